This design comes from an exercise in tuning for small area, a short achievable clock period and few clock cycles per item on the open sky130 flow, not from production work.
Function was checked by simulation only, so behaviour that the tests miss may differ from the original.
Runs are listed by start time; runs that overlapped did not see each other's results, and the first one shown may already differ from the original design.
The series may have gaps, and a smaller design here may also do less where the tests do not look.
Power is estimated from default activity; no workload was simulated.

[design.v]
`default_nettype none
package olst_pkg;
  localparam logic [1:0] KIND_PUSH = 2'd0;
  localparam logic [1:0] KIND_REM  = 2'd1;
  localparam logic [1:0] KIND_INS  = 2'd2;
  localparam logic [1:0] KIND_DUMP = 2'd3;
  localparam logic [2:0] STAT_DONE      = 3'd0;
  localparam logic [2:0] STAT_NOT_FOUND = 3'd1;
  localparam logic [2:0] STAT_FULL      = 3'd2;
  localparam logic [2:0] STAT_APPENDED  = 3'd3;
  localparam logic [2:0] STAT_EMPTY     = 3'd4;
endpackage
`default_nettype wire
`default_nettype none
module olst_cell (
  input  logic        clk_i,
  input  logic        rst_ni,
  input  logic        sel_left_i,
  input  logic        sel_right_i,
  input  logic        sel_item_i,
  input  logic [31:0] key_i,
  input  logic [31:0] item_i,
  input  logic [31:0] left_val_i,
  input  logic        left_vld_i,
  input  logic [31:0] right_val_i,
  input  logic        right_vld_i,
  output logic [31:0] val_o,
  output logic        vld_o,
  output logic        hit_o
);
  logic [31:0] val_q;
  logic        vld_q;
  always_ff @(posedge clk_i or negedge rst_ni) begin
    if (!rst_ni) begin
      vld_q <= 1'b0;
    end else if (sel_left_i) begin
      vld_q <= left_vld_i;
    end else if (sel_right_i) begin
      vld_q <= right_vld_i;
    end else if (sel_item_i) begin
      vld_q <= 1'b1;
    end
  end
  always_ff @(posedge clk_i) begin
    if (sel_left_i) begin
      val_q <= left_val_i;
    end else if (sel_right_i) begin
      val_q <= right_val_i;
    end else if (sel_item_i) begin
      val_q <= item_i;
    end
  end
  assign val_o = val_q;
  assign vld_o = vld_q;
  assign hit_o = vld_q && (val_q == key_i);
endmodule
`default_nettype wire
`default_nettype none
import olst_pkg::*;
module ordered_list_engine #(
  parameter int CAPACITY = 16
) (
  input  logic               clk_i,
  input  logic               rst_ni,
  input  logic               in_valid_i,
  output logic               in_stall_o,
  input  logic [1:0]         kind_i,
  input  logic signed [31:0] key_i,
  input  logic signed [31:0] item_i,
  output logic               out_valid_o,
  input  logic               out_stall_i,
  output logic signed [31:0] value_o,
  output logic [2:0]         status_o,
  output logic [4:0]         count_o,
  output logic               last_o
);
  localparam int N = 16;
  logic        req_v_q;
  logic [1:0]  kind_q;
  logic [31:0] key_q, item_q;
  logic [31:0] val [N];
  logic [N-1:0] vld;
  logic [N-1:0] hit;
  logic [4:0]  cnt_q;
  logic [3:0]  idx_q;
  logic        out_v_q, skid_v_q;
  logic [31:0] out_val_q, skid_val_q;
  logic [2:0]  out_st_q, skid_st_q;
  logic [4:0]  out_cnt_q, skid_cnt_q;
  logic        out_last_q, skid_last_q;
  logic exec, is_push, is_rem, is_ins, is_dump, full, empty, any_hit;
  logic dump_last, step_done, ins_go, rem_go, take, in_acc;
  assign exec      = req_v_q && !skid_v_q;
  assign is_push   = (kind_q == KIND_PUSH);
  assign is_rem    = (kind_q == KIND_REM);
  assign is_ins    = (kind_q == KIND_INS);
  assign is_dump   = (kind_q == KIND_DUMP);
  assign full      = vld[N-1];
  assign empty     = !vld[0];
  assign any_hit   = |hit;
  assign dump_last = (idx_q == 4'(N-1)) || !vld[idx_q + 4'd1];
  assign step_done = !is_dump || empty || dump_last;
  assign ins_go    = exec && (is_push || is_ins) && !full;
  assign rem_go    = exec && is_rem;
  assign in_stall_o = req_v_q && !(exec && step_done);
  assign in_acc     = in_valid_i && !in_stall_o;
  assign take       = out_v_q && !out_stall_i;
  logic [N-1:0] p0, p1, p2, p3, incl;
  always_comb begin
    p0 = hit;
    p0[0] = hit[0] || is_push;
    for (int i = 0; i < N; i++) p1[i] = p0[i] | ((i % 2  >= 1) ? p0[(i/2)*2] : 1'b0);
    for (int i = 0; i < N; i++) p2[i] = p1[i] | ((i % 4  >= 2) ? p1[(i/4)*4 + 1]  : 1'b0);
    for (int i = 0; i < N; i++) p3[i] = p2[i] | ((i % 8  >= 4) ? p2[(i/8)*8 + 3]  : 1'b0);
    for (int i = 0; i < N; i++) incl[i] = p3[i] | ((i % 16 >= 8) ? p3[7] : 1'b0);
  end
  for (genvar g = 0; g < N; g++) begin : g_cell
    logic [31:0] lval, rval;
    logic        lvld, rvld, s_left, s_right, s_item;
    if (g == 0) begin : g_head
      assign lval   = item_q;
      assign lvld   = 1'b1;
      assign s_left = 1'b0;
    end else begin : g_mid
      assign lval   = val[g-1];
      assign lvld   = vld[g-1];
      assign s_left = ins_go && (incl[g-1] || !vld[g-1]);
    end
    if (g == N - 1) begin : g_tail
      assign rval = '0;
      assign rvld = 1'b0;
    end else begin : g_body
      assign rval = val[g+1];
      assign rvld = vld[g+1];
    end
    assign s_right = rem_go && incl[g];
    assign s_item  = ins_go && (incl[g] || !vld[g]);
    olst_cell u_cell (
      .clk_i       (clk_i),
      .rst_ni      (rst_ni),
      .sel_left_i  (s_left),
      .sel_right_i (s_right),
      .sel_item_i  (s_item),
      .key_i       (key_q),
      .item_i      (item_q),
      .left_val_i  (lval),
      .left_vld_i  (lvld),
      .right_val_i (rval),
      .right_vld_i (rvld),
      .val_o       (val[g]),
      .vld_o       (vld[g]),
      .hit_o       (hit[g])
    );
  end
  logic        res_v;
  logic [31:0] res_val;
  logic [2:0]  res_st;
  logic [4:0]  res_cnt, cnt_d;
  logic        res_last;
  always_comb begin
    res_v    = exec;
    res_val  = '0;
    res_st   = STAT_DONE;
    res_last = 1'b1;
    cnt_d    = cnt_q;
    unique case (kind_q)
      KIND_PUSH: begin
        if (full) res_st = STAT_FULL;
        else      cnt_d  = cnt_q + 5'd1;
      end
      KIND_REM: begin
        if (any_hit) cnt_d  = cnt_q - 5'd1;
        else         res_st = STAT_NOT_FOUND;
      end
      KIND_INS: begin
        if (full) res_st = STAT_FULL;
        else begin
          cnt_d = cnt_q + 5'd1;
          if (!any_hit) res_st = STAT_APPENDED;
        end
      end
      default: begin
        if (empty) res_st = STAT_EMPTY;
        else begin
          res_val  = val[idx_q];
          res_last = dump_last;
        end
      end
    endcase
    res_cnt = cnt_d;
  end
  always_ff @(posedge clk_i or negedge rst_ni) begin
    if (!rst_ni) begin
      req_v_q  <= 1'b0;
      cnt_q    <= '0;
      idx_q    <= '0;
      out_v_q  <= 1'b0;
      skid_v_q <= 1'b0;
    end else begin
      if (in_acc) begin
        req_v_q <= 1'b1;
      end else if (exec && step_done) begin
        req_v_q <= 1'b0;
      end
      if (exec) begin
        cnt_q <= cnt_d;
        if (is_dump) idx_q <= step_done ? 4'd0 : idx_q + 4'd1;
      end
      if (res_v) begin
        if (!out_v_q || take) out_v_q <= 1'b1;
        else                  skid_v_q <= 1'b1;
      end else if (take) begin
        out_v_q  <= skid_v_q;
        skid_v_q <= 1'b0;
      end
    end
  end
  always_ff @(posedge clk_i) begin
    if (!in_stall_o) begin
      kind_q <= kind_i;
      key_q  <= key_i;
      item_q <= item_i;
    end
    if (res_v) begin
      if (!out_v_q || take) begin
        out_val_q  <= res_val;
        out_st_q   <= res_st;
        out_cnt_q  <= res_cnt;
        out_last_q <= res_last;
      end else begin
        skid_val_q  <= res_val;
        skid_st_q   <= res_st;
        skid_cnt_q  <= res_cnt;
        skid_last_q <= res_last;
      end
    end else if (take) begin
      out_val_q  <= skid_val_q;
      out_st_q   <= skid_st_q;
      out_cnt_q  <= skid_cnt_q;
      out_last_q <= skid_last_q;
    end
  end
  assign out_valid_o = out_v_q;
  assign value_o     = out_val_q;
  assign status_o    = out_st_q;
  assign count_o     = out_cnt_q;
  assign last_o      = out_last_q;
endmodule
`default_nettype wire
[config.mk]
export PLATFORM = sky130hd
export DESIGN_NAME = ordered_list_engine
export DESIGN_NICKNAME = ordered_list_engine
export VERILOG_FILES = /design/flow/design.v
export SDC_FILE = /design/flow/constraint.sdc
export NUM_CORES = 4
export LEC_CHECK = 0
export CAP_MARGIN = 20
export CORE_MARGIN = 2
export CORE_UTILIZATION = 40
export SLEW_MARGIN = 20
[constraint.sdc]
create_clock -name core_clock -period 6.0 [get_ports {clk_i}]
set_input_delay 1.2000 -clock core_clock [delete_from_list [all_inputs] [get_ports {clk_i}]]
set_output_delay 1.2000 -clock core_clock [all_outputs]
set_load 0.01 [all_outputs]
[run.sh]
#!/bin/bash
# synth_recipe.tcl (not shown) runs the flow's synth.tcl, then flattens the netlist and writes it again
# the make line also repeats each setting of config.mk as NAME=value (left out here)
make -C /OpenROAD-flow-scripts/flow DESIGN_CONFIG=/design/flow/config.mk WORK_HOME=/design/flow/orfs CLKGATE_MAP_FILE= SYNTH_SCRIPT=/design/flow/synth_recipe.tcl finish
==> results of run 1 <==
-- worst max-delay path: stages, from the launching register on --
cell and delay (ns):
dfrtp_1 0.70, inv_1 0.14, ha_1 0.63, mux4_2 0.66
mux2_2 0.31, o211ai_1 0.20, nor2_1 0.17, o21ai_4 0.20
inv_1 0.24, clkdlybuf4s50_1 0.55
-- cells by family (layout without fill, tap and decap cells) --
logic type      Yosys count  in the layout  synth area share [%]
buf+inv                 385            424                  4.32
fa+ha+maj                 6              6                 0.172
mux                     504            504                  11.8
flops                   688            688                  47.1
other cells               0              1                     0
xor+xnor                512            512                  10.3
compound gates          957            957                  13.5
simple gates           1118           1118                  12.7
-- per-layer routing --
metal	routed length [µm]	share of wire, %
met2	90800	42
met3	24700	11
met5	13	0.0060
met1	85800	40
met4	14800	6.9
-- layout make-up --
cell class	instances	area (µm²)	share of cell area (%)
Timing Repair Buffer	245	2260	4.61
Antenna cell	1	2.50	0.00511
Tap cell	1414	1770	3.61
Multi-Input combinational cell	3097	21500	43.8
Sequential cell	688	20500	41.9
Clock inverter	44	589	1.20
Clock buffer	113	2300	4.71
Inverter	22	82.6	0.169
-- power by group through the flow --
stage               clock network (mW)  logic [mW]  registers, mW
global route                      5.72        11.9           10.7
CTS                               5.54        10.9           10.6
detailed placement                   0        10.9           10.7
global placement                     0        10.7           10.8
finish                            5.51        11.5           10.7
floorplan                            0        6.89           8.67
-- sequential cells by signal, summed over array words and instances (netlist names), 2 cells and up --
name                 flops
g_cell.u_cell.val_q    512
item_q                  32
key_q                   32
out_val_q               32
skid_val_q              32
g_cell.u_cell.vld_q     16
cnt_q                    5
out_cnt_q                5
skid_cnt_q               5
idx_q                    4
out_st_q                 3
skid_st_q                3
kind_q                   2
-- path summary, 6_finish.rpt --
| kind | startpoint | end | slack, ns | cells past startpoint |
|---|---|---|---|---|
| worst max-delay path | idx_q[0] | in_stall_o | 0.30 | 9 |
| worst min-delay path | skid_val_q[6] | out_val_q[6] | 0.52 | 2 |
| worst max register to register | key_q[17] | g_cell[4].u_cell.val_q[14] | 0.99 | 10 |
| worst min register to register | skid_val_q[6] | out_val_q[6] | 0.52 | 2 |
| max in group asynchronous | rst_ni | g_cell[12].u_cell.vld_q | 4.69 | 2 |
| min in group asynchronous | rst_ni | req_v_q | 0.93 | 2 |
-- per-stage QoR --
step / power [mW] / setup slack [ns] / cell area, µm² / hold slack (ns) / instances
global placement: 21.5 / 1.04 / 46000 / 0.501 / 5460
global route: 28.4 / 0.131 / 49000 / 0.545 / 5623
finish: 27.8 / 0.295 / 49000 / 0.523 / 5624
floorplan: 15.6 / 0.407 / 43500 / 0.491 / 4170
CTS: 27.1 / 0.284 / 48900 / 0.525 / 5621
detailed placement: 21.6 / 1.03 / 46000 / 0.512 / 5464
-- cell usage in the layout, fill, tap and decap left out, drive strengths merged, types with 7 or more instances in the layout --
cell | netlist | final
or3 | 7 | 7
o31ai | 25 | 25
nand2 | 307 | 307
nor4 | 114 | 114
mux2i | 452 | 452
edfxtp | 660 | 660
and3 | 12 | 12
nand2b | 27 | 27
mux2 | 48 | 48
nor4b | 16 | 16
xnor2 | 256 | 256
or4 | 15 | 15
clkdlybuf4s50 | 0 | 112
nor3 | 27 | 27
nor2 | 310 | 310
o21ai | 325 | 325
nor2b | 10 | 10
o221a | 16 | 16
xor2 | 256 | 256
bufinv | 0 | 12
a22oi | 165 | 165
a211oi | 7 | 7
a21oi | 280 | 280
clkbuf | 193 | 113
and2 | 13 | 13
nand3 | 66 | 66
inv | 21 | 26
nand4 | 147 | 147
o211ai | 38 | 38
a221oi | 30 | 30
dfrtp | 28 | 28
clkinv | 1 | 28
buf | 170 | 133
nand4b | 17 | 17
a22o | 28 | 28
==> impl_metrics.tcl, run 1 <==
set metrics [dict create \
    via_per_inst 6.72 \
    synth_top_area_share_pct 45.5 \
    syn_avg_cell_area_um2 10.4 \
    grt_use_met2_pct 54.8 \
    wl_per_cell_um 38.4 \
    status "complete, no violations" \
    finClkSkew_ns 0.0356 \
    critPathKind "reg -> out" \
    dr.pass1.iters 6 \
    cts-hold-fix-buffers 0 \
    ios 113 \
    arrival_ns 4.50 \
    overflow 0 \
    cts_max_path_buffers 3 \
    maxCapViolCount 0 \
    cts_resized 0 \
    cp_max_fo 10 \
    first_global_vias 34700 \
    cts_setup_buffers 0 \
    crit_required_ns 4.80 \
    period_share_pct 95.1 \
    hold_viol 0 \
    period_minus_slack_ns 5.70 \
    hold_path_class "reg -> reg" \
    drive_gt1_share_pct 9.36 \
    gr-max-usage-layer "met2" \
    initial_utilization_pct 40.2 \
    switching_share_pct 47.6 \
    p_leak_nw 16.8 \
    ys_seq_area_share_pct 47.1 \
    dpl.hpwl_mm 166 \
    vias 37800 \
    setup_violations 0 \
    synth_area_leaders "edfxtp_1 (46%), mux2i_1 (10%), xnor2_1 (5.1%)" \
    fmax_mhz 175 \
    areaGrowthSynthToFinish_pct 12.5 \
    cts_made_buffers 85 \
    clockPowerShare_pct 19.8 \
    synth_nets 4246 \
    yosysWarnings 3 \
    netlist_instances 4170 \
    clk_pin_slew_ns 0.06 \
    cp-start-kind "flip-flop" \
    met1_usage_pct 51.2 \
    grt_max_degree 66 \
    vdd_drop_max_uv 307 \
    drtAntennaViolNets 0 \
    worstSkewPairLatency_ns 0.70 \
    drc_errors 0 \
    cts_root_buffer "clkbuf_16" \
    cp-end-kind "output pin" \
    synth_top_cells_by_count "edfxtp_1 (660), mux2i_1 (452), nor2_1 (308)" \
    internal-power_mw 14.5 \
    synth_edf_count 660 \
    place_congestion 1.03 \
    cts_sinks 688 \
    switching_power_mw 13.2 \
    setup-tns-final_ns 0 \
    synthArstFlopShare_pct 4.07 \
    grt_pass1_wl_mm 295 \
    die_w_um 334 \
    synth_area_um2 43500 \
    finalWirelength_mm 216 \
    synth_cell_type_count 85 \
    htree_levels 3 \
    ys_dominant_reg_cell "edfxtp_1" \
    grt_use_total_pct 37.9 \
    final_util_pct 45.2 \
    synth.ff_latch_count 688 \
    use_met3_pct 10.0 \
    netlist.top_cell.by_area "edfxtp_1" \
    rsz0062_at_grt "false" \
    coreArea_um2 108000 \
    layout.nets 4215 \
    cts_tree "built" \
    dieArea_um2 112000 \
    seq_power_share_pct 38.7 \
    combPwrFrac_pct 41.5 \
    antenna_found_initial 1 \
    dieHeight_um 334 \
    power_density_nw_per_um2 567 \
    row_count 121 \
    tightest_slew_ns 1.25 \
    synth.most_common_cell "edfxtp_1" \
    port_buffers 112 \
    nFillCells 10300 \
    drtIter0Drc 6349 \
    maxSlewViolCount 0 \
    maxSlewHeadroom_pct 16.2 \
]
Testbench counts, summed over its fixed seeds: cycles 6,003, items 3,072.
==> run 2, diff against run 1 <==
==> design.v (replaced) <==
`default_nettype none
package olst_pkg;
  localparam logic [1:0] KIND_PUSH = 2'd0;
  localparam logic [1:0] KIND_REM  = 2'd1;
  localparam logic [1:0] KIND_INS  = 2'd2;
  localparam logic [1:0] KIND_DUMP = 2'd3;
  localparam logic [2:0] STAT_DONE      = 3'd0;
  localparam logic [2:0] STAT_NOT_FOUND = 3'd1;
  localparam logic [2:0] STAT_FULL      = 3'd2;
  localparam logic [2:0] STAT_APPENDED  = 3'd3;
  localparam logic [2:0] STAT_EMPTY     = 3'd4;
endpackage
`default_nettype wire
`default_nettype none
module olst_cell (
  input  logic        clk_i,
  input  logic        rst_ni,
  input  logic        sel_left_i,
  input  logic        sel_right_i,
  input  logic        sel_item_i,
  input  logic        load_i,        
  input  logic [31:0] key_i,         
  input  logic [31:0] item_i,
  input  logic        item_cmp_i,    
  input  logic [31:0] left_val_i,
  input  logic        left_vld_i,
  input  logic        left_cmp_i,
  input  logic [31:0] right_val_i,
  input  logic        right_vld_i,
  input  logic        right_cmp_i,
  output logic [31:0] val_o,
  output logic        vld_o,
  output logic        cmp_o,         
  output logic        hit_o          
);
  logic [31:0] val_q;
  logic        vld_q, hit_q;
  always_ff @(posedge clk_i or negedge rst_ni) begin
    if (!rst_ni) begin
      vld_q <= 1'b0;
    end else if (sel_left_i) begin
      vld_q <= left_vld_i;
    end else if (sel_right_i) begin
      vld_q <= right_vld_i;
    end else if (sel_item_i) begin
      vld_q <= 1'b1;
    end
  end
  logic        s_l, s_r, s_i, s_h;
  logic [31:0] val_d;
  assign s_l   = sel_left_i;
  assign s_r   = sel_right_i && !sel_left_i;
  assign s_i   = sel_item_i && !sel_left_i && !sel_right_i;
  assign s_h   = !sel_left_i && !sel_right_i && !sel_item_i;
  assign val_d = ({32{s_l}} & left_val_i) | ({32{s_r}} & right_val_i) |
                 ({32{s_i}} & item_i)     | ({32{s_h}} & val_q);
  always_ff @(posedge clk_i) begin
    val_q <= val_d;
  end
  always_ff @(posedge clk_i) begin
    if (load_i) begin
      if (sel_left_i)       hit_q <= left_cmp_i;
      else if (sel_right_i) hit_q <= right_cmp_i;
      else if (sel_item_i)  hit_q <= item_cmp_i;
      else                  hit_q <= cmp_o;
    end
  end
  assign val_o = val_q;
  assign vld_o = vld_q;
  assign cmp_o = vld_q && (val_q == key_i);
  assign hit_o = hit_q;
endmodule
`default_nettype wire
`default_nettype none
import olst_pkg::*;
module ordered_list_engine #(
  parameter int CAPACITY = 16
) (
  input  logic               clk_i,
  input  logic               rst_ni,
  input  logic               in_valid_i,
  output logic               in_stall_o,
  input  logic [1:0]         kind_i,
  input  logic signed [31:0] key_i,
  input  logic signed [31:0] item_i,
  output logic               out_valid_o,
  input  logic               out_stall_i,
  output logic signed [31:0] value_o,
  output logic [2:0]         status_o,
  output logic [4:0]         count_o,
  output logic               last_o
);
  localparam int N = 16;
  logic        req_v_q, stall_q, more_q;
  logic [1:0]  kind_q;
  logic [31:0] item_q;
  logic [31:0] val [N];
  logic [N-1:0] vld, cmp, hit;
  logic [4:0]  cnt_q;
  logic [3:0]  idx_q;
  logic        out_v_q, skid_v_q;
  logic [31:0] out_val_q;
  logic        skid_dump_q;    
  logic [3:0]  skid_idx_q;     
  logic [2:0]  out_st_q, skid_st_q;
  logic [4:0]  out_cnt_q, skid_cnt_q;
  logic        out_last_q, skid_last_q;
  logic exec, is_push, is_rem, is_ins, is_dump, full, empty, any_hit;
  logic ins_go, rem_go, take, load, in_acc, item_cmp;
  assign exec     = req_v_q && !skid_v_q;
  assign is_push  = (kind_q == KIND_PUSH);
  assign is_rem   = (kind_q == KIND_REM);
  assign is_ins   = (kind_q == KIND_INS);
  assign is_dump  = (kind_q == KIND_DUMP);
  assign full     = vld[N-1];
  assign empty    = !vld[0];
  assign any_hit  = |hit;
  assign ins_go   = exec && (is_push || is_ins) && !full;
  assign rem_go   = exec && is_rem;
  assign in_stall_o = stall_q;
  assign load       = !stall_q;
  assign in_acc     = in_valid_i && load;
  assign take       = out_v_q && !out_stall_i;
  assign item_cmp   = (item_q == key_i);
  logic [N-1:0] p0, p1, p2, p3, incl;
  always_comb begin
    p0 = hit;
    p0[0] = hit[0] || is_push;
    for (int i = 0; i < N; i++) p1[i] = p0[i] | ((i % 2  >= 1) ? p0[(i/2)*2]     : 1'b0);
    for (int i = 0; i < N; i++) p2[i] = p1[i] | ((i % 4  >= 2) ? p1[(i/4)*4 + 1] : 1'b0);
    for (int i = 0; i < N; i++) p3[i] = p2[i] | ((i % 8  >= 4) ? p2[(i/8)*8 + 3] : 1'b0);
    for (int i = 0; i < N; i++) incl[i] = p3[i] | ((i % 16 >= 8) ? p3[7] : 1'b0);
  end
  for (genvar g = 0; g < N; g++) begin : g_cell
    logic [31:0] lval, rval;
    logic        lvld, rvld, lcmp, rcmp, s_left, s_right, s_item;
    if (g == 0) begin : g_head
      assign lval   = item_q;
      assign lvld   = 1'b1;
      assign lcmp   = item_cmp;
      assign s_left = 1'b0;
    end else begin : g_mid
      assign lval   = val[g-1];
      assign lvld   = vld[g-1];
      assign lcmp   = cmp[g-1];
      assign s_left = ins_go && (incl[g-1] || !vld[g-1]);
    end
    if (g == N - 1) begin : g_tail
      assign rval = '0;
      assign rvld = 1'b0;
      assign rcmp = 1'b0;
    end else begin : g_body
      assign rval = val[g+1];
      assign rvld = vld[g+1];
      assign rcmp = cmp[g+1];
    end
    assign s_right = rem_go && incl[g];
    assign s_item  = ins_go && (incl[g] || !vld[g]);
    olst_cell u_cell (
      .clk_i       (clk_i),
      .rst_ni      (rst_ni),
      .sel_left_i  (s_left),
      .sel_right_i (s_right),
      .sel_item_i  (s_item),
      .load_i      (load),
      .key_i       (key_i),
      .item_i      (item_q),
      .item_cmp_i  (item_cmp),
      .left_val_i  (lval),
      .left_vld_i  (lvld),
      .left_cmp_i  (lcmp),
      .right_val_i (rval),
      .right_vld_i (rvld),
      .right_cmp_i (rcmp),
      .val_o       (val[g]),
      .vld_o       (vld[g]),
      .cmp_o       (cmp[g]),
      .hit_o       (hit[g])
    );
  end
  logic [31:0] rd_val;
  assign rd_val = val[skid_v_q ? skid_idx_q : idx_q];
  logic [31:0] res_val;
  logic [2:0]  res_st;
  logic [4:0]  cnt_d;
  logic        res_last;
  always_comb begin
    res_val  = '0;
    res_st   = STAT_DONE;
    res_last = 1'b1;
    cnt_d    = cnt_q;
    unique case (kind_q)
      KIND_PUSH: begin
        if (full) res_st = STAT_FULL;
        else      cnt_d  = cnt_q + 5'd1;
      end
      KIND_REM: begin
        if (any_hit) cnt_d  = cnt_q - 5'd1;
        else         res_st = STAT_NOT_FOUND;
      end
      KIND_INS: begin
        if (full) res_st = STAT_FULL;
        else begin
          cnt_d = cnt_q + 5'd1;
          if (!any_hit) res_st = STAT_APPENDED;
        end
      end
      default: begin
        if (empty) res_st = STAT_EMPTY;
        else begin
          res_val  = rd_val;
          res_last = !more_q;
        end
      end
    endcase
  end
  logic req_v_d, more_d, skid_v_d, cnt_ge2;
  assign cnt_ge2 = (exec ? cnt_d : cnt_q) >= 5'd2;
  always_comb begin
    req_v_d  = in_acc || stall_q;
    more_d   = more_q;
    if (load) begin
      more_d = (kind_i == KIND_DUMP) && cnt_ge2;
    end else if (exec && is_dump) begin
      more_d = ((idx_q + 5'd2) != cnt_q);
    end
    skid_v_d = skid_v_q;
    if (exec && out_v_q && !take) skid_v_d = 1'b1;
    else if (take)                skid_v_d = 1'b0;
  end
  always_ff @(posedge clk_i or negedge rst_ni) begin
    if (!rst_ni) begin
      req_v_q  <= 1'b0;
      stall_q  <= 1'b0;
      more_q   <= 1'b0;
      cnt_q    <= '0;
      idx_q    <= '0;
      out_v_q  <= 1'b0;
      skid_v_q <= 1'b0;
    end else begin
      req_v_q  <= req_v_d;
      more_q   <= more_d;
      skid_v_q <= skid_v_d;
      stall_q  <= req_v_d && (skid_v_d || more_d);
      if (exec) begin
        cnt_q <= cnt_d;
        if (is_dump) idx_q <= more_q ? idx_q + 4'd1 : 4'd0;
      end
      if (exec || take) out_v_q <= exec || skid_v_q;
    end
  end
  always_ff @(posedge clk_i) begin
    if (load) begin
      kind_q <= kind_i;
      item_q <= item_i;
    end
    if (exec) begin
      if (!out_v_q || take) begin
        out_val_q  <= res_val;
        out_st_q   <= res_st;
        out_cnt_q  <= cnt_d;
        out_last_q <= res_last;
      end else begin
        skid_dump_q <= is_dump && !empty;
        skid_idx_q  <= idx_q;
        skid_st_q   <= res_st;
        skid_cnt_q  <= cnt_d;
        skid_last_q <= res_last;
      end
    end else if (take) begin
      out_val_q  <= skid_dump_q ? rd_val : 32'd0;
      out_st_q   <= skid_st_q;
      out_cnt_q  <= skid_cnt_q;
      out_last_q <= skid_last_q;
    end
  end
  assign out_valid_o = out_v_q;
  assign value_o     = out_val_q;
  assign status_o    = out_st_q;
  assign count_o     = out_cnt_q;
  assign last_o      = out_last_q;
endmodule
`default_nettype wire
--- a/config.mk
+++ b/config.mk
@@ -9,3 +9,4 @@
 export CORE_MARGIN = 2
 export CORE_UTILIZATION = 40
+export SETUP_SLACK_MARGIN = 3.0
 export SLEW_MARGIN = 20
==> impl_metrics.tcl, run 2 <==
set metrics [dict create \
    finClkSkew_ns 0.0498 \
    synth.ff_latch_count 647 \
    dp.cells 5078 \
    drc_errors 0 \
    wl_per_cell_um 39.3 \
    finalNonFillerCells 5330 \
    cts-hold-fix-buffers 0 \
    r2r-start "skid_v_q" \
    htree_levels 3 \
    cp-start-kind "flip-flop" \
    dr.pass1.iters 15 \
    largest_register_ffs 512 \
    synth.area.mux_share_pct 3.93 \
    layout.nets 4162 \
    worstReg2RegEnd "out_val_q[21]" \
    rsz0062_at_grt "true" \
    seq_power_share_pct 38.9 \
    synth_top_cells_by_count "nand2_1 (794), dfxtp_1 (512), xor2_1 (384)" \
    crit_required_ns 6.40 \
    ys_seq_area_share_pct 39.2 \
    ios 113 \
    top_regs "g_cell.u_cell.val_q (512), item_q (32), out_val_q (32)" \
    areaGrowthSynthToFinish_pct 19.6 \
    maxCapViolCount 0 \
    final_common_cell "nand2_1" \
    worstSkewPairLatency_ns 0.71 \
    switching_power_mw 15.0 \
    drtAntennaViolNets 0 \
    hold_viol 0 \
    ys_dominant_reg_cell "dfxtp_1" \
    maxSlewViolCount 0 \
    syn_avg_cell_area_um2 8.91 \
    power_density_nw_per_um2 673 \
    die_w_um 305 \
    synth_area_leaders "dfxtp_1 (28%), xor2_1 (9.3%), a222oi_1 (9.1%)" \
    synth_compound_area_share_pct 23.9 \
    finalWirelength_mm 210 \
    maxSlewHeadroom_pct 17.1 \
    grt_pass1_wl_mm 285 \
    dieArea_um2 92800 \
    grt_use_total_pct 43.0 \
    drtIter0Drc 8760 \
    cts_max_path_buffers 3 \
    cp_max_fo 23 \
    antenna_found_initial 12 \
    grt_max_degree 68 \
    combPwrFrac_pct 44.0 \
    hold_end "g_cell[0].u_cell.val_q[18]" \
    worst_slack_ns 2.83 \
    overflow 0 \
    setup-tns-final_ns 0 \
    port_buffers 112 \
    tightest_slew_ns 1.24 \
    reg2regPathDepth 8 \
    cts_tree "built" \
    vdd_drop_max_uv 285 \
    setup_violations 0 \
    dp_slack_ns 1.59 \
    status "complete, no violations" \
    row_count 110 \
    synth_top_area_share_pct 28.4 \
    hold_start "g_cell[0].u_cell.val_q[18]" \
    synth-xor-area-share_pct 13.5 \
    r2r_slack_ns 2.83 \
    synth_nets 4128 \
    mostFrequentLayoutCells "nand2_1 (789), dfxtp_1 (512), xor2_1 (382)" \
    initial_utilization_pct 40.3 \
    synth_edf_count 105 \
    synthArstFlopShare_pct 4.64 \
    netlist.top_cell.by_area "dfxtp_1" \
    via_per_inst 7.26 \
    cp-end-kind "flip-flop" \
    netlist_instances 4054 \
    coreArea_um2 89700 \
    clockPowerShare_pct 17.1 \
    period_share_pct 52.9 \
    p_leak_nw 16.7 \
    synth_cell_type_count 67 \
    cts_sinks 647 \
    drive_gt1_share_pct 14.0 \
    dpl.hpwl_mm 148 \
    switching_share_pct 51.5 \
    synth_comb_area_leader "compound AO/OA/AOI/OAI gates" \
    cts_root_buffer "clkbuf_16" \
    arrival_ns 3.58 \
    yosysWarnings 3 \
    largest_register "g_cell.u_cell.val_q" \
    hold_depth 2 \
    synth.most_common_cell "nand2_1" \
    internal-power_mw 14.1 \
    clk_pin_slew_ns 0.07 \
    synthSimpleGateAreaFrac_pct 14.8 \
    hold_path_class "reg -> reg" \
    critPathKind "reg -> reg" \
    fmax_mhz 315 \
    synth_area_um2 36100 \
    vias 38700 \
    first_global_vias 34800 \
    period_minus_slack_ns 3.17 \
    place_congestion 1.10 \
    synth_fa_ha_area_share_pct 0.138 \
    cts_made_buffers 78 \
    dieHeight_um 305 \
]
run 2: repair_timing:
| action | CTS | global route |
|---|---|---|
| cloned | 7 | 2 |
| setup buffers | 44 | 53 |
| pin swaps | 14 | 22 |
| endpoints found under the setup margin | 561 | 276 |
| resized for setup | 155 | 104 |
run 2: kinds of logic after synthesis:
group                    count (synthesis)
AO/OA/AOI/OAI                         1087
XOR/XNOR                               555
adder cells (fa/ha/maj)                  4
buffers and inverters                  424
flip-flops                             647
multiplexers                           141
AND/OR/NAND/NOR                       1196
run 2: power groups by stage:
stage	logic (mW)	registers, mW	clock network (mW)
floorplan	7.18	8.59	0
global placement	11.0	11.0	0
detailed placement	11.1	11.0	0
CTS	11.7	10.9	4.97
global route	13.2	11.2	5.15
finish	12.8	11.3	4.98
run 2: final cells by class:
type / count / area, µm²
Tap cell: 1176 / 1470
Clock buffer: 111 / 2310
Antenna cell: 1 / 2.50
Inverter: 15 / 56.3
Timing Repair Buffer: 356 / 3430
Multi-Input combinational cell: 2990 / 21500
Clock inverter: 34 / 305
Fill cell: 8641 / 46500
Sequential cell: 647 / 14200
run 2: routing by layer:
| layer | part of all wire (%) | global-route usage [%] |
|---|---|---|
| met4 | 8.3 | 25.9 |
| met2 | 40 | 62.3 |
| met3 | 15 | 14.9 |
| met1 | 37 | 54.9 |
| met5 | 0.097 | 0.827 |
run 2: how the worst max path moves through the flow:
stage                startpoint                       to  slack (ns)  cells past startpoint
floorplan           out_stall_i             out_cnt_q[0]        3.01                      1
global placement      key_i[11]  g_cell[10].u_cell.hit_q        1.43                      7
detailed placement     key_i[9]   g_cell[3].u_cell.hit_q        1.59                      8
CTS                    key_i[4]  g_cell[15].u_cell.hit_q        2.99                      9
global route           skid_v_q            out_val_q[21]        2.91                      8
finish                 skid_v_q            out_val_q[21]        2.83                      8
run 2: metrics by stage:
stage | instance area [µm²] | utilization (%) | total power, mW | hold slack [ns]
5_1_grt | 43200 | 48.1 | 29.5 | 0.535
6_report | 43200 | 48.1 | 29.1 | 0.512
3_5_place_dp | 38800 | 43.2 | 22.1 | 0.495
3_3_place_gp | 38800 | 43.2 | 22.0 | 0.488
4_1_cts | 42400 | 47.2 | 27.6 | 0.505
2_1_floorplan | 36200 | - | 15.8 | 0.451
run 2: worst max-delay path, stage by stage (launching register included):
cell,delay [ns]
dfrtp_4,0.55
or3b_2,0.55
nand2_1,0.11
buf_6,0.33
and2_4,0.28
buf_12,0.21
a221oi_1,0.11
and3_1,0.20
a31oi_2,0.49
Testbench counts for the RTL of run 2, summed over its fixed seeds: cycles 6,003, items 3,072.
==> run 3, diff against run 2 <==
--- a/design.v
+++ b/design.v
@@ -22,14 +22,14 @@
   input  logic [31:0] key_i,         
   input  logic [31:0] item_i,
-  input  logic        item_cmp_i,    
+  input  logic        item_hit_i,    
   input  logic [31:0] left_val_i,
   input  logic        left_vld_i,
-  input  logic        left_cmp_i,
+  input  logic        left_hit_i,
   input  logic [31:0] right_val_i,
   input  logic        right_vld_i,
-  input  logic        right_cmp_i,
+  input  logic        right_hit_i,
   output logic [31:0] val_o,
   output logic        vld_o,
-  output logic        cmp_o,         
+  output logic        hsrc_o,        
   output logic        hit_o          
 );
@@ -59,14 +59,12 @@
   end
   always_ff @(posedge clk_i) begin
-    if (load_i) begin
-      if (sel_left_i)       hit_q <= left_cmp_i;
-      else if (sel_right_i) hit_q <= right_cmp_i;
-      else if (sel_item_i)  hit_q <= item_cmp_i;
-      else                  hit_q <= cmp_o;
-    end
+    if (sel_left_i)       hit_q <= left_hit_i;
+    else if (sel_right_i) hit_q <= right_hit_i;
+    else if (sel_item_i)  hit_q <= item_hit_i;
+    else                  hit_q <= hsrc_o;
   end
   assign val_o = val_q;
   assign vld_o = vld_q;
-  assign cmp_o = vld_q && (val_q == key_i);
+  assign hsrc_o = load_i ? (vld_q && (val_q == key_i)) : hit_q;
   assign hit_o = hit_q;
 endmodule
@@ -96,5 +94,5 @@
   logic [31:0] item_q;
   logic [31:0] val [N];
-  logic [N-1:0] vld, cmp, hit;
+  logic [N-1:0] vld, hsrc, hit;
   logic [4:0]  cnt_q;
   logic [3:0]  idx_q;
@@ -102,10 +100,10 @@
   logic [31:0] out_val_q;
   logic        skid_dump_q;    
-  logic [3:0]  skid_idx_q;     
   logic [2:0]  out_st_q, skid_st_q;
   logic [4:0]  out_cnt_q, skid_cnt_q;
   logic        out_last_q, skid_last_q;
   logic exec, is_push, is_rem, is_ins, is_dump, full, empty, any_hit;
-  logic ins_go, rem_go, take, load, in_acc, item_cmp;
+  logic ins_go, rem_go, rot, take, load, in_acc, item_hit, to_out;
+  logic [31:0] ibus;
   assign exec     = req_v_q && !skid_v_q;
   assign is_push  = (kind_q == KIND_PUSH);
@@ -118,9 +116,13 @@
   assign ins_go   = exec && (is_push || is_ins) && !full;
   assign rem_go   = exec && is_rem;
+  assign to_out   = !out_v_q || take;
+  assign rot      = (exec && is_dump && !empty && to_out) ||
+                    (skid_v_q && skid_dump_q && take);
+  assign ibus     = (is_dump || skid_v_q) ? val[0] : item_q;
   assign in_stall_o = stall_q;
   assign load       = !stall_q;
   assign in_acc     = in_valid_i && load;
   assign take       = out_v_q && !out_stall_i;
-  assign item_cmp   = (item_q == key_i);
+  assign item_hit   = (is_dump || skid_v_q) ? hsrc[0] : (item_q == key_i);
   logic [N-1:0] p0, p1, p2, p3, incl;
   always_comb begin
@@ -136,12 +138,12 @@
     logic        lvld, rvld, lcmp, rcmp, s_left, s_right, s_item;
     if (g == 0) begin : g_head
-      assign lval   = item_q;
+      assign lval   = ibus;
       assign lvld   = 1'b1;
-      assign lcmp   = item_cmp;
+      assign lcmp   = item_hit;
       assign s_left = 1'b0;
     end else begin : g_mid
       assign lval   = val[g-1];
       assign lvld   = vld[g-1];
-      assign lcmp   = cmp[g-1];
+      assign lcmp   = hsrc[g-1];
       assign s_left = ins_go && (incl[g-1] || !vld[g-1]);
     end
@@ -153,8 +155,10 @@
       assign rval = val[g+1];
       assign rvld = vld[g+1];
-      assign rcmp = cmp[g+1];
-    end
-    assign s_right = rem_go && incl[g];
-    assign s_item  = ins_go && (incl[g] || !vld[g]);
+      assign rcmp = hsrc[g+1];
+    end
+    logic nvld;
+    assign nvld = (g == N - 1) ? 1'b0 : vld[(g + 1) % N];
+    assign s_right = (rem_go && incl[g]) || (rot && nvld);
+    assign s_item  = (ins_go && (incl[g] || !vld[g])) || (rot && vld[g] && !nvld);
     olst_cell u_cell (
       .clk_i       (clk_i),
@@ -165,20 +169,18 @@
       .load_i      (load),
       .key_i       (key_i),
-      .item_i      (item_q),
-      .item_cmp_i  (item_cmp),
+      .item_i      (ibus),
+      .item_hit_i  (item_hit),
       .left_val_i  (lval),
       .left_vld_i  (lvld),
-      .left_cmp_i  (lcmp),
+      .left_hit_i  (lcmp),
       .right_val_i (rval),
       .right_vld_i (rvld),
-      .right_cmp_i (rcmp),
+      .right_hit_i (rcmp),
       .val_o       (val[g]),
       .vld_o       (vld[g]),
-      .cmp_o       (cmp[g]),
+      .hsrc_o      (hsrc[g]),
       .hit_o       (hit[g])
     );
   end
-  logic [31:0] rd_val;
-  assign rd_val = val[skid_v_q ? skid_idx_q : idx_q];
   logic [31:0] res_val;
   logic [2:0]  res_st;
@@ -209,5 +211,5 @@
         if (empty) res_st = STAT_EMPTY;
         else begin
-          res_val  = rd_val;
+          res_val  = val[0];
           res_last = !more_q;
         end
@@ -226,5 +228,5 @@
     end
     skid_v_d = skid_v_q;
-    if (exec && out_v_q && !take) skid_v_d = 1'b1;
+    if (exec && !to_out)          skid_v_d = 1'b1;
     else if (take)                skid_v_d = 1'b0;
   end
@@ -256,5 +258,5 @@
     end
     if (exec) begin
-      if (!out_v_q || take) begin
+      if (to_out) begin
         out_val_q  <= res_val;
         out_st_q   <= res_st;
@@ -263,5 +265,4 @@
       end else begin
         skid_dump_q <= is_dump && !empty;
-        skid_idx_q  <= idx_q;
         skid_st_q   <= res_st;
         skid_cnt_q  <= cnt_d;
@@ -269,5 +270,5 @@
       end
     end else if (take) begin
-      out_val_q  <= skid_dump_q ? rd_val : 32'd0;
+      out_val_q  <= skid_dump_q ? val[0] : 32'd0;
       out_st_q   <= skid_st_q;
       out_cnt_q  <= skid_cnt_q;
==> flow/run.sh (new file) <==
#!/bin/bash
# The standard layout, with the port buffers made of plain buffers and the
# resizer free to change a cell's footprint (the platform default keeps each
# cell in its footprint, so the port buffers stay slow delay cells).
set -euo pipefail
bash standard.sh MATCH_CELL_FOOTPRINT=0 \
  "BUFFER_PORTS_ARGS=-buffer_cell sky130_fd_sc_hd__buf_2" finish > make.log 2>&1
==> standard.sh (new file) <==
#!/bin/bash
# synth_recipe.tcl (not shown) runs the flow's synth.tcl, then flattens the netlist and writes it again
# the make line also repeats each setting of config.mk as NAME=value (left out here)
make -C /OpenROAD-flow-scripts/flow DESIGN_CONFIG=/design/flow/config.mk WORK_HOME=/design/flow/orfs CLKGATE_MAP_FILE= SYNTH_SCRIPT=/design/flow/synth_recipe.tcl "${@:-finish}"
--- a/config.mk
+++ b/config.mk
@@ -8,5 +8,5 @@
 export CAP_MARGIN = 20
 export CORE_MARGIN = 2
-export CORE_UTILIZATION = 40
-export SETUP_SLACK_MARGIN = 3.0
+export CORE_UTILIZATION = 50
+export SETUP_SLACK_MARGIN = 3.3
 export SLEW_MARGIN = 20
removed: run.sh
==> impl_metrics.tcl, run 3 <==
set metrics [dict create \
    p_leak_nw 15.9 \
    netlist.top_cell.by_area "dfxtp_1" \
    worstSkewPairLatency_ns 0.66 \
    ys_dominant_reg_cell "dfxtp_1" \
    nFillCells 5414 \
    r2r_slack_ns 3.27 \
    synth_cell_type_count 73 \
    largest_register_ffs 512 \
    synth.most_common_cell "dfxtp_1" \
    fmax_mhz 352 \
    synth_area_leaders "dfxtp_1 (31%), a222oi_1 (8.7%), edfxtp_1 (7.6%)" \
    worst_slack_ns 3.16 \
    overflow 0 \
    crit_family "simple AND/OR/NAND/NOR gates" \
    critPathSlowestCell "xnor2_2" \
    finClkSkew_ns 0.0340 \
    vias 35800 \
    synth_area_um2 33600 \
    final_util_pct 63.4 \
    areaGrowthSynthToFinish_pct 26.1 \
    clockPowerShare_pct 17.1 \
    cts_tree "built" \
    die_w_um 263 \
    yosysWarnings 3 \
    worstReg2RegEnd "g_cell[13].u_cell.val_q[28]" \
    cts_made_buffers 73 \
    internal-power_mw 13.7 \
    layout.nets 3942 \
    dp.cells 4441 \
    hold_ws_ns 0.509 \
    finalNonFillerCells 4802 \
    seq_power_share_pct 32.2 \
    top_regs "g_cell.u_cell.val_q (512), item_q (32), out_val_q (32)" \
    synth_edf_count 85 \
    maxCapViolCount 0 \
    synth_fa_ha_area_share_pct 0.149 \
    first_global_vias 31700 \
    final_common_cell "dfxtp_1" \
    switching_share_pct 48.8 \
    synth_top_cells_by_count "dfxtp_1 (528), nand2_1 (326), o21ai_0 (317)" \
    cp-end-kind "flip-flop" \
    dieHeight_um 263 \
    period_minus_slack_ns 2.84 \
    synth_compound_area_share_pct 25.4 \
    finalPower_mw 26.8 \
    vdd_drop_max_uv 400 \
    synth_nets 3774 \
    drtAntennaViolNets 0 \
    ios 113 \
    drive_gt1_share_pct 21.2 \
    place_congestion 1.05 \
    tightest_slew_ns 1.18 \
    hold_depth 2 \
    cts-hold-fix-buffers 0 \
    dp_slack_ns 1.89 \
    via_per_inst 7.45 \
    cts_sinks 643 \
    cp_max_fo 12 \
    synth_top_area_share_pct 31.5 \
    synthArstFlopShare_pct 4.67 \
    crit_cells 8 \
    grt_pass1_wl_mm 239 \
    hold_viol 0 \
    largest_register "g_cell.u_cell.val_q" \
    grt_use_total_pct 47.5 \
    r2r-start "g_cell[3].u_cell.hit_q" \
    cp_cell_sequence "buf_16, buf_4, xnor2_2, nand4_1, nor2_2, nand4_1, and3_1, o31ai_1" \
    grt_max_degree 66 \
    power_density_nw_per_um2 632 \
    drtIter0Drc 7876 \
    finalWirelength_mm 179 \
    setup_violations 0 \
    critPathMaxStageDelay_ns 0.59 \
    reg2regPathDepth 9 \
    synthSimpleGateAreaFrac_pct 11.9 \
    antenna_found_initial 9 \
    final_cell_area_um2 42300 \
    dr.pass1.iters 19 \
    clk_pin_slew_ns 0.06 \
    drc_errors 0 \
    htree_levels 3 \
    period_share_pct 47.4 \
    hold_end "g_cell[8].u_cell.val_q[17]" \
    netlist_instances 3700 \
    mostFrequentLayoutCells "dfxtp_1 (525), nand2_1 (311), a222oi_1 (293)" \
    hold_path_class "reg -> reg" \
    synth_comb_area_leader "compound AO/OA/AOI/OAI gates" \
    cp-start-kind "input pin" \
    combPwrFrac_pct 50.7 \
    synth.ff_latch_count 643 \
    path_buf_inv 2 \
    synth.area.mux_share_pct 2.13 \
    arrival_ns 3.41 \
    cts_max_path_buffers 3 \
    dpl.hpwl_mm 114 \
    crit_required_ns 6.57 \
    cts_root_buffer "clkbuf_16" \
    coreArea_um2 66800 \
    critPathKind "in -> reg" \
    setup-tns-final_ns 0 \
    dieArea_um2 69300 \
    initial_utilization_pct 50.3 \
    syn_avg_cell_area_um2 9.08 \
    maxSlewViolCount 0 \
    status "complete, no violations" \
    wl_per_cell_um 37.3 \
    row_count 95 \
    maxSlewHeadroom_pct 20.5 \
    placed_cell_area_um2 35200 \
    port_buffers 112 \
    rsz0062_at_grt "true" \
    cp_common_cell "nand4_1" \
    ys_seq_area_share_pct 41.3 \
    hold_start "g_cell[8].u_cell.val_q[17]" \
    synth-xor-area-share_pct 14.3 \
    switching_power_mw 13.1 \
]
run 3: cells by family after synthesis:
kind of cell / after synthesis
AO/OA/AOI/OAI: 1225
XOR/XNOR: 549
adder cells (fa/ha/maj): 4
buffers and inverters: 381
flip-flops: 643
multiplexers: 67
AND/OR/NAND/NOR: 831
run 3: tightest hold or removal path: stages (launching register included):
cell     delay (ns)
dfxtp_1        0.35
nand2_1        0.07
nand2_1        0.05
run 3: cell type report:
type | instances | area [µm²] | area share [%]
Timing Repair Buffer | 421 | 4640 | 11.0
Antenna cell | 5 | 12.5 | 0.0296
Inverter | 34 | 128 | 0.301
Clock buffer | 106 | 2160 | 5.11
Clock inverter | 25 | 225 | 0.532
Multi-Input combinational cell | 2695 | 20200 | 47.7
Tap cell | 873 | 1090 | 2.58
Sequential cell | 643 | 13900 | 32.8
run 3: repair_timing:
| item | 4_1_cts | 5_1_grt |
|---|---|---|
| gates cloned | 29 | 24 |
| endpoints found under the setup margin | 548 | 442 |
| pin swaps | 36 | 70 |
| endpoints found under the hold margin | 0 | 0 |
| resized for setup | 312 | 215 |
| setup buffers | 76 | 95 |
run 3: worst max-delay path by stage:
stage / start / to / slack (ns)
after floorplan: stall_q / g_cell[9].u_cell.hit_q / 3.19
after global placement: out_stall_i / g_cell[0].u_cell.hit_q / 1.92
after detailed placement: out_stall_i / g_cell[0].u_cell.hit_q / 1.89
after CTS: g_cell[0].u_cell.hit_q / g_cell[10].u_cell.val_q[7] / 3.27
after global routing: key_i[3] / g_cell[11].u_cell.hit_q / 3.14
final: key_i[3] / g_cell[11].u_cell.hit_q / 3.16
run 3: power by group through the flow:
stage               sequential (mW)  combinational, mW  clock [mW]
detailed placement             8.41               10.2           0
global route                   8.68               13.8        4.75
global placement               8.36               9.91           0
floorplan                      7.50               6.80           0
finish                         8.62               13.6        4.59
CTS                            8.38               11.5        4.56
run 3: per-layer routing:
metal	up-vias	wire (µm)	GRT usage, %
li1	14400	-	-
met1	17100	60300	58.6
met2	3355	74500	69.8
met3	916	23500	11.9
met4	12	20800	39.7
met5	-	69	0
Testbench counts for the RTL of run 3, summed over its fixed seeds: cycles 6,003, items 3,072.
==> run 4, diff against run 3 <==
--- a/design.v
+++ b/design.v
@@ -32,5 +32,6 @@
   output logic        vld_o,
   output logic        hsrc_o,        
-  output logic        hit_o          
+  output logic        hit_o,         
+  output logic        hit_next_o     
 );
   logic [31:0] val_q;
@@ -50,6 +51,6 @@
   logic [31:0] val_d;
   assign s_l   = sel_left_i;
-  assign s_r   = sel_right_i && !sel_left_i;
-  assign s_i   = sel_item_i && !sel_left_i && !sel_right_i;
+  assign s_r   = sel_right_i;
+  assign s_i   = sel_item_i;
   assign s_h   = !sel_left_i && !sel_right_i && !sel_item_i;
   assign val_d = ({32{s_l}} & left_val_i) | ({32{s_r}} & right_val_i) |
@@ -58,9 +59,8 @@
     val_q <= val_d;
   end
-  always_ff @(posedge clk_i) begin
-    if (sel_left_i)       hit_q <= left_hit_i;
-    else if (sel_right_i) hit_q <= right_hit_i;
-    else if (sel_item_i)  hit_q <= item_hit_i;
-    else                  hit_q <= hsrc_o;
+  assign hit_next_o = (s_l & left_hit_i) | (s_r & right_hit_i) |
+                      (s_i & item_hit_i) | (s_h & hsrc_o);
+  always_ff @(posedge clk_i) begin
+    hit_q <= hit_next_o;
   end
   assign val_o = val_q;
@@ -94,5 +94,6 @@
   logic [31:0] item_q;
   logic [31:0] val [N];
-  logic [N-1:0] vld, hsrc, hit;
+  logic [N-1:0] vld, hsrc, hit, hit_next;
+  logic [N-1:0] incl_q;          
   logic [4:0]  cnt_q;
   logic [3:0]  idx_q;
@@ -113,5 +114,5 @@
   assign full     = vld[N-1];
   assign empty    = !vld[0];
-  assign any_hit  = |hit;
+  assign any_hit  = incl_q[N-1];
   assign ins_go   = exec && (is_push || is_ins) && !full;
   assign rem_go   = exec && is_rem;
@@ -125,13 +126,16 @@
   assign take       = out_v_q && !out_stall_i;
   assign item_hit   = (is_dump || skid_v_q) ? hsrc[0] : (item_q == key_i);
-  logic [N-1:0] p0, p1, p2, p3, incl;
+  logic [N-1:0] p1, p2, p3, incl_d;
   always_comb begin
-    p0 = hit;
-    p0[0] = hit[0] || is_push;
-    for (int i = 0; i < N; i++) p1[i] = p0[i] | ((i % 2  >= 1) ? p0[(i/2)*2]     : 1'b0);
+    for (int i = 0; i < N; i++) p1[i] = hit_next[i] | ((i % 2  >= 1) ? hit_next[(i/2)*2] : 1'b0);
     for (int i = 0; i < N; i++) p2[i] = p1[i] | ((i % 4  >= 2) ? p1[(i/4)*4 + 1] : 1'b0);
     for (int i = 0; i < N; i++) p3[i] = p2[i] | ((i % 8  >= 4) ? p2[(i/8)*8 + 3] : 1'b0);
-    for (int i = 0; i < N; i++) incl[i] = p3[i] | ((i % 16 >= 8) ? p3[7] : 1'b0);
-  end
+    for (int i = 0; i < N; i++) incl_d[i] = p3[i] | ((i % 16 >= 8) ? p3[7] : 1'b0);
+  end
+  always_ff @(posedge clk_i) begin
+    incl_q <= incl_d;
+  end
+  logic [N-1:0] at_ins;
+  assign at_ins = incl_q | ~vld | {N{is_push}};
   for (genvar g = 0; g < N; g++) begin : g_cell
     logic [31:0] lval, rval;
@@ -146,5 +150,5 @@
       assign lvld   = vld[g-1];
       assign lcmp   = hsrc[g-1];
-      assign s_left = ins_go && (incl[g-1] || !vld[g-1]);
+      assign s_left = ins_go && at_ins[g-1];
     end
     if (g == N - 1) begin : g_tail
@@ -159,6 +163,6 @@
     logic nvld;
     assign nvld = (g == N - 1) ? 1'b0 : vld[(g + 1) % N];
-    assign s_right = (rem_go && incl[g]) || (rot && nvld);
-    assign s_item  = (ins_go && (incl[g] || !vld[g])) || (rot && vld[g] && !nvld);
+    assign s_right = (rem_go && incl_q[g]) || (rot && nvld);
+    assign s_item  = (ins_go && at_ins[g] && !s_left) || (rot && vld[g] && !nvld);
     olst_cell u_cell (
       .clk_i       (clk_i),
@@ -180,5 +184,6 @@
       .vld_o       (vld[g]),
       .hsrc_o      (hsrc[g]),
-      .hit_o       (hit[g])
+      .hit_o       (hit[g]),
+      .hit_next_o  (hit_next[g])
     );
   end
--- a/config.mk
+++ b/config.mk
@@ -8,5 +8,5 @@
 export CAP_MARGIN = 20
 export CORE_MARGIN = 2
-export CORE_UTILIZATION = 50
-export SETUP_SLACK_MARGIN = 3.3
+export CORE_UTILIZATION = 45
+export SETUP_SLACK_MARGIN = 3.2
 export SLEW_MARGIN = 20
==> impl_metrics.tcl, run 4 <==
set metrics [dict create \
    status "complete, no violations" \
    coreArea_um2 74400 \
    grt_use_total_pct 44.2 \
    synthSimpleGateAreaFrac_pct 18.3 \
    dieArea_um2 77400 \
    place_congestion 1.02 \
    maxCapViolCount 0 \
    cts-hold-fix-buffers 0 \
    dp_slack_ns 1.49 \
    synth.most_common_cell "nand2_1" \
    wl_per_cell_um 36.6 \
    dieHeight_um 278 \
    areaGrowthSynthToFinish_pct 19.3 \
    hold_path_class "reg -> reg" \
    grt_pass1_wl_mm 244 \
    synthArstFlopShare_pct 4.56 \
    synth.area.mux_share_pct 1.88 \
    hold_viol 0 \
    nFillCells 6635 \
    tightest_slew_ns 1.31 \
    period_share_pct 52.4 \
    largest_register "g_cell.u_cell.val_q" \
    top_regs "g_cell.u_cell.val_q (512), item_q (32), out_val_q (32)" \
    row_count 100 \
    crit_required_ns 6.53 \
    port_buffers 112 \
    dp.cells 4596 \
    cts_max_path_buffers 3 \
    synth_edf_count 85 \
    largest_register_ffs 512 \
    critPathKind "in -> reg" \
    hold_depth 2 \
    finalPower_mw 22.2 \
    synth_area_leaders "dfxtp_1 (32%), a222oi_1 (13%), nand2_1 (10%)" \
    clk_pin_slew_ns 0.07 \
    p_leak_nw 16.4 \
    final_common_cell "nand2_1" \
    vdd_drop_max_uv 312 \
    cts_made_buffers 74 \
    power_density_nw_per_um2 550 \
    worstSkewPairLatency_ns 0.66 \
    cp-end-kind "flip-flop" \
    rsz0062_at_grt "true" \
    synth.ff_latch_count 658 \
    synth_fa_ha_area_share_pct 0.148 \
    finalWirelength_mm 178 \
    drive_gt1_share_pct 16.7 \
    netlist.top_cell.by_area "dfxtp_1" \
    first_global_vias 31700 \
    grt_max_degree 60 \
    yosysWarnings 3 \
    synth_area_um2 33900 \
    drc_errors 0 \
    dpl.hpwl_mm 116 \
    cts_tree "built" \
    netlist_instances 3742 \
    synth_comb_area_leader "compound AO/OA/AOI/OAI gates" \
    ys_dominant_reg_cell "dfxtp_1" \
    maxSlewHeadroom_pct 9.87 \
    dr.pass1.iters 14 \
    via_per_inst 7.18 \
    cp-start-kind "input pin" \
    reg2regPathDepth 10 \
    setup-tns-final_ns 0 \
    htree_levels 3 \
    setup_violations 0 \
    worst_slack_ns 2.86 \
    synth_top_cells_by_count "nand2_1 (942), dfxtp_1 (543), a222oi_1 (449)" \
    cp_max_fo 10 \
    finClkSkew_ns 0.0240 \
    finalNonFillerCells 4873 \
    hold_ws_ns 0.495 \
    drtAntennaViolNets 0 \
    final_cell_area_um2 40400 \
    layout.nets 3913 \
    antenna_found_initial 3 \
    synth_nets 3816 \
    period_minus_slack_ns 3.14 \
    synth_cell_type_count 83 \
    synth_compound_area_share_pct 19.5 \
    vias 35000 \
    overflow 0 \
    ios 113 \
    ys_seq_area_share_pct 41.9 \
    placed_cell_area_um2 35400 \
    syn_avg_cell_area_um2 9.05 \
    cts_sinks 658 \
    final_util_pct 54.3 \
    die_w_um 278 \
    drtIter0Drc 8908 \
    synth-xor-area-share_pct 14.0 \
    mostFrequentLayoutCells "nand2_1 (930), dfxtp_1 (543), a222oi_1 (449)" \
    arrival_ns 3.68 \
    initial_utilization_pct 45.5 \
    cts_root_buffer "clkbuf_16" \
    fmax_mhz 318 \
    maxSlewViolCount 0 \
    synth_top_area_share_pct 32.1 \
]
## run 4: cell count changes after synthesis, moves of 34 or more
cell | previous run | this run
a21oi_1 | 154 | 26
a221o_1 | 31 | 65
a222oi_1 | 293 | 449
a22oi_1 | 202 | 9
nand2_1 | 326 | 942
nor2_1 | 200 | 115
o21ai_0 | 317 | 57
o21ai_1 | 134 | 2
xnor2_1 | 267 | 340
xor2_1 | 282 | 202
## run 4: logic make-up after synthesis
| logic type | count (synthesis) |
|---|---|
| AOI/OAI and AO/OA | 705 |
| xor gates and xnor gates | 542 |
| adders and majority gates | 4 |
| buffers and inverters | 361 |
| DFF | 658 |
| muxes | 60 |
| and+or+nand+nor | 1412 |
## run 4: path summary, 6_finish.rpt
kind,start,to,slack [ns]
setup / recovery,key_i[5],incl_q[7],2.86
min in group asynchronous,rst_ni,idx_q[1],0.72
setup reg to reg,kind_q[0],incl_q[14],2.93
hold / removal,g_cell[4].u_cell.val_q[11],g_cell[4].u_cell.val_q[11],0.49
hold reg to reg,g_cell[4].u_cell.val_q[11],g_cell[4].u_cell.val_q[11],0.49
max in group asynchronous,rst_ni,g_cell[15].u_cell.vld_q,4.49
## run 4: timing repair
| action | 4_1_cts | 5_1_grt |
|---|---|---|
| cloned | 14 | 3 |
| setup endpoints to repair | 558 | 240 |
| setup buffers | 73 | 45 |
| resized for setup | 224 | 119 |
| pin swaps | 36 | 31 |
## run 4: area by class of cell
class	instances	area [µm²]	area share (%)
Multi-Input combinational cell	2728	19200	47.5
Sequential cell	658	14200	35.1
Timing Repair Buffer	337	3240	8.01
Clock buffer	96	2050	5.07
Tap cell	969	1210	3.00
Clock inverter	38	355	0.880
Inverter	40	150	0.372
Antenna cell	7	17.5	0.0434
## run 4: report_power, final
| group | switching, mW | internal, mW |
|---|---|---|
| logic | 5.65 | 2.83 |
| clock network | 2.04 | 2.60 |
| registers | 3.02 | 6.10 |
| total | 10.7 | 11.5 |
## run 4: per-layer routing
| metal | vias up | wire length, µm | global-route usage [%] |
|---|---|---|---|
| li1 | 14200 | - | - |
| met1 | 16600 | 63300 | 55.9 |
| met2 | 3414 | 68600 | 59.6 |
| met4 | 0 | 16800 | 33.3 |
| met5 | - | 0 | 0 |
| met3 | 793 | 29500 | 18.0 |
## run 4: critical path, cell delays in order
cell and delay (ns):
buf_6 0.26, buf_6 0.28, xnor2_1 0.09, nand4_1 0.14
nor2_1 0.06, and3_1 0.21, and3b_4 0.23, buf_12 0.15
a221oi_2 0.30, nand2_2 0.18, nor4_4 0.41, nand3_1 0.13
Testbench counts for the RTL of run 4, summed over its fixed seeds: cycles 6,003, items 3,072.
==> run 5, diff against run 4 <==
--- a/design.v
+++ b/design.v
@@ -19,4 +19,5 @@
   input  logic        sel_right_i,
   input  logic        sel_item_i,
+  input  logic        sel_hold_i,    
   input  logic        load_i,        
   input  logic [31:0] key_i,         
@@ -53,5 +54,5 @@
   assign s_r   = sel_right_i;
   assign s_i   = sel_item_i;
-  assign s_h   = !sel_left_i && !sel_right_i && !sel_item_i;
+  assign s_h   = sel_hold_i;
   assign val_d = ({32{s_l}} & left_val_i) | ({32{s_r}} & right_val_i) |
                  ({32{s_i}} & item_i)     | ({32{s_h}} & val_q);
@@ -91,5 +92,5 @@
   localparam int N = 16;
   logic        req_v_q, stall_q, more_q;
-  logic [1:0]  kind_q;
+  logic        push_q, rem_q, ins_q, dump_q, grow_q;    
   logic [31:0] item_q;
   logic [31:0] val [N];
@@ -108,12 +109,12 @@
   logic [31:0] ibus;
   assign exec     = req_v_q && !skid_v_q;
-  assign is_push  = (kind_q == KIND_PUSH);
-  assign is_rem   = (kind_q == KIND_REM);
-  assign is_ins   = (kind_q == KIND_INS);
-  assign is_dump  = (kind_q == KIND_DUMP);
+  assign is_push  = push_q;
+  assign is_rem   = rem_q;
+  assign is_ins   = ins_q;
+  assign is_dump  = dump_q;
   assign full     = vld[N-1];
   assign empty    = !vld[0];
   assign any_hit  = incl_q[N-1];
-  assign ins_go   = exec && (is_push || is_ins) && !full;
+  assign ins_go   = exec && grow_q && !full;
   assign rem_go   = exec && is_rem;
   assign to_out   = !out_v_q || take;
@@ -126,19 +127,39 @@
   assign take       = out_v_q && !out_stall_i;
   assign item_hit   = (is_dump || skid_v_q) ? hsrc[0] : (item_q == key_i);
-  logic [N-1:0] p1, p2, p3, incl_d;
+  logic [N-1:0] at_ins;
+  assign at_ins = incl_q | ~vld | {N{is_push}};
+  function automatic logic [N-1:0] prefix_or(input logic [N-1:0] x);
+    logic [N-1:0] p1, p2, p3, p4;
+    for (int i = 0; i < N; i++) p1[i] = x[i]  | ((i % 2  >= 1) ? x[(i/2)*2]       : 1'b0);
+    for (int i = 0; i < N; i++) p2[i] = p1[i] | ((i % 4  >= 2) ? p1[(i/4)*4 + 1]  : 1'b0);
+    for (int i = 0; i < N; i++) p3[i] = p2[i] | ((i % 8  >= 4) ? p2[(i/8)*8 + 3]  : 1'b0);
+    for (int i = 0; i < N; i++) p4[i] = p3[i] | ((i % 16 >= 8) ? p3[7]            : 1'b0);
+    prefix_or = p4;
+  endfunction
+  logic [N-1:0] first_hit, drop, pa, pm, incl_d;
+  logic         rot_side;
+  assign rot_side = is_dump || skid_v_q;    
+  assign first_hit    = incl_q & ~{incl_q[N-2:0], 1'b0};
+  assign drop     = rot_side ? {{(N-1){1'b0}}, 1'b1} : first_hit;
+  assign pa       = prefix_or(hsrc);
+  assign pm       = prefix_or(hsrc & ~drop);
+  logic [N-1:0] pa_l, pm_r, nvld;
+  assign pa_l = {pa[N-2:0], 1'b0};
+  assign pm_r = {pm[N-1], pm[N-1:1]};
+  assign nvld = {1'b0, vld[N-1:1]};
   always_comb begin
-    for (int i = 0; i < N; i++) p1[i] = hit_next[i] | ((i % 2  >= 1) ? hit_next[(i/2)*2] : 1'b0);
-    for (int i = 0; i < N; i++) p2[i] = p1[i] | ((i % 4  >= 2) ? p1[(i/4)*4 + 1] : 1'b0);
-    for (int i = 0; i < N; i++) p3[i] = p2[i] | ((i % 8  >= 4) ? p2[(i/8)*8 + 3] : 1'b0);
-    for (int i = 0; i < N; i++) incl_d[i] = p3[i] | ((i % 16 >= 8) ? p3[7] : 1'b0);
+    for (int i = 0; i < N; i++) begin
+      if (ins_go)      incl_d[i] = at_ins[i] ? (pa_l[i] | item_hit) : pa[i];
+      else if (rem_go) incl_d[i] = incl_q[i] ? pm_r[i] : pm[i];
+      else if (rot)    incl_d[i] = nvld[i] ? pm_r[i] : pa[i];
+      else             incl_d[i] = pa[i];
+    end
   end
   always_ff @(posedge clk_i) begin
     incl_q <= incl_d;
   end
-  logic [N-1:0] at_ins;
-  assign at_ins = incl_q | ~vld | {N{is_push}};
   for (genvar g = 0; g < N; g++) begin : g_cell
     logic [31:0] lval, rval;
-    logic        lvld, rvld, lcmp, rcmp, s_left, s_right, s_item;
+    logic        lvld, rvld, lcmp, rcmp, s_left, s_right, s_item, s_hold;
     if (g == 0) begin : g_head
       assign lval   = ibus;
@@ -161,8 +182,7 @@
       assign rcmp = hsrc[g+1];
     end
-    logic nvld;
-    assign nvld = (g == N - 1) ? 1'b0 : vld[(g + 1) % N];
-    assign s_right = (rem_go && incl_q[g]) || (rot && nvld);
-    assign s_item  = (ins_go && at_ins[g] && !s_left) || (rot && vld[g] && !nvld);
+    assign s_right = (rem_go && incl_q[g]) || (rot && nvld[g]);
+    assign s_hold  = !((ins_go && at_ins[g]) || (rem_go && incl_q[g]) || (rot && vld[g]));
+    assign s_item  = (ins_go && at_ins[g] && !s_left) || (rot && vld[g] && !nvld[g]);
     olst_cell u_cell (
       .clk_i       (clk_i),
@@ -171,4 +191,5 @@
       .sel_right_i (s_right),
       .sel_item_i  (s_item),
+      .sel_hold_i  (s_hold),
       .load_i      (load),
       .key_i       (key_i),
@@ -197,28 +218,20 @@
     res_last = 1'b1;
     cnt_d    = cnt_q;
-    unique case (kind_q)
-      KIND_PUSH: begin
-        if (full) res_st = STAT_FULL;
-        else      cnt_d  = cnt_q + 5'd1;
+    if (grow_q) begin
+      if (full) res_st = STAT_FULL;
+      else begin
+        cnt_d = cnt_q + 5'd1;
+        if (ins_q && !any_hit) res_st = STAT_APPENDED;
       end
-      KIND_REM: begin
-        if (any_hit) cnt_d  = cnt_q - 5'd1;
-        else         res_st = STAT_NOT_FOUND;
+    end else if (rem_q) begin
+      if (any_hit) cnt_d  = cnt_q - 5'd1;
+      else         res_st = STAT_NOT_FOUND;
+    end else begin
+      if (empty) res_st = STAT_EMPTY;
+      else begin
+        res_val  = val[0];
+        res_last = !more_q;
       end
-      KIND_INS: begin
-        if (full) res_st = STAT_FULL;
-        else begin
-          cnt_d = cnt_q + 5'd1;
-          if (!any_hit) res_st = STAT_APPENDED;
-        end
-      end
-      default: begin
-        if (empty) res_st = STAT_EMPTY;
-        else begin
-          res_val  = val[0];
-          res_last = !more_q;
-        end
-      end
-    endcase
+    end
   end
   logic req_v_d, more_d, skid_v_d, cnt_ge2;
@@ -259,5 +272,9 @@
   always_ff @(posedge clk_i) begin
     if (load) begin
-      kind_q <= kind_i;
+      push_q <= (kind_i == KIND_PUSH);
+      rem_q  <= (kind_i == KIND_REM);
+      ins_q  <= (kind_i == KIND_INS);
+      dump_q <= (kind_i == KIND_DUMP);
+      grow_q <= (kind_i == KIND_PUSH) || (kind_i == KIND_INS);
       item_q <= item_i;
     end
--- a/config.mk
+++ b/config.mk
@@ -9,4 +9,5 @@
 export CORE_MARGIN = 2
 export CORE_UTILIZATION = 45
+export CTS_BUF_LIST = sky130_fd_sc_hd__clkbuf_8
 export SETUP_SLACK_MARGIN = 3.2
 export SLEW_MARGIN = 20
==> impl_metrics.tcl, run 5 <==
set metrics [dict create \
    placed_cell_area_um2 34800 \
    cts_made_buffers 118 \
    synth_edf_count 88 \
    synth_nets 3467 \
    synth_top_cells_by_count "dfxtp_1 (544), o21ai_0 (494), a222oi_1 (461)" \
    dieArea_um2 76400 \
    r2r-start "g_cell[6].u_cell.vld_q" \
    synth_area_um2 33400 \
    period_share_pct 50.6 \
    areaGrowthSynthToFinish_pct 24.4 \
    hold_viol 0 \
    synth_area_leaders "dfxtp_1 (33%), a222oi_1 (14%), xnor2_1 (9.9%)" \
    largest_register_ffs 512 \
    dr.pass1.iters 13 \
    setup-tns-final_ns 0 \
    via_per_inst 7.22 \
    crit_required_ns 6.60 \
    maxSlewViolCount 0 \
    netlist.top_cell.by_area "dfxtp_1" \
    vias 33300 \
    dp_slack_ns 1.29 \
    wl_per_cell_um 34.0 \
    p_leak_nw 15.2 \
    worstSkewPairLatency_ns 0.76 \
    row_count 99 \
    netlist_instances 3393 \
    cp-end-kind "flip-flop" \
    antenna_found_initial 7 \
    first_global_vias 30800 \
    grt_pass1_wl_mm 220 \
    final_util_pct 56.7 \
    grt_max_degree 42 \
    grt_use_total_pct 38.3 \
    die_w_um 276 \
    dpl.hpwl_mm 105 \
    drtAntennaViolNets 0 \
    largest_register "g_cell.u_cell.val_q" \
    cts_sinks 662 \
    top_regs "g_cell.u_cell.val_q (512), item_q (32), out_val_q (32)" \
    worst_slack_ns 2.96 \
    maxCapViolCount 0 \
    synth_cell_type_count 80 \
    tightest_slew_ns 0.884 \
    cts_max_path_buffers 3 \
    place_congestion 1.01 \
    ys_dominant_reg_cell "dfxtp_1" \
    final_common_cell "dfxtp_1" \
    dieHeight_um 276 \
    period_minus_slack_ns 3.04 \
    finalPower_mw 25.8 \
    cts_tree "built" \
    syn_avg_cell_area_um2 9.84 \
    initial_utilization_pct 45.6 \
    maxSlewHeadroom_pct 41.1 \
    htree_levels 3 \
    synthArstFlopShare_pct 4.53 \
    finalWirelength_mm 157 \
    hold_start "skid_cnt_q[1]" \
    yosysWarnings 3 \
    path_buf_inv 6 \
    crit_start "key_i[8]" \
    synth.most_common_cell "dfxtp_1" \
    ys_seq_area_share_pct 42.8 \
    synth_top_area_share_pct 32.6 \
    fmax_mhz 329 \
    status "complete, no violations" \
    cts_root_buffer "clkbuf_8" \
    drc_errors 0 \
    clk_pin_slew_ns 0.07 \
    mostFrequentLayoutCells "dfxtp_1 (544), o21ai_0 (481), a222oi_1 (461)" \
    cp_max_fo 6 \
    drive_gt1_share_pct 23.3 \
    critPathKind "in -> reg" \
    rsz0062_at_grt "true" \
    ios 113 \
    cts-hold-fix-buffers 0 \
    power_density_nw_per_um2 621 \
    synth.ff_latch_count 662 \
    drtIter0Drc 7424 \
    port_buffers 112 \
    hold_path_class "reg -> reg" \
    cp_common_cell "buf_4" \
    critPathMaxStageDelay_ns 0.36 \
    arrival_ns 3.63 \
    layout.nets 3619 \
    crit_family "simple AND/OR/NAND/NOR gates" \
    overflow 0 \
    critPathSlowestCell "a31oi_2" \
    finClkSkew_ns 0.0530 \
    cp-start-kind "input pin" \
    setup_violations 0 \
    vdd_drop_max_uv 267 \
    coreArea_um2 73200 \
    final_cell_area_um2 41500 \
    cp_cell_sequence "buf_12, clkbuf_16, buf_4, xnor2_1, nand4_1, nor4_2, a31oi_2, buf_4, inv_4, nor4_4, buf_4, nand3_4, nor4b_1, o311ai_1" \
]
[run 5: power by group]
| part | internal (mW) | switching (mW) | total, mW |
|---|---|---|---|
| combinational | 4.65 | 7.20 | 11.9 |
| clock | 2.52 | 2.06 | 4.58 |
| sequential | 6.51 | 2.85 | 9.36 |
| total | 13.7 | 12.1 | 25.8 |
[run 5: final cells by class]
type,instances,area (µm²)
Antenna cell,1,2.50
Inverter,20,82.6
Timing Repair Buffer,365,3530
Fill cell,6325,31700
Clock buffer,147,2020
Tap cell,959,1200
Clock inverter,76,538
Multi-Input combinational cell,2378,19900
Sequential cell,662,14300
[run 5: cell families (layout without fill, tap and decap cells)]
family / after synthesis / count (layout) / share of synthesized area, %
adders and majority gates: 4 / 4 / 0.150
muxes: 46 / 46 / 1.39
xor gates and xnor gates: 554 / 554 / 14.6
buffers and inverters: 367 / 608 / 5.26
AOI/OAI and AO/OA: 1251 / 1256 / 27.6
DFF: 662 / 662 / 42.8
other: 0 / 1 / 0
and+or+nand+nor: 509 / 518 / 8.20
[run 5: final timing paths]
check / end / slack [ns] / cells after the start
max: incl_q[11] / 2.96 / 14
min: out_cnt_q[1] / 0.53 / 2
max reg2reg: incl_q[11] / 3.08 / 9
min reg2reg: out_cnt_q[1] / 0.53 / 2
max in group asynchronous: g_cell[15].u_cell.vld_q / 4.83 / 1
min in group asynchronous: g_cell[1].u_cell.vld_q / 0.54 / 1
[run 5: per-stage QoR]
| step | instances | hold slack (ns) |
|---|---|---|
| floorplan | 3393 | 0.476 |
| CTS | 4533 | 0.525 |
| detailed placement | 4228 | 0.510 |
| global route | 4608 | 0.546 |
| global placement | 4224 | 0.504 |
| finish | 4608 | 0.531 |
[run 5: worst reg2reg max path, delay by kind of cell, from the launching register on]
kind	cells	cell delay, ns
compound gates	4	0.96
flops	1	0.86
simple gates	4	0.78
buf+inv	1	0.21
[run 5: metal layers]
metal | track usage [%] | up-vias | wire length [µm] | part of all wire [%]
li1 | - | 13800 | - | -
met2 | 56.2 | 2616 | 65700 | 42
met1 | 53.4 | 16500 | 61800 | 40
met5 | 0 | - | 49 | 0.031
met4 | 10.6 | 8 | 5240 | 3.3
met3 | 13.1 | 355 | 23700 | 15
[run 5: what timing repair did]
| action | CTS | global route |
|---|---|---|
| cloned | 19 | 5 |
| gates resized for setup | 365 | 179 |
| setup endpoints to repair | 546 | 511 |
| pin swaps | 43 | 70 |
| setup buffers | 63 | 69 |
Testbench counts for the RTL of run 5, summed over its fixed seeds: cycles 6,003, items 3,072.
==> run 6, diff against run 5 <==
--- a/design.v
+++ b/design.v
@@ -96,5 +96,4 @@
   logic [31:0] val [N];
   logic [N-1:0] vld, hsrc, hit, hit_next;
-  logic [N-1:0] incl_q;          
   logic [4:0]  cnt_q;
   logic [3:0]  idx_q;
@@ -115,5 +114,5 @@
   assign full     = vld[N-1];
   assign empty    = !vld[0];
-  assign any_hit  = incl_q[N-1];
+  assign any_hit  = incl[N-1];    
   assign ins_go   = exec && grow_q && !full;
   assign rem_go   = exec && is_rem;
@@ -127,36 +126,16 @@
   assign take       = out_v_q && !out_stall_i;
   assign item_hit   = (is_dump || skid_v_q) ? hsrc[0] : (item_q == key_i);
-  logic [N-1:0] at_ins;
-  assign at_ins = incl_q | ~vld | {N{is_push}};
-  function automatic logic [N-1:0] prefix_or(input logic [N-1:0] x);
-    logic [N-1:0] p1, p2, p3, p4;
-    for (int i = 0; i < N; i++) p1[i] = x[i]  | ((i % 2  >= 1) ? x[(i/2)*2]       : 1'b0);
-    for (int i = 0; i < N; i++) p2[i] = p1[i] | ((i % 4  >= 2) ? p1[(i/4)*4 + 1]  : 1'b0);
-    for (int i = 0; i < N; i++) p3[i] = p2[i] | ((i % 8  >= 4) ? p2[(i/8)*8 + 3]  : 1'b0);
-    for (int i = 0; i < N; i++) p4[i] = p3[i] | ((i % 16 >= 8) ? p3[7]            : 1'b0);
-    prefix_or = p4;
-  endfunction
-  logic [N-1:0] first_hit, drop, pa, pm, incl_d;
-  logic         rot_side;
-  assign rot_side = is_dump || skid_v_q;    
-  assign first_hit    = incl_q & ~{incl_q[N-2:0], 1'b0};
-  assign drop     = rot_side ? {{(N-1){1'b0}}, 1'b1} : first_hit;
-  assign pa       = prefix_or(hsrc);
-  assign pm       = prefix_or(hsrc & ~drop);
-  logic [N-1:0] pa_l, pm_r, nvld;
-  assign pa_l = {pa[N-2:0], 1'b0};
-  assign pm_r = {pm[N-1], pm[N-1:1]};
-  assign nvld = {1'b0, vld[N-1:1]};
+  logic [N-1:0] p0, p1, p2, p3, incl;
   always_comb begin
-    for (int i = 0; i < N; i++) begin
-      if (ins_go)      incl_d[i] = at_ins[i] ? (pa_l[i] | item_hit) : pa[i];
-      else if (rem_go) incl_d[i] = incl_q[i] ? pm_r[i] : pm[i];
-      else if (rot)    incl_d[i] = nvld[i] ? pm_r[i] : pa[i];
-      else             incl_d[i] = pa[i];
-    end
-  end
-  always_ff @(posedge clk_i) begin
-    incl_q <= incl_d;
-  end
+    p0 = hit;
+    p0[0] = hit[0] || is_push;
+    for (int i = 0; i < N; i++) p1[i] = p0[i] | ((i % 2  >= 1) ? p0[(i/2)*2]     : 1'b0);
+    for (int i = 0; i < N; i++) p2[i] = p1[i] | ((i % 4  >= 2) ? p1[(i/4)*4 + 1] : 1'b0);
+    for (int i = 0; i < N; i++) p3[i] = p2[i] | ((i % 8  >= 4) ? p2[(i/8)*8 + 3] : 1'b0);
+    for (int i = 0; i < N; i++) incl[i] = p3[i] | ((i % 16 >= 8) ? p3[7] : 1'b0);
+  end
+  logic [N-1:0] at_ins, nvld;
+  assign at_ins = incl | ~vld;
+  assign nvld   = {1'b0, vld[N-1:1]};
   for (genvar g = 0; g < N; g++) begin : g_cell
     logic [31:0] lval, rval;
@@ -182,6 +161,6 @@
       assign rcmp = hsrc[g+1];
     end
-    assign s_right = (rem_go && incl_q[g]) || (rot && nvld[g]);
-    assign s_hold  = !((ins_go && at_ins[g]) || (rem_go && incl_q[g]) || (rot && vld[g]));
+    assign s_right = (rem_go && incl[g]) || (rot && nvld[g]);
+    assign s_hold  = !((ins_go && at_ins[g]) || (rem_go && incl[g]) || (rot && vld[g]));
     assign s_item  = (ins_go && at_ins[g] && !s_left) || (rot && vld[g] && !nvld[g]);
     olst_cell u_cell (
--- a/config.mk
+++ b/config.mk
@@ -8,6 +8,5 @@
 export CAP_MARGIN = 20
 export CORE_MARGIN = 2
-export CORE_UTILIZATION = 45
-export CTS_BUF_LIST = sky130_fd_sc_hd__clkbuf_8
-export SETUP_SLACK_MARGIN = 3.2
+export CORE_UTILIZATION = 50
+export SETUP_SLACK_MARGIN = 3.3
 export SLEW_MARGIN = 20
==> impl_metrics.tcl, run 6 <==
set metrics [dict create \
    netlist_instances 3275 \
    period_minus_slack_ns 2.99 \
    setup_violations 0 \
    reg2regPathDepth 10 \
    synth_area_um2 32100 \
    placed_cell_area_um2 33600 \
    initial_utilization_pct 50.7 \
    cts_max_path_buffers 3 \
    power_density_nw_per_um2 673 \
    critPathSlowestCell "xnor2_1" \
    final_common_cell "dfxtp_1" \
    clk_pin_slew_ns 0.06 \
    drtIter0Drc 5959 \
    synth-xor-area-share_pct 15.2 \
    synth.ff_latch_count 646 \
    crit_family "simple AND/OR/NAND/NOR gates" \
    syn_avg_cell_area_um2 9.80 \
    netlist.top_cell.by_area "dfxtp_1" \
    r2r_slack_ns 3.03 \
    dp_slack_ns 1.82 \
    grt_pass1_wl_mm 193 \
    row_count 92 \
    grt_use_total_pct 38.2 \
    synth_fa_ha_area_share_pct 0.156 \
    insertedDiodeCount 0 \
    critPathKind "in -> reg" \
    place_congestion 0.978 \
    critPathMaxStageDelay_ns 0.62 \
    hold_start "skid_cnt_q[3]" \
    synth_compound_area_share_pct 27.6 \
    hold_end "out_cnt_q[3]" \
    cp_cell_sequence "buf_4, xnor2_1, nand4_1, nor4_1, nand4_1, o41ai_4, a222oi_1, o21ai_1" \
    path_buf_inv 1 \
    mostFrequentLayoutCells "dfxtp_1 (525), a222oi_1 (418), o21ai_0 (376)" \
    finalPower_mw 26.3 \
    synth_top_area_share_pct 32.9 \
    cts_root_buffer "clkbuf_16" \
    cp_common_cell "nand4_1" \
    arrival_ns 3.55 \
    worstSkewPairLatency_ns 0.63 \
    drive_gt1_share_pct 18.6 \
    finClkSkew_ns 0.0292 \
    worst_slack_ns 3.01 \
    synth_edf_count 88 \
    maxSlewViolCount 0 \
    rsz0062_at_grt "true" \
    die_w_um 257 \
    largest_register_ffs 512 \
    ys_dominant_reg_cell "dfxtp_1" \
    synth_top_cells_by_count "dfxtp_1 (528), o21ai_0 (478), a222oi_1 (418)" \
    areaGrowthSynthToFinish_pct 21.6 \
    drc_errors 0 \
    maxCapViolCount 0 \
    synth.area.mux_share_pct 1.10 \
    finalWirelength_mm 140 \
    nFillCells 5262 \
    vdd_drop_max_uv 300 \
    synth.most_common_cell "dfxtp_1" \
    tightest_slew_ns 0.959 \
    overflow 0 \
    hold_viol 0 \
    cts_tree "built" \
    yosysWarnings 3 \
    hold_ws_ns 0.521 \
    r2r-start "push_q" \
    via_per_inst 7.28 \
    setup-tns-final_ns 0 \
    synth_comb_area_leader "compound AO/OA/AOI/OAI gates" \
    final_cell_area_um2 39000 \
    dr.pass1.iters 13 \
    fmax_mhz 334 \
    synth_cell_type_count 71 \
    worstReg2RegEnd "g_cell[11].u_cell.val_q[13]" \
    hold_path_class "reg -> reg" \
    drtAntennaViolNets 0 \
    status "complete, no violations" \
    synth_nets 3349 \
    dieHeight_um 257 \
    ys_seq_area_share_pct 43.5 \
    largest_register "g_cell.u_cell.val_q" \
    layout.nets 3434 \
    hold_depth 2 \
    p_leak_nw 14.2 \
    maxSlewHeadroom_pct 35.8 \
    first_global_vias 28300 \
    port_buffers 112 \
    top_regs "g_cell.u_cell.val_q (512), item_q (32), out_val_q (32)" \
    antenna_found_initial 0 \
    cts_made_buffers 73 \
    grt_max_degree 44 \
    dieArea_um2 66200 \
    wl_per_cell_um 32.8 \
    ios 113 \
    cts_sinks 646 \
    synthSimpleGateAreaFrac_pct 7.93 \
    cp_max_fo 17 \
    cp-start-kind "input pin" \
    synth_area_leaders "dfxtp_1 (33%), a222oi_1 (13%), xor2_1 (8.9%)" \
    coreArea_um2 63300 \
    period_share_pct 49.9 \
    crit_cells 8 \
    crit_required_ns 6.55 \
    vias 31000 \
    synthArstFlopShare_pct 4.64 \
    dpl.hpwl_mm 92.8 \
    cp-end-kind "flip-flop" \
    htree_levels 3 \
]
-- run 6: layout make-up --
cell class	count	area, µm²	share of cell area, %
Tap cell	846	1060	2.71
Inverter	21	82.6	0.212
Multi-Input combinational cell	2287	18200	46.7
Sequential cell	646	14000	35.8
Clock inverter	24	216	0.555
Timing Repair Buffer	331	3280	8.41
Clock buffer	107	2180	5.59
-- run 6: stage by stage --
| stage | std cells | util [%] |
|---|---|---|
| finish | 4262 | 61.7 |
| global route | 4262 | 61.7 |
| CTS | 4200 | 59.1 |
| detailed placement | 4003 | 53.0 |
| global placement | 3997 | 52.8 |
| floorplan | 3275 | - |
-- run 6: worst register-to-register path, delay by kind of cell (launching register included) --
family	cells	cell delay, ns
AO/OA/AOI/OAI	4	0.52
buffers and inverters	3	0.60
flip-flops	1	0.41
AND/OR/NAND/NOR	3	1.40
-- run 6: logic make-up (layout without fill, tap and decap cells) --
| kind of cell | count (synthesis) | count (layout) |
|---|---|---|
| flops | 646 | 646 |
| mux | 35 | 35 |
| compound gates | 1219 | 1229 |
| simple gates | 458 | 462 |
| buf+inv | 356 | 483 |
| xor+xnor | 557 | 557 |
| fa+ha+maj | 4 | 4 |
-- run 6: repair_timing --
item                                   4_1_cts  5_1_grt
resized for setup                          192      263
hold buffers                                 0        0
pin swaps                                   36       99
endpoints found under the hold margin        0        0
setup endpoints to repair                  545      477
gates cloned                                11       27
setup buffers                               55       35
-- run 6: worst max-delay path by stage --
stage	slack (ns)	endpoint	from
after floorplan	3.27	g_cell[13].u_cell.hit_q	key_i[28]
after global placement	1.64	g_cell[12].u_cell.val_q[10]	g_cell[2].u_cell.hit_q
after detailed placement	1.82	g_cell[11].u_cell.val_q[31]	out_stall_i
after CTS	3.20	g_cell[14].u_cell.val_q[17]	push_q
after global routing	2.96	g_cell[11].u_cell.hit_q	push_q
final	3.01	g_cell[11].u_cell.hit_q	key_i[14]
-- run 6: routing by layer --
layer / routed length (µm) / up-vias / track usage [%]
met5: 0 / - / 0
met4: 14900 / 0 / 29.7
met3: 13100 / 557 / 5.01
met2: 61100 / 2300 / 58.8
met1: 50600 / 15000 / 48.7
li1: - / 13100 / -
-- run 6: where the power goes --
group          internal [mW]  switching (mW)
registers               6.49            2.70
logic                   5.07            7.41
clock network           2.69            1.89
total                   14.3            12.0
Testbench counts for the RTL of run 6, summed over its fixed seeds: cycles 6,003, items 3,072.
==> run 7, diff against run 6 <==
--- a/design.v
+++ b/design.v
@@ -114,5 +114,5 @@
   assign full     = vld[N-1];
   assign empty    = !vld[0];
-  assign any_hit  = incl[N-1];    
+  assign any_hit  = incl[N-1];
   assign ins_go   = exec && grow_q && !full;
   assign rem_go   = exec && is_rem;
@@ -129,5 +129,4 @@
   always_comb begin
     p0 = hit;
-    p0[0] = hit[0] || is_push;
     for (int i = 0; i < N; i++) p1[i] = p0[i] | ((i % 2  >= 1) ? p0[(i/2)*2]     : 1'b0);
     for (int i = 0; i < N; i++) p2[i] = p1[i] | ((i % 4  >= 2) ? p1[(i/4)*4 + 1] : 1'b0);
@@ -136,5 +135,5 @@
   end
   logic [N-1:0] at_ins, nvld;
-  assign at_ins = incl | ~vld;
+  assign at_ins = incl | ~vld | {N{is_push}};
   assign nvld   = {1'b0, vld[N-1:1]};
   for (genvar g = 0; g < N; g++) begin : g_cell
==> flow/run.sh (replaced) <==
#!/bin/bash
# The standard layout, with the port buffers made of plain buffers and the
# resizer free to change a cell's footprint (the platform default keeps each
# cell in its footprint, so the port buffers stay slow delay cells), and a
# clock tree without dummy loads.
set -euo pipefail
bash standard.sh MATCH_CELL_FOOTPRINT=0 \
  "BUFFER_PORTS_ARGS=-buffer_cell sky130_fd_sc_hd__buf_2" \
  "CTS_ARGS=-sink_clustering_enable -repair_clock_nets -dont_use_dummy_load" \
  finish > make.log 2>&1
==> impl_metrics.tcl, run 7 <==
set metrics [dict create \
    cts_root_buffer "clkbuf_16" \
    cp-start-kind "input pin" \
    netlist.top_cell.by_area "dfxtp_1" \
    ys_dominant_reg_cell "dfxtp_1" \
    drtAntennaViolNets 0 \
    drtIter0Drc 8007 \
    period_share_pct 46.9 \
    largest_register "g_cell.u_cell.val_q" \
    clk_pin_slew_ns 0.06 \
    tightest_slew_ns 1.09 \
    finalWirelength_mm 168 \
    synth_cell_type_count 89 \
    maxSlewViolCount 0 \
    synth_top_cells_by_count "dfxtp_1 (528), xor2_1 (495), a222oi_1 (386)" \
    hold_viol 0 \
    ys_seq_area_share_pct 42.2 \
    first_global_vias 31800 \
    via_per_inst 7.89 \
    initial_utilization_pct 50.4 \
    syn_avg_cell_area_um2 9.71 \
    grt_max_degree 42 \
    finClkSkew_ns 0.0458 \
    nFillCells 5675 \
    mostFrequentLayoutCells "dfxtp_1 (521), xor2_1 (495), a222oi_1 (386)" \
    cp_max_fo 10 \
    synth_edf_count 88 \
    power_density_nw_per_um2 627 \
    htree_levels 3 \
    port_buffers 112 \
    overflow 0 \
    wl_per_cell_um 39.2 \
    rsz0062_at_grt "true" \
    cts_tree "built" \
    cts_sinks 646 \
    yosysWarnings 3 \
    die_w_um 261 \
    grt_pass1_wl_mm 233 \
    synth_top_area_share_pct 31.9 \
    ios 113 \
    p_leak_nw 14.4 \
    dieArea_um2 68300 \
    row_count 94 \
    critPathKind "in -> reg" \
    synth_area_leaders "dfxtp_1 (32%), xor2_1 (13%), a222oi_1 (12%)" \
    dr.pass1.iters 15 \
    cts_made_buffers 73 \
    endpoint "g_cell[10].u_cell.hit_q" \
    coreArea_um2 65600 \
    dieHeight_um 261 \
    arrival_ns 3.36 \
    cts-hold-fix-buffers 0 \
    crit_required_ns 6.54 \
    synth.most_common_cell "dfxtp_1" \
    maxSlewHeadroom_pct 26.8 \
    layout.nets 3500 \
    multiInputGateArea_um2 18500 \
    grt_use_total_pct 47.8 \
    drc_errors 0 \
    dpl.hpwl_mm 112 \
    drive_gt1_share_pct 16.1 \
    hold_ws_ns 0.529 \
    r2r-start "dump_q" \
    status "complete, no violations" \
    antenna_found_initial 7 \
    r2r_slack_ns 3.31 \
    top_regs "g_cell.u_cell.val_q (512), item_q (32), out_val_q (32)" \
    maxCapViolCount 0 \
    vdd_drop_max_uv 443 \
    cts_max_path_buffers 3 \
    setup-tns-final_ns 0 \
    synth_nets 3483 \
    crit_start "key_i[17]" \
    fmax_mhz 355 \
    largest_register_ffs 512 \
    cp-end-kind "flip-flop" \
    vias 33900 \
    synthArstFlopShare_pct 4.64 \
    worstReg2RegEnd "g_cell[6].u_cell.val_q[13]" \
    setup_violations 0 \
    regArea_um2 14000 \
    synth.ff_latch_count 646 \
    areaGrowthSynthToFinish_pct 15.3 \
    reg2regPathDepth 5 \
    final_common_cell "dfxtp_1" \
    netlist_instances 3409 \
    worstSkewPairLatency_ns 0.64 \
    period_minus_slack_ns 2.82 \
    place_congestion 1.09 \
    synth_area_um2 33100 \
    hold_path_class "reg -> reg" \
]
-- run 7: how the worst min path moves through the flow --
stage	start	end	slack [ns]	cells past startpoint
2_1_floorplan	g_cell[13].u_cell.val_q[9]	g_cell[13].u_cell.val_q[9]	0.46	2
3_3_place_gp	g_cell[13].u_cell.val_q[8]	g_cell[13].u_cell.val_q[8]	0.51	2
3_5_place_dp	g_cell[13].u_cell.val_q[8]	g_cell[13].u_cell.val_q[8]	0.51	2
4_1_cts	g_cell[13].u_cell.val_q[8]	g_cell[13].u_cell.val_q[8]	0.52	2
5_1_grt	g_cell[13].u_cell.val_q[26]	g_cell[13].u_cell.val_q[26]	0.55	2
6_report	skid_st_q[0]	out_st_q[0]	0.53	2
-- run 7: routing by layer --
metal | up-vias | part of all wire [%] | global-route usage [%]
li1 | 13400 | - | -
met4 | 6 | 11 | 39.8
met5 | - | 0.045 | 0.486
met1 | 16300 | 33 | 55.8
met2 | 3186 | 41 | 68.4
met3 | 1012 | 15 | 19.8
-- run 7: layout make-up --
type	instances	share of cell area [%]
diodes	10	0.0656
repair buffers	290	6.74
multi-input cells	2375	48.6
flip-flops and latches	646	36.6
clock buffers	73	4.79
inverters	40	0.393
well taps	864	2.83
-- run 7: per-stage QoR --
step	cell area, µm²	setup slack (ns)	utilization, %	instances	power, mW
floorplan	33300	3.21	-	3409	13.5
global placement	34700	2.08	52.9	4145	18.0
detailed placement	34800	2.03	53.0	4147	18.2
CTS	37500	3.28	57.2	4259	22.6
global route	38100	3.25	58.1	4290	24.3
finish	38200	3.18	58.2	4298	23.9
-- run 7: cell families after synthesis --
group	after synthesis	share of synthesized area (%)
AOI/OAI and AO/OA	1220	27.6
xor gates and xnor gates	535	14.2
adders and majority gates	4	0.151
buffers and inverters	391	4.79
DFF	646	42.2
muxes	69	2.22
and+or+nand+nor	544	8.89
-- run 7: worst max-delay path, stage by stage --
cell and delay, ns:
clkbuf_4 0.31, buf_4 0.33, xor2_1 0.17, nor4_1 0.46, nand4_1 0.23, nor3_4 0.38, o21ai_0 0.14, o2111ai_1 0.12
-- run 7: power by group --
part	internal (mW)	leakage, nW	switching [mW]	total, mW
logic	4.03	7.91	6.60	10.6
clock network	2.13	0.900	1.77	3.90
registers	6.18	5.56	3.24	9.42
-- run 7: what timing repair did --
item / 4_1_cts / 5_1_grt
endpoints found under the setup margin: 539 / 474
resized for setup: 99 / 87
setup buffers: 38 / 26
pin swaps: 7 / 10
cloned: 1 / 3
endpoints found under the hold margin: 0 / 0
Testbench counts for the RTL of run 7, summed over its fixed seeds: cycles 6,003, items 3,072.
==> run 8, diff against run 7 <==
--- a/design.v
+++ b/design.v
@@ -92,4 +92,5 @@
   localparam int N = 16;
   logic        req_v_q, stall_q, more_q;
+  logic        load_q;         
   logic        push_q, rem_q, ins_q, dump_q, grow_q;    
   logic [31:0] item_q;
@@ -99,4 +100,5 @@
   logic [3:0]  idx_q;
   logic        out_v_q, skid_v_q;
+  logic        out_nv_q;       
   logic [31:0] out_val_q;
   logic        skid_dump_q;    
@@ -117,12 +119,12 @@
   assign ins_go   = exec && grow_q && !full;
   assign rem_go   = exec && is_rem;
-  assign to_out   = !out_v_q || take;
+  assign to_out   = out_nv_q || take;
   assign rot      = (exec && is_dump && !empty && to_out) ||
                     (skid_v_q && skid_dump_q && take);
   assign ibus     = (is_dump || skid_v_q) ? val[0] : item_q;
   assign in_stall_o = stall_q;
-  assign load       = !stall_q;
+  assign load       = load_q;
   assign in_acc     = in_valid_i && load;
-  assign take       = out_v_q && !out_stall_i;
+  assign take       = !out_nv_q && !out_stall_i;
   assign item_hit   = (is_dump || skid_v_q) ? hsrc[0] : (item_q == key_i);
   logic [N-1:0] p0, p1, p2, p3, incl;
@@ -216,5 +218,5 @@
   assign cnt_ge2 = (exec ? cnt_d : cnt_q) >= 5'd2;
   always_comb begin
-    req_v_d  = in_acc || stall_q;
+    req_v_d  = in_acc || !load_q;
     more_d   = more_q;
     if (load) begin
@@ -231,4 +233,6 @@
       req_v_q  <= 1'b0;
       stall_q  <= 1'b0;
+      load_q   <= 1'b1;
+      out_nv_q <= 1'b1;
       more_q   <= 1'b0;
       cnt_q    <= '0;
@@ -241,9 +245,13 @@
       skid_v_q <= skid_v_d;
       stall_q  <= req_v_d && (skid_v_d || more_d);
+      load_q   <= !(req_v_d && (skid_v_d || more_d));
       if (exec) begin
         cnt_q <= cnt_d;
         if (is_dump) idx_q <= more_q ? idx_q + 4'd1 : 4'd0;
       end
-      if (exec || take) out_v_q <= exec || skid_v_q;
+      if (exec || take) begin
+        out_v_q  <= exec || skid_v_q;
+        out_nv_q <= !(exec || skid_v_q);
+      end
     end
   end
==> impl_metrics.tcl, run 8 <==
set metrics [dict create \
    status "complete, no violations" \
    ios 113 \
    crit_cells 7 \
    row_count 92 \
    p_leak_nw 14.0 \
    critPathMaxStageDelay_ns 0.60 \
    cts-hold-fix-buffers 0 \
    drc_errors 0 \
    netlist_instances 3265 \
    worstSkewPairLatency_ns 0.63 \
    r2r-start "g_cell[10].u_cell.hit_q" \
    cts_tree "built" \
    seq_power_share_pct 39.5 \
    r2r_slack_ns 3.19 \
    drive_gt1_share_pct 18.4 \
    worstReg2RegEnd "stall_q" \
    power_density_nw_per_um2 542 \
    cts_root_buffer "clkbuf_16" \
    initial_utilization_pct 50.7 \
    fmax_mhz 356 \
    cp-start-kind "flip-flop" \
    rsz0062_at_grt "true" \
    critPathSlowestCell "or4_4" \
    dieHeight_um 257 \
    crit_start "g_cell[10].u_cell.hit_q" \
    cts_max_path_buffers 3 \
    hold_start "skid_cnt_q[1]" \
    ys_dominant_reg_cell "dfxtp_1" \
    top_regs "g_cell.u_cell.val_q (512), item_q (32), out_val_q (32)" \
    overflow 0 \
    cp_max_fo 5 \
    synth_area_um2 32000 \
    wl_per_cell_um 34.0 \
    finClkSkew_ns 0.0462 \
    port_buffers 112 \
    first_global_vias 28200 \
    path_buf_inv 0 \
    cp_cell_sequence "or4_4, or4_4, o2111ai_4, a21oi_1, xor2_1, o41a_1, o21a_1" \
    synth.most_common_cell "dfxtp_1" \
    grt_use_total_pct 38.1 \
    cts_sinks 648 \
    maxSlewHeadroom_pct 34.3 \
    largest_register_ffs 512 \
    hold_path_class "reg -> reg" \
    hold_ws_ns 0.518 \
    synth_nets 3339 \
    reg2regPathDepth 7 \
    layout.nets 3422 \
    cts_made_buffers 73 \
    synth_area_leaders "dfxtp_1 (33%), a222oi_1 (14%), xor2_1 (9.6%)" \
    cp_common_cell "or4_4" \
    final_cell_area_um2 38700 \
    via_per_inst 7.44 \
    synth_top_area_share_pct 33.0 \
    drtIter0Drc 5920 \
    drtAntennaViolNets 0 \
    vias 31200 \
    areaGrowthSynthToFinish_pct 20.6 \
    combPwrFrac_pct 42.2 \
    crit_required_ns 6.50 \
    htree_levels 3 \
    hold_viol 0 \
    coreArea_um2 63200 \
    critPathKind "reg -> reg" \
    placed_cell_area_um2 33400 \
    crit_family "simple AND/OR/NAND/NOR gates" \
    synth_cell_type_count 76 \
    die_w_um 257 \
    synthArstFlopShare_pct 4.94 \
    netlist.top_cell.by_area "dfxtp_1" \
    switching_share_pct 43.8 \
    vdd_drop_max_uv 234 \
    dr.pass1.iters 11 \
    setup_violations 0 \
    arrival_ns 3.30 \
    place_congestion 0.977 \
    finalPower_mw 21.0 \
    clockPowerShare_pct 18.3 \
    grt_pass1_wl_mm 192 \
    synth_top_cells_by_count "dfxtp_1 (528), o21ai_0 (497), a222oi_1 (448)" \
    synth_edf_count 88 \
    final_common_cell "dfxtp_1" \
    syn_avg_cell_area_um2 9.81 \
    tightest_slew_ns 0.986 \
    hold_end "out_cnt_q[1]" \
    mostFrequentLayoutCells "dfxtp_1 (523), a222oi_1 (448), o21ai_0 (416)" \
    internal-power_mw 11.8 \
    ys_seq_area_share_pct 43.7 \
    yosysWarnings 3 \
    hold_depth 2 \
    antenna_found_initial 1 \
    largest_register "g_cell.u_cell.val_q" \
    cp-end-kind "flip-flop" \
    period_minus_slack_ns 2.81 \
    dieArea_um2 66100 \
    setup-tns-final_ns 0 \
    maxSlewViolCount 0 \
    synth.ff_latch_count 648 \
    dpl.hpwl_mm 93.7 \
    maxCapViolCount 0 \
    period_share_pct 46.8 \
    finalWirelength_mm 143 \
    grt_max_degree 42 \
    switching_power_mw 9.17 \
    clk_pin_slew_ns 0.06 \
]
-- run 8: what timing repair did --
item	CTS	global route
setup endpoints to repair	513	443
gates resized for setup	211	277
setup buffers	44	50
pin swaps	46	80
gates cloned	13	36
-- run 8: worst min-delay path: cells and delay by family (launching register included) --
family | cells | cell delay [ns]
flip-flops | 1 | 0.32
AND/OR/NAND/NOR | 2 | 0.09
-- run 8: layout make-up --
class / count / area [µm²]
fill: 5177 / 24500
multi-input combinational: 2272 / 18200
sequential: 648 / 14000
timing repair buffer: 334 / 3490
clock buffer: 73 / 1830
tap: 846 / 1060
inverter: 19 / 71.3
antenna: 1 / 2.50
-- run 8: worst max path at each step --
| stage | end | slack, ns |
|---|---|---|
| floorplan | g_cell[3].u_cell.hit_q | 3.19 |
| global placement | g_cell[14].u_cell.hit_q | 1.89 |
| detailed placement | g_cell[7].u_cell.hit_q | 1.90 |
| CTS | g_cell[6].u_cell.val_q[25] | 3.23 |
| global route | g_cell[11].u_cell.val_q[21] | 3.09 |
| finish | stall_q | 3.19 |
-- run 8: per-layer routing --
metal	global-route usage, %	vias up	share of wire, %
met5	0	-	0
met1	46.7	15200	35
met3	5.50	633	9.3
met2	60.7	2238	45
met4	29.2	0	11
li1	-	13100	-
-- run 8: cells by family after synthesis --
| group | Yosys count | share of synthesized area (%) |
|---|---|---|
| simple gates | 481 | 8.05 |
| compound gates | 1181 | 27.4 |
| xor+xnor | 555 | 15.2 |
| flops | 648 | 43.7 |
| fa+ha+maj | 4 | 0.156 |
| buf+inv | 360 | 4.35 |
| mux | 36 | 1.14 |
-- run 8: power groups by stage --
| stage | Combinational, mW | Sequential [mW] | Clock (mW) |
|---|---|---|---|
| finish | 8.84 | 8.27 | 3.84 |
| global route | 9.24 | 8.40 | 3.99 |
| CTS | 7.85 | 8.12 | 3.83 |
| floorplan | 4.93 | 7.49 | 0 |
| global placement | 7.04 | 8.14 | 0 |
| detailed placement | 7.23 | 8.20 | 0 |
-- run 8: stage by stage --
step / cells / utilization [%] / setup WS [ns]
final: 4193 / 61.2 / 3.19
after global routing: 4192 / 61.2 / 3.09
after CTS: 4105 / 57.9 / 3.23
after detailed placement: 3975 / 52.9 / 1.90
after global placement: 3972 / 52.8 / 1.89
after floorplan: 3265 / - / 3.19
Testbench counts for the RTL of run 8, summed over its fixed seeds: cycles 6,003, items 3,072.
==> run 9, diff against run 8 <==
--- a/config.mk
+++ b/config.mk
@@ -8,5 +8,5 @@
 export CAP_MARGIN = 20
 export CORE_MARGIN = 2
-export CORE_UTILIZATION = 50
+export CORE_UTILIZATION = 45
 export SETUP_SLACK_MARGIN = 3.3
 export SLEW_MARGIN = 20
==> impl_metrics.tcl, run 9 <==
set metrics [dict create \
    synth_comb_area_leader "compound AO/OA/AOI/OAI gates" \
    tightest_slew_ns 0.951 \
    synth-xor-area-share_pct 15.2 \
    regArea_um2 14000 \
    synth_cell_type_count 76 \
    wl_per_cell_um 31.8 \
    cts_tree "built" \
    r2r_slack_ns 3.24 \
    synth_area_um2 32000 \
    ios 113 \
    synth.most_common_cell "dfxtp_1" \
    period_minus_slack_ns 2.78 \
    hold_viol 0 \
    maxCapViolCount 0 \
    largest_register "g_cell.u_cell.val_q" \
    cts_max_path_buffers 3 \
    cp-end-kind "flip-flop" \
    coreArea_um2 70300 \
    status "complete, no violations" \
    hold_ws_ns 0.509 \
    dieHeight_um 271 \
    cts-hold-fix-buffers 0 \
    overflow 0 \
    synth_edf_count 88 \
    grt_pass1_wl_mm 191 \
    first_global_vias 27900 \
    synth.area.mux_share_pct 1.14 \
    maxSlewHeadroom_pct 36.6 \
    synthArstFlopShare_pct 4.94 \
    critPathKind "in -> reg" \
    dr.pass1.iters 11 \
    setup-tns-final_ns 0 \
    grt_use_total_pct 34.0 \
    nFillCells 6013 \
    drc_errors 0 \
    crit_required_ns 6.52 \
    mostFrequentLayoutCells "dfxtp_1 (523), a222oi_1 (448), o21ai_0 (411)" \
    areaGrowthSynthToFinish_pct 20.4 \
    netlist.top_cell.by_area "dfxtp_1" \
    via_per_inst 7.14 \
    cts_sinks 648 \
    port_buffers 112 \
    synth_top_cells_by_count "dfxtp_1 (528), o21ai_0 (497), a222oi_1 (448)" \
    die_w_um 271 \
    netlist_instances 3265 \
    dpl.hpwl_mm 92.7 \
    hold_path_class "reg -> reg" \
    cts_root_buffer "clkbuf_16" \
    synth.ff_latch_count 648 \
    finClkSkew_ns 0.0442 \
    largest_register_ffs 512 \
    initial_utilization_pct 45.6 \
    synth_top_area_share_pct 33.0 \
    clk_pin_slew_ns 0.06 \
    synth_nets 3339 \
    synth_fa_ha_area_share_pct 0.156 \
    drtAntennaViolNets 0 \
    finalWirelength_mm 136 \
    worstSkewPairLatency_ns 0.63 \
    dieArea_um2 73400 \
    vdd_drop_max_uv 269 \
    multiInputGateArea_um2 18200 \
    setup_violations 0 \
    ys_dominant_reg_cell "dfxtp_1" \
    drive_gt1_share_pct 18.2 \
    place_congestion 1.04 \
    yosysWarnings 3 \
    top_regs "g_cell.u_cell.val_q (512), item_q (32), out_val_q (32)" \
    power_density_nw_per_um2 543 \
    layout.nets 3416 \
    ys_seq_area_share_pct 43.7 \
    finalPower_mw 20.9 \
    synth_compound_area_share_pct 27.4 \
    vias 30600 \
    drtIter0Drc 5976 \
    maxSlewViolCount 0 \
    p_leak_nw 14.0 \
    cp-start-kind "input pin" \
    arrival_ns 3.30 \
    period_share_pct 46.3 \
    final_common_cell "dfxtp_1" \
    antenna_found_initial 1 \
    cts_made_buffers 74 \
    cp_max_fo 17 \
    grt_max_degree 42 \
    htree_levels 3 \
    rsz0062_at_grt "true" \
    fmax_mhz 360 \
    synthSimpleGateAreaFrac_pct 8.05 \
    row_count 97 \
    final_util_pct 54.9 \
    syn_avg_cell_area_um2 9.81 \
    synth_area_leaders "dfxtp_1 (33%), a222oi_1 (14%), xor2_1 (9.6%)" \
]
## run 9: cell count changes in the layout (fill, tap and decap cells not counted), sizes merged
cell	before	now
a21boi	4	5
a21o	11	13
a22o	4	3
and3	9	7
buf	301	302
clkbuf	106	101
clkinvlp	0	1
inv	19	18
nor2	88	89
nor3b	5	6
o21a	8	6
o22a	7	5
## run 9: worst max-delay path, cell delays in order
cell and delay, ns:
clkbuf_4 0.36, xor2_1 0.23, nor4_2 0.42, nand4_1 0.13, or4_4 0.50, o22ai_2 0.20
a22oi_1 0.13, o221ai_1 0.09
## run 9: through the flow
| stage | setup slack, ns | instance area (µm²) | std cells |
|---|---|---|---|
| 2_1_floorplan | 3.19 | 32300 | 3265 |
| 3_5_place_dp | 1.78 | 33500 | 4066 |
| 5_1_grt | 3.16 | 38600 | 4281 |
| 6_report | 3.22 | 38600 | 4281 |
| 3_3_place_gp | 1.80 | 33500 | 4065 |
| 4_1_cts | 3.21 | 37200 | 4222 |
## run 9: cell families (layout without fill, tap and decap cells)
group	after synthesis	after routing
adder cells (fa/ha/maj)	4	4
buffers and inverters	360	422
flip-flops	648	648
AO/OA/AOI/OAI	1181	1188
XOR/XNOR	555	555
AND/OR/NAND/NOR	481	487
multiplexers	36	36
other	0	1
## run 9: power by group
group | leakage (nW) | switching, mW | internal [mW]
sequential | 5.54 | 2.16 | 6.08
clock | 0.912 | 1.73 | 2.16
combinational | 7.50 | 5.19 | 3.62
## run 9: final cells by class
| class | count | area share (%) |
|---|---|---|
| multi-input combinational | 2270 | 47.1 |
| timing repair buffer | 329 | 8.43 |
| clock buffer | 74 | 4.80 |
| inverter | 19 | 0.195 |
| tap | 940 | 3.05 |
| sequential | 648 | 36.4 |
| antenna | 1 | 0.00649 |
## run 9: final timing paths
| kind | from | to | cells past startpoint |
|---|---|---|---|
| setup / recovery | key_i[18] | g_cell[10].u_cell.hit_q | 8 |
| hold / removal | skid_cnt_q[1] | out_cnt_q[1] | 2 |
| setup reg to reg | g_cell[3].u_cell.hit_q | g_cell[8].u_cell.val_q[7] | 7 |
| hold reg to reg | skid_cnt_q[1] | out_cnt_q[1] | 2 |
| max in group asynchronous | rst_ni | g_cell[15].u_cell.vld_q | 1 |
| min in group asynchronous | rst_ni | g_cell[2].u_cell.vld_q | 1 |
## run 9: per-layer routing
layer	vias to the layer above	global-route usage, %	share of wire, %	routed length (µm)
met5	-	0	0	0
met4	0	24.8	9.3	12700
met3	472	4.39	8.6	11700
met2	2042	53.3	45	60900
met1	15000	43.0	37	50900
li1	13100	-	-	-
## run 9: what timing repair did
| item | 4_1_cts | 5_1_grt |
|---|---|---|
| gates resized for setup | 231 | 222 |
| setup buffers | 65 | 37 |
| gates cloned | 17 | 21 |
| pin swaps | 39 | 78 |
| endpoints found under the setup margin | 551 | 447 |
==> run 10, diff against run 9 <==
--- a/design.v
+++ b/design.v
@@ -97,4 +97,5 @@
   logic [31:0] val [N];
   logic [N-1:0] vld, hsrc, hit, hit_next;
+  logic [N-1:0] incl;            
   logic [4:0]  cnt_q;
   logic [3:0]  idx_q;
@@ -128,5 +129,5 @@
   assign take       = !out_nv_q && !out_stall_i;
   assign item_hit   = (is_dump || skid_v_q) ? hsrc[0] : (item_q == key_i);
-  logic [N-1:0] p0, p1, p2, p3, incl;
+  logic [N-1:0] p0, p1, p2, p3;
   always_comb begin
     p0 = hit;
@@ -193,4 +194,7 @@
   logic [4:0]  cnt_d;
   logic        res_last;
+  logic [4:0]  cnt_inc, cnt_dec;
+  assign cnt_inc = cnt_q + 5'd1;
+  assign cnt_dec = cnt_q - 5'd1;
   always_comb begin
     res_val  = '0;
@@ -201,9 +205,9 @@
       if (full) res_st = STAT_FULL;
       else begin
-        cnt_d = cnt_q + 5'd1;
+        cnt_d = cnt_inc;
         if (ins_q && !any_hit) res_st = STAT_APPENDED;
       end
     end else if (rem_q) begin
-      if (any_hit) cnt_d  = cnt_q - 5'd1;
+      if (any_hit) cnt_d  = cnt_dec;
       else         res_st = STAT_NOT_FOUND;
     end else begin
@@ -215,6 +219,10 @@
     end
   end
-  logic req_v_d, more_d, skid_v_d, cnt_ge2;
-  assign cnt_ge2 = (exec ? cnt_d : cnt_q) >= 5'd2;
+  logic req_v_d, more_d, skid_v_d, cnt_ge2, ge1, ge2, ge3;
+  assign ge1 = (cnt_q >= 5'd1);
+  assign ge2 = (cnt_q >= 5'd2);
+  assign ge3 = (cnt_q >= 5'd3);
+  assign cnt_ge2 = (exec && rem_q)  ? (any_hit ? ge3 : ge2) :
+                   (exec && grow_q) ? ge1 : ge2;
   always_comb begin
     req_v_d  = in_acc || !load_q;
--- a/config.mk
+++ b/config.mk
@@ -8,5 +8,5 @@
 export CAP_MARGIN = 20
 export CORE_MARGIN = 2
-export CORE_UTILIZATION = 45
+export CORE_UTILIZATION = 50
 export SETUP_SLACK_MARGIN = 3.3
 export SLEW_MARGIN = 20
==> impl_metrics.tcl, run 10 <==
set metrics [dict create \
    dpl.hpwl_mm 103 \
    cts_sinks 648 \
    cp-start-kind "input pin" \
    finalNonFillerCells 4216 \
    row_count 94 \
    largest_register "g_cell.u_cell.val_q" \
    syn_avg_cell_area_um2 9.76 \
    cts_root_buffer "clkbuf_16" \
    hold_viol 0 \
    grt_pass1_wl_mm 201 \
    cts_tree "built" \
    rsz0062_at_grt "true" \
    internal-power_mw 11.1 \
    synth_edf_count 88 \
    switching_power_mw 8.92 \
    period_share_pct 46.9 \
    fmax_mhz 355 \
    synth_top_cells_by_count "dfxtp_1 (528), xor2_1 (487), o21ai_0 (418)" \
    arrival_ns 3.34 \
    period_minus_slack_ns 2.82 \
    place_congestion 1.03 \
    synth.ff_latch_count 648 \
    hold_ws_ns 0.520 \
    layout.nets 3430 \
    htree_levels 3 \
    dieArea_um2 68000 \
    synth.most_common_cell "dfxtp_1" \
    synth_nets 3455 \
    insertedDiodeCount 0 \
    mostFrequentLayoutCells "dfxtp_1 (525), xor2_1 (481), o21ai_0 (397)" \
    ios 113 \
    drc_errors 0 \
    hold_path_class "reg -> reg" \
    maxCapViolCount 0 \
    initial_utilization_pct 50.3 \
    grt_use_total_pct 39.6 \
    dp.cells 4110 \
    coreArea_um2 65500 \
    drtIter0Drc 5635 \
    setup_violations 0 \
    worstSkewPairLatency_ns 0.62 \
    port_buffers 112 \
    maxSlewHeadroom_pct 25.8 \
    tightest_slew_ns 1.10 \
    maxSlewViolCount 0 \
    clockPowerShare_pct 19.6 \
    largest_register_ffs 512 \
    yosysWarnings 3 \
    overflow 0 \
    top_regs "g_cell.u_cell.val_q (512), item_q (32), out_val_q (32)" \
    cts_made_buffers 75 \
    cts_max_path_buffers 3 \
    clk_pin_slew_ns 0.06 \
    crit_required_ns 6.53 \
    setup-tns-final_ns 0 \
    ys_seq_area_share_pct 42.5 \
    finClkSkew_ns 0.0221 \
    dr.pass1.iters 12 \
    cp-end-kind "flip-flop" \
    synth_area_leaders "dfxtp_1 (32%), xor2_1 (13%), a222oi_1 (12%)" \
    first_global_vias 28700 \
    power_density_nw_per_um2 542 \
    cp_max_fo 12 \
    synth_top_area_share_pct 32.1 \
    ys_dominant_reg_cell "dfxtp_1" \
    status "complete, no violations" \
    die_w_um 261 \
    critPathKind "in -> reg" \
    synth_cell_type_count 80 \
    synth_area_um2 33000 \
    netlist.top_cell.by_area "dfxtp_1" \
    via_per_inst 7.25 \
    combPwrFrac_pct 39.7 \
    vdd_drop_max_uv 299 \
    wl_per_cell_um 33.0 \
    antenna_found_initial 0 \
    finalWirelength_mm 139 \
    p_leak_nw 13.6 \
    drtAntennaViolNets 0 \
    synthArstFlopShare_pct 4.94 \
    areaGrowthSynthToFinish_pct 12.1 \
    drive_gt1_share_pct 13.4 \
    vias 30600 \
    grt_max_degree 43 \
    dieHeight_um 261 \
    switching_share_pct 44.5 \
    netlist_instances 3379 \
    final_common_cell "dfxtp_1" \
    seq_power_share_pct 40.8 \
]
==> run 10: changes by cell type in the layout (fill, tap and decap cells not counted), moves of 25 or more <==
cell      previous run  this run
xor2_1             351       481
xnor2_1            189        67
a222oi_1           448       386
o211ai_1             6        68
a22oi_1             45       100
nand2_1             79       129
nor4_1              61       111
buf_4              135       103
nand4_1             72        44
buf_6               35        10
==> run 10: final timing paths <==
kind,cells past startpoint,slack [ns],startpoint,endpoint
max in group asynchronous,1,4.71,rst_ni,g_cell[0].u_cell.vld_q
min,2,0.52,out_v_q,out_v_q
max reg2reg,10,3.35,g_cell[0].u_cell.hit_q,g_cell[13].u_cell.val_q[15]
max,8,3.18,key_i[17],g_cell[11].u_cell.hit_q
min reg2reg,2,0.52,out_v_q,out_v_q
min in group asynchronous,1,0.68,rst_ni,g_cell[14].u_cell.vld_q
==> run 10: metrics by stage <==
stage	setup slack (ns)	power [mW]	cell area, µm²	utilization (%)
4_1_cts	3.27	19.6	36600	55.8
6_report	3.18	20.0	37000	56.4
3_3_place_gp	2.00	15.4	34000	51.9
2_1_floorplan	3.28	12.4	33100	-
3_5_place_dp	2.01	15.6	34000	52.0
5_1_grt	3.29	20.8	37000	56.4
==> run 10: logic make-up (layout without fill, tap and decap cells) <==
kind of cell	count (synthesis)	count (layout)	synth area share (%)
xor gates and xnor gates	555	555	14.7
AOI/OAI and AO/OA	1201	1203	27.3
DFF	648	648	42.5
adders and majority gates	6	6	0.228
muxes	40	40	1.24
buffers and inverters	365	335	4.82
and+or+nand+nor	564	565	9.17
==> run 10: what timing repair did <==
| action | CTS | global route |
|---|---|---|
| cloned | 3 | 2 |
| hold buffers | 0 | 0 |
| setup endpoints to repair | 537 | 353 |
| pin swaps | 4 | 5 |
| resized for setup | 104 | 74 |
| setup buffers | 19 | 6 |
==> run 10: cell type report <==
type | count | area [µm²]
Fill cell | 5751 | 28500
Multi-Input combinational cell | 2369 | 18000
Sequential cell | 648 | 14000
Clock buffer | 75 | 1880
Timing Repair Buffer | 236 | 1860
Tap cell | 864 | 1080
Inverter | 24 | 90.1
==> run 10: worst max-delay path: stages <==
cell and delay [ns]:
buf_2 0.19, buf_6 0.20, xnor2_1 0.44, nand4_1 0.30, nor4_1 0.37, and4_1 0.38
a22oi_1 0.13, o2111ai_1 0.12
==> run 10: power by group through the flow <==
stage | clock network, mW | registers, mW | logic (mW)
after detailed placement | 0 | 8.14 | 7.44
after CTS | 3.94 | 8.06 | 7.62
after floorplan | 0 | 7.36 | 5.01
after global routing | 4.10 | 8.31 | 8.38
after global placement | 0 | 8.08 | 7.29
final | 3.92 | 8.16 | 7.95
==> run 10: per-layer routing <==
layer	routed length, µm	track usage [%]	share of wire (%)
met4	13300	31.5	9.5
met5	0	0	0
met1	51900	48.2	37
met2	62700	63.1	45
met3	11200	5.30	8.1
Testbench counts for the RTL of run 10, summed over its fixed seeds: cycles 6,003, items 3,072.
==> run 11, diff against run 10 <==
--- a/config.mk
+++ b/config.mk
@@ -8,5 +8,5 @@
 export CAP_MARGIN = 20
 export CORE_MARGIN = 2
-export CORE_UTILIZATION = 50
+export CORE_UTILIZATION = 45
 export SETUP_SLACK_MARGIN = 3.3
 export SLEW_MARGIN = 20
==> impl_metrics.tcl, run 11 <==
set metrics [dict create \
    cp_cell_sequence "buf_2, buf_4, xor2_1, nor4_1, nand4_1, nor4_2, o21ai_0, o2111ai_1" \
    crit_required_ns 6.51 \
    finalPower_mw 19.8 \
    layout.nets 3454 \
    placed_cell_area_um2 34200 \
    ys_seq_area_share_pct 42.5 \
    rsz0062_at_grt "true" \
    synthArstFlopShare_pct 4.94 \
    final_cell_area_um2 37300 \
    grt_max_degree 48 \
    grt_use_total_pct 33.7 \
    wl_per_cell_um 30.5 \
    maxSlewHeadroom_pct 22.2 \
    antenna_found_initial 0 \
    ios 113 \
    overflow 0 \
    synth_edf_count 88 \
    p_leak_nw 13.7 \
    synth.ff_latch_count 648 \
    ys_dominant_reg_cell "dfxtp_1" \
    synth_top_cells_by_count "dfxtp_1 (528), xor2_1 (487), o21ai_0 (418)" \
    vias 30700 \
    period_minus_slack_ns 2.76 \
    hold_end "out_cnt_q[1]" \
    die_w_um 275 \
    hold_depth 2 \
    grt_pass1_wl_mm 192 \
    coreArea_um2 72700 \
    first_global_vias 29000 \
    seq_power_share_pct 41.0 \
    netlist_instances 3379 \
    worstSkewPairLatency_ns 0.64 \
    cts_root_buffer "clkbuf_16" \
    reg2regPathDepth 8 \
    synth_cell_type_count 80 \
    final_common_cell "dfxtp_1" \
    internal-power_mw 11.2 \
    hold_start "skid_cnt_q[1]" \
    largest_register_ffs 512 \
    synth.most_common_cell "dfxtp_1" \
    initial_utilization_pct 45.4 \
    drtIter0Drc 5374 \
    synth_area_leaders "dfxtp_1 (32%), xor2_1 (13%), a222oi_1 (12%)" \
    period_share_pct 46.1 \
    drive_gt1_share_pct 14.2 \
    htree_levels 3 \
    nFillCells 6619 \
    cp_max_fo 10 \
    largest_register "g_cell.u_cell.val_q" \
    dr.pass1.iters 10 \
    cts_max_path_buffers 3 \
    fmax_mhz 362 \
    insertedDiodeCount 0 \
    cp-end-kind "flip-flop" \
    cts_sinks 648 \
    maxSlewViolCount 0 \
    mostFrequentLayoutCells "dfxtp_1 (525), xor2_1 (485), o21ai_0 (397)" \
    vdd_drop_max_uv 300 \
    maxCapViolCount 0 \
    switching_share_pct 43.8 \
    setup_violations 0 \
    setup-tns-final_ns 0 \
    netlist.top_cell.by_area "dfxtp_1" \
    finalNonFillerCells 4335 \
    clockPowerShare_pct 19.3 \
    cp-start-kind "input pin" \
    power_density_nw_per_um2 532 \
    areaGrowthSynthToFinish_pct 13.1 \
    syn_avg_cell_area_um2 9.76 \
    tightest_slew_ns 1.16 \
    hold_ws_ns 0.519 \
    synth_top_area_share_pct 32.1 \
    r2r_slack_ns 3.37 \
    combPwrFrac_pct 39.7 \
    finClkSkew_ns 0.0594 \
    drc_errors 0 \
    top_regs "g_cell.u_cell.val_q (512), item_q (32), out_val_q (32)" \
    switching_power_mw 8.68 \
    arrival_ns 3.28 \
    clk_pin_slew_ns 0.06 \
    worstReg2RegEnd "g_cell[15].u_cell.val_q[11]" \
    synth_nets 3455 \
    critPathMaxStageDelay_ns 0.47 \
    row_count 99 \
    cts-hold-fix-buffers 0 \
    dieHeight_um 275 \
    dpl.hpwl_mm 96.7 \
    drtAntennaViolNets 0 \
    place_congestion 1.04 \
    finalWirelength_mm 132 \
    dp.cells 4203 \
    cts_tree "built" \
    cts_made_buffers 73 \
    yosysWarnings 3 \
    synth_area_um2 33000 \
    dieArea_um2 75500 \
    via_per_inst 7.09 \
    hold_path_class "reg -> reg" \
    critPathSlowestCell "nor4_1" \
    hold_viol 0 \
    critPathKind "in -> reg" \
    status "complete, no violations" \
    port_buffers 112 \
    r2r-start "g_cell[6].u_cell.hit_q" \
]
## run 11: cell counts after synthesis
Identical to the previous run, type by type.
## run 11: per-layer routing
layer / track usage (%) / part of all wire (%) / wire length (µm) / vias up
met1: 42.1 / 39 / 51500 / 15100
met3: 4.92 / 8.4 / 11100 / 418
met5: 0 / 0 / 0 / -
li1: - / - / - / 13300
met2: 52.9 / 44 / 58600 / 1958
met4: 24.9 / 8.4 / 11100 / 0
## run 11: worst max-delay path by stage
stage / from / end / cells past startpoint / slack [ns]
final: key_i[17] / g_cell[13].u_cell.hit_q / 8 / 3.24
after CTS: out_stall_i / g_cell[9].u_cell.hit_q / 8 / 3.28
after global placement: push_q / g_cell[14].u_cell.val_q[29] / 8 / 1.98
after global routing: skid_v_q / g_cell[4].u_cell.hit_q / 7 / 3.26
after floorplan: out_stall_i / g_cell[15].u_cell.val_q[2] / 8 / 3.28
after detailed placement: push_q / g_cell[10].u_cell.val_q[25] / 6 / 1.80
## run 11: final cells by class
type,instances,area (µm²),share of cell area (%)
Multi-Input combinational cell,2374,18200,48.7
Sequential cell,648,14000,37.6
Timing Repair Buffer,256,1960,5.26
Clock buffer,73,1830,4.90
Tap cell,959,1200,3.22
Inverter,24,93.8,0.252
Timing Repair inverter,1,7.51,0.0201
## run 11: what timing repair did
| action | 4_1_cts | 5_1_grt |
|---|---|---|
| gates resized for setup | 101 | 67 |
| setup endpoints to repair | 518 | 435 |
| pin swaps | 15 | 6 |
| gates cloned | 8 | 2 |
| setup buffers | 43 | 6 |
## run 11: cells by family (layout without fill, tap and decap cells)
kind of cell | count (synthesis) | count (layout) | synth area share (%)
and+or+nand+nor | 564 | 566 | 9.17
AOI/OAI and AO/OA | 1201 | 1207 | 27.3
muxes | 40 | 40 | 1.24
adders and majority gates | 6 | 6 | 0.228
DFF | 648 | 648 | 42.5
xor gates and xnor gates | 555 | 555 | 14.7
buffers and inverters | 365 | 354 | 4.82
## run 11: power by group through the flow
stage | logic [mW] | registers [mW] | clock network, mW
2_1_floorplan | 5.01 | 7.36 | 0
3_3_place_gp | 6.93 | 8.01 | 0
3_5_place_dp | 7.16 | 8.09 | 0
4_1_cts | 7.54 | 8.01 | 3.85
5_1_grt | 8.34 | 8.27 | 4.01
6_report | 7.88 | 8.13 | 3.83
## run 11: critical path, delay by kind of cell
family	cells	cell delay [ns]
compound gates	2	0.30
xor+xnor	1	0.10
buf+inv	2	0.62
simple gates	3	1.03
## run 11: per-stage QoR
step	setup slack, ns	util, %
2_1_floorplan	3.28	-
3_3_place_gp	1.98	46.9
3_5_place_dp	1.80	47.0
4_1_cts	3.28	50.8
5_1_grt	3.26	51.3
6_report	3.24	51.3
==> run 12, diff against run 11 <==
--- a/config.mk
+++ b/config.mk
@@ -8,5 +8,5 @@
 export CAP_MARGIN = 20
 export CORE_MARGIN = 2
-export CORE_UTILIZATION = 45
-export SETUP_SLACK_MARGIN = 3.3
+export CORE_UTILIZATION = 50
+export SETUP_SLACK_MARGIN = 3.45
 export SLEW_MARGIN = 20
==> impl_metrics.tcl, run 12 <==
set metrics [dict create \
    status "complete, no violations" \
    clockPowerShare_pct 19.2 \
    period_minus_slack_ns 2.58 \
    insertedDiodeCount 0 \
    reg2regPathDepth 8 \
    synth_area_leaders "dfxtp_1 (32%), xor2_1 (13%), a222oi_1 (12%)" \
    synth_edf_count 88 \
    netlist_instances 3379 \
    synth.ff_latch_count 648 \
    combPwrFrac_pct 40.8 \
    coreArea_um2 65500 \
    synth_cell_type_count 80 \
    initial_utilization_pct 50.3 \
    cp-start-kind "input pin" \
    ios 113 \
    ys_seq_area_share_pct 42.5 \
    tightest_slew_ns 1.02 \
    drive_gt1_share_pct 15.9 \
    top_regs "g_cell.u_cell.val_q (512), item_q (32), out_val_q (32)" \
    cts_sinks 648 \
    internal-power_mw 11.4 \
    row_count 94 \
    largest_register_ffs 512 \
    dr.pass1.iters 11 \
    r2r_slack_ns 3.46 \
    grt_max_degree 42 \
    mostFrequentLayoutCells "dfxtp_1 (526), xor2_1 (482), a222oi_1 (386)" \
    crit_required_ns 6.52 \
    clk_pin_slew_ns 0.06 \
    yosysWarnings 3 \
    cts_tree "built" \
    dpl.hpwl_mm 94.9 \
    cts_root_buffer "clkbuf_16" \
    overflow 0 \
    setup_violations 0 \
    place_congestion 1.01 \
    drc_errors 0 \
    vdd_drop_max_uv 230 \
    dieHeight_um 261 \
    synthArstFlopShare_pct 4.94 \
    synth.most_common_cell "dfxtp_1" \
    critPathMaxStageDelay_ns 0.32 \
    areaGrowthSynthToFinish_pct 15.1 \
    synth_nets 3455 \
    cts_made_buffers 74 \
    hold_depth 2 \
    cp_cell_sequence "buf_4, xor2_1, nor4_2, nand4_1, nor4_4, nor3_2, buf_4, o2111ai_1" \
    largest_register "g_cell.u_cell.val_q" \
    antenna_found_initial 1 \
    finalWirelength_mm 134 \
    synth_top_cells_by_count "dfxtp_1 (528), xor2_1 (487), o21ai_0 (418)" \
    switching_power_mw 8.85 \
    path_buf_inv 2 \
    drtAntennaViolNets 0 \
    synth_top_area_share_pct 32.1 \
    hold_viol 0 \
    ys_dominant_reg_cell "dfxtp_1" \
    grt_use_total_pct 37.5 \
    hold_end "out_st_q[0]" \
    worstSkewPairLatency_ns 0.63 \
    final_util_pct 57.9 \
    maxCapViolCount 0 \
    power_density_nw_per_um2 533 \
    maxSlewHeadroom_pct 31.9 \
    vias 30800 \
    grt_pass1_wl_mm 193 \
    hold_path_class "reg -> reg" \
    cp_max_fo 17 \
    layout.nets 3483 \
    worstReg2RegEnd "g_cell[13].u_cell.vld_q" \
    r2r-start "g_cell[2].u_cell.hit_q" \
    critPathSlowestCell "buf_4" \
    dieArea_um2 68000 \
    cts_max_path_buffers 3 \
    finClkSkew_ns 0.0363 \
    maxSlewViolCount 0 \
    finalPower_mw 20.2 \
    syn_avg_cell_area_um2 9.76 \
    p_leak_nw 14.0 \
    htree_levels 3 \
    crit_family "simple AND/OR/NAND/NOR gates" \
    final_common_cell "dfxtp_1" \
    first_global_vias 28700 \
    cp-end-kind "flip-flop" \
    drtIter0Drc 5814 \
    setup-tns-final_ns 0 \
    cts-hold-fix-buffers 0 \
    placed_cell_area_um2 34100 \
    critPathKind "in -> reg" \
    cp_common_cell "buf_4" \
    switching_share_pct 43.7 \
    fmax_mhz 388 \
    rsz0062_at_grt "true" \
    via_per_inst 7.21 \
    period_share_pct 42.9 \
    port_buffers 112 \
    netlist.top_cell.by_area "dfxtp_1" \
    final_cell_area_um2 37900 \
    hold_start "skid_st_q[0]" \
    wl_per_cell_um 31.3 \
    seq_power_share_pct 40.1 \
    die_w_um 261 \
    synth_area_um2 33000 \
    arrival_ns 3.09 \
]
==> run 12: cell counts after synthesis <==
Identical to the previous run, type by type.
==> run 12: final cells by class <==
class                           count  area [µm²]
Timing Repair inverter              1        7.51
Timing Repair Buffer              283        2400
Fill cell                        5589       27600
Multi-Input combinational cell   2375       18500
Clock buffer                       74        1850
Sequential cell                   648       14000
Inverter                           24        93.8
Tap cell                          864        1080
==> run 12: kinds of logic after synthesis <==
family / Yosys count / share of synthesized area (%)
compound gates: 1201 / 27.3
flops: 648 / 42.5
xor+xnor: 555 / 14.7
simple gates: 564 / 9.17
mux: 40 / 1.24
fa+ha+maj: 6 / 0.228
buf+inv: 365 / 4.82
==> run 12: worst max path at each step <==
stage                           start                     endpoint  cells after the start
2_1_floorplan               key_i[17]      g_cell[11].u_cell.hit_q                      8
3_3_place_gp   g_cell[0].u_cell.hit_q      g_cell[14].u_cell.hit_q                      7
3_5_place_dp              out_stall_i       g_cell[3].u_cell.hit_q                      7
4_1_cts        g_cell[0].u_cell.hit_q  g_cell[13].u_cell.val_q[16]                      7
5_1_grt                      skid_v_q   g_cell[12].u_cell.val_q[6]                     11
6_report                    key_i[24]       g_cell[4].u_cell.hit_q                      8
==> run 12: worst register-to-register path: stages, from the launching register on <==
cell,delay (ns)
dfxtp_1,0.39
nor4_4,0.30
buf_4,0.20
and3_4,0.24
buf_12,0.18
a31o_2,0.30
o22a_4,0.48
and3_1,0.25
o31ai_1,0.07
==> run 12: per-stage QoR <==
stage                     instances  hold slack, ns  worst slack, ns
after detailed placement       4100           0.519             2.06
after global placement         4094           0.505             2.06
after global routing           4269           0.538             3.38
after floorplan                3379           0.476             3.37
after CTS                      4231           0.516             3.44
final                          4269           0.514             3.42
==> run 12: metal layers <==
layer	up-vias	routed length, µm	track usage, %
met2	2006	59700	59.1
li1	13300	-	-
met5	-	9	0
met1	15000	50200	46.7
met4	2	12500	28.6
met3	462	11200	5.08
==> run 12: power by group through the flow <==
stage	Sequential [mW]	Clock [mW]	Combinational, mW
after floorplan	7.36	0	5.18
after global placement	8.01	0	7.05
after detailed placement	8.08	0	7.26
after CTS	8.01	3.90	7.69
after global routing	8.25	4.06	8.69
final	8.11	3.88	8.25
==> run 12: what timing repair did <==
action                                  4_1_cts  5_1_grt
resized for setup                           155      126
gates cloned                                  8        4
endpoints found under the setup margin      586      462
setup buffers                                49       34
pin swaps                                    19       36
hold endpoints to repair                      0        0
==> run 13, diff against run 12 <==
--- a/config.mk
+++ b/config.mk
@@ -8,5 +8,5 @@
 export CAP_MARGIN = 20
 export CORE_MARGIN = 2
-export CORE_UTILIZATION = 50
-export SETUP_SLACK_MARGIN = 3.45
+export CORE_UTILIZATION = 55
+export SETUP_SLACK_MARGIN = 3.3
 export SLEW_MARGIN = 20
==> impl_metrics.tcl, run 13 <==
set metrics [dict create \
    maxSlewViolCount 0 \
    cts_sinks 648 \
    row_count 89 \
    insertedDiodeCount 0 \
    synth_top_area_share_pct 32.1 \
    antenna_found_initial 0 \
    grt_use_total_pct 41.0 \
    path_buf_inv 1 \
    synth_area_um2 33000 \
    cp_common_cell "nor3_1" \
    crit_required_ns 6.53 \
    overflow 0 \
    synthArstFlopShare_pct 4.94 \
    power_density_nw_per_um2 537 \
    worstSkewPairLatency_ns 0.62 \
    critPathKind "in -> reg" \
    dieHeight_um 249 \
    coreArea_um2 59100 \
    layout.nets 3448 \
    syn_avg_cell_area_um2 9.76 \
    drtIter0Drc 5061 \
    final_common_cell "dfxtp_1" \
    yosysWarnings 3 \
    dr.pass1.iters 11 \
    p_leak_nw 13.6 \
    synth.ff_latch_count 648 \
    synth_nets 3455 \
    ys_dominant_reg_cell "dfxtp_1" \
    areaGrowthSynthToFinish_pct 12.1 \
    hold_viol 0 \
    drive_gt1_share_pct 14.1 \
    synth_cell_type_count 80 \
    vdd_drop_max_uv 329 \
    synth.most_common_cell "dfxtp_1" \
    dpl.hpwl_mm 96.2 \
    cp_cell_sequence "clkbuf_4, xor2_1, nor3_1, nand3_1, nor3_1, a21oi_1, o221ai_1" \
    finalWirelength_mm 133 \
    period_share_pct 46.6 \
    place_congestion 1.03 \
    cts-hold-fix-buffers 0 \
    synth_area_leaders "dfxtp_1 (32%), xor2_1 (13%), a222oi_1 (12%)" \
    setup-tns-final_ns 0 \
    cts_made_buffers 72 \
    port_buffers 112 \
    critPathSlowestCell "nor3_1" \
    grt_pass1_wl_mm 194 \
    setup_violations 0 \
    top_regs "g_cell.u_cell.val_q (512), item_q (32), out_val_q (32)" \
    switching_share_pct 44.1 \
    cp-end-kind "flip-flop" \
    final_util_pct 62.5 \
    rsz0062_at_grt "true" \
    netlist.top_cell.by_area "dfxtp_1" \
    via_per_inst 7.40 \
    ios 113 \
    wl_per_cell_um 32.0 \
    combPwrFrac_pct 39.9 \
    seq_power_share_pct 41.0 \
    htree_levels 3 \
    dp.cells 4013 \
    period_minus_slack_ns 2.80 \
    tightest_slew_ns 1.09 \
    hold_path_class "reg -> reg" \
    largest_register "g_cell.u_cell.val_q" \
    finalPower_mw 19.8 \
    finClkSkew_ns 0.0368 \
    first_global_vias 28700 \
    die_w_um 249 \
    multiInputGateArea_um2 18200 \
    clockPowerShare_pct 19.2 \
    mostFrequentLayoutCells "dfxtp_1 (526), xor2_1 (484), o21ai_0 (397)" \
    netlist_instances 3379 \
    drtAntennaViolNets 0 \
    initial_utilization_pct 55.8 \
    cts_tree "built" \
    grt_max_degree 45 \
    fmax_mhz 357 \
    internal-power_mw 11.1 \
    clk_pin_slew_ns 0.06 \
    synth_edf_count 88 \
    switching_power_mw 8.75 \
    largest_register_ffs 512 \
    cts_root_buffer "clkbuf_16" \
    crit_family "simple AND/OR/NAND/NOR gates" \
    status "complete, no violations" \
    synth_top_cells_by_count "dfxtp_1 (528), xor2_1 (487), o21ai_0 (418)" \
    maxSlewHeadroom_pct 27.1 \
    cp-start-kind "input pin" \
    regArea_um2 14000 \
    finalNonFillerCells 4143 \
    drc_errors 0 \
    arrival_ns 3.32 \
    maxCapViolCount 0 \
    vias 30700 \
    dieArea_um2 61900 \
    cts_max_path_buffers 3 \
    worst_slack_ns 3.20 \
    dp_slack_ns 1.97 \
    critPathMaxStageDelay_ns 0.59 \
    cp_max_fo 17 \
    nFillCells 4944 \
    ys_seq_area_share_pct 42.5 \
]
-- run 13: worst reg2reg max path, cell delays in order, from the launching register on --
cell and delay [ns]:
edfxtp_1 0.50, nor4_4 0.24, buf_4 0.20, and3_4 0.28, buf_4 0.23, a21oi_2 0.07, buf_4 0.27, a41oi_2 0.24
buf_4 0.34, o2111ai_1 0.17
-- run 13: kinds of logic after synthesis --
logic type               share of synthesized area, %
AO/OA/AOI/OAI                                    27.3
flip-flops                                       42.5
AND/OR/NAND/NOR                                  9.17
XOR/XNOR                                         14.7
buffers and inverters                            4.82
multiplexers                                     1.24
adder cells (fa/ha/maj)                         0.228
-- run 13: cell type report --
type | count | share of cell area (%)
inverter | 24 | 0.254
tap | 773 | 2.62
timing repair buffer | 252 | 5.10
sequential | 648 | 38.0
clock buffer | 72 | 4.87
multi-input combinational | 2373 | 49.2
timing repair inverter | 1 | 0.0203
-- run 13: metrics by stage --
| step | cell area, µm² | hold WS (ns) |
|---|---|---|
| 2_1_floorplan | 33100 | 0.476 |
| 3_3_place_gp | 33800 | 0.498 |
| 3_5_place_dp | 33900 | 0.507 |
| 4_1_cts | 36400 | 0.520 |
| 5_1_grt | 37000 | 0.547 |
| 6_report | 37000 | 0.517 |
-- run 13: path summary, 6_finish.rpt --
kind | startpoint | end | cells past startpoint | slack (ns)
max | key_i[26] | g_cell[15].u_cell.hit_q | 7 | 3.20
min | skid_st_q[0] | out_st_q[0] | 2 | 0.52
max reg2reg | push_q | g_cell[11].u_cell.hit_q | 9 | 3.33
min reg2reg | skid_st_q[0] | out_st_q[0] | 2 | 0.52
max in group asynchronous | rst_ni | req_v_q | 1 | 4.73
min in group asynchronous | rst_ni | cnt_q[1] | 1 | 0.68
-- run 13: repair_timing --
| action | CTS | global route |
|---|---|---|
| setup buffers | 27 | 22 |
| gates resized for setup | 98 | 71 |
| cloned | 7 | 2 |
| setup endpoints to repair | 547 | 455 |
| pin swaps | 7 | 5 |
-- run 13: power by group through the flow --
stage	Combinational, mW	Sequential, mW	Clock (mW)
floorplan	5.01	7.36	0
global placement	7.01	8.02	0
detailed placement	7.21	8.09	0
CTS	7.44	8.00	3.82
global route	8.35	8.26	3.98
finish	7.91	8.13	3.80
-- run 13: metal layers --
layer / up-vias / part of all wire, % / track usage [%]
li1: 13200 / - / -
met1: 15000 / 37 / 50.5
met2: 1951 / 44 / 63.9
met3: 438 / 8.4 / 6.02
met4: 0 / 9.8 / 34.2
met5: - / 0 / 0
==> run 14, diff against run 13 <==
--- a/config.mk
+++ b/config.mk
@@ -8,5 +8,5 @@
 export CAP_MARGIN = 20
 export CORE_MARGIN = 2
-export CORE_UTILIZATION = 55
-export SETUP_SLACK_MARGIN = 3.3
+export CORE_UTILIZATION = 50
+export SETUP_SLACK_MARGIN = 3.6
 export SLEW_MARGIN = 20
==> impl_metrics.tcl, run 14 <==
set metrics [dict create \
    status "complete, no violations" \
    largest_register_ffs 512 \
    cts_tree "built" \
    maxSlewHeadroom_pct 28.0 \
    synth_cell_type_count 80 \
    synth.ff_latch_count 648 \
    ios 113 \
    cts_sinks 648 \
    vias 32300 \
    power_density_nw_per_um2 546 \
    fmax_mhz 382 \
    clk_pin_slew_ns 0.05 \
    cp-end-kind "flip-flop" \
    vdd_drop_max_uv 293 \
    insertedDiodeCount 0 \
    r2r_slack_ns 3.45 \
    grt_use_total_pct 41.7 \
    crit_required_ns 6.50 \
    htree_levels 3 \
    netlist.top_cell.by_area "dfxtp_1" \
    grt_pass1_wl_mm 209 \
    drive_gt1_share_pct 19.9 \
    cts_max_path_buffers 3 \
    synthSimpleGateAreaFrac_pct 9.17 \
    initial_utilization_pct 50.3 \
    port_buffers 112 \
    synth_area_leaders "dfxtp_1 (32%), xor2_1 (13%), a222oi_1 (12%)" \
    synth.most_common_cell "dfxtp_1" \
    period_minus_slack_ns 2.62 \
    dieArea_um2 68000 \
    via_per_inst 7.35 \
    dpl.hpwl_mm 102 \
    mostFrequentLayoutCells "dfxtp_1 (522), xor2_1 (462), a222oi_1 (386)" \
    syn_avg_cell_area_um2 9.76 \
    cp-start-kind "input pin" \
    dieHeight_um 261 \
    yosysWarnings 3 \
    synth_top_area_share_pct 32.1 \
    finalWirelength_mm 157 \
    maxCapViolCount 0 \
    nFillCells 5404 \
    synth_fa_ha_area_share_pct 0.228 \
    period_share_pct 43.7 \
    reg2regPathDepth 9 \
    ys_seq_area_share_pct 42.5 \
    synth-xor-area-share_pct 14.7 \
    synth_area_um2 33000 \
    dr.pass1.iters 11 \
    hold_ws_ns 0.532 \
    overflow 0 \
    netlist_instances 3379 \
    critPathKind "in -> reg" \
    drtAntennaViolNets 0 \
    arrival_ns 3.12 \
    wl_per_cell_um 35.7 \
    row_count 94 \
    r2r-start "g_cell[10].u_cell.hit_q" \
    coreArea_um2 65500 \
    cts_made_buffers 75 \
    first_global_vias 29400 \
    hold_path_class "reg -> reg" \
    areaGrowthSynthToFinish_pct 22.3 \
    grt_max_degree 42 \
    synth_compound_area_share_pct 27.3 \
    maxSlewViolCount 0 \
    drtIter0Drc 6458 \
    final_common_cell "dfxtp_1" \
    ys_dominant_reg_cell "dfxtp_1" \
    place_congestion 0.993 \
    cp_max_fo 17 \
    setup_violations 0 \
    synth_comb_area_leader "compound AO/OA/AOI/OAI gates" \
    rsz0062_at_grt "true" \
    hold_viol 0 \
    tightest_slew_ns 1.08 \
    layout.nets 3600 \
    synth_top_cells_by_count "dfxtp_1 (528), xor2_1 (487), o21ai_0 (418)" \
    worstReg2RegEnd "g_cell[13].u_cell.val_q[10]" \
    synth_edf_count 88 \
    worstSkewPairLatency_ns 0.65 \
    cts_root_buffer "clkbuf_16" \
    final_util_pct 61.6 \
    drc_errors 0 \
    setup-tns-final_ns 0 \
    p_leak_nw 15.0 \
    synthArstFlopShare_pct 4.94 \
    endpoint "g_cell[12].u_cell.hit_q" \
    cts-hold-fix-buffers 0 \
    largest_register "g_cell.u_cell.val_q" \
    finClkSkew_ns 0.0486 \
    synth.area.mux_share_pct 1.24 \
    crit_start "key_i[3]" \
    antenna_found_initial 1 \
    die_w_um 261 \
    top_regs "g_cell.u_cell.val_q (512), item_q (32), out_val_q (32)" \
    synth_nets 3455 \
]
run 14: cell counts after synthesis:
No cell type changed its count.
run 14: how the worst min path moves through the flow:
stage / startpoint / endpoint / slack [ns] / depth (start not counted)
2_1_floorplan: idx_q[2] / idx_q[2] / 0.48 / 1
3_3_place_gp: skid_st_q[2] / out_st_q[2] / 0.50 / 2
3_5_place_dp: out_v_q / out_v_q / 0.52 / 2
4_1_cts: idx_q[2] / idx_q[2] / 0.53 / 1
5_1_grt: idx_q[2] / idx_q[2] / 0.55 / 1
6_report: idx_q[2] / idx_q[2] / 0.53 / 1
run 14: stage by stage:
stage,cells,total power [mW],worst slack [ns],area [µm²]
floorplan,3379,12.9,3.37,34100
global placement,4106,15.6,2.13,34100
detailed placement,4110,15.8,2.08,34200
CTS,4265,20.3,3.50,37900
global route,4386,22.6,3.40,40300
finish,4386,22.0,3.38,40300
run 14: worst max-delay path: stages:
cell	delay, ns
buf_6	0.23
xor2_1	0.87
nor4_1	0.17
nand3_1	0.27
o32ai_4	0.13
nand2_1	0.10
o2111ai_1	0.11
run 14: cell type report:
cell class	instances	area, µm²	share of cell area (%)
repair buffers	394	4250	10.5
inverters	24	90.1	0.223
clock buffers	75	1880	4.65
well taps	864	1080	2.68
multi-input cells	2381	19000	47.1
flip-flops and latches	648	14000	34.8
run 14: kinds of logic (layout without fill, tap and decap cells):
group,after synthesis,in the layout
AOI/OAI and AO/OA,1201,1208
DFF,648,648
and+or+nand+nor,564,572
xor gates and xnor gates,555,555
buffers and inverters,365,493
muxes,40,40
adders and majority gates,6,6
run 14: routing by layer:
| metal | up-vias | wire length (µm) | global-route usage [%] |
|---|---|---|---|
| met5 | - | 13 | 0 |
| met4 | 2 | 18600 | 36.1 |
| met3 | 680 | 14500 | 6.94 |
| met2 | 2378 | 70100 | 65.9 |
| met1 | 15600 | 53600 | 49.3 |
| li1 | 13600 | - | - |
run 14: power by group:
part           leakage, nW  total (mW)  internal, mW  switching (mW)
sequential            5.56        8.19          6.02            2.17
clock                0.924        3.94          2.19            1.75
combinational         8.52        9.88          3.91            5.98
run 14: repair_timing:
action,in CTS,in global routing
endpoints found under the setup margin,555,447
pin swaps,38,111
setup buffers,64,85
cloned,16,36
resized for setup,276,191
==> run 15, diff against run 14 <==
--- a/config.mk
+++ b/config.mk
@@ -8,5 +8,5 @@
 export CAP_MARGIN = 20
 export CORE_MARGIN = 2
-export CORE_UTILIZATION = 50
-export SETUP_SLACK_MARGIN = 3.6
+export CORE_UTILIZATION = 45
+export SETUP_SLACK_MARGIN = 3.55
 export SLEW_MARGIN = 20
==> impl_metrics.tcl, run 15 <==
set metrics [dict create \
    status "complete, no violations" \
    hold_path_class "reg -> reg" \
    dp_slack_ns 2.02 \
    dieArea_um2 75500 \
    worst_slack_ns 3.47 \
    cts_max_path_buffers 3 \
    htree_levels 3 \
    initial_utilization_pct 45.4 \
    synth_area_um2 33000 \
    first_global_vias 29400 \
    fmax_mhz 395 \
    row_count 99 \
    switching_power_mw 9.31 \
    clk_pin_slew_ns 0.05 \
    cts_made_buffers 77 \
    largest_register_ffs 512 \
    vdd_drop_max_uv 368 \
    port_buffers 112 \
    netlist.top_cell.by_area "dfxtp_1" \
    overflow 0 \
    synth_top_cells_by_count "dfxtp_1 (528), xor2_1 (487), o21ai_0 (418)" \
    period_minus_slack_ns 2.53 \
    final_util_pct 54.3 \
    switching_share_pct 43.9 \
    maxSlewViolCount 0 \
    synth_cell_type_count 80 \
    finalWirelength_mm 144 \
    grt_use_total_pct 35.6 \
    critPathSlowestCell "nor3_2" \
    largest_register "g_cell.u_cell.val_q" \
    synth_edf_count 88 \
    clockPowerShare_pct 18.9 \
    crit_required_ns 6.51 \
    synth_top_area_share_pct 32.1 \
    dpl.hpwl_mm 97.3 \
    seq_power_share_pct 38.3 \
    finClkSkew_ns 0.0616 \
    reg2regPathDepth 9 \
    drtIter0Drc 6041 \
    tightest_slew_ns 0.931 \
    synth.ff_latch_count 648 \
    combPwrFrac_pct 42.8 \
    critPathMaxStageDelay_ns 0.35 \
    final_common_cell "dfxtp_1" \
    antenna_found_initial 0 \
    top_regs "g_cell.u_cell.val_q (512), item_q (32), out_val_q (32)" \
    yosysWarnings 3 \
    syn_avg_cell_area_um2 9.76 \
    drtAntennaViolNets 0 \
    power_density_nw_per_um2 537 \
    cp-end-kind "flip-flop" \
    synthArstFlopShare_pct 4.94 \
    areaGrowthSynthToFinish_pct 19.7 \
    synth_nets 3455 \
    vias 31800 \
    period_share_pct 42.2 \
    cts_sinks 648 \
    mostFrequentLayoutCells "dfxtp_1 (522), xor2_1 (478), a222oi_1 (386)" \
    hold_viol 0 \
    die_w_um 275 \
    ys_dominant_reg_cell "dfxtp_1" \
    place_congestion 1.03 \
    p_leak_nw 14.6 \
    rsz0062_at_grt "true" \
    drc_errors 0 \
    cp-start-kind "input pin" \
    maxCapViolCount 0 \
    hold_depth 2 \
    setup-tns-final_ns 0 \
    grt_pass1_wl_mm 202 \
    maxSlewHeadroom_pct 37.4 \
    dr.pass1.iters 13 \
    dieHeight_um 275 \
    cts_tree "built" \
    coreArea_um2 72700 \
    synth_area_leaders "dfxtp_1 (32%), xor2_1 (13%), a222oi_1 (12%)" \
    cts-hold-fix-buffers 0 \
    cp_cell_sequence "buf_4, buf_6, xor2_1, nor3_2, nand3_1, nor3_4, a21oi_1, o221ai_1" \
    setup_violations 0 \
    worstSkewPairLatency_ns 0.64 \
    insertedDiodeCount 0 \
    critPathKind "in -> reg" \
    layout.nets 3550 \
    r2r_slack_ns 3.49 \
    ys_seq_area_share_pct 42.5 \
    synth.most_common_cell "dfxtp_1" \
    ios 113 \
    arrival_ns 3.04 \
    grt_max_degree 42 \
    wl_per_cell_um 32.4 \
    via_per_inst 7.17 \
    drive_gt1_share_pct 17.9 \
    cp_max_fo 10 \
    internal-power_mw 11.9 \
    netlist_instances 3379 \
    cts_root_buffer "clkbuf_16" \
]
-- run 15: changes by cell type in the layout (fill, tap and decap cells not counted), moves of 11 or more --
cell | before | now
xor2_1 | 462 | 478
buf_4 | 167 | 138
nor4_1 | 88 | 101
xor2_2 | 20 | 7
buf_12 | 44 | 33
o21ai_0 | 100 | 151
o21ai_1 | 375 | 327
-- run 15: worst max-delay path, delay by kind of cell --
kind	cells	cell delay [ns]
AND/OR/NAND/NOR	3	0.86
buffers and inverters	2	0.49
XOR/XNOR	1	0.19
AO/OA/AOI/OAI	2	0.28
-- run 15: layer usage --
layer	track usage [%]	routed length (µm)	vias to the layer above
li1	-	-	13500
met1	43.3	52000	15500
met2	57.1	65100	2231
met3	4.68	12200	564
met4	28.0	14300	0
met5	0	0	-
-- run 15: kinds of logic after synthesis --
family | Yosys count | share of synthesized area (%)
AO/OA/AOI/OAI | 1201 | 27.3
XOR/XNOR | 555 | 14.7
adder cells (fa/ha/maj) | 6 | 0.228
buffers and inverters | 365 | 4.82
flip-flops | 648 | 42.5
multiplexers | 40 | 1.24
AND/OR/NAND/NOR | 564 | 9.17
-- run 15: metrics by stage --
| stage | instance area [µm²] | power [mW] | hold slack [ns] | instances |
|---|---|---|---|---|
| floorplan | 34000 | 12.8 | 0.476 | 3379 |
| global placement | 34200 | 15.2 | 0.503 | 4191 |
| detailed placement | 34300 | 15.5 | 0.509 | 4196 |
| CTS | 38200 | 20.1 | 0.466 | 4368 |
| global route | 39500 | 21.9 | 0.505 | 4431 |
| finish | 39500 | 21.2 | 0.472 | 4431 |
-- run 15: path summary, 6_finish.rpt --
path / startpoint / end
max: key_i[23] / g_cell[15].u_cell.hit_q
min: skid_st_q[1] / out_st_q[1]
max reg2reg: skid_v_q / g_cell[6].u_cell.val_q[8]
min reg2reg: skid_st_q[1] / out_st_q[1]
max in group asynchronous: rst_ni / g_cell[0].u_cell.vld_q
min in group asynchronous: rst_ni / g_cell[5].u_cell.vld_q
-- run 15: power groups by stage --
stage / clock network (mW) / logic (mW) / registers (mW)
CTS: 4.02 / 8.11 / 8.01
detailed placement: 0 / 7.40 / 8.11
floorplan: 0 / 5.48 / 7.36
finish: 4.01 / 9.09 / 8.12
global route: 4.18 / 9.51 / 8.26
global placement: 0 / 7.17 / 8.03
-- run 15: cell type report --
type                    instances  area (µm²)
repair inverters                1        7.51
clock buffers                  77        1930
well taps                     959        1200
multi-input cells            2384       18700
fillers                      6326       33200
inverters                      24        93.8
repair buffers                338        3470
flip-flops and latches        648       14000
-- run 15: repair_timing --
item	in CTS	in global routing
resized for setup	244	166
pin swaps	33	114
cloned	23	21
endpoints found under the setup margin	556	536
setup buffers	72	42

==> separate check: timing with driven ports <==
No port has a modelled driver above. Below, the same layouts with a new extraction and two added sets of constraints.
Step 1: set_driving_cell puts a clkbuf_16 on clk_i and a buf_2 on each other input, an assumption about the parent block.
Step 2 moves the port delays by t, midway between the first and last clock arrival at a register: inputs arrive t later, outputs are due t later. That takes back most of the time a late clock gives input paths.
a / b / c = no drivers / after step 1 / after step 2; a / b = the first two.
run	shift t [ns]	setup slack, ns	worst hold slack (ns)	clock arrival spread, ns	pins driven straight from the clock port
run 1	0.752	0.295 / 0.224 / 0.976	0.523 / 0.523 / 0.523	0.035 / 0.036	1
run 2	0.757	2.827 / 2.827 / 2.135	0.512 / 0.512 / 0.512	0.056 / 0.056	1
run 3	0.706	3.157 / 3.162 / 2.456	0.509 / 0.509 / 0.509	0.036 / 0.035	1
run 4	0.711	2.856 / 2.885 / 2.174	0.495 / 0.495 / 0.495	0.024 / 0.024	1
run 5	0.789	2.962 / 2.965 / 2.175	0.531 / 0.506 / 0.531	0.060 / 0.059	1
run 6	0.684	3.005 / 3.033 / 2.350	0.521 / 0.521 / 0.521	0.030 / 0.030	1
run 7	0.686	3.184 / 3.207 / 2.521	0.529 / 0.529 / 0.529	0.048 / 0.048	1
run 8	0.675	3.194 / 3.194 / 2.615	0.518 / 0.518 / 0.518	0.047 / 0.048	1
run 9	0.666	3.224 / 3.240 / 2.586	0.509 / 0.509 / 0.509	0.049 / 0.048	1
run 10	0.666	3.184 / 3.207 / 2.541	0.520 / 0.520 / 0.520	0.026 / 0.026	1
run 11	0.673	3.237 / 3.241 / 2.568	0.519 / 0.519 / 0.519	0.060 / 0.060	1
run 12	0.672	3.423 / 3.461 / 2.789	0.514 / 0.514 / 0.514	0.039 / 0.040	1
run 13	0.665	3.202 / 3.240 / 2.575	0.517 / 0.517 / 0.517	0.037 / 0.037	1
run 14	0.686	3.379 / 3.395 / 2.709	0.532 / 0.532 / 0.532	0.057 / 0.057	1
run 15	0.667	3.466 / 3.492 / 2.825	0.472 / 0.472 / 0.472	0.062 / 0.062	1
After both steps every run listed still meets setup and hold. The setup slack of run 5, which loses most, moves by +0.003 ns with the drivers and by -0.787 ns with both steps.
